From an optimization exercise on the open Yosys and OpenROAD flow, aimed at small area; shortcuts taken in it are not production practice.
RTL that was checked went through simulation tests only; none was proved equivalent to the original.
Order is by start time. A run may have started before the one above it ended, and the first run may already hold edits.
Some runs may be left out. An edit can pass the tests and still lose a function that they never use.
No functional check of the RTL was part of runs 1, 5, 6 and 9.

===== flow/run.sh =====
#!/bin/bash
# synth_recipe.tcl (not shown) runs the flow's synth.tcl, then flattens the netlist and writes it again
# the make line also repeats each setting of config.mk as NAME=value (left out here)
make -C /OpenROAD-flow-scripts/flow DESIGN_CONFIG=/design/flow/config.mk WORK_HOME=/design/flow/orfs CLKGATE_MAP_FILE= SYNTH_SCRIPT=/design/flow/synth_recipe.tcl finish

===== flow/config.mk =====
export PLATFORM = sky130hd
export DESIGN_NAME = fabric_bitstream_loader
export DESIGN_NICKNAME = fabric_bitstream_loader
export VERILOG_FILES = /design/flow/design.v
export SDC_FILE = /design/flow/constraint.sdc
export NUM_CORES = 4
export LEC_CHECK = 0
export CAP_MARGIN = 20
export CORE_MARGIN = 2
export CORE_UTILIZATION = 40
export SLEW_MARGIN = 20

===== flow/constraint.sdc =====
create_clock -name core_clock -period 5.0 [get_ports {clk_i}]
set_input_delay 1.0000 -clock core_clock [delete_from_list [all_inputs] [get_ports {clk_i}]]
set_output_delay 1.0000 -clock core_clock [all_outputs]
set_load 0.01 [all_outputs]

===== flow/design.v =====
module fabric_bitstream_loader #(
    parameter int          NUM_ROWS       = 16,
    parameter int          NUM_COLUMNS    = 16,
    parameter int          FRAMES_PER_COL = 20,
    parameter logic [31:0] SYNC_WORD      = 32'hFAB0_FAB1
) (
    input  logic                                clk_i,
    input  logic                                rst_ni,
    input  logic [31:0]                         bitstream_data_i,
    input  logic                                bitstream_valid_i,
    output logic [NUM_ROWS*32-1:0]              frame_data_o,
    output logic [NUM_COLUMNS*FRAMES_PER_COL-1:0] frame_strobe_o,
    output logic                                config_busy_o,
    output logic                                config_done_o,
    output logic                                error_o
);
    localparam int FW = NUM_ROWS * 32;
    localparam int NS = NUM_COLUMNS * FRAMES_PER_COL;
    localparam int RW = (NUM_ROWS > 1) ? $clog2(NUM_ROWS) : 1;
    localparam logic [3:0] OP_WRITE  = 4'h1;
    localparam logic [3:0] OP_DESYNC = 4'hD;
    typedef enum logic [1:0] {S_IDLE, S_HEADER, S_DATA, S_CHECK} state_t;
    logic [31:0] sum_q, sum_d;
    state_t          state_q, state_d;
    logic [RW-1:0]   row_q, row_d;
    logic [FW-1:0]   buf_q, buf_d;
    logic [FW-1:0]   frame_q, frame_d;
    logic [7:0]      col_q, col_d;
    logic [4:0]      frm_q, frm_d;
    logic            ok_q, ok_d;
    logic            pend_q, pend_d;
    logic [NS-1:0]   strobe_q, strobe_d;
    logic            done_q, done_d;
    logic            err_q, err_d;
    logic [FW-1:0]   shift_w;
    logic [31:0]     tgt_idx;
    logic            in_range;
    if (NUM_ROWS > 1) begin : g_shift
        assign shift_w = {buf_q[FW-33:0], bitstream_data_i};
    end else begin : g_single
        assign shift_w = bitstream_data_i;
    end
    assign tgt_idx  = 32'(col_q) * 32'(FRAMES_PER_COL) + 32'(frm_q);
    assign in_range = ({24'd0, bitstream_data_i[23:16]} < 32'(NUM_COLUMNS)) &&
                      ({27'd0, bitstream_data_i[4:0]}   < 32'(FRAMES_PER_COL));
    always_comb begin
        state_d  = state_q;
        row_d    = row_q;
        buf_d    = buf_q;
        frame_d  = frame_q;
        col_d    = col_q;
        frm_d    = frm_q;
        ok_d     = ok_q;
        pend_d   = 1'b0;
        done_d   = 1'b0;
        err_d    = err_q;
        strobe_d = pend_q ? (NS'(1) << tgt_idx) : '0;
        sum_d    = sum_q;
        if (bitstream_valid_i) begin
            case (state_q)
                S_IDLE: begin
                    if (bitstream_data_i == SYNC_WORD) begin
                        state_d = S_HEADER;
                        err_d   = 1'b0;
                        sum_d   = '0;
                    end
                end
                S_HEADER: begin
                    case (bitstream_data_i[31:28])
                        OP_WRITE: begin
                            state_d = S_DATA;
                            row_d   = '0;
                            col_d   = bitstream_data_i[23:16];
                            frm_d   = bitstream_data_i[4:0];
                            ok_d    = in_range;
                            if (!in_range) err_d = 1'b1;
                        end
                        OP_DESYNC: begin
                            state_d = S_CHECK;
                        end
                        default: begin
                            state_d = S_IDLE;
                            err_d   = 1'b1;
                        end
                    endcase
                end
                S_DATA: begin
                    buf_d = shift_w;
                    sum_d = sum_q + bitstream_data_i;
                    if (row_q == RW'(NUM_ROWS - 1)) begin
                        frame_d = shift_w;
                        pend_d  = ok_q;
                        state_d = S_HEADER;
                    end else begin
                        row_d = row_q + 1'b1;
                    end
                end
                S_CHECK: begin
                    state_d = S_IDLE;
                    if (bitstream_data_i == sum_q) done_d = 1'b1;
                    else                           err_d  = 1'b1;
                end
                default: state_d = S_IDLE;
            endcase
        end
    end
    always_ff @(posedge clk_i or negedge rst_ni) begin
        if (!rst_ni) begin
            state_q  <= S_IDLE;
            row_q    <= '0;
            buf_q    <= '0;
            frame_q  <= '0;
            col_q    <= '0;
            frm_q    <= '0;
            ok_q     <= 1'b0;
            pend_q   <= 1'b0;
            strobe_q <= '0;
            done_q   <= 1'b0;
            err_q    <= 1'b0;
            sum_q    <= '0;
        end else begin
            state_q  <= state_d;
            row_q    <= row_d;
            buf_q    <= buf_d;
            frame_q  <= frame_d;
            col_q    <= col_d;
            frm_q    <= frm_d;
            ok_q     <= ok_d;
            pend_q   <= pend_d;
            strobe_q <= strobe_d;
            done_q   <= done_d;
            err_q    <= err_d;
            sum_q    <= sum_d;
        end
    end
    assign frame_data_o   = frame_q;
    assign frame_strobe_o = strobe_q;
    assign config_busy_o  = (state_q != S_IDLE);
    assign config_done_o  = done_q;
    assign error_o        = err_q;
endmodule

==> PnR_summary.wiki, run 1 <==
{| class="wikitable"
! Metric !! Value
|-
| Clock tree from TritonCTS || done
|-
| Reg clk slew, reported paths || ~60 ps
|-
| Post-CTS Setup Repair Bufs || 0
|-
| Endpoint required time on the critical path || about 5700 ps
|-
| Clk_skew || 31.65 ps
|-
| Drt via density || approximately 5.0
|-
| Number of antenna violations at the first check in global routing || 4
|-
| RSZ-0062 raised after global routing || no
|-
| Mapped Avg Cell Area || 11.83 um^2
|-
| Total CTS buffers || approximately 150
|-
| Worst-case headroom to the max-slew limit || 32.97%
|-
| Layout Cells excl Fill || 7070
|-
| Die outline width || 363.9 um
|-
| Final critical delay including setup and external delays || 4129 ps
|-
| Number of hold-slack violations in the final timing report || 0
|-
| Flop2flop setup slack || 870 ps
|-
| Antenna violation net count after detailed routing || 0
|-
| Critical path cell sequence || ha_1 -> ha_1 -> inv_1 -> fa_1 -> nor2b_1 -> o21ai_2 -> and2_1 -> xnor3_1 -> a2bb2oi_2 -> and3b_1 -> nand4_4 -> nor3_1
|-
| Top cell by count, worst path || sky130_fd_sc_hd__ha_1
|-
| Leading register cell type out of synthesis || sky130_fd_sc_hd__dfrtp_1
|-
| Die outline height || 363.9 um
|-
| Maximum clock frequency || 242.2 MHz
|-
| Via count || 35070
|-
| Highest cell delay on the worst timing path || 650 ps
|-
| Sequential cell area fraction in the yosys report || roughly two thirds
|-
| Vias in the first global route || 34870
|-
| Total area of sequential cells || 34210 um^2
|-
| Cell count after synthesis || 4381
|-
| Number of DRC violations after detailed routing || 0
|-
| Count of yosys warnings during synthesis || 1
|-
| Run status || timing/DRC/antenna clean
|-
| Gates resized, CTS repair || 0
|-
| Slew at the pin closest to its max-slew limit || 1004 ps
|-
| Number of DRC markers in iteration 0 || 2636
|-
| Min-delay worst type || in2async
|-
| Layout cell share with drive strength beyond 1 || 17.44%
|-
| Period utilization || 82.58%
|-
| Final setup violating endpoints || 0
|-
| Layout-stage area growth over the synthesis result || 30.11%
|-
| Type of element capturing the critical path || register
|-
| Count of nets after finishing || 5309
|-
| Detailed Routing Iterations Pass 1 || 6
|-
| WS Path Type || reg2reg
|-
| Largest fanout of any net on the critical path || 32
|-
| FF-to-FF path depth || 12
|-
| Syn Nets || approximately 4500
|-
| Max cap viols || 0
|-
| Setup crit start kind || register
|-
| CTS Hold Bufs || 0
|-
| H-tree depth || 4
|-
| Reg-to-Reg End || strobe_q[64]$_DFF_PN0_
|-
| Cell accounting for the most synthesized area || sky130_fd_sc_hd__dfrtp_1
|-
| Number of fillers in the final layout || approximately 11000
|-
| Asr flop ratio synth || 100.0%
|-
| Clock latency at the later pin of the worst-skew pair || 780 ps
|-
| Number of enable flip-flop cells after synthesis || 0
|-
| FF-to-FF Start || col_q[1]$_DFFE_PN0P_
|-
| Deepest clock path buffer count || 3
|-
| Slew Limit Fails || 0
|-
| Total Neg Setup Slack || 0 ps
|-
| Gr ovfl total || 0
|-
| Clock sink total || 1367
|-
| Initial core utilization || 40.17%
|-
| Total detailed-routing wirelength || between 150000 and 200000 um
|-
| Signal arrival time at the worst endpoint || 4770 ps
|-
| Std-Cell Core Area || about 130000 um^2
|-
| Maximum number of pins on one net before global-route repair || roughly 180
|-
| Largest cells by area after synthesis || sky130_fd_sc_hd__dfrtp_1 (66%), sky130_fd_sc_hd__mux2_2 (11%), sky130_fd_sc_hd__nand2_1 (11%)
|-
| Number of instances in the placed design || 6812
|-
| Critical-path cell with the highest stage delay || sky130_fd_sc_hd__nand4_4
|-
| Distinct cells, synth || 73
|-
| Global placement routability congestion || 0.8516
|-
| Area share of the largest cell type after synthesis || 66.01%
|-
| Count of standard-cell rows || roughly 130
|-
| Detailed placement HPWL || about 110000 um
|-
| Total of buffers placed on input and output ports || 869
|-
| Avg WL per Cell || roughly 22 um
|-
| Global-route usage over all layers || 23.79%
|-
| Clock tree root driver cell || sky130_fd_sc_hd__clkbuf_16
|-
| Cell area after technology mapping || ~52000 um^2
|-
| Post-synthesis sequential element count || 1367
|-
| Area of combinational cells with multiple inputs || 16430 um^2
|-
| DIE AREA || 132400 um^2
|-
| Wire length of the first global-routing pass || 235000 um
|-
| I/O Pins || 870
|}
-- cell type report --
type / instances / area share [%]
Inverter: 22 / 0.1225
Multi-Input combinational cell: 2732 / 24.37
Clock inverter: 32 / 0.5530
Clock buffer: 224 / 6.560
Timing Repair Buffer: 949 / 14.41
Antenna cell: 2 / 0.007423
Sequential cell: 1367 / 50.74
Tap cell: 1742 / 3.233
-- state kept, by name, summed over array words and instances (netlist names) --
| signal | cells |
|---|---|
| ok_q | 1 |
| buf_q | 480 |
| pend_q | 1 |
| strobe_q | 320 |
| sum_q | 32 |
| col_q | 8 |
| frm_q | 5 |
| done_q | 1 |
| err_q | 1 |
| frame_q | 512 |
| row_q | 4 |
| state_q | 2 |
-- cell usage in the layout (no fill, tap or decap), drive strengths merged, types with 4 or more instances in the layout --
cell type	synthesis	routed
clkinv	0	19
xor2	13	13
dfrtp	1367	1367
a21oi	34	34
a211oi	7	7
clkbuf	180	224
o41ai	4	4
a21o	15	15
and2	5	5
nor3	118	118
bufinv	0	4
clkdlybuf4s50	0	868
o21a	4	4
or2	10	10
xnor2	23	23
nand3	18	18
nand4	13	13
o31ai	16	16
o21ai	30	30
a22o	12	12
mux2	526	526
ha	53	53
nor4b	4	4
and3	5	5
nor2b	5	5
nor2	176	176
o211ai	4	4
nand2b	6	6
buf	80	81
a21boi	4	4
nor4	73	73
inv	22	28
nand2	1507	1507
-- synthesized netlist by cell type (6+ instances only) --
cell and number:
sky130_fd_sc_hd__a211oi_1 6, sky130_fd_sc_hd__a21o_1 15, sky130_fd_sc_hd__a21oi_1 34, sky130_fd_sc_hd__a22o_1 12, sky130_fd_sc_hd__buf_2 65, sky130_fd_sc_hd__buf_6 8, sky130_fd_sc_hd__clkbuf_1 180, sky130_fd_sc_hd__dfrtp_1 1367
sky130_fd_sc_hd__ha_1 53, sky130_fd_sc_hd__inv_1 22, sky130_fd_sc_hd__mux2_2 526, sky130_fd_sc_hd__nand2_1 1507, sky130_fd_sc_hd__nand2b_1 6, sky130_fd_sc_hd__nand3_1 10, sky130_fd_sc_hd__nand3_2 6, sky130_fd_sc_hd__nand4_1 10
sky130_fd_sc_hd__nor2_1 176, sky130_fd_sc_hd__nor3_1 58, sky130_fd_sc_hd__nor3_2 60, sky130_fd_sc_hd__nor4_1 68, sky130_fd_sc_hd__o21ai_0 25, sky130_fd_sc_hd__o31ai_1 16, sky130_fd_sc_hd__or2_2 9, sky130_fd_sc_hd__xnor2_1 23
sky130_fd_sc_hd__xor2_1 13
-- stage by stage --
stage	hold slack (ps)	utilization [%]	cell area (um^2)	setup slack, ps
after floorplan	440.2	-	51820	1728
after global placement	452.5	48.55	62620	619.5
after detailed placement	456.8	48.55	62620	537.5
after CTS	157.2	52.26	67410	878.3
after global routing	143.2	52.27	67420	631.5
final	119.3	52.27	67420	871.2
-- logic make-up after synthesis --
kind of cell	share of synthesized area [%]
AND/OR/NAND/NOR	16.15
XOR/XNOR	0.6519
multiplexers	11.46
buffers and inverters	2.330
flip-flops	66.01
adder cells (fa/ha/maj)	1.396
AO/OA/AOI/OAI	1.997
-- worst max-delay path by stage --
stage                                     from                     end  slack (ps)  cells after the start
after CTS                 col_q[1]$_DFFE_PN0P_  strobe_q[64]$_DFF_PN0_         880                     12
after global routing      col_q[1]$_DFFE_PN0P_  strobe_q[64]$_DFF_PN0_         630                     12
after floorplan            bitstream_data_i[0]   sum_q[28]$_DFFE_PN0P_        1730                      9
final                     col_q[1]$_DFFE_PN0P_  strobe_q[64]$_DFF_PN0_         870                     12
after global placement     bitstream_data_i[1]   sum_q[30]$_DFFE_PN0P_         620                     10
after detailed placement   bitstream_data_i[1]   sum_q[28]$_DFFE_PN0P_         540                      9
-- worst max-delay path, delay by kind of cell (launching register included) --
| kind | cells | cell delay (ps) |
|---|---|---|
| xor gates and xnor gates | 1 | 360 |
| buffers and inverters | 1 | 60 |
| adders and majority gates | 3 | 940 |
| and+or+nand+nor | 5 | 2000 |
| DFF | 1 | 420 |
| AOI/OAI and AO/OA | 2 | 230 |
-- metal layers --
layer  up-vias  GRT usage, %  share of wire, %
met4         0         9.804               4.0
met5         -             0                 0
li1      16060             -                 -
met1     17830         31.00                42
met3       258         6.648               6.9
met2       919         37.47                47
Power of run 1 is not shown: the default activity estimate is doubtful for this run.
==> run 2: changes to the inputs <==
==> flow/design.v (replaced) <==
module fabric_bitstream_loader #(
    parameter int          NUM_ROWS       = 16,
    parameter int          NUM_COLUMNS    = 16,
    parameter int          FRAMES_PER_COL = 20,
    parameter logic [31:0] SYNC_WORD      = 32'hFAB0_FAB1
) (
    input  logic                                clk_i,
    input  logic                                rst_ni,
    input  logic [31:0]                         bitstream_data_i,
    input  logic                                bitstream_valid_i,
    output logic [NUM_ROWS*32-1:0]              frame_data_o,
    output logic [NUM_COLUMNS*FRAMES_PER_COL-1:0] frame_strobe_o,
    output logic                                config_busy_o,
    output logic                                config_done_o,
    output logic                                error_o
);
    localparam int FW = NUM_ROWS * 32;
    localparam int NS = NUM_COLUMNS * FRAMES_PER_COL;
    localparam int RW = (NUM_ROWS > 1) ? $clog2(NUM_ROWS) : 1;
    localparam int CW = (NUM_COLUMNS > 1) ? $clog2(NUM_COLUMNS) : 1;
    localparam int BW = (NUM_ROWS > 1) ? FW - 32 : 32;
    localparam logic [3:0] OP_WRITE  = 4'h1;
    localparam logic [3:0] OP_DESYNC = 4'hD;
    typedef enum logic [1:0] {S_IDLE, S_HEADER, S_DATA, S_CHECK} state_t;
    logic [31:0] sum_q;
    state_t          state_q, state_d;
    logic [RW-1:0]   row_q;
    logic [BW-1:0]   buf_q;
    logic [FW-1:0]   frame_q;
    logic [CW-1:0]   col_q, scol_q;
    logic [4:0]      frm_q, sfrm_q;
    logic            ok_q;
    logic            pend_q, pend_d;
    logic            sflag_q;
    logic            done_q, done_d;
    logic            err_q, err_d;
    logic [FW-1:0]   shift_w;
    logic            in_range;
    logic            hdr_wr, dat_wr, last_wr, sync_wr;
    if (NUM_ROWS > 1) begin : g_shift
        assign shift_w = {buf_q[FW-33:0], bitstream_data_i};
    end else begin : g_single
        assign shift_w = bitstream_data_i;
    end
    assign in_range = ({24'd0, bitstream_data_i[23:16]} < 32'(NUM_COLUMNS)) &&
                      ({27'd0, bitstream_data_i[4:0]}   < 32'(FRAMES_PER_COL));
    assign sync_wr = bitstream_valid_i && (state_q == S_IDLE) && (bitstream_data_i == SYNC_WORD);
    assign hdr_wr  = bitstream_valid_i && (state_q == S_HEADER) && (bitstream_data_i[31:28] == OP_WRITE);
    assign dat_wr  = bitstream_valid_i && (state_q == S_DATA);
    assign last_wr = dat_wr && (row_q == RW'(NUM_ROWS - 1));
    always_comb begin
        state_d  = state_q;
        pend_d   = 1'b0;
        done_d   = 1'b0;
        err_d    = err_q;
        if (bitstream_valid_i) begin
            case (state_q)
                S_IDLE: begin
                    if (bitstream_data_i == SYNC_WORD) begin
                        state_d = S_HEADER;
                        err_d   = 1'b0;
                    end
                end
                S_HEADER: begin
                    case (bitstream_data_i[31:28])
                        OP_WRITE: begin
                            state_d = S_DATA;
                            if (!in_range) err_d = 1'b1;
                        end
                        OP_DESYNC: begin
                            state_d = S_CHECK;
                        end
                        default: begin
                            state_d = S_IDLE;
                            err_d   = 1'b1;
                        end
                    endcase
                end
                S_DATA: begin
                    if (row_q == RW'(NUM_ROWS - 1)) begin
                        pend_d  = ok_q;
                        state_d = S_HEADER;
                    end
                end
                S_CHECK: begin
                    state_d = S_IDLE;
                    if (bitstream_data_i == sum_q) done_d = 1'b1;
                    else                           err_d  = 1'b1;
                end
                default: state_d = S_IDLE;
            endcase
        end
    end
    always_ff @(posedge clk_i or negedge rst_ni) begin
        if (!rst_ni) begin
            state_q  <= S_IDLE;
            pend_q   <= 1'b0;
            sflag_q  <= 1'b0;
            done_q   <= 1'b0;
            err_q    <= 1'b0;
        end else begin
            state_q  <= state_d;
            pend_q   <= pend_d;
            sflag_q  <= pend_q;
            done_q   <= done_d;
            err_q    <= err_d;
        end
    end
    always_ff @(posedge clk_i or negedge rst_ni) begin
        if (!rst_ni)      frame_q <= '0;
        else if (last_wr) frame_q <= shift_w;
    end
    always_ff @(posedge clk_i) begin
        if (dat_wr) buf_q <= shift_w[BW-1:0];
    end
    always_ff @(posedge clk_i) begin
        if (hdr_wr) begin
            col_q <= bitstream_data_i[16 +: CW];
            frm_q <= bitstream_data_i[4:0];
            ok_q  <= in_range;
            row_q <= '0;
        end else if (dat_wr) begin
            row_q <= row_q + 1'b1;
        end
    end
    always_ff @(posedge clk_i) begin
        if (pend_q) begin
            scol_q <= col_q;
            sfrm_q <= frm_q;
        end
    end
    always_ff @(posedge clk_i) begin
        if (sync_wr)     sum_q <= '0;
        else if (dat_wr) sum_q <= sum_q + bitstream_data_i;
    end
    logic [NUM_COLUMNS-1:0]    col_hot;
    logic [FRAMES_PER_COL-1:0] frm_hot;
    always_comb begin
        for (int c = 0; c < NUM_COLUMNS; c++)
            col_hot[c] = sflag_q && (scol_q == CW'(c));
        for (int f = 0; f < FRAMES_PER_COL; f++)
            frm_hot[f] = (sfrm_q == 5'(f));
    end
    always_comb begin
        for (int c = 0; c < NUM_COLUMNS; c++)
            for (int f = 0; f < FRAMES_PER_COL; f++)
                frame_strobe_o[c*FRAMES_PER_COL + f] = col_hot[c] & frm_hot[f];
    end
    assign frame_data_o   = frame_q;
    assign config_busy_o  = (state_q != S_IDLE);
    assign config_done_o  = done_q;
    assign error_o        = err_q;
endmodule
==> run 2 against run 1 <==
Net effect: critical path depth fell by 8; routed wire length decreased by 29%; cell count decreased by 33%; worst hold slack improved by 210 ps; synthesized area decreased by 25%; via count down 32%; sequential share of layout area up 3.6 points; fmax fell by 12%; non-clock buffer count fell by 45; utilization up 2.3 points; die area fell by 24%; synthesized cell count shrank 43%; largest cell class unchanged.
==> PnR_summary.wiki, run 2 <==
{| class="wikitable"
! Metric !! Value
|-
| WS Path Type || reg2out
|-
| Clock tree from TritonCTS || done
|-
| Most common cell after layout, fill and taps aside || sky130_fd_sc_hd__clkdlybuf4s50_1
|-
| Layout cell share with drive strength beyond 1 || 21.27%
|-
| Number of hold-slack violations in the final timing report || 0
|-
| Gates resized, CTS repair || 0
|-
| Final critical delay including setup and external delays || 4707 ps
|-
| Die outline width || 316.5 um
|-
| Layout-stage area growth over the synthesis result || 35.10%
|-
| Post-synthesis sequential element count || 1053
|-
| Mapped Avg Cell Area || 15.76 um^2
|-
| Endpoint required time on the critical path || around 4000 ps
|-
| Worst setup path start || sfrm_q[4]$_DFFE_PP_
|-
| Count of standard-cell rows || 114
|-
| Largest register by flop count || frame_q
|-
| Most frequent cell after synthesis || sky130_fd_sc_hd__dfrtp_1
|-
| Worst-case headroom to the max-slew limit || 18.54%
|-
| Wire length of the first global-routing pass || 161400 um
|-
| Maximum clock frequency || 212.4 MHz
|-
| Number of enable flip-flop cells after synthesis || around 500
|-
| Run status || timing/DRC/antenna clean
|-
| Total CTS buffers || roughly 110
|-
| Gr ovfl total || 0
|-
| Distinct cells, synth || 75
|-
| Via count || 24000
|-
| Number of DRC violations after detailed routing || 0
|-
| I/O Pins || between 800 and 900
|-
| Detailed placement HPWL || just over 80000 um
|-
| Leading register cell type out of synthesis || sky130_fd_sc_hd__dfrtp_1
|-
| Slew at the pin closest to its max-slew limit || 1218 ps
|-
| Flop2flop setup slack || 2060 ps
|-
| RSZ-0062 raised after global routing || no
|-
| CP Capture Point || frame_strobe_o[289]
|-
| Avg WL per Cell || 23.88 um
|-
| Syn Nets || 2547
|-
| Signal arrival time at the worst endpoint || 3710 ps
|-
| Drt via density || 5.085
|-
| Largest cells by area after synthesis || sky130_fd_sc_hd__edfxtp_1 (38%), sky130_fd_sc_hd__dfrtp_1 (33%), sky130_fd_sc_hd__mux2_2 (15%)
|-
| Clock sink total || around 1100
|-
| Final setup violating endpoints || 0
|-
| Total detailed-routing wirelength || 112700 um
|-
| Count of nets after finishing || 3418
|-
| H-tree depth || 3
|-
| Deepest clock path buffer count || 3
|-
| Clk_skew || 27.60 ps
|-
| Period utilization || 94.15%
|-
| DIE AREA || 100200 um^2
|-
| Number of DRC markers in iteration 0 || 1998
|-
| Maximum number of pins on one net before global-route repair || 151
|-
| Final hold slack || 333.7 ps
|-
| Setup crit start kind || register
|-
| Max reg flops || approximately 500
|-
| Biggest registers after layout || frame_q x512, buf_q x480, sum_q x32
|-
| FF-to-FF Start || state_q[0]$_DFFE_PN0P_
|-
| Clock latency at the later pin of the worst-skew pair || 680 ps
|-
| Total of buffers placed on input and output ports || 869
|-
| Commonest cells after routing, fill and taps aside || sky130_fd_sc_hd__clkdlybuf4s50_1 (868), sky130_fd_sc_hd__dfrtp_1 (518), sky130_fd_sc_hd__mux2_2 (513)
|-
| Reg-to-Reg End || frame_q[422]$_DFFE_PN0P_
|-
| Cell count after synthesis || roughly 2500
|-
| Initial core utilization || 40.40%
|-
| Detailed Routing Iterations Pass 1 || 5
|-
| FF-to-FF path depth || 6
|-
| Number of antenna violations at the first check in global routing || 7
|-
| Largest fanout of any net on the critical path || 16
|-
| Max cap viols || 0
|-
| Slew Limit Fails || 0
|-
| Count of yosys warnings during synthesis || 1
|-
| CTS Hold Bufs || 0
|-
| Global placement routability congestion || 0.8790
|-
| Top post-synthesis cells by count || sky130_fd_sc_hd__dfrtp_1 (518), sky130_fd_sc_hd__mux2_2 (513), sky130_fd_sc_hd__edfxtp_1 (499)
|-
| Post-CTS Setup Repair Bufs || 0
|-
| Reg clk slew, reported paths || 60 ps
|-
| Antenna violation net count after detailed routing || 0
|-
| Clock tree root driver cell || sky130_fd_sc_hd__clkbuf_16
|-
| Type of element capturing the critical path || primary output
|-
| Total Neg Setup Slack || 0 ps
|-
| Vias in the first global route || 23730
|-
| Sequential cell area fraction in the yosys report || 73.37%
|-
| Std-Cell Core Area || around 97000 um^2
|-
| Cell area after technology mapping || 39070 um^2
|-
| Min-delay worst type || in2async
|-
| Die outline height || 316.5 um
|-
| Cell accounting for the most synthesized area || sky130_fd_sc_hd__edfxtp_1
|-
| Asr flop ratio synth || a little under 50%
|-
| Global-route usage over all layers || 21.68%
|-
| Area share of the largest cell type after synthesis || 38.35%
|}
[run 2: cell count changes after synthesis, moves of 15 or more]
cell                       previous run  this run
sky130_fd_sc_hd__nor4_1              68        10
sky130_fd_sc_hd__nor3_1              58         7
sky130_fd_sc_hd__nor3_2              60         0
sky130_fd_sc_hd__ha_1                53        32
sky130_fd_sc_hd__dfxtp_1              0        36
sky130_fd_sc_hd__nor2_1             176       354
sky130_fd_sc_hd__dfrtp_1           1367       518
sky130_fd_sc_hd__nand3_1             10        27
sky130_fd_sc_hd__edfxtp_1             0       499
sky130_fd_sc_hd__nand2_1           1507       103
sky130_fd_sc_hd__clkbuf_1           180        79
sky130_fd_sc_hd__xnor2_1             23         8
[run 2: metal layers]
layer  GRT usage (%)  wire length (um)  up-vias
met4           5.478              2744        6
met3           6.965             10050      184
met2           34.79             54080      930
li1                -                 -    10630
met5               0                42        -
met1           28.59             45760    12250
[run 2: worst min-delay path by stage]
| stage | start | to | cells past startpoint |
|---|---|---|---|
| after global placement | buf_q[293]$_DFFE_PP_ | buf_q[325]$_DFFE_PP_ | 0 |
| after CTS | rst_ni | frame_q[424]$_DFFE_PN0P_ | 1 |
| after floorplan | col_q[0]$_DFFE_PP_ | scol_q[0]$_DFFE_PP_ | 0 |
| after global routing | rst_ni | frame_q[488]$_DFFE_PN0P_ | 1 |
| final | rst_ni | frame_q[488]$_DFFE_PN0P_ | 1 |
| after detailed placement | buf_q[121]$_DFFE_PP_ | buf_q[153]$_DFFE_PP_ | 0 |
[run 2: metrics by stage]
| stage | cell area [um^2] | worst slack (ps) | cells | util (%) |
|---|---|---|---|---|
| finish | 52780 | 292.6 | 4719 | 54.58 |
| floorplan | 39080 | 808.0 | 2479 | - |
| detailed placement | 49240 | 1027 | 4519 | 50.91 |
| global placement | 49230 | 1080 | 4519 | 50.91 |
| CTS | 52780 | 332.5 | 4718 | 54.57 |
| global route | 52780 | 189.4 | 4718 | 54.58 |
[run 2: layout make-up]
cell class	count	area, um^2
antenna	1	2.502
clock buffer	172	3204
clock inverter	27	335.3
fill	7740	43930
inverter	11	48.80
multi-input combinational	1275	9773
sequential	1053	28670
tap	1276	1597
timing repair buffer	904	9154
[run 2: logic make-up (layout without fill, tap and decap cells)]
family | count (synthesis) | in the layout | share of synthesized area (%)
XOR/XNOR | 21 | 21 | 0.4708
multiplexers | 514 | 514 | 14.81
AO/OA/AOI/OAI | 135 | 135 | 2.319
buffers and inverters | 151 | 1114 | 1.643
adder cells (fa/ha/maj) | 33 | 33 | 1.076
AND/OR/NAND/NOR | 572 | 572 | 6.306
other | 0 | 1 | 0
flip-flops | 1053 | 1053 | 73.37
[run 2: critical path, stage by stage, from the launching register on]
cell	delay, ps
sky130_fd_sc_hd__edfxtp_1	460
sky130_fd_sc_hd__nor2b_1	470
sky130_fd_sc_hd__nand2_1	820
sky130_fd_sc_hd__nor2_1	650
sky130_fd_sc_hd__clkdlybuf4s50_1	640
Power of run 2 is not shown: the default activity estimate is doubtful for this run.
==> run 3: changes to the inputs <==
--- a/flow/design.v
+++ b/flow/design.v
@@ -25,8 +25,9 @@
     logic [31:0] sum_q;
     state_t          state_q, state_d;
     logic [RW-1:0]   row_q;
-    logic [BW-1:0]   buf_q;
-    logic [FW-1:0]   frame_q;
+    logic [BW-1:0]   buf_nq;     
+    logic [FW-1:0]   frame_nq;   
+    logic            fv_q;
     logic [CW-1:0]   col_q, scol_q;
     logic [4:0]      frm_q, sfrm_q;
     logic            ok_q;
@@ -38,9 +39,9 @@
     logic            in_range;
     logic            hdr_wr, dat_wr, last_wr, sync_wr;
     if (NUM_ROWS > 1) begin : g_shift
-        assign shift_w = {buf_q[FW-33:0], bitstream_data_i};
+        assign shift_w = {buf_nq[FW-33:0], ~bitstream_data_i};
     end else begin : g_single
-        assign shift_w = bitstream_data_i;
+        assign shift_w = ~bitstream_data_i;
     end
     assign in_range = ({24'd0, bitstream_data_i[23:16]} < 32'(NUM_COLUMNS)) &&
                       ({27'd0, bitstream_data_i[4:0]}   < 32'(FRAMES_PER_COL));
@@ -107,11 +108,14 @@
         end
     end
     always_ff @(posedge clk_i or negedge rst_ni) begin
-        if (!rst_ni)      frame_q <= '0;
-        else if (last_wr) frame_q <= shift_w;
+        if (!rst_ni)      fv_q <= 1'b0;
+        else if (last_wr) fv_q <= 1'b1;
     end
     always_ff @(posedge clk_i) begin
-        if (dat_wr) buf_q <= shift_w[BW-1:0];
+        if (last_wr) frame_nq <= shift_w;
+    end
+    always_ff @(posedge clk_i) begin
+        if (bitstream_valid_i) buf_nq <= shift_w[BW-1:0];
     end
     always_ff @(posedge clk_i) begin
         if (hdr_wr) begin
@@ -146,7 +150,7 @@
             for (int f = 0; f < FRAMES_PER_COL; f++)
                 frame_strobe_o[c*FRAMES_PER_COL + f] = col_hot[c] & frm_hot[f];
     end
-    assign frame_data_o   = frame_q;
+    assign frame_data_o   = ~frame_nq & {FW{fv_q}};
     assign config_busy_o  = (state_q != S_IDLE);
     assign config_done_o  = done_q;
     assign error_o        = err_q;
==> run 3 against run 2 <==
Net effect: synthesized cell count rose by 1.3%; worst hold slack improved by 85 ps; via count down 2.4%; die area rose by 0.35%; critical path depth did not move; register-to-register slack better by 150 ps; worst setup slack better by 110 ps; cell count rose by 0.81%; cell area grew 0.32%; first-iteration DRC count is 12% higher; count of clock-buffer cells in the layout decreased by 42.
==> PnR_summary.wiki, run 3 <==
{| class="wikitable"
! Metric !! Value
|-
| Area share of the largest cell type after synthesis || about 77%
|-
| Die outline height || around 320 um
|-
| Number of instances in the placed design || around 4600
|-
| Clk_skew || 22.30 ps
|-
| Total detailed-routing wirelength || 109000 um
|-
| Gates resized, CTS repair || 0
|-
| Max reg flops || 512
|-
| Number of DRC markers in iteration 0 || 2241
|-
| Std-Cell Core Area || 96850 um^2
|-
| Commonest cells after routing, fill and taps aside || sky130_fd_sc_hd__edfxtp_1 (1011), sky130_fd_sc_hd__clkdlybuf4s50_1 (868), sky130_fd_sc_hd__nor2b_1 (523)
|-
| Layout cell share with drive strength beyond 1 || 6.611%
|-
| Avg WL per Cell || about 23 um
|-
| Vias in the first global route || about 23000
|-
| Total CTS buffers || 105
|-
| Number of fillers in the final layout || 7692
|-
| CTS Hold Bufs || 0
|-
| CP Capture Point || frame_strobe_o[97]
|-
| Max cap viols || 0
|-
| RSZ-0062 raised after global routing || no
|-
| Gr ovfl total || 0
|-
| Worst-case headroom to the max-slew limit || 19.02%
|-
| Drt via density || about 4.9
|-
| Global-route usage over all layers || 20.73%
|-
| Distinct cells, synth || 69
|-
| Clock sink total || 1054
|-
| Biggest registers after layout || frame_nq x512, buf_nq x480, sum_q x32
|-
| Wire length of the first global-routing pass || approximately 150000 um
|-
| Slew Limit Fails || 0
|-
| Slew at the pin closest to its max-slew limit || around 1200 ps
|-
| Number of DRC violations after detailed routing || 0
|-
| Largest fanout of any net on the critical path || 16
|-
| Flop2flop setup slack || 2210 ps
|-
| Layout-stage area growth over the synthesis result || 35.04%
|-
| I/O Pins || 870
|-
| Sequential cell area fraction in the yosys report || 79.71%
|-
| Reg clk slew, reported paths || 60 ps
|-
| Via count || roughly 23000
|-
| Cell area after technology mapping || 39210 um^2
|-
| Min-delay worst type || reg2reg
|-
| Leading register cell type out of synthesis || sky130_fd_sc_hd__edfxtp_1
|-
| Largest register by flop count || frame_nq
|-
| WS Path Type || reg2out
|-
| Reg-to-Reg End || sum_q[27]$_SDFFE_PP0P_
|-
| Run status || timing/DRC/antenna clean
|-
| Signal arrival time at the worst endpoint || between 3000 and 4000 ps
|-
| Most frequent cell after synthesis || sky130_fd_sc_hd__edfxtp_1
|-
| Detailed placement HPWL || approximately 79000 um
|-
| Clock latency at the later pin of the worst-skew pair || between 600 and 700 ps
|-
| Count of standard-cell rows || 114
|-
| Count of nets after finishing || 3459
|-
| Number of hold-slack violations in the final timing report || 0
|-
| Antenna violation net count after detailed routing || 0
|-
| Number of antenna violations at the first check in global routing || 3
|-
| Syn Nets || 2580
|-
| FF-to-FF Start || sum_q[6]$_SDFFE_PP0P_
|-
| Final critical delay including setup and external delays || 4599 ps
|-
| Clock tree root driver cell || sky130_fd_sc_hd__clkbuf_16
|-
| Top post-synthesis cells by count || sky130_fd_sc_hd__edfxtp_1 (1011), sky130_fd_sc_hd__nor2b_1 (523), sky130_fd_sc_hd__nor2_1 (359)
|-
| Global placement routability congestion || about 0.92
|-
| Count of yosys warnings during synthesis || 1
|-
| FF-to-FF path depth || 9
|-
| Detailed Routing Iterations Pass 1 || 5
|-
| Asr flop ratio synth || 0.6641%
|-
| Die outline width || 317.1 um
|-
| Mapped Avg Cell Area || 15.61 um^2
|-
| Final setup violating endpoints || 0
|-
| Deepest clock path buffer count || 3
|-
| Post-CTS Setup Repair Bufs || 0
|-
| Cell accounting for the most synthesized area || sky130_fd_sc_hd__edfxtp_1
|-
| Setup crit start kind || register
|-
| Layout Cells excl Fill || between 4000 and 5000
|-
| Post-synthesis sequential element count || 1054
|-
| Largest cells by area after synthesis || sky130_fd_sc_hd__edfxtp_1 (77%), sky130_fd_sc_hd__nor2b_1 (8.3%), sky130_fd_sc_hd__nor2_1 (3.4%)
|-
| Worst setup path start || sfrm_q[2]$_DFFE_PP_
|-
| Initial core utilization || between 40% and 50%
|-
| Most common cell after layout, fill and taps aside || sky130_fd_sc_hd__edfxtp_1
|-
| H-tree depth || 3
|-
| Total of buffers placed on input and output ports || 869
|-
| Endpoint required time on the critical path || 4000 ps
|-
| Period utilization || between 90% and 100%
|-
| Type of element capturing the critical path || primary output
|-
| DIE AREA || ~100000 um^2
|-
| Clock tree from TritonCTS || done
|-
| Number of enable flip-flop cells after synthesis || 1011
|-
| Maximum number of pins on one net before global-route repair || 171
|-
| Cell count after synthesis || 2512
|-
| Maximum clock frequency || approximately 220 MHz
|}
==> run 3: how the worst min path moves through the flow <==
stage	cells past startpoint	slack [ps]	end	startpoint
after detailed placement	0	400	frame_nq[504]$_DFFE_PP_	buf_nq[472]$_DFFE_PP_
after floorplan	0	400	frame_nq[480]$_DFFE_PP_	buf_nq[448]$_DFFE_PP_
after global placement	0	400	frame_nq[497]$_DFFE_PP_	buf_nq[465]$_DFFE_PP_
final	0	420	frame_nq[504]$_DFFE_PP_	buf_nq[472]$_DFFE_PP_
after global routing	0	420	frame_nq[485]$_DFFE_PP_	buf_nq[453]$_DFFE_PP_
after CTS	0	420	frame_nq[485]$_DFFE_PP_	buf_nq[453]$_DFFE_PP_
==> run 3: worst max-delay path: stages (launching register included) <==
cell and delay [ps]:
sky130_fd_sc_hd__edfxtp_1 520, sky130_fd_sc_hd__nor3_1 470, sky130_fd_sc_hd__nand3_1 960, sky130_fd_sc_hd__nor2_1 370, sky130_fd_sc_hd__clkdlybuf4s50_1 590
==> run 3: metrics by stage <==
stage	hold WS, ps	cell area, um^2	setup WS, ps	utilization (%)	setup TNS (ps)
2_1_floorplan	400.3	39240	-4608	-	-2321720
3_3_place_gp	401.6	49420	1015	51.02	0
3_5_place_dp	404.5	49420	1005	51.02	0
4_1_cts	419.3	52940	372.7	54.66	0
5_1_grt	422.9	52950	219.9	54.67	0
6_report	418.4	52950	400.7	54.67	0
==> run 3: per-layer routing <==
| layer | wire length (um) | GRT usage [%] | share of wire [%] | vias to the layer above |
|---|---|---|---|---|
| met3 | 10050 | 6.671 | 9.2 | 217 |
| met2 | 51310 | 32.51 | 47 | 1064 |
| li1 | - | - | - | 10640 |
| met4 | 4620 | 8.962 | 4.2 | 4 |
| met1 | 42940 | 26.46 | 39 | 11500 |
| met5 | 96 | 0.6155 | 0.088 | - |
==> run 3: cell families (layout without fill, tap and decap cells) <==
| family | after synthesis | after routing | share of synthesized area, % |
|---|---|---|---|
| and+or+nand+nor | 1093 | 1093 | 14.57 |
| DFF | 1054 | 1054 | 79.71 |
| buffers and inverters | 178 | 1145 | 1.841 |
| AOI/OAI and AO/OA | 133 | 133 | 2.326 |
| adders and majority gates | 33 | 33 | 1.072 |
| xor gates and xnor gates | 20 | 20 | 0.4468 |
| muxes | 1 | 1 | 0.02553 |
| other | 0 | 2 | 0 |
==> run 3: layout make-up <==
cell class	count	area (um^2)	share of cell area [%]
multi-input cells	1280	7259	13.71
inverters	37	138.9	0.2623
flip-flops and latches	1054	31260	59.03
well taps	1276	1597	3.015
clock inverters	65	725.7	1.371
clock buffers	130	2794	5.277
diodes	2	5.005	0.009452
repair buffers	913	9171	17.32
Power of run 3 is not shown: the default activity estimate is doubtful for this run.
==> run 4: changes to the inputs <==
==> flow/flow/run.sh (new file) <==
#!/bin/bash
# Standard ORFS layout (standard.sh, standard synthesis unchanged) with
# smaller cells for port buffers and the clock tree.
set -euo pipefail
bash standard.sh \
  "BUFFER_PORTS_ARGS=-buffer_cell sky130_fd_sc_hd__buf_1" \
  "CTS_ARGS=-sink_clustering_enable -repair_clock_nets -dont_use_dummy_load -buf_list sky130_fd_sc_hd__clkbuf_8" \
  finish > make_finish.log 2>&1
==> flow/standard.sh (new file) <==
#!/bin/bash
# synth_recipe.tcl (not shown) runs the flow's synth.tcl, then flattens the netlist and writes it again
# the make line also repeats each setting of config.mk as NAME=value (left out here)
make -C /OpenROAD-flow-scripts/flow DESIGN_CONFIG=/design/flow/config.mk WORK_HOME=/design/flow/orfs CLKGATE_MAP_FILE= SYNTH_SCRIPT=/design/flow/synth_recipe.tcl "${@:-finish}"
removed: flow/run.sh
==> run 4 against run 3 <==
Net effect: cell count decreased by 0.48%; routed wire length decreased by 5.6%; synthesized area unchanged; count of clock-buffer cells in the layout increased by 35; critical path depth unchanged; still clean on timing, DRC and antenna; utilization decreased by 6.9 points; worst hold slack got worse by 290 ps; register-to-register slack improved by 30 ps; non-clock buffer count unchanged; cell area decreased by 13%; clock skew increased by 61 ps.
==> PnR_summary.wiki, run 4 <==
{| class="wikitable"
! Metric !! Value
|-
| CTS Hold Bufs || 0
|-
| Type of element capturing the critical path || primary output
|-
| Post-CTS Setup Repair Bufs || 0
|-
| Critical path cell sequence || nor2_1 -> nand3_1 -> nor2_1 -> buf_1
|-
| Total placed instance area || between 40000 and 50000 um^2
|-
| Signal arrival time at the worst endpoint || approximately 3300 ps
|-
| Sequential cell area fraction in the yosys report || 79.71%
|-
| Run status || timing/DRC/antenna clean
|-
| Gr ovfl total || 0
|-
| Syn Nets || 2580
|-
| Cell count after synthesis || ~2500
|-
| Layout cell share with drive strength beyond 1 || 6.988%
|-
| Highest cell delay on the worst timing path || around 950 ps
|-
| Max reg flops || 512
|-
| Drt via density || 4.912
|-
| H-tree depth || 4
|-
| Final setup violating endpoints || 0
|-
| Largest register by flop count || frame_nq
|-
| Most common cell after layout, fill and taps aside || sky130_fd_sc_hd__edfxtp_1
|-
| Asr flop ratio synth || 0.6641%
|-
| Largest fanout of any net on the critical path || 16
|-
| Maximum clock frequency || 233.9 MHz
|-
| Worst setup path start || sfrm_q[4]$_DFFE_PP_
|-
| Largest cells by area after synthesis || sky130_fd_sc_hd__edfxtp_1 (77%), sky130_fd_sc_hd__nor2b_1 (8.3%), sky130_fd_sc_hd__nor2_1 (3.4%)
|-
| Max cap viols || 0
|-
| Crit path buffers/inverters || 1
|-
| Reg-to-Reg End || sum_q[29]$_SDFFE_PP0P_
|-
| Detailed Routing Iterations Pass 1 || 5
|-
| Global-route usage over all layers || 19.28%
|-
| Number of antenna violations at the first check in global routing || 9
|-
| Leading register cell type out of synthesis || sky130_fd_sc_hd__edfxtp_1
|-
| Top cell by count, worst path || sky130_fd_sc_hd__nor2_1
|-
| Clock sink total || 1054
|-
| Total CTS buffers || 165
|-
| Number of DRC markers in iteration 0 || approximately 2300
|-
| FF-to-FF path depth || 9
|-
| CP Capture Point || frame_strobe_o[292]
|-
| Number of DRC violations after detailed routing || 0
|-
| Top post-synthesis cells by count || sky130_fd_sc_hd__edfxtp_1 (1011), sky130_fd_sc_hd__nor2b_1 (523), sky130_fd_sc_hd__nor2_1 (359)
|-
| Setup crit start kind || register
|-
| I/O Pins || 870
|-
| FF-to-FF Start || sum_q[1]$_SDFFE_PP0P_
|-
| Reg clk slew, reported paths || 60 ps
|-
| Worst-case headroom to the max-slew limit || 17.27%
|-
| Largest delay share family, worst path || simple AND/OR/NAND/NOR gates
|-
| Initial core utilization || approximately two fifths
|-
| Critical-path cell with the highest stage delay || sky130_fd_sc_hd__nand3_1
|-
| RSZ-0062 raised after global routing || no
|-
| Flop2flop setup slack || 2240 ps
|-
| Distinct cells, synth || just under 70
|-
| Post-synthesis sequential element count || 1054
|-
| Min-delay worst type || in2async
|-
| WS Path Type || reg2out
|-
| Antenna violation net count after detailed routing || 0
|-
| Vias in the first global route || around 21000
|-
| Count of nets after finishing || between 3000 and 4000
|-
| Count of yosys warnings during synthesis || 1
|-
| Number of hold-slack violations in the final timing report || 0
|-
| Global placement routability congestion || ~0.88
|-
| Final critical delay including setup and external delays || 4275 ps
|-
| Mapped Avg Cell Area || 15.61 um^2
|-
| Wire length of the first global-routing pass || approximately 140000 um
|-
| Cell accounting for the most synthesized area || sky130_fd_sc_hd__edfxtp_1
|-
| Most frequent cell after synthesis || sky130_fd_sc_hd__edfxtp_1
|-
| Clock tree root driver cell || sky130_fd_sc_hd__clkbuf_8
|-
| Final standard cell utilization of the core || a little under half
|-
| Number of enable flip-flop cells after synthesis || around 1000
|-
| Maximum number of pins on one net before global-route repair || 174
|-
| Period utilization || 85.51%
|-
| Slew at the pin closest to its max-slew limit || 1237 ps
|-
| Gates resized, CTS repair || 0
|-
| Logic depth of the worst setup path including buffers || 4
|-
| Cell area after technology mapping || roughly 39000 um^2
|-
| Die outline height || 317.1 um
|-
| Slew Limit Fails || 0
|-
| Die outline width || 317.1 um
|-
| Clock tree from TritonCTS || done
|-
| Area of all placed cells without fillers || 46240 um^2
|-
| Endpoint required time on the critical path || 4000 ps
|-
| Deepest clock path buffer count || 3
|-
| Via count || about 23000
|-
| Area share of the largest cell type after synthesis || 77.43%
|-
| DIE AREA || about 100000 um^2
|-
| Count of standard-cell rows || ~110
|-
| Clock latency at the later pin of the worst-skew pair || 830 ps
|-
| Biggest registers after layout || frame_nq x512, buf_nq x480, sum_q x32
|-
| Commonest cells after routing, fill and taps aside || sky130_fd_sc_hd__edfxtp_1 (1011), sky130_fd_sc_hd__buf_1 (868), sky130_fd_sc_hd__nor2b_1 (523)
|-
| Detailed placement HPWL || 72670 um
|-
| Layout-stage area growth over the synthesis result || 17.94%
|-
| Total detailed-routing wirelength || 103000 um
|-
| Std-Cell Core Area || 96850 um^2
|-
| Total of buffers placed on input and output ports || 869
|-
| Clk_skew || between 80 and 90 ps
|-
| Avg WL per Cell || 21.75 um
|}
## run 4: cell counts after synthesis
No cell type changed its count.
## run 4: metal layers
| metal | share of wire, % | GRT usage (%) | up-vias |
|---|---|---|---|
| met4 | 3.3 | 8.169 | 2 |
| met2 | 47 | 29.80 | 1055 |
| li1 | - | - | 10650 |
| met5 | 0.011 | 0 | - |
| met3 | 7.6 | 4.787 | 190 |
| met1 | 42 | 26.07 | 11360 |
## run 4: layout make-up
class | count | area, um^2
sequential | 1054 | 31260
timing repair buffer | 913 | 3691
fill | 8533 | 50610
clock buffer | 165 | 2271
antenna | 9 | 22.52
tap | 1276 | 1597
multi-input combinational | 1280 | 7264
inverter | 37 | 138.9
## run 4: how the worst min path moves through the flow
stage | endpoint | startpoint | slack (ps) | cells after the start
finish | state_q[1]$_DFFE_PN0P_ | rst_ni | 130 | 1
global route | state_q[1]$_DFFE_PN0P_ | rst_ni | 70 | 1
CTS | state_q[1]$_DFFE_PN0P_ | rst_ni | 30 | 1
detailed placement | frame_nq[504]$_DFFE_PP_ | buf_nq[472]$_DFFE_PP_ | 410 | 0
global placement | frame_nq[503]$_DFFE_PP_ | buf_nq[471]$_DFFE_PP_ | 400 | 0
floorplan | frame_nq[480]$_DFFE_PP_ | buf_nq[448]$_DFFE_PP_ | 400 | 0
## run 4: cell families after synthesis
kind of cell / count (synthesis) / share of synthesized area [%]
multiplexers: 1 / 0.02553
flip-flops: 1054 / 79.71
XOR/XNOR: 20 / 0.4468
adder cells (fa/ha/maj): 33 / 1.072
AO/OA/AOI/OAI: 133 / 2.326
buffers and inverters: 178 / 1.841
AND/OR/NAND/NOR: 1093 / 14.57
## run 4: per-stage QoR
step	setup WS (ps)	hold WS, ps	TNS [ps]	cells
6_report	724.7	131.0	0	4734
5_1_grt	603.9	65.69	0	4731
4_1_cts	668.5	33.66	0	4724
3_5_place_dp	1429	405.2	0	4559
3_3_place_gp	1461	401.1	0	4559
2_1_floorplan	-4608	400.3	-2321720	2512
## run 4: worst register-to-register path, delay by kind of cell (launching register included)
kind,cells,cell delay (ps)
AO/OA/AOI/OAI,7,1740
adder cells (fa/ha/maj),1,350
AND/OR/NAND/NOR,1,250
flip-flops,1,320
Power of run 4 is not shown: the default activity estimate is doubtful for this run.
==> run 5: changes to the inputs <==
--- a/flow/design.v
+++ b/flow/design.v
@@ -27,7 +27,7 @@
     logic [RW-1:0]   row_q;
     logic [BW-1:0]   buf_nq;     
     logic [FW-1:0]   frame_nq;   
-    logic            fv_q;
+    logic            fvn_q;      
     logic [CW-1:0]   col_q, scol_q;
     logic [4:0]      frm_q, sfrm_q;
     logic            ok_q;
@@ -108,8 +108,8 @@
         end
     end
     always_ff @(posedge clk_i or negedge rst_ni) begin
-        if (!rst_ni)      fv_q <= 1'b0;
-        else if (last_wr) fv_q <= 1'b1;
+        if (!rst_ni)      fvn_q <= 1'b1;
+        else if (last_wr) fvn_q <= 1'b0;
     end
     always_ff @(posedge clk_i) begin
         if (last_wr) frame_nq <= shift_w;
@@ -150,7 +150,7 @@
             for (int f = 0; f < FRAMES_PER_COL; f++)
                 frame_strobe_o[c*FRAMES_PER_COL + f] = col_hot[c] & frm_hot[f];
     end
-    assign frame_data_o   = ~frame_nq & {FW{fv_q}};
+    assign frame_data_o   = ~(frame_nq | {FW{fvn_q}});
     assign config_busy_o  = (state_q != S_IDLE);
     assign config_done_o  = done_q;
     assign error_o        = err_q;
==> flow/flow/run.sh (replaced) <==
#!/bin/bash
# Standard ORFS layout (standard.sh, standard synthesis unchanged) with
# smaller cells for port buffers and larger clock sink clusters.
set -euo pipefail
bash standard.sh \
  "BUFFER_PORTS_ARGS=-buffer_cell sky130_fd_sc_hd__buf_1" \
  "CTS_ARGS=-sink_clustering_enable -repair_clock_nets -dont_use_dummy_load -sink_clustering_size 18 -sink_clustering_max_diameter 50 -buf_list sky130_fd_sc_hd__clkbuf_8" \
  finish > make_finish.log 2>&1
--- a/flow/config.mk
+++ b/flow/config.mk
@@ -7,5 +7,5 @@
 export LEC_CHECK = 0
 export CAP_MARGIN = 20
 export CORE_MARGIN = 2
-export CORE_UTILIZATION = 40
+export CORE_UTILIZATION = 60
 export SLEW_MARGIN = 20
==> run 5 against run 4 <==
Net effect: sequential share of layout area up 4.6 points; still clean; count of clock-buffer cells in the layout down 80; clock skew up 15 ps; critical path depth up 1; worst hold slack better by 250 ps; cell area down 6.3%; global-route usage up 12 points.
==> PnR_summary.wiki, run 5 <==
{| class="wikitable"
! Metric !! Value
|-
| Run status || timing/DRC/antenna clean
|-
| FF-to-FF Start || sum_q[0]$_SDFFE_PP0P_
|-
| Distinct cells, synth || 67
|-
| Wire length of the first global-routing pass || ~150000 um
|-
| Std-Cell Core Area || roughly 63000 um^2
|-
| Count of yosys warnings during synthesis || 1
|-
| Total of buffers placed on input and output ports || 869
|-
| H-tree depth || 3
|-
| Max cap viols || 0
|-
| Post-synthesis sequential element count || 1054
|-
| Number of DRC violations after detailed routing || 0
|-
| Post-CTS Setup Repair Bufs || 0
|-
| WS Path Type || reg2out
|-
| Top post-synthesis cells by count || sky130_fd_sc_hd__edfxtp_1 (1011), sky130_fd_sc_hd__nor2_1 (871), sky130_fd_sc_hd__clkbuf_1 (126)
|-
| Commonest cells after routing, fill and taps aside || sky130_fd_sc_hd__edfxtp_1 (1011), sky130_fd_sc_hd__nor2_1 (869), sky130_fd_sc_hd__buf_1 (868)
|-
| Endpoint required time on the critical path || approximately 4000 ps
|-
| Final standard cell utilization of the core || 69.06%
|-
| Setup crit start kind || register
|-
| Clock latency at the later pin of the worst-skew pair || 680 ps
|-
| Largest cells by area after synthesis || sky130_fd_sc_hd__edfxtp_1 (80%), sky130_fd_sc_hd__nor2_1 (8.6%), sky130_fd_sc_hd__dfxtp_1 (1.9%)
|-
| Clk_skew || 98.23 ps
|-
| Number of DRC markers in iteration 0 || 2922
|-
| Initial core utilization || 60.44%
|-
| Number of antenna violations at the first check in global routing || 5
|-
| CP Capture Point || frame_strobe_o[155]
|-
| Antenna violation net count after detailed routing || 0
|-
| Number of enable flip-flop cells after synthesis || between 1000 and 1500
|-
| CTS Hold Bufs || 0
|-
| Slew at the pin closest to its max-slew limit || 1248 ps
|-
| I/O Pins || 870
|-
| Final setup violating endpoints || 0
|-
| Worst-case headroom to the max-slew limit || 16.59%
|-
| Detailed placement HPWL || between 70000 and 80000 um
|-
| Flop2flop setup slack || 2160 ps
|-
| Global-route met1 utilization || 40.30%
|-
| Cell count after synthesis || 2512
|-
| Number of hold-slack violations in the final timing report || 0
|-
| Maximum number of pins on one net before global-route repair || 148
|-
| Clock sink total || 1054
|-
| Reg-to-Reg End || sum_q[28]$_SDFFE_PP0P_
|-
| GR Layer Usage met3 || 6.280%
|-
| Detailed Routing Iterations Pass 1 || 6
|-
| Via count || 23440
|-
| Layout-stage area growth over the synthesis result || 14.26%
|-
| FF-to-FF path depth || 11
|-
| Slew Limit Fails || 0
|-
| Sequential cell area fraction in the yosys report || 82.43%
|-
| Vias in the first global route || 22630
|-
| DIE AREA || 65220 um^2
|-
| Global placement routability congestion || 0.9561
|-
| Largest fanout of any net on the critical path || 13
|-
| Clock tree from TritonCTS || done
|-
| Reg clk slew, reported paths || 110 ps
|-
| Mapped Avg Cell Area || 15.09 um^2
|-
| Count of standard-cell rows || 92
|-
| Avg WL per Cell || around 25 um
|-
| Total Neg Setup Slack || 0 ps
|-
| Die outline width || 255.4 um
|-
| Global-route usage over all layers || 31.22%
|-
| Asr flop ratio synth || 0.6641%
|-
| Biggest registers after layout || frame_nq x512, buf_nq x480, sum_q x32
|-
| Min-delay worst type || reg2reg
|-
| Period utilization || slightly above 80%
|-
| Global routing met2 resource utilization || 50.42%
|-
| Deepest clock path buffer count || 3
|-
| Number of fillers in the final layout || between 4000 and 5000
|-
| Final critical delay including setup and external delays || between 4000 and 5000 ps
|-
| Most common cell after layout, fill and taps aside || sky130_fd_sc_hd__edfxtp_1
|-
| Largest register by flop count || frame_nq
|-
| Signal arrival time at the worst endpoint || 3130 ps
|-
| Leading register cell type out of synthesis || sky130_fd_sc_hd__edfxtp_1
|-
| Die outline height || 255.4 um
|-
| Total CTS buffers || 85
|-
| Worst setup path start || sfrm_q[4]$_DFFE_PP_
|-
| Gates resized, CTS repair || 0
|-
| Clock tree root driver cell || sky130_fd_sc_hd__clkbuf_8
|-
| Drt via density || 5.565
|-
| Most frequent cell after synthesis || sky130_fd_sc_hd__edfxtp_1
|-
| Area share of the largest cell type after synthesis || 80.07%
|-
| Cell area after technology mapping || 37920 um^2
|-
| Max reg flops || 512
|-
| GRT busiest layer || met2
|-
| Maximum clock frequency || 241.9 MHz
|-
| Gr ovfl total || 0
|-
| RSZ-0062 raised after global routing || no
|-
| Syn Nets || 2580
|-
| Layout cell share with drive strength beyond 1 || 4.606%
|-
| Total detailed-routing wirelength || between 100000 and 150000 um
|-
| Count of nets after finishing || around 3400
|-
| Cell accounting for the most synthesized area || sky130_fd_sc_hd__edfxtp_1
|-
| Type of element capturing the critical path || primary output
|}
run 5: how the worst min path moves through the flow:
stage,cells after the start,slack [ps],start,end
2_1_floorplan,0,400,buf_nq[448]$_DFFE_PP_,frame_nq[480]$_DFFE_PP_
3_3_place_gp,0,400,buf_nq[477]$_DFFE_PP_,frame_nq[509]$_DFFE_PP_
6_report,0,380,buf_nq[148]$_DFFE_PP_,buf_nq[180]$_DFFE_PP_
5_1_grt,1,350,rst_ni,pend_q$_DFF_PN0_
3_5_place_dp,0,400,col_q[3]$_DFFE_PP_,scol_q[3]$_DFFE_PP_
4_1_cts,1,340,rst_ni,pend_q$_DFF_PN0_
run 5: per-layer routing:
| layer | share of wire (%) | wire length [um] |
|---|---|---|
| met1 | 37 | 38200 |
| met2 | 48 | 49940 |
| met3 | 9.1 | 9471 |
| met4 | 5.8 | 6004 |
| met5 | 0.075 | 78 |
run 5: cell families (layout without fill, tap and decap cells):
| group | after synthesis | after routing | share of synthesized area (%) |
|---|---|---|---|
| compound gates | 133 | 133 | 2.406 |
| xor+xnor | 20 | 20 | 0.4620 |
| fa+ha+maj | 33 | 33 | 1.109 |
| buf+inv | 178 | 1031 | 1.878 |
| flops | 1054 | 1054 | 82.43 |
| mux | 1 | 1 | 0.02640 |
| other cells | 0 | 2 | 0 |
| simple gates | 1093 | 1093 | 11.69 |
run 5: critical path: stages (launching register included):
cell and delay [ps]:
sky130_fd_sc_hd__edfxtp_1 450, sky130_fd_sc_hd__nor2b_1 440, sky130_fd_sc_hd__nand4_1 720, sky130_fd_sc_hd__buf_4 510
sky130_fd_sc_hd__nor2_1 140, sky130_fd_sc_hd__buf_1 180
run 5: layout make-up:
type,count,area (um^2),area share (%)
clock buffers,85,1170,2.700
flip-flops and latches,1054,31260,72.16
multi-input cells,1280,5979,13.80
inverters,37,138.9,0.3206
well taps,846,1059,2.443
diodes,2,5.005,0.01155
repair buffers,909,3711,8.566
run 5: per-stage QoR:
step                worst slack, ps  cell area, um^2  cells  hold WS, ps
finish                        865.6            43320   4213        383.3
detailed placement             1325            42130   4125        404.5
CTS                           831.5            43300   4210        344.2
floorplan                     -4521            37950   2512        400.3
global placement               1363            42130   4125        401.3
global route                  671.7            43320   4212        353.2
Power of run 5 is not shown: the default activity estimate is doubtful for this run.
==> run 6: changes to the inputs <==
==> flow/flow/run.sh (replaced) <==
#!/bin/bash
# Standard ORFS layout (standard.sh, standard synthesis unchanged) with
# smaller cells for port buffers and larger clock sink clusters.
set -euo pipefail
bash standard.sh \
  "BUFFER_PORTS_ARGS=-buffer_cell sky130_fd_sc_hd__buf_1" \
  "CTS_ARGS=-sink_clustering_enable -repair_clock_nets -dont_use_dummy_load -sink_clustering_size 36 -sink_clustering_max_diameter 60 -buf_list sky130_fd_sc_hd__clkbuf_16" \
  finish > make_finish.log 2>&1
==> run 6 against run 5 <==
Net effect: worst hold slack gained 7.4 ps; utilization grew 0.14 points; synthesized cell count is the same; count of clock-buffer cells in the layout shrank 35; global-route usage shrank 0.15 points; worst setup slack gained 110 ps; first-iteration DRC count shrank 6.5%.
==> PnR_summary.wiki, run 6 <==
{| class="wikitable"
! Metric !! Value
|-
| Clk_skew || 68.29 ps
|-
| Syn Nets || around 2600
|-
| CTS Hold Bufs || 0
|-
| DIE AREA || 65220 um^2
|-
| Max reg flops || 512
|-
| RSZ-0062 raised after global routing || no
|-
| Type of element capturing the critical path || primary output
|-
| Number of DRC markers in iteration 0 || 2731
|-
| Std-Cell Core Area || 62740 um^2
|-
| Setup crit start kind || register
|-
| Sequential cell area fraction in the yosys report || 82.43%
|-
| Mapped Avg Cell Area || approximately 15 um^2
|-
| Total of buffers placed on input and output ports || 869
|-
| I/O Pins || 870
|-
| Period utilization || around four fifths
|-
| Antenna violation net count after detailed routing || 0
|-
| Biggest registers after layout || frame_nq x512, buf_nq x480, sum_q x32
|-
| Cell area after technology mapping || about 38000 um^2
|-
| Top post-synthesis cells by count || sky130_fd_sc_hd__edfxtp_1 (1011), sky130_fd_sc_hd__nor2_1 (871), sky130_fd_sc_hd__clkbuf_1 (126)
|-
| Asr flop ratio synth || 0.6641%
|-
| Detailed Routing Iterations Pass 1 || 6
|-
| WS Path Type || reg2out
|-
| Final critical delay including setup and external delays || 4025 ps
|-
| Distinct cells, synth || 67
|-
| Global-route usage over all layers || 31.07%
|-
| Clock tree from TritonCTS || done
|-
| Most common cell after layout, fill and taps aside || sky130_fd_sc_hd__edfxtp_1
|-
| Max cap viols || 0
|-
| Wire length of the first global-routing pass || 147700 um
|-
| Initial core utilization || 60.44%
|-
| Leading register cell type out of synthesis || sky130_fd_sc_hd__edfxtp_1
|-
| Total detailed-routing wirelength || just over 100000 um
|-
| Cell count after synthesis || 2512
|-
| Cell accounting for the most synthesized area || sky130_fd_sc_hd__edfxtp_1
|-
| Slew Limit Fails || 0
|-
| Largest cells by area after synthesis || sky130_fd_sc_hd__edfxtp_1 (80%), sky130_fd_sc_hd__nor2_1 (8.6%), sky130_fd_sc_hd__dfxtp_1 (1.9%)
|-
| Final setup violating endpoints || 0
|-
| Avg WL per Cell || 24.78 um
|-
| Worst-case headroom to the max-slew limit || 19.39%
|-
| Number of hold-slack violations in the final timing report || 0
|-
| Number of enable flip-flop cells after synthesis || 1011
|-
| Total Neg Setup Slack || 0 ps
|-
| Final standard cell utilization of the core || 69.19%
|-
| Total placed instance area || 42130 um^2
|-
| Slew at the pin closest to its max-slew limit || 1206 ps
|-
| Number of fillers in the final layout || 4355
|-
| Maximum number of pins on one net before global-route repair || 148
|-
| Run status || timing/DRC/antenna clean
|-
| Flop2flop setup slack || 2260 ps
|-
| Count of yosys warnings during synthesis || 1
|-
| Gates resized, CTS repair || 0
|-
| Largest fanout of any net on the critical path || 13
|-
| Count of standard-cell rows || 92
|-
| Area of all placed cells without fillers || 43410 um^2
|-
| Die outline height || approximately 260 um
|-
| Via count || 23420
|-
| Number of antenna violations at the first check in global routing || 7
|-
| Endpoint required time on the critical path || about 4000 ps
|-
| Deepest clock path buffer count || 3
|-
| Largest register by flop count || frame_nq
|-
| Global placement routability congestion || 0.9561
|-
| Drt via density || 5.602
|-
| Die outline width || 255.4 um
|-
| Vias in the first global route || roughly 22000
|-
| Clock latency at the later pin of the worst-skew pair || 650 ps
|-
| Count of nets after finishing || 3400
|-
| Clock tree root driver cell || sky130_fd_sc_hd__clkbuf_16
|-
| H-tree depth || 2
|-
| Layout cell share with drive strength beyond 1 || 3.604%
|-
| Number of DRC violations after detailed routing || 0
|-
| Detailed placement HPWL || 75110 um
|-
| Maximum clock frequency || 248.4 MHz
|-
| Post-synthesis sequential element count || 1054
|-
| Most frequent cell after synthesis || sky130_fd_sc_hd__edfxtp_1
|-
| Layout-stage area growth over the synthesis result || 14.48%
|-
| Area share of the largest cell type after synthesis || 80.07%
|-
| Post-CTS Setup Repair Bufs || 0
|-
| Gr ovfl total || 0
|-
| Min-delay worst type || reg2reg
|-
| Signal arrival time at the worst endpoint || 3030 ps
|-
| Total CTS buffers || 50
|-
| Reg clk slew, reported paths || ~100 ps
|-
| Commonest cells after routing, fill and taps aside || sky130_fd_sc_hd__edfxtp_1 (1011), sky130_fd_sc_hd__nor2_1 (869), sky130_fd_sc_hd__buf_1 (868)
|-
| Clock sink total || 1054
|}
[run 6: path summary, 6_finish.rpt]
kind	start	end	depth (start not counted)
min in group asynchronous	rst_ni	sflag_q$_DFF_PN0_	1
max in group asynchronous	rst_ni	state_q[1]$_DFFE_PN0P_	1
hold reg to reg	buf_nq[33]$_DFFE_PP_	frame_nq[65]$_DFFE_PP_	0
hold / removal	buf_nq[33]$_DFFE_PP_	frame_nq[65]$_DFFE_PP_	0
setup reg to reg	sum_q[0]$_SDFFE_PP0P_	sum_q[28]$_SDFFE_PP0P_	11
setup / recovery	sfrm_q[4]$_DFFE_PP_	frame_strobe_o[134]	5
[run 6: through the flow]
stage	hold slack (ps)	std cells	setup slack, ps
finish	390.7	4180	974.7
global route	403.4	4176	756.8
CTS	388.1	4175	925.5
detailed placement	404.5	4125	1325
global placement	401.3	4125	1363
floorplan	400.3	2512	-4521
[run 6: critical path, cell delays in order (launching register included)]
cell	delay, ps
sky130_fd_sc_hd__edfxtp_1	440
sky130_fd_sc_hd__nor2_1	450
sky130_fd_sc_hd__nand4_1	700
sky130_fd_sc_hd__buf_4	490
sky130_fd_sc_hd__nor2_1	130
sky130_fd_sc_hd__buf_1	180
[run 6: per-layer routing]
layer  wire length [um]  GRT usage, %  vias to the layer above  share of wire (%)
li1                   -             -                    10430                  -
met1              38190         40.16                    11350                 37
met2              50080         50.04                     1332                 48
met3               8831         5.714                      294                8.5
met4               6442         18.09                        4                6.2
met5                 29             0                        -              0.028
[run 6: kinds of logic after synthesis]
family	Yosys count	synth area share [%]
DFF	1054	82.43
adders and majority gates	33	1.109
xor gates and xnor gates	20	0.4620
and+or+nand+nor	1093	11.69
AOI/OAI and AO/OA	133	2.406
muxes	1	0.02640
buffers and inverters	178	1.878
[run 6: final cells by class]
type	count	area (um^2)	area share [%]
antenna	4	10.01	0.02306
clock buffer	50	1251	2.882
sequential	1054	31260	72.01
inverter	37	138.9	0.3199
timing repair buffer	909	3711	8.549
multi-input combinational	1280	5979	13.77
tap	846	1059	2.438
Power of run 6 is not shown: the default activity estimate is doubtful for this run.
==> run 7: changes to the inputs <==
--- a/flow/design.v
+++ b/flow/design.v
@@ -37,7 +37,7 @@
     logic            err_q, err_d;
     logic [FW-1:0]   shift_w;
     logic            in_range;
-    logic            hdr_wr, dat_wr, last_wr, sync_wr;
+    logic            hdr_wr, dat_wr, last_wr;
     if (NUM_ROWS > 1) begin : g_shift
         assign shift_w = {buf_nq[FW-33:0], ~bitstream_data_i};
     end else begin : g_single
@@ -45,7 +45,6 @@
     end
     assign in_range = ({24'd0, bitstream_data_i[23:16]} < 32'(NUM_COLUMNS)) &&
                       ({27'd0, bitstream_data_i[4:0]}   < 32'(FRAMES_PER_COL));
-    assign sync_wr = bitstream_valid_i && (state_q == S_IDLE) && (bitstream_data_i == SYNC_WORD);
     assign hdr_wr  = bitstream_valid_i && (state_q == S_HEADER) && (bitstream_data_i[31:28] == OP_WRITE);
     assign dat_wr  = bitstream_valid_i && (state_q == S_DATA);
     assign last_wr = dat_wr && (row_q == RW'(NUM_ROWS - 1));
@@ -134,8 +133,7 @@
         end
     end
     always_ff @(posedge clk_i) begin
-        if (sync_wr)     sum_q <= '0;
-        else if (dat_wr) sum_q <= sum_q + bitstream_data_i;
+        sum_q <= (state_q == S_IDLE) ? '0 : sum_q + (dat_wr ? bitstream_data_i : '0);
     end
     logic [NUM_COLUMNS-1:0]    col_hot;
     logic [FRAMES_PER_COL-1:0] frm_hot;
==> flow/flow/run.sh (replaced) <==
#!/bin/bash
# Standard ORFS layout (standard.sh, standard synthesis unchanged) with
# smaller cells for port buffers and larger clock sink clusters.
set -euo pipefail
bash standard.sh \
  "BUFFER_PORTS_ARGS=-buffer_cell sky130_fd_sc_hd__buf_1" \
  "CTS_ARGS=-sink_clustering_enable -repair_clock_nets -dont_use_dummy_load -sink_clustering_size 18 -sink_clustering_max_diameter 50 -buf_list sky130_fd_sc_hd__clkbuf_8" \
  finish > make_finish.log 2>&1
==> run 7 against run 6 <==
Net effect: synthesized cell count grew 1.1%; first-iteration DRC count rose by 14%; register-to-register slack got worse by 970 ps; worst hold slack lost 69 ps; cell area rose by 1.0%; fmax decreased by 2.5%; via count increased by 2.7%; die area up 0.85%; cell count is 2.2% higher; worst setup slack lost 100 ps; flip-flop and latch count unchanged; highest routed layer unchanged.
==> PnR_summary.wiki, run 7 <==
{| class="wikitable"
! Metric !! Value
|-
| Detailed placement HPWL || 77160 um
|-
| Clock latency at the later pin of the worst-skew pair || approximately 700 ps
|-
| Number of DRC violations after detailed routing || 0
|-
| Simple-Gate Fraction of Synth Area || a little under an eighth
|-
| Gr ovfl total || 0
|-
| Avg WL per Cell || 25.02 um
|-
| Post-CTS Setup Repair Bufs || 0
|-
| I/O Pins || 870
|-
| Asr flop ratio synth || 0.6641%
|-
| Number of antenna violations at the first check in global routing || 7
|-
| CTS Hold Bufs || 0
|-
| Min-delay worst type || in2async
|-
| Commonest cells after routing, fill and taps aside || sky130_fd_sc_hd__edfxtp_1 (1011), sky130_fd_sc_hd__nor2_1 (878), sky130_fd_sc_hd__buf_1 (868)
|-
| Detailed-route wire length on metal 1 || 39390 um
|-
| Count of standard-cell rows || 92
|-
| Cell area after technology mapping || 38250 um^2
|-
| Signal arrival time at the worst endpoint || 3130 ps
|-
| Count of nets after finishing || between 3000 and 4000
|-
| Most common cell after layout, fill and taps aside || sky130_fd_sc_hd__edfxtp_1
|-
| Total detailed-routing wirelength || 106900 um
|-
| Antenna violation net count after detailed routing || 0
|-
| Max cap viols || 0
|-
| Via count || 24050
|-
| WS Path Type || reg2out
|-
| Die outline height || 256.5 um
|-
| Maximum number of pins on one net before global-route repair || 186
|-
| CP Capture Point || frame_strobe_o[295]
|-
| Biggest registers after layout || frame_nq x512, buf_nq x480, sum_q x32
|-
| Vias in the first global route || 23050
|-
| Metal3 WL || just under 10000 um
|-
| Wire length of the first global-routing pass || 151000 um
|-
| Slew Limit Fails || 0
|-
| Clock sink total || 1054
|-
| Worst setup path start || sfrm_q[4]$_DFFE_PP_
|-
| Uppermost metal layer occupied by signal nets || met5
|-
| Fraction of synthesized cell area in xor and xnor cells || 1.030%
|-
| Largest register by flop count || frame_nq
|-
| DIE AREA || about 66000 um^2
|-
| Flop2flop setup slack || 1290 ps
|-
| Initial core utilization || 60.63%
|-
| Setup crit start kind || register
|-
| Die outline width || roughly 260 um
|-
| FF-to-FF path depth || 11
|-
| Clk_skew || 75.79 ps
|-
| Reg-to-Reg End || sum_q[24]$_SDFF_PP0_
|-
| Post-synthesis sequential element count || 1054
|-
| Number of DRC markers in iteration 0 || around 3100
|-
| Final standard cell utilization of the core || 69.52%
|-
| Largest cells by area after synthesis || sky130_fd_sc_hd__edfxtp_1 (79%), sky130_fd_sc_hd__nor2_1 (8.6%), sky130_fd_sc_hd__dfxtp_1 (1.9%)
|-
| Mapped Avg Cell Area || 15.06 um^2
|-
| Drt via density || 5.633
|-
| Worst-case headroom to the max-slew limit || 16.53%
|-
| Layout-stage area growth over the synthesis result || 14.65%
|-
| Global placement routability congestion || 0.9315
|-
| Number of enable flip-flop cells after synthesis || 1011
|-
| Slew at the pin closest to its max-slew limit || between 1000 and 1500 ps
|-
| Type of element capturing the critical path || primary output
|-
| Area share of the largest cell type after synthesis || 79.38%
|-
| Leading register cell type out of synthesis || sky130_fd_sc_hd__edfxtp_1
|-
| Layout cell share with drive strength beyond 1 || 5.057%
|-
| Reg clk slew, reported paths || 100 ps
|-
| FF-to-FF Start || state_q[0]$_DFFE_PN0P_
|-
| Cell accounting for the most synthesized area || sky130_fd_sc_hd__edfxtp_1
|-
| Gates resized, CTS repair || 0
|-
| Count of yosys warnings during synthesis || 1
|-
| Distinct cells, synth || roughly 70
|-
| Max reg flops || 512
|-
| Final critical delay including setup and external delays || 4129 ps
|-
| Most frequent cell after synthesis || sky130_fd_sc_hd__edfxtp_1
|-
| Number of hold-slack violations in the final timing report || 0
|-
| Detailed Routing Iterations Pass 1 || 6
|-
| Global-route usage over all layers || 31.85%
|-
| Clock tree root driver cell || sky130_fd_sc_hd__clkbuf_8
|-
| RSZ-0062 raised after global routing || no
|-
| Largest fanout of any net on the critical path || 10
|-
| Run status || timing/DRC/antenna clean
|-
| Cell count after synthesis || around 2500
|-
| Endpoint required time on the critical path || 4000 ps
|-
| Sequential cell area fraction in the yosys report || approximately 82%
|-
| Complex-gate fraction of the synthesized area || around 2.3%
|-
| Multiplexer share of the synthesized area || 0.1865%
|-
| Top post-synthesis cells by count || sky130_fd_sc_hd__edfxtp_1 (1011), sky130_fd_sc_hd__nor2_1 (878), sky130_fd_sc_hd__clkbuf_1 (122)
|-
| Final setup violating endpoints || 0
|-
| Deepest clock path buffer count || 3
|-
| Total CTS buffers || 83
|-
| Period utilization || 82.57%
|-
| Final hold slack || 321.8 ps
|-
| Total of buffers placed on input and output ports || ~870
|-
| Met2 Routed Length || 51740 um
|-
| Clock tree from TritonCTS || done
|-
| Adder-cell share of the synthesized area || under 10%
|-
| Combinational family with the most area after synthesis || simple AND/OR/NAND/NOR gates
|-
| Std-Cell Core Area || 63080 um^2
|-
| Syn Nets || 2608
|-
| Maximum clock frequency || 242.2 MHz
|-
| H-tree depth || 3
|}
run 7: stage by stage:
stage	std cells	setup TNS [ps]	instance area, um^2	setup slack, ps
finish	4270	0	43850	871.5
global route	4268	0	43850	707.9
CTS	4267	0	43830	864.9
detailed placement	4184	0	42690	814.6
global placement	4182	0	42660	853.2
floorplan	2540	-215170	38260	-419.2
run 7: how the worst min path moves through the flow:
stage | cells past startpoint | end | from
after CTS | 1 | state_q[0]$_DFFE_PN0P_ | rst_ni
after global placement | 0 | frame_nq[486]$_DFFE_PP_ | buf_nq[454]$_DFFE_PP_
after floorplan | 0 | frame_nq[480]$_DFFE_PP_ | buf_nq[448]$_DFFE_PP_
after global routing | 1 | state_q[0]$_DFFE_PN0P_ | rst_ni
final | 1 | state_q[0]$_DFFE_PN0P_ | rst_ni
after detailed placement | 0 | frame_nq[500]$_DFFE_PP_ | buf_nq[468]$_DFFE_PP_
run 7: logic make-up (layout without fill, tap and decap cells):
group | Yosys count | after routing
and+or+nand+nor | 1097 | 1097
adders and majority gates | 33 | 33
AOI/OAI and AO/OA | 127 | 127
muxes | 7 | 7
buffers and inverters | 177 | 1058
other | 0 | 3
DFF | 1054 | 1054
xor gates and xnor gates | 45 | 45
run 7: area by class of cell:
class	count	area, um^2
timing repair buffer	929	3874
clock buffer	83	1142
fill	4412	19230
tap	846	1059
antenna	3	7.507
sequential	1054	31260
inverter	46	172.7
multi-input combinational	1309	6336
run 7: critical path, stage by stage, from the launching register on:
cell and delay [ps]:
sky130_fd_sc_hd__edfxtp_1 480, sky130_fd_sc_hd__nor2b_1 510, sky130_fd_sc_hd__nand4_1 690, sky130_fd_sc_hd__buf_4 470, sky130_fd_sc_hd__nor2_1 150, sky130_fd_sc_hd__buf_1 190
run 7: layer usage:
layer,vias up,track usage (%)
li1,10640,-
met1,11690,41.34
met2,1432,51.25
met3,290,6.139
met4,4,17.78
met5,-,0
Power of run 7 is not shown: the default activity estimate is doubtful for this run.
==> run 8: changes to the inputs <==
==> flow/flow/run.sh (replaced) <==
#!/bin/bash
# Standard ORFS layout (standard.sh, standard synthesis unchanged) with
# smaller cells for port buffers and larger clock sink clusters.
set -euo pipefail
bash standard.sh \
  "BUFFER_PORTS_ARGS=-buffer_cell sky130_fd_sc_hd__buf_1" \
  "CTS_ARGS=-sink_clustering_enable -repair_clock_nets -dont_use_dummy_load -sink_clustering_size 24 -sink_clustering_max_diameter 40 -buf_list sky130_fd_sc_hd__clkbuf_8" \
  finish > make_finish.log 2>&1
==> run 8 against run 7 <==
Net effect: via count grew 0.96%; die area is the same; synthesized cell count is the same; fmax shrank 2.9%; non-clock buffer count is the same; first-iteration DRC count shrank 3.7%; register-to-register slack gained 80 ps; count of clock-buffer cells in the layout grew 23.
==> PnR_summary.wiki, run 8 <==
{| class="wikitable"
! Metric !! Value
|-
| Antenna violation net count after detailed routing || 0
|-
| Final critical delay including setup and external delays || around 4300 ps
|-
| Number of hold-slack violations in the final timing report || 0
|-
| I/O Pins || 870
|-
| Maximum number of pins on one net before global-route repair || ~190
|-
| Cell accounting for the most synthesized area || sky130_fd_sc_hd__edfxtp_1
|-
| Global-route usage over all layers || a little under a third
|-
| Setup crit start kind || register
|-
| Endpoint required time on the critical path || 4000 ps
|-
| Run status || timing/DRC/antenna clean
|-
| Critical-path cell with the highest stage delay || sky130_fd_sc_hd__nand4_1
|-
| Gates resized, CTS repair || 0
|-
| Layout-stage area growth over the synthesis result || 15.47%
|-
| Post-synthesis sequential element count || 1054
|-
| DIE AREA || 65780 um^2
|-
| Cell area after technology mapping || 38250 um^2
|-
| Clock tree root driver cell || sky130_fd_sc_hd__clkbuf_8
|-
| Clock tree from TritonCTS || done
|-
| Final setup violating endpoints || 0
|-
| Layout cell share with drive strength beyond 1 || 5.691%
|-
| Wire length of the first global-routing pass || about 150000 um
|-
| Clk_skew || approximately 100 ps
|-
| Distinct cells, synth || a little under 70
|-
| Clock latency at the later pin of the worst-skew pair || 730 ps
|-
| Number of DRC markers in iteration 0 || 2989
|-
| Drt via density || 5.658
|-
| RSZ-0062 raised after global routing || no
|-
| Asr flop ratio synth || less than 1%
|-
| Slew at the pin closest to its max-slew limit || 1238 ps
|-
| WS Path Type || reg2out
|-
| Total Neg Setup Slack || 0 ps
|-
| Signal arrival time at the worst endpoint || 3250 ps
|-
| Leading register cell type out of synthesis || sky130_fd_sc_hd__edfxtp_1
|-
| Total of buffers placed on input and output ports || 869
|-
| Area share of the largest cell type after synthesis || 79.38%
|-
| Maximum clock frequency || 235.2 MHz
|-
| Sequential cell area fraction in the yosys report || 81.72%
|-
| Clock sink total || 1054
|-
| Mapped Avg Cell Area || between 15 and 20 um^2
|-
| Biggest registers after layout || frame_nq x512, buf_nq x480, sum_q x32
|-
| Detailed placement HPWL || 77160 um
|-
| Avg WL per Cell || 25.04 um
|-
| Largest cells by area after synthesis || sky130_fd_sc_hd__edfxtp_1 (79%), sky130_fd_sc_hd__nor2_1 (8.6%), sky130_fd_sc_hd__dfxtp_1 (1.9%)
|-
| Via count || 24280
|-
| CTS Hold Bufs || 0
|-
| Worst-case headroom to the max-slew limit || between 15 and 20%
|-
| Max cap viols || 0
|-
| Detailed Routing Iterations Pass 1 || 6
|-
| Commonest cells after routing, fill and taps aside || sky130_fd_sc_hd__edfxtp_1 (1011), sky130_fd_sc_hd__nor2_1 (878), sky130_fd_sc_hd__buf_1 (868)
|-
| Count of nets after finishing || 3514
|-
| Global placement routability congestion || between 0.9 and 1
|-
| Number of instances in the placed design || approximately 4200
|-
| Number of antenna violations at the first check in global routing || 6
|-
| Deepest clock path buffer count || 3
|-
| Total detailed-routing wirelength || 107500 um
|-
| Die outline width || roughly 260 um
|-
| Vias in the first global route || 23230
|-
| Number of enable flip-flop cells after synthesis || 1011
|-
| Count of yosys warnings during synthesis || 1
|-
| Reg clk slew, reported paths || 100 ps
|-
| Die outline height || 256.5 um
|-
| Period utilization || 85.04%
|-
| Cell count after synthesis || 2540
|-
| Count of standard-cell rows || 92
|-
| Syn Nets || 2608
|-
| Most common cell after layout, fill and taps aside || sky130_fd_sc_hd__edfxtp_1
|-
| Layout Cells excl Fill || 4292
|-
| Top post-synthesis cells by count || sky130_fd_sc_hd__edfxtp_1 (1011), sky130_fd_sc_hd__nor2_1 (878), sky130_fd_sc_hd__clkbuf_1 (122)
|-
| Flop2flop setup slack || 1370 ps
|-
| Total CTS buffers || about 110
|-
| Number of DRC violations after detailed routing || 0
|-
| Type of element capturing the critical path || primary output
|-
| Largest register by flop count || frame_nq
|-
| Initial core utilization || between 60% and 70%
|-
| Critical path cell sequence || nor2b_1 -> nand4_1 -> buf_4 -> nor2_1 -> buf_1
|-
| Most frequent cell after synthesis || sky130_fd_sc_hd__edfxtp_1
|-
| Largest fanout of any net on the critical path || 10
|-
| H-tree depth || 3
|-
| Highest cell delay on the worst timing path || 760 ps
|-
| Std-Cell Core Area || between 60000 and 70000 um^2
|-
| Max reg flops || approximately 510
|-
| Gr ovfl total || 0
|-
| Final hold slack || between 300 and 400 ps
|-
| Min-delay worst type || in2async
|-
| Post-CTS Setup Repair Bufs || 0
|-
| Slew Limit Fails || 0
|}
[run 8: cell counts after synthesis]
No cell type changed its count.
[run 8: logic make-up after synthesis]
family          after synthesis  share of synthesized area [%]
flops                      1054                          81.72
buf+inv                     177                          1.770
compound gates              127                          2.326
fa+ha+maj                    33                          1.099
mux                           7                         0.1865
simple gates               1097                          11.87
xor+xnor                     45                          1.030
[run 8: metal layers]
metal | track usage (%) | routed length, um | vias to the layer above
li1 | - | - | 10680
met1 | 41.16 | 39410 | 11760
met2 | 51.32 | 51690 | 1525
met3 | 6.514 | 9873 | 311
met4 | 18.35 | 6480 | 4
met5 | 0 | 24 | -
[run 8: final cells by class]
type | instances | area (um^2)
tap | 846 | 1059
multi-input combinational | 1309 | 6336
inverter | 46 | 172.7
sequential | 1054 | 31260
fill | 4345 | 18920
clock buffer | 106 | 1459
antenna | 2 | 5.005
timing repair buffer | 929 | 3874
[run 8: metrics by stage]
stage | util [%] | cell area, um^2 | worst slack (ps)
2_1_floorplan | - | 38260 | -419.2
3_3_place_gp | 67.63 | 42660 | 853.2
3_5_place_dp | 67.67 | 42690 | 814.6
4_1_cts | 69.98 | 44140 | 828.1
5_1_grt | 70.01 | 44160 | 682.8
6_report | 70.01 | 44160 | 747.9
[run 8: worst paths after layout]
check,start,to,depth (start not counted)
max,sfrm_q[4]$_DFFE_PP_,frame_strobe_o[295],5
max in group asynchronous,rst_ni,done_q$_DFF_PN0_,1
min,rst_ni,pend_q$_DFF_PN0_,1
min in group core_clock,buf_nq[55]$_DFFE_PP_,buf_nq[87]$_DFFE_PP_,0
max reg2reg,state_q[0]$_DFFE_PN0P_,sum_q[24]$_SDFF_PP0_,11
min reg2reg,buf_nq[55]$_DFFE_PP_,buf_nq[87]$_DFFE_PP_,0
[run 8: critical path, delay by kind of cell, from the launching register on]
kind / cells / cell delay, ps
buffers and inverters: 2 / 680
AND/OR/NAND/NOR: 3 / 1410
flip-flops: 1 / 470
Power of run 8 is not shown: the default activity estimate is doubtful for this run.
==> run 9: changes to the inputs <==
--- a/flow/design.v
+++ b/flow/design.v
@@ -37,7 +37,8 @@
     logic            err_q, err_d;
     logic [FW-1:0]   shift_w;
     logic            in_range;
-    logic            hdr_wr, dat_wr, last_wr;
+    logic            hdr_wr, dat_wr, last_wr, sync_wr;
+    logic            sum_eq;
     if (NUM_ROWS > 1) begin : g_shift
         assign shift_w = {buf_nq[FW-33:0], ~bitstream_data_i};
     end else begin : g_single
@@ -45,6 +46,7 @@
     end
     assign in_range = ({24'd0, bitstream_data_i[23:16]} < 32'(NUM_COLUMNS)) &&
                       ({27'd0, bitstream_data_i[4:0]}   < 32'(FRAMES_PER_COL));
+    assign sync_wr = bitstream_valid_i && (state_q == S_IDLE) && (bitstream_data_i == SYNC_WORD);
     assign hdr_wr  = bitstream_valid_i && (state_q == S_HEADER) && (bitstream_data_i[31:28] == OP_WRITE);
     assign dat_wr  = bitstream_valid_i && (state_q == S_DATA);
     assign last_wr = dat_wr && (row_q == RW'(NUM_ROWS - 1));
@@ -84,7 +86,7 @@
                 end
                 S_CHECK: begin
                     state_d = S_IDLE;
-                    if (bitstream_data_i == sum_q) done_d = 1'b1;
+                    if (sum_eq) done_d = 1'b1;
                     else                           err_d  = 1'b1;
                 end
                 default: state_d = S_IDLE;
@@ -132,8 +134,18 @@
             sfrm_q <= frm_q;
         end
     end
+    logic [31:0] sum_p, sum_g, sum_c, sum_n;
+    assign sum_p = sum_q ^ bitstream_data_i;
+    assign sum_g = sum_q & bitstream_data_i;
+    always_comb begin
+        sum_c[0] = 1'b0;
+        for (int i = 1; i < 32; i++) sum_c[i] = sum_g[i-1] | (sum_p[i-1] & sum_c[i-1]);
+    end
+    assign sum_n  = sum_p ^ sum_c;
+    assign sum_eq = ~|sum_p;
     always_ff @(posedge clk_i) begin
-        sum_q <= (state_q == S_IDLE) ? '0 : sum_q + (dat_wr ? bitstream_data_i : '0);
+        if (sync_wr)     sum_q <= '0;
+        else if (dat_wr) sum_q <= sum_n;
     end
     logic [NUM_COLUMNS-1:0]    col_hot;
     logic [FRAMES_PER_COL-1:0] frm_hot;
==> flow/flow/run.sh (replaced) <==
#!/bin/bash
# Standard ORFS layout (standard.sh, standard synthesis unchanged) with
# smaller cells for port buffers and larger clock sink clusters.
set -euo pipefail
bash standard.sh \
  "BUFFER_PORTS_ARGS=-buffer_cell sky130_fd_sc_hd__buf_1" \
  "CTS_ARGS=-sink_clustering_enable -repair_clock_nets -dont_use_dummy_load -sink_clustering_size 18 -sink_clustering_max_diameter 50 -buf_list sky130_fd_sc_hd__clkbuf_8" \
  finish > make_finish.log 2>&1
==> run 9 against run 8 <==
Net effect: now fails the layout checks on setup timing; clock skew is 41 ps lower; critical path depth increased by 31; utilization shrank 0.12 points; cell count decreased by 6.1%; critical path type is now in2reg; largest cell class unchanged.
==> PnR_summary.wiki, run 9 <==
{| class="wikitable"
! Metric !! Value
|-
| Run status || failed layout checks
|-
| Failing Checks || setup timing
|-
| Wire length of the first global-routing pass || 139600 um
|-
| Clk_skew || 58.30 ps
|-
| Largest fanout of any net on the critical path || 2
|-
| Global placement routability congestion || 0.9390
|-
| Via count || between 20000 and 25000
|-
| Reg clk slew, reported paths || 100 ps
|-
| Die outline height || 252.6 um
|-
| Signal arrival time at the worst endpoint || 12280 ps
|-
| Final critical delay including setup and external delays || 11720 ps
|-
| Largest cells by area after synthesis || sky130_fd_sc_hd__edfxtp_1 (82%), sky130_fd_sc_hd__nor2_1 (8.6%), sky130_fd_sc_hd__dfxtp_1 (1.9%)
|-
| Global routing met2 resource utilization || 51.26%
|-
| Number of DRC markers in iteration 0 || 2568
|-
| Min-delay worst type || in2async
|-
| GR Layer Usage met3 || between 5 and 6%
|-
| Antenna violation net count after detailed routing || 0
|-
| Cell area after technology mapping || 37070 um^2
|-
| DIE AREA || 63790 um^2
|-
| Total of buffers placed on input and output ports || 869
|-
| Distinct cells, synth || 40
|-
| Global-route usage over all layers || 31.09%
|-
| Drt via density || ~5.5
|-
| CTS Hold Bufs || 0
|-
| Number of enable flip-flop cells after synthesis || 1011
|-
| Clock tree from TritonCTS || done
|-
| GRT busiest layer || met2
|-
| Count of yosys warnings during synthesis || 1
|-
| Number of hold-slack violations in the final timing report || 0
|-
| Critical-path cell with the highest stage delay || sky130_fd_sc_hd__fa_2
|-
| Maximum clock frequency || 85.31 MHz
|-
| Layout-stage area growth over the synthesis result || 15.70%
|-
| RSZ-0062 raised after global routing || yes
|-
| Clock tree root driver cell || sky130_fd_sc_hd__clkbuf_8
|-
| Cell count after synthesis || 2318
|-
| Std-Cell Core Area || slightly above 60000 um^2
|-
| Total placed instance area || ~42000 um^2
|-
| Type of element capturing the critical path || register
|-
| Mapped Avg Cell Area || approximately 16 um^2
|-
| Setup crit start kind || primary input
|-
| Top post-synthesis cells by count || sky130_fd_sc_hd__edfxtp_1 (1011), sky130_fd_sc_hd__nor2_1 (845), sky130_fd_sc_hd__clkbuf_1 (120)
|-
| Avg WL per Cell || ~25 um
|-
| Commonest cells after routing, fill and taps aside || sky130_fd_sc_hd__edfxtp_1 (1011), sky130_fd_sc_hd__buf_1 (867), sky130_fd_sc_hd__nor2_1 (844)
|-
| Endpoint required time on the critical path || 5560 ps
|-
| Vias in the first global route || about 21000
|-
| Gr ovfl total || 0
|-
| Initial core utilization || 60.40%
|-
| Number of DRC violations after detailed routing || 0
|-
| Number of antenna violations at the first check in global routing || 4
|-
| Die outline width || 252.6 um
|-
| Detailed Routing Iterations Pass 1 || 6
|-
| Area of all placed cells without fillers || between 40000 and 50000 um^2
|-
| Global-route met1 utilization || 41.01%
|-
| Worst-case headroom to the max-slew limit || 21.66%
|-
| Largest register by flop count || frame_nq
|-
| Detailed placement HPWL || 73760 um
|-
| Count of standard-cell rows || between 90 and 100
|-
| Cell accounting for the most synthesized area || sky130_fd_sc_hd__edfxtp_1
|-
| Number of fillers in the final layout || ~4200
|-
| H-tree depth || 3
|-
| Syn Nets || 2415
|-
| Biggest registers after layout || frame_nq x512, buf_nq x480, sum_q x32
|-
| Slew Limit Fails || 0
|-
| Worst-case setup margin in the final layout || -6722 ps
|-
| Deepest clock path buffer count || 3
|-
| Sequential cell area fraction in the yosys report || between 80 and 90%
|-
| Count of nets after finishing || approximately 3300
|-
| Total CTS buffers || 81
|-
| I/O Pins || 870
|-
| Total detailed-routing wirelength || 101900 um
|-
| Final setup violating endpoints || 20
|-
| Clock sink total || 1054
|-
| Most frequent cell after synthesis || sky130_fd_sc_hd__edfxtp_1
|-
| Maximum number of pins on one net before global-route repair || 178
|-
| Top cell by count, worst path || sky130_fd_sc_hd__fa_2
|-
| Period utilization || 234.4%
|-
| Max cap viols || 0
|-
| Post-synthesis sequential element count || between 1000 and 1500
|-
| Leading register cell type out of synthesis || sky130_fd_sc_hd__edfxtp_1
|-
| Highest cell delay on the worst timing path || ~370 ps
|-
| Asr flop ratio synth || 0.6641%
|-
| Layout cell share with drive strength beyond 1 || 6.702%
|-
| Slew at the pin closest to its max-slew limit || 1172 ps
|-
| Area share of the largest cell type after synthesis || between 80% and 90%
|-
| Most common cell after layout, fill and taps aside || sky130_fd_sc_hd__edfxtp_1
|-
| Max reg flops || ~510
|-
| Clock latency at the later pin of the worst-skew pair || 680 ps
|-
| WS Path Type || in2reg
|}
[run 9: changes by cell type in the layout (fill, tap and decap cells not counted), sizes merged, moves of 12 or more]
cell,delta
nand2,+35
and2,-34
buf,+33
nor2,-33
fa,+29
xor2,-28
clkbuf,-25
o21ai,-24
nor3,-20
inv,-12
nand4,-12
[run 9: area by class of cell]
type / instances / area (um^2) / area share (%)
inverters: 34 / 127.6 / 0.2975
diodes: 2 / 5.005 / 0.01167
flip-flops and latches: 1054 / 31260 / 72.88
repair buffers: 962 / 4063 / 9.472
clock buffers: 81 / 1115 / 2.599
multi-input cells: 1107 / 5333 / 12.43
well taps: 790 / 988.4 / 2.305
[run 9: final timing paths]
check | startpoint | endpoint | slack (ps) | cells after the start
worst min-delay path | rst_ni | pend_q$_DFF_PN0_ | 270 | 1
worst min register to register | buf_nq[129]$_DFFE_PP_ | buf_nq[161]$_DFFE_PP_ | 400 | 0
worst max-delay path | bitstream_data_i[0] | sum_q[31]$_SDFFE_PP0P_ | -6720 | 36
max in group asynchronous | rst_ni | fvn_q$_DFFE_PN1P_ | 4300 | 1
worst max register to register | sum_q[0]$_SDFFE_PP0P_ | sum_q[31]$_SDFFE_PP0P_ | -6610 | 35
min in group core_clock | buf_nq[129]$_DFFE_PP_ | buf_nq[161]$_DFFE_PP_ | 400 | 0
[run 9: worst max-delay path, delay by kind of cell]
| kind | cells | cell delay [ps] |
|---|---|---|
| xor+xnor | 2 | 260 |
| fa+ha+maj | 31 | 10740 |
| buf+inv | 1 | 100 |
| simple gates | 2 | 180 |
[run 9: repair_timing]
item                                   4_1_cts  5_1_grt
endpoints found under the hold margin        0        0
setup endpoints to repair                   20       21
setup buffers                                1        0
pin swaps                                    2        2
gates resized for setup                      4        3
[run 9: cell families after synthesis]
| logic type | after synthesis | synth area share, % |
|---|---|---|
| flops | 1054 | 84.32 |
| simple gates | 997 | 10.60 |
| buf+inv | 157 | 1.600 |
| fa+ha+maj | 62 | 2.700 |
| compound gates | 41 | 0.6143 |
| xor+xnor | 6 | 0.1418 |
| mux | 1 | 0.03037 |
[run 9: stage by stage]
step	cells	hold slack [ps]	worst slack, ps	setup TNS (ps)	util, %
final	4030	265.0	-6722	-72410	69.89
after global routing	4030	250.9	-6916	-75210	69.89
after CTS	4028	222.8	-6635	-70750	69.87
after detailed placement	3946	404.5	-7438	-86820	68.02
after global placement	3946	400.7	-7403	-85080	68.02
after floorplan	2318	400.3	-6829	-2188220	-
[run 9: per-layer routing]
layer	part of all wire, %	vias to the layer above	wire length, um
li1	-	9806	-
met4	4.2	0	4308
met1	38	10930	38280
met2	50	1251	50800
met5	0	-	0
met3	8.4	217	8520
Power of run 9 is not shown: the default activity estimate is doubtful for this run.
==> run 10: changes to the inputs <==
--- a/flow/design.v
+++ b/flow/design.v
@@ -137,10 +137,25 @@
     logic [31:0] sum_p, sum_g, sum_c, sum_n;
     assign sum_p = sum_q ^ bitstream_data_i;
     assign sum_g = sum_q & bitstream_data_i;
-    always_comb begin
-        sum_c[0] = 1'b0;
-        for (int i = 1; i < 32; i++) sum_c[i] = sum_g[i-1] | (sum_p[i-1] & sum_c[i-1]);
+    for (genvar l = 0; l <= 5; l++) begin : g_pl
+        logic [31:0] gg, pp;
+        if (l == 0) begin : g_in
+            assign gg = sum_g;
+            assign pp = sum_p;
+        end else begin : g_lvl
+            for (genvar i = 0; i < 32; i++) begin : g_pi
+                if ((i >> (l-1)) & 1) begin : g_op
+                    localparam int J = ((i >> (l-1)) << (l-1)) - 1;
+                    assign gg[i] = g_pl[l-1].gg[i] | (g_pl[l-1].pp[i] & g_pl[l-1].gg[J]);
+                    assign pp[i] = g_pl[l-1].pp[i] & g_pl[l-1].pp[J];
+                end else begin : g_pass
+                    assign gg[i] = g_pl[l-1].gg[i];
+                    assign pp[i] = g_pl[l-1].pp[i];
+                end
+            end
+        end
     end
+    assign sum_c = {g_pl[5].gg[30:0], 1'b0};
     assign sum_n  = sum_p ^ sum_c;
     assign sum_eq = ~|sum_p;
     always_ff @(posedge clk_i) begin
==> flow/flow/run.sh (replaced) <==
#!/bin/bash
# Standard ORFS layout (standard.sh, standard synthesis unchanged) with
# smaller cells for port buffers and larger clock sink clusters.
set -euo pipefail
bash standard.sh \
  "BUFFER_PORTS_ARGS=-buffer_cell sky130_fd_sc_hd__buf_1" \
  "CTS_ARGS=-sink_clustering_enable -repair_clock_nets -dont_use_dummy_load -sink_clustering_size 20 -sink_clustering_max_diameter 70 -buf_list sky130_fd_sc_hd__clkbuf_8" \
  finish > make_finish.log 2>&1
==> run 10 against run 9 <==
Net effect: the run now finishes clean; synthesized cell count up 4.3%; utilization down 0.99 points; count of clock-buffer cells in the layout down 22; worst hold slack worse by 29 ps; synthesized area up 0.93%; sequential share of layout area up 0.63 points; fmax rose to 2.8 times the previous value; register-to-register slack better by 8800 ps; cell count up 1.8%; global-route usage up 0.49 points.
==> PnR_summary.wiki, run 10 <==
{| class="wikitable"
! Metric !! Value
|-
| Post-synthesis sequential element count || around 1100
|-
| Cell accounting for the most synthesized area || sky130_fd_sc_hd__edfxtp_1
|-
| Layout cell share with drive strength beyond 1 || about 4.2%
|-
| FF-to-FF path depth || 10
|-
| Cell count after synthesis || 2417
|-
| Critical path cell sequence || nor2_1 -> nand3_1 -> buf_4 -> nor2_1 -> buf_1
|-
| Min-delay worst type || in2async
|-
| Detailed Routing Iterations Pass 1 || 5
|-
| Layout Cells excl Fill || 4102
|-
| Maximum clock frequency || 240.8 MHz
|-
| Number of DRC markers in iteration 0 || 2847
|-
| Avg WL per Cell || ~26 um
|-
| Number of fillers in the final layout || 4423
|-
| Largest register by flop count || frame_nq
|-
| Reg clk slew, reported paths || between 100 and 150 ps
|-
| Total CTS buffers || 59
|-
| Slew Limit Fails || 0
|-
| Top cell by count, worst path || sky130_fd_sc_hd__nor2_1
|-
| Std-Cell Core Area || ~60000 um^2
|-
| DIE AREA || 64370 um^2
|-
| FF-to-FF Start || sum_q[0]$_SDFFE_PP0P_
|-
| Antenna violation net count after detailed routing || 0
|-
| Top post-synthesis cells by count || sky130_fd_sc_hd__edfxtp_1 (1011), sky130_fd_sc_hd__nor2_1 (877), sky130_fd_sc_hd__clkbuf_1 (120)
|-
| Largest cells by area after synthesis || sky130_fd_sc_hd__edfxtp_1 (81%), sky130_fd_sc_hd__nor2_1 (8.8%), sky130_fd_sc_hd__dfxtp_1 (1.9%)
|-
| Signal arrival time at the worst endpoint || 3150 ps
|-
| Global-route usage over all layers || 31.58%
|-
| Max cap viols || 0
|-
| Distinct cells, synth || 74
|-
| Max reg flops || between 500 and 600
|-
| Type of element capturing the critical path || primary output
|-
| Number of instances in the placed design || 4042
|-
| Post-CTS Setup Repair Bufs || 0
|-
| Setup crit start kind || register
|-
| Die outline height || 253.7 um
|-
| Clk_skew || 45.44 ps
|-
| Clock sink total || 1054
|-
| Sequential cell area fraction in the yosys report || 83.54%
|-
| Detailed placement HPWL || 75900 um
|-
| Critical-path cell with the highest stage delay || sky130_fd_sc_hd__nand3_1
|-
| Via count || around 23000
|-
| H-tree depth || 2
|-
| Total of buffers placed on input and output ports || 869
|-
| Vias in the first global route || about 21000
|-
| Final standard cell utilization of the core || 68.90%
|-
| RSZ-0062 raised after global routing || no
|-
| WS Path Type || reg2out
|-
| Total detailed-routing wirelength || 104700 um
|-
| Run status || timing/DRC/antenna clean
|-
| Wire length of the first global-routing pass || approximately 140000 um
|-
| Maximum number of pins on one net before global-route repair || 159
|-
| Most frequent cell after synthesis || sky130_fd_sc_hd__edfxtp_1
|-
| Flop2flop setup slack || 2170 ps
|-
| Mapped Avg Cell Area || roughly 15 um^2
|-
| Highest cell delay on the worst timing path || 710 ps
|-
| Endpoint required time on the critical path || 4000 ps
|-
| Syn Nets || 2489
|-
| Number of hold-slack violations in the final timing report || 0
|-
| Gr ovfl total || 0
|-
| Most common cell after layout, fill and taps aside || sky130_fd_sc_hd__edfxtp_1
|-
| Die outline width || 253.7 um
|-
| Number of DRC violations after detailed routing || 0
|-
| Asr flop ratio synth || 0.6641%
|-
| Final hold slack || 235.8 ps
|-
| Total Neg Setup Slack || 0 ps
|-
| I/O Pins || 870
|-
| Number of enable flip-flop cells after synthesis || 1011
|-
| Period utilization || slightly above 80%
|-
| Drt via density || 5.559
|-
| Final critical delay including setup and external delays || just over 4000 ps
|-
| CTS Hold Bufs || 0
|-
| Count of standard-cell rows || 91
|-
| Clock latency at the later pin of the worst-skew pair || 720 ps
|-
| Initial core utilization || slightly above 60%
|-
| Global placement routability congestion || 0.9847
|-
| Gates resized, CTS repair || 0
|-
| Final setup violating endpoints || 0
|-
| Biggest registers after layout || frame_nq x512, buf_nq x480, sum_q x32
|-
| Worst-case headroom to the max-slew limit || 23.08%
|-
| Largest fanout of any net on the critical path || 11
|-
| Cell area after technology mapping || 37420 um^2
|-
| Number of antenna violations at the first check in global routing || 5
|-
| Commonest cells after routing, fill and taps aside || sky130_fd_sc_hd__edfxtp_1 (1011), sky130_fd_sc_hd__nor2_1 (876), sky130_fd_sc_hd__buf_1 (868)
|-
| Count of nets after finishing || 3338
|-
| Clock tree root driver cell || sky130_fd_sc_hd__clkbuf_8
|-
| Count of yosys warnings during synthesis || 1
|-
| Reg-to-Reg End || sum_q[26]$_SDFFE_PP0P_
|-
| Area share of the largest cell type after synthesis || 81.14%
|-
| Clock tree from TritonCTS || done
|-
| Deepest clock path buffer count || 3
|-
| Layout-stage area growth over the synthesis result || 13.65%
|-
| Leading register cell type out of synthesis || sky130_fd_sc_hd__edfxtp_1
|-
| Slew at the pin closest to its max-slew limit || 1151 ps
|}
==> run 10: cell count changes after synthesis, sizes merged, moves of 5 or more <==
cell,before,now
a211oi,0,8
a21o,1,7
a21oi,33,28
fa,30,5
inv,34,44
nand2,89,79
nand3,14,22
nor2,845,879
o21ai,2,13
o21bai,0,6
xnor2,4,13
==> run 10: critical path: cells and delay by family, from the launching register on <==
family	cells	cell delay (ps)
simple gates	3	1300
buf+inv	2	690
flops	1	460
==> run 10: kinds of logic after synthesis <==
kind of cell | after synthesis | synth area share, %
buffers and inverters | 172 | 1.786
multiplexers | 1 | 0.02675
flip-flops | 1054 | 83.54
AO/OA/AOI/OAI | 93 | 1.859
AND/OR/NAND/NOR | 1041 | 11.01
adder cells (fa/ha/maj) | 37 | 1.338
XOR/XNOR | 19 | 0.4448
==> run 10: how the worst max path moves through the flow <==
stage | from | endpoint | slack [ps] | depth (start not counted)
after CTS | scol_q[3]$_DFFE_PP_ | frame_strobe_o[9] | 740 | 4
after detailed placement | bitstream_data_i[0] | sum_q[26]$_SDFFE_PP0P_ | 1350 | 11
after floorplan | bitstream_valid_i | frame_nq[0]$_DFFE_PP_ | -4410 | 4
after global placement | bitstream_data_i[0] | sum_q[26]$_SDFFE_PP0P_ | 1450 | 11
final | sfrm_q[0]$_DFFE_PP_ | frame_strobe_o[286] | 850 | 5
after global routing | scol_q[3]$_DFFE_PP_ | frame_strobe_o[64] | 690 | 4
==> run 10: stage by stage <==
stage | instance area (um^2) | worst slack (ps)
floorplan | 37440 | -4408
global placement | 41700 | 1446
detailed placement | 41700 | 1353
CTS | 42510 | 742.0
global route | 42520 | 690.3
finish | 42520 | 846.7
==> run 10: layout make-up <==
class | instances | area (um^2) | share of cell area (%)
Sequential cell | 1054 | 31260 | 73.51
Multi-Input combinational cell | 1191 | 5517 | 12.97
Timing Repair Buffer | 916 | 3719 | 8.745
Tap cell | 837 | 1047 | 2.463
Clock buffer | 59 | 812.0 | 1.910
Inverter | 44 | 165.2 | 0.3884
Antenna cell | 1 | 2.502 | 0.005885
==> run 10: per-layer routing <==
layer,part of all wire (%),vias up,wire length (um),global-route usage (%)
met5,0,-,0,0
met4,5.1,0,5376,15.33
met3,8.6,240,9028,5.685
met2,49,1289,51740,51.98
met1,37,11200,38530,41.23
li1,-,10080,-,-
Power of run 10 is not shown: the default activity estimate is doubtful for this run.
==> run 11: changes to the inputs <==
==> flow/flow/run.sh (replaced) <==
#!/bin/bash
# Standard ORFS layout (standard.sh, standard synthesis unchanged) with
# smaller cells for port buffers and larger clock sink clusters.
set -euo pipefail
bash standard.sh \
  "BUFFER_PORTS_ARGS=-buffer_cell sky130_fd_sc_hd__buf_1" \
  "CTS_ARGS=-sink_clustering_enable -repair_clock_nets -dont_use_dummy_load -sink_clustering_size 18 -sink_clustering_max_diameter 50 -buf_list sky130_fd_sc_hd__clkbuf_8" \
  finish > make_finish.log 2>&1
==> run 11 against run 10 <==
Net effect: routed wire length up 0.53%; still clean; worst hold slack gained 25 ps; fmax shrank 0.48%; register-to-register slack hardly changed; flip-flop and latch count unchanged; via count up 0.72%; non-clock buffer count rose by 1; die area is the same.
==> PnR_summary.wiki, run 11 <==
{| class="wikitable"
! Metric !! Value
|-
| Number of DRC violations after detailed routing || 0
|-
| Clock tree from TritonCTS || done
|-
| Wire length of the first global-routing pass || 144000 um
|-
| Clock tree root driver cell || sky130_fd_sc_hd__clkbuf_8
|-
| Avg WL per Cell || 25.49 um
|-
| Signal arrival time at the worst endpoint || 3170 ps
|-
| Total Neg Setup Slack || 0 ps
|-
| Global-route usage over all layers || 31.87%
|-
| Worst-case setup margin in the final layout || 826.6 ps
|-
| Reg clk slew, reported paths || 100 ps
|-
| Layout Cells excl Fill || 4128
|-
| Gr ovfl total || 0
|-
| Worst setup path start || sfrm_q[0]$_DFFE_PP_
|-
| Asr flop ratio synth || 0.6641%
|-
| Worst-case headroom to the max-slew limit || 23.68%
|-
| Biggest registers after layout || frame_nq x512, buf_nq x480, sum_q x32
|-
| Post-CTS Setup Repair Bufs || 0
|-
| Maximum number of pins on one net before global-route repair || 159
|-
| Clock latency at the later pin of the worst-skew pair || 690 ps
|-
| Period utilization || a little over four fifths
|-
| Cell count after synthesis || approximately 2400
|-
| Syn Nets || 2489
|-
| Largest fanout of any net on the critical path || 13
|-
| Global placement routability congestion || 0.9847
|-
| Commonest cells after routing, fill and taps aside || sky130_fd_sc_hd__edfxtp_1 (1011), sky130_fd_sc_hd__nor2_1 (876), sky130_fd_sc_hd__buf_1 (868)
|-
| Largest register by flop count || frame_nq
|-
| Count of nets after finishing || 3362
|-
| Layout cell share with drive strength beyond 1 || 4.836%
|-
| Largest cells by area after synthesis || sky130_fd_sc_hd__edfxtp_1 (81%), sky130_fd_sc_hd__nor2_1 (8.8%), sky130_fd_sc_hd__dfxtp_1 (1.9%)
|-
| Leading register cell type out of synthesis || sky130_fd_sc_hd__edfxtp_1
|-
| Layout-stage area growth over the synthesis result || 14.57%
|-
| Die outline height || ~250 um
|-
| Via count || between 20000 and 25000
|-
| Mapped Avg Cell Area || 15.48 um^2
|-
| Final critical delay including setup and external delays || 4173 ps
|-
| Placement-stage worst setup slack || between 1000 and 1500 ps
|-
| RSZ-0062 raised after global routing || no
|-
| Max cap viols || 0
|-
| Cell area after technology mapping || approximately 37000 um^2
|-
| Count of yosys warnings during synthesis || 1
|-
| Run status || timing/DRC/antenna clean
|-
| Critical-path cell with the highest stage delay || sky130_fd_sc_hd__nand3_1
|-
| Cell accounting for the most synthesized area || sky130_fd_sc_hd__edfxtp_1
|-
| Total placed instance area || about 42000 um^2
|-
| Total CTS buffers || 82
|-
| Endpoint required time on the critical path || 4000 ps
|-
| Drt via density || 5.564
|-
| Number of antenna violations at the first check in global routing || 7
|-
| Area share of the largest cell type after synthesis || 81.14%
|-
| Count of standard-cell rows || 91
|-
| Detailed placement HPWL || 75900 um
|-
| CTS Hold Bufs || 0
|-
| Number of fillers in the final layout || approximately 4400
|-
| Final setup violating endpoints || 0
|-
| Die outline width || 253.7 um
|-
| Distinct cells, synth || 74
|-
| Largest delay share family, worst path || simple AND/OR/NAND/NOR gates
|-
| Antenna violation net count after detailed routing || 0
|-
| Number of hold-slack violations in the final timing report || 0
|-
| Clk_skew || 64.25 ps
|-
| Flop2flop setup slack || 2160 ps
|-
| Post-synthesis sequential element count || 1054
|-
| Total of buffers placed on input and output ports || approximately 870
|-
| Initial core utilization || between 60% and 70%
|-
| Most common cell after layout, fill and taps aside || sky130_fd_sc_hd__edfxtp_1
|-
| FF-to-FF Start || sum_q[0]$_SDFFE_PP0P_
|-
| DIE AREA || 64370 um^2
|-
| Most frequent cell after synthesis || sky130_fd_sc_hd__edfxtp_1
|-
| Maximum clock frequency || 239.6 MHz
|-
| Critical path cell sequence || nor2b_1 -> nand3_1 -> buf_4 -> nor2_1 -> buf_1
|-
| Setup crit start kind || register
|-
| Std-Cell Core Area || between 60000 and 70000 um^2
|-
| Min-delay worst type || in2async
|-
| Area of all placed cells without fillers || 42870 um^2
|-
| Sequential cell area fraction in the yosys report || a little over four fifths
|-
| Type of element capturing the critical path || primary output
|-
| Crit path buffers/inverters || 2
|-
| Total area of sequential cells || about 31000 um^2
|-
| WS Path Type || reg2out
|-
| Detailed Routing Iterations Pass 1 || 6
|-
| FF-to-FF path depth || 10
|-
| Reg-to-Reg End || sum_q[26]$_SDFFE_PP0P_
|-
| Area of combinational cells with multiple inputs || 5514 um^2
|-
| Number of enable flip-flop cells after synthesis || just over 1000
|-
| Slew at the pin closest to its max-slew limit || between 1000 and 1500 ps
|-
| H-tree depth || 3
|-
| Highest cell delay on the worst timing path || 540 ps
|-
| I/O Pins || 870
|-
| Total detailed-routing wirelength || 105200 um
|-
| Deepest clock path buffer count || 3
|-
| Gates resized, CTS repair || 0
|-
| Number of DRC markers in iteration 0 || 2794
|-
| Vias in the first global route || 21340
|-
| Number of instances in the placed design || 4042
|-
| Top post-synthesis cells by count || sky130_fd_sc_hd__edfxtp_1 (1011), sky130_fd_sc_hd__nor2_1 (877), sky130_fd_sc_hd__clkbuf_1 (120)
|-
| Max reg flops || around 510
|-
| Slew Limit Fails || 0
|-
| Clock sink total || about 1100
|}
[run 11: cell counts after synthesis]
Identical to the previous run, type by type.
[run 11: how the worst max path moves through the flow]
stage                                         to  cells after the start
final                          frame_strobe_o[9]                      5
after global routing          frame_strobe_o[64]                      4
after CTS                      frame_strobe_o[9]                      4
after detailed placement  sum_q[26]$_SDFFE_PP0P_                     11
after global placement    sum_q[26]$_SDFFE_PP0P_                     11
after floorplan            frame_nq[0]$_DFFE_PP_                      4
[run 11: kinds of logic after synthesis]
group,synth area share [%]
AO/OA/AOI/OAI,1.859
XOR/XNOR,0.4448
adder cells (fa/ha/maj),1.338
buffers and inverters,1.786
flip-flops,83.54
multiplexers,0.02675
AND/OR/NAND/NOR,11.01
[run 11: layer usage]
layer / up-vias / global-route usage, % / wire, um
met5: - / 0 / 13
met4: 2 / 15.90 / 5550
met3: 266 / 6.463 / 9342
met2: 1344 / 52.18 / 51960
met1: 11220 / 41.15 / 38370
li1: 10140 / - / -
[run 11: worst reg2reg max path, stage by stage (launching register included)]
cell and delay (ps):
sky130_fd_sc_hd__dfxtp_1 320, sky130_fd_sc_hd__ha_1 190, sky130_fd_sc_hd__fa_1 430, sky130_fd_sc_hd__a211oi_2 270, sky130_fd_sc_hd__o211ai_2 150, sky130_fd_sc_hd__a31oi_4 290
sky130_fd_sc_hd__a211oi_4 140, sky130_fd_sc_hd__o21ai_2 220, sky130_fd_sc_hd__a21boi_1 140, sky130_fd_sc_hd__or3_1 310, sky130_fd_sc_hd__a32o_1 260
[run 11: final cells by class]
type                    instances  share of cell area (%)
repair buffers                917                   8.739
multi-input cells            1191                   12.86
inverters                      44                  0.3853
flip-flops and latches       1054                   72.92
clock buffers                  82                   2.633
well taps                     837                   2.443
diodes                          3                 0.01751
[run 11: through the flow]
step                      hold WS (ps)  util [%]
after floorplan                  400.3         -
after global routing             242.0     69.46
final                            261.1     69.47
after CTS                        225.3     69.40
after global placement           400.3     67.57
after detailed placement         404.5     67.57
Power of run 11 is not shown: the default activity estimate is doubtful for this run.
==> run 12: changes to the inputs <==
==> flow/flow/run.sh (replaced) <==
#!/bin/bash
# Standard ORFS layout (standard.sh, standard synthesis unchanged) with
# smaller cells for port buffers and larger clock sink clusters.
set -euo pipefail
bash standard.sh \
  "BUFFER_PORTS_ARGS=-buffer_cell sky130_fd_sc_hd__buf_1" \
  "CTS_ARGS=-sink_clustering_enable -repair_clock_nets -dont_use_dummy_load -sink_clustering_size 20 -sink_clustering_max_diameter 60 -buf_list sky130_fd_sc_hd__clkbuf_8" \
  finish > make_finish.log 2>&1
--- a/flow/config.mk
+++ b/flow/config.mk
@@ -7,5 +7,5 @@
 export LEC_CHECK = 0
 export CAP_MARGIN = 20
 export CORE_MARGIN = 2
-export CORE_UTILIZATION = 60
+export CORE_UTILIZATION = 70
 export SLEW_MARGIN = 20
==> run 12 against run 11 <==
Net effect: the run now fails in I/O pin placement; synthesized area unchanged; synthesized cell count unchanged.
==> PnR_summary.wiki, run 12 <==
{| class="wikitable"
! Metric !! Value
|-
| Stopped at || I/O pin placement
|-
| Area share of the largest cell type after synthesis || 81.14%
|-
| Count of standard-cell rows || 84
|-
| Cell area after technology mapping || 37420 um^2
|-
| Count of yosys warnings during synthesis || 1
|-
| Most frequent cell after synthesis || sky130_fd_sc_hd__edfxtp_1
|-
| Die outline width || 235.2 um
|-
| Cell count after synthesis || roughly 2400
|-
| Cell accounting for the most synthesized area || sky130_fd_sc_hd__edfxtp_1
|-
| Largest cells by area after synthesis || sky130_fd_sc_hd__edfxtp_1 (81%), sky130_fd_sc_hd__nor2_1 (8.8%), sky130_fd_sc_hd__dfxtp_1 (1.9%)
|-
| Post-synthesis sequential element count || 1054
|-
| Run status || aborted with a tool error
|-
| Asr flop ratio synth || 0.6641%
|-
| Distinct cells, synth || 74
|-
| Top post-synthesis cells by count || sky130_fd_sc_hd__edfxtp_1 (1011), sky130_fd_sc_hd__nor2_1 (877), sky130_fd_sc_hd__clkbuf_1 (120)
|-
| Initial core utilization || 71.06%
|-
| Syn Nets || 2489
|-
| Error that ended the run || [ERROR PPL-0024] Number of IO pins (870) exceeds maximum number of available positions (846). Increase the die perimeter from 940.78um to 1183.20um.
|-
| Sequential cell area fraction in the yosys report || 83.54%
|-
| Die outline height || 235.2 um
|-
| Leading register cell type out of synthesis || sky130_fd_sc_hd__edfxtp_1
|-
| Number of enable flip-flop cells after synthesis || just over 1000
|-
| Mapped Avg Cell Area || 15.48 um^2
|}
## run 12: logic make-up after synthesis
group	count (synthesis)	synth area share, %
mux	1	0.02675
buf+inv	172	1.786
simple gates	1041	11.01
compound gates	93	1.859
xor+xnor	19	0.4448
fa+ha+maj	37	1.338
flops	1054	83.54
==> run 13: changes to the inputs <==
--- a/flow/config.mk
+++ b/flow/config.mk
@@ -7,5 +7,5 @@
 export LEC_CHECK = 0
 export CAP_MARGIN = 20
 export CORE_MARGIN = 2
-export CORE_UTILIZATION = 70
+export CORE_UTILIZATION = 60
 export SLEW_MARGIN = 20
==> run 13 against run 12 <==
Net effect: the run now finishes clean; synthesized area unchanged; synthesized cell count unchanged.
==> PnR_summary.wiki, run 13 <==
{| class="wikitable"
! Metric !! Value
|-
| Gates resized, CTS repair || 0
|-
| Number of hold-slack violations in the final timing report || 0
|-
| Die outline width || 253.7 um
|-
| Total detailed-routing wirelength || 104700 um
|-
| Final hold slack || 262.0 ps
|-
| Maximum clock frequency || 240.1 MHz
|-
| Final critical delay including setup and external delays || 4165 ps
|-
| Endpoint required time on the critical path || 4000 ps
|-
| RSZ-0062 raised after global routing || no
|-
| Clock tree from TritonCTS || done
|-
| Reg clk slew, reported paths || about 110 ps
|-
| Slew at the pin closest to its max-slew limit || 1201 ps
|-
| CTS Hold Bufs || 0
|-
| Distinct cells, synth || 74
|-
| Leading register cell type out of synthesis || sky130_fd_sc_hd__edfxtp_1
|-
| Largest fanout of any net on the critical path || 13
|-
| Global placement routability congestion || approximately 0.98
|-
| Avg WL per Cell || ~25 um
|-
| Drt via density || 5.553
|-
| Area share of the largest cell type after synthesis || 81.14%
|-
| Most frequent cell after synthesis || sky130_fd_sc_hd__edfxtp_1
|-
| Clock latency at the later pin of the worst-skew pair || roughly 740 ps
|-
| Top post-synthesis cells by count || sky130_fd_sc_hd__edfxtp_1 (1011), sky130_fd_sc_hd__nor2_1 (877), sky130_fd_sc_hd__clkbuf_1 (120)
|-
| Number of DRC violations after detailed routing || 0
|-
| Wire length of the first global-routing pass || 143500 um
|-
| Layout cell share with drive strength beyond 1 || 4.224%
|-
| Max cap viols || 0
|-
| Initial core utilization || 60.63%
|-
| Clock sink total || 1054
|-
| Largest cells by area after synthesis || sky130_fd_sc_hd__edfxtp_1 (81%), sky130_fd_sc_hd__nor2_1 (8.8%), sky130_fd_sc_hd__dfxtp_1 (1.9%)
|-
| Deepest clock path buffer count || 3
|-
| Vias in the first global route || 21190
|-
| Cell count after synthesis || roughly 2400
|-
| Mapped Avg Cell Area || approximately 15 um^2
|-
| Largest register by flop count || frame_nq
|-
| Sequential cell area fraction in the yosys report || 83.54%
|-
| Number of DRC markers in iteration 0 || 2732
|-
| Antenna violation net count after detailed routing || 0
|-
| H-tree depth || 2
|-
| Count of yosys warnings during synthesis || 1
|-
| Number of fillers in the final layout || roughly 4400
|-
| Layout-stage area growth over the synthesis result || 13.79%
|-
| Global-route usage over all layers || about a third
|-
| Count of standard-cell rows || 91
|-
| Gr ovfl total || 0
|-
| Worst-case setup margin in the final layout || 835.2 ps
|-
| WS Path Type || reg2out
|-
| Highest cell delay on the worst timing path || 550 ps
|-
| Worst-case headroom to the max-slew limit || around a fifth
|-
| Die outline height || between 200 and 300 um
|-
| Cell area after technology mapping || 37420 um^2
|-
| Total placed instance area || 41700 um^2
|-
| Number of enable flip-flop cells after synthesis || 1011
|-
| I/O Pins || 870
|-
| Std-Cell Core Area || 61710 um^2
|-
| DIE AREA || around 64000 um^2
|-
| Via count || 22800
|-
| Run status || timing/DRC/antenna clean
|-
| Max reg flops || 512
|-
| Maximum number of pins on one net before global-route repair || 159
|-
| Detailed Routing Iterations Pass 1 || 6
|-
| Slew Limit Fails || 0
|-
| Type of element capturing the critical path || primary output
|-
| Syn Nets || 2489
|-
| Min-delay worst type || in2async
|-
| Signal arrival time at the worst endpoint || 3160 ps
|-
| Total of buffers placed on input and output ports || 869
|-
| Count of nets after finishing || 3341
|-
| Critical path cell sequence || nor2b_1 -> nand3_1 -> buf_4 -> nor2_1 -> buf_1
|-
| Most common cell after layout, fill and taps aside || sky130_fd_sc_hd__edfxtp_1
|-
| Biggest registers after layout || frame_nq x512, buf_nq x480, sum_q x32
|-
| Critical-path cell with the highest stage delay || sky130_fd_sc_hd__nand3_1
|-
| Clk_skew || 74.38 ps
|-
| Period utilization || 83.30%
|-
| Post-synthesis sequential element count || 1054
|-
| Detailed placement HPWL || 75900 um
|-
| Number of antenna violations at the first check in global routing || 6
|-
| Area of all placed cells without fillers || about 43000 um^2
|-
| Clock tree root driver cell || sky130_fd_sc_hd__clkbuf_8
|-
| Commonest cells after routing, fill and taps aside || sky130_fd_sc_hd__edfxtp_1 (1011), sky130_fd_sc_hd__nor2_1 (876), sky130_fd_sc_hd__buf_1 (868)
|-
| Cell accounting for the most synthesized area || sky130_fd_sc_hd__edfxtp_1
|-
| Total CTS buffers || 61
|-
| Setup crit start kind || register
|-
| Post-CTS Setup Repair Bufs || 0
|-
| Asr flop ratio synth || 0.6641%
|-
| Placement-stage worst setup slack || 1353 ps
|-
| Final setup violating endpoints || 0
|}
run 13: cell counts after synthesis:
No cell type changed its count.
run 13: area by class of cell:
type	count	area [um^2]	area share [%]
repair buffers	917	3746	8.798
inverters	44	165.2	0.3879
flip-flops and latches	1054	31260	73.42
multi-input cells	1191	5514	12.95
clock buffers	61	839.6	1.972
well taps	837	1047	2.460
diodes	2	5.005	0.01175
run 13: routing by layer:
layer | vias to the layer above | track usage [%] | wire (um)
met5 | - | 0 | 13
met1 | 11160 | 41.30 | 37800
li1 | 10090 | - | -
met3 | 270 | 6.074 | 9681
met4 | 2 | 15.18 | 5629
met2 | 1277 | 51.95 | 51540
run 13: final timing paths:
path | end | depth (start not counted) | startpoint | slack (ps)
worst min-delay path | sflag_q$_DFF_PN0_ | 1 | rst_ni | 260
min in group core_clock | frame_nq[216]$_DFFE_PP_ | 0 | buf_nq[184]$_DFFE_PP_ | 390
max in group asynchronous | done_q$_DFF_PN0_ | 1 | rst_ni | 4380
worst max-delay path | frame_strobe_o[9] | 5 | sfrm_q[4]$_DFFE_PP_ | 840
worst max register to register | sum_q[26]$_SDFFE_PP0P_ | 10 | sum_q[0]$_SDFFE_PP0P_ | 2140
worst min register to register | frame_nq[216]$_DFFE_PP_ | 0 | buf_nq[184]$_DFFE_PP_ | 390
run 13: kinds of logic (layout without fill, tap and decap cells):
group,Yosys count,after routing,share of synthesized area (%)
flops,1054,1054,83.54
compound gates,93,93,1.859
other cells,0,2,0
buf+inv,172,1022,1.786
xor+xnor,19,19,0.4448
fa+ha+maj,37,37,1.338
simple gates,1041,1041,11.01
mux,1,1,0.02675
run 13: through the flow:
step,TNS [ps],utilization [%],cells
finish,0,68.99,4106
global route,0,68.99,4105
CTS,0,68.93,4103
detailed placement,0,67.57,4042
global placement,0,67.57,4042
floorplan,-2265550,-,2417
run 13: worst max-delay path: cells and delay by family (launching register included):
family	cells	cell delay, ps
buf+inv	2	620
simple gates	3	1400
flops	1	460
Power of run 13 is not shown: the default activity estimate is doubtful for this run.
==> run 14: changes to the inputs <==
--- a/flow/config.mk
+++ b/flow/config.mk
@@ -5,7 +5,7 @@
 export SDC_FILE = /design/flow/constraint.sdc
 export NUM_CORES = 4
 export LEC_CHECK = 0
-export CAP_MARGIN = 20
+export CAP_MARGIN = 5
 export CORE_MARGIN = 2
 export CORE_UTILIZATION = 60
-export SLEW_MARGIN = 20
+export SLEW_MARGIN = 5
==> run 14 against run 13 <==
Net effect: sequential share of layout area increased by 0.056 points; synthesized area unchanged; die area unchanged; clock skew decreased by 1.5 ps; via count increased by 0.20%; count of clock-buffer cells in the layout unchanged; routed wire length about the same; cell area about the same; critical path type unchanged; first-iteration DRC count about the same; global-route usage unchanged; fmax decreased by 4.5%; largest cell class unchanged; critical endpoint unchanged; synthesized cell count unchanged.
==> PnR_summary.wiki, run 14 <==
{| class="wikitable"
! Metric !! Value
|-
| Clock sink total || 1054
|-
| Vias in the first global route || 21190
|-
| Slew Limit Fails || 0
|-
| Final critical delay including setup and external delays || 4361 ps
|-
| Post-CTS Setup Repair Bufs || 0
|-
| Final setup violating endpoints || 0
|-
| Signal arrival time at the worst endpoint || 3360 ps
|-
| Area share of the largest cell type after synthesis || 81.14%
|-
| Count of standard-cell rows || 91
|-
| Endpoint required time on the critical path || 4000 ps
|-
| Asr flop ratio synth || 0.6641%
|-
| Reg-to-Reg End || sum_q[26]$_SDFFE_PP0P_
|-
| Max reg flops || 512
|-
| Total of buffers placed on input and output ports || 869
|-
| Via count || between 20000 and 25000
|-
| RSZ-0062 raised after global routing || no
|-
| Final standard cell utilization of the core || 68.94%
|-
| Gr ovfl total || 0
|-
| Initial core utilization || 60.63%
|-
| Worst-case setup margin in the final layout || 639.0 ps
|-
| Largest cells by area after synthesis || sky130_fd_sc_hd__edfxtp_1 (81%), sky130_fd_sc_hd__nor2_1 (8.8%), sky130_fd_sc_hd__dfxtp_1 (1.9%)
|-
| Cell accounting for the most synthesized area || sky130_fd_sc_hd__edfxtp_1
|-
| Distinct cells, synth || 74
|-
| Complex-gate fraction of the synthesized area || around 1.9%
|-
| Total detailed-routing wirelength || 104700 um
|-
| Drt via density || roughly 5.6
|-
| Flop2flop setup slack || 2150 ps
|-
| Period utilization || 87.22%
|-
| Total CTS buffers || 61
|-
| Syn Nets || 2489
|-
| Detailed Routing Iterations Pass 1 || 6
|-
| DIE AREA || 64370 um^2
|-
| Max cap viols || 0
|-
| I/O Pins || 870
|-
| Cell area after technology mapping || approximately 37000 um^2
|-
| Simple-Gate Fraction of Synth Area || 11.01%
|-
| Most common cell after layout, fill and taps aside || sky130_fd_sc_hd__edfxtp_1
|-
| FF-to-FF path depth || 10
|-
| Adder-cell share of the synthesized area || under 10%
|-
| Gates resized, CTS repair || 0
|-
| Die outline width || 253.7 um
|-
| Most frequent cell after synthesis || sky130_fd_sc_hd__edfxtp_1
|-
| Slew at the pin closest to its max-slew limit || 1289 ps
|-
| Number of enable flip-flop cells after synthesis || 1011
|-
| Die outline height || 253.7 um
|-
| Largest register by flop count || frame_nq
|-
| Maximum number of pins on one net before global-route repair || 159
|-
| Run status || timing/DRC/antenna clean
|-
| Antenna violation net count after detailed routing || 0
|-
| Min-delay worst type || in2async
|-
| Clock tree root driver cell || sky130_fd_sc_hd__clkbuf_8
|-
| Commonest cells after routing, fill and taps aside || sky130_fd_sc_hd__edfxtp_1 (1011), sky130_fd_sc_hd__nor2_1 (876), sky130_fd_sc_hd__buf_1 (868)
|-
| Type of element capturing the critical path || primary output
|-
| Clock latency at the later pin of the worst-skew pair || around 740 ps
|-
| Leading register cell type out of synthesis || sky130_fd_sc_hd__edfxtp_1
|-
| Layout-stage area growth over the synthesis result || 13.71%
|-
| Biggest registers after layout || frame_nq x512, buf_nq x480, sum_q x32
|-
| Combinational family with the most area after synthesis || simple AND/OR/NAND/NOR gates
|-
| H-tree depth || 2
|-
| Sequential cell area fraction in the yosys report || 83.54%
|-
| Clk_skew || approximately 73 ps
|-
| Post-synthesis sequential element count || around 1100
|-
| Worst-case headroom to the max-slew limit || 13.87%
|-
| Multiplexer share of the synthesized area || 0.02675%
|-
| Number of hold-slack violations in the final timing report || 0
|-
| Layout cell share with drive strength beyond 1 || 4.133%
|-
| Final hold slack || 257.2 ps
|-
| Top post-synthesis cells by count || sky130_fd_sc_hd__edfxtp_1 (1011), sky130_fd_sc_hd__nor2_1 (877), sky130_fd_sc_hd__clkbuf_1 (120)
|-
| Cell count after synthesis || 2417
|-
| Clock tree from TritonCTS || done
|-
| Reg clk slew, reported paths || 120 ps
|-
| Largest fanout of any net on the critical path || 20
|-
| Global placement routability congestion || just under 1
|-
| Number of DRC markers in iteration 0 || 2730
|-
| Fraction of synthesized cell area in xor and xnor cells || 0.4448%
|-
| Global-route usage over all layers || between 30% and 40%
|-
| Deepest clock path buffer count || 3
|-
| Maximum clock frequency || approximately 230 MHz
|-
| Count of yosys warnings during synthesis || 1
|-
| Mapped Avg Cell Area || 15.48 um^2
|-
| Number of DRC violations after detailed routing || 0
|-
| Count of nets after finishing || 3340
|-
| Setup crit start kind || register
|-
| FF-to-FF Start || sum_q[0]$_SDFFE_PP0P_
|-
| Wire length of the first global-routing pass || 143500 um
|-
| CTS Hold Bufs || 0
|-
| Number of antenna violations at the first check in global routing || 6
|-
| Placement-stage worst setup slack || 1353 ps
|-
| Avg WL per Cell || 25.51 um
|-
| WS Path Type || reg2out
|-
| Std-Cell Core Area || 61710 um^2
|-
| Detailed placement HPWL || 75900 um
|}
run 14: area by class of cell:
class,instances,area (um^2)
Sequential cell,1054,31260
Fill cell,4431,19170
Multi-Input combinational cell,1191,5509
Timing Repair Buffer,916,3719
Tap cell,837,1047
Clock buffer,61,839.6
Inverter,44,165.2
Antenna cell,2,5.005
run 14: per-stage QoR:
stage | area (um^2) | setup TNS (ps) | instances
floorplan | 37440 | -2265550 | 2417
global placement | 41700 | 0 | 4042
detailed placement | 41700 | 0 | 4042
CTS | 42540 | 0 | 4103
global route | 42540 | 0 | 4104
finish | 42540 | 0 | 4105
run 14: cell families after synthesis:
logic type | after synthesis
XOR/XNOR | 19
adder cells (fa/ha/maj) | 37
multiplexers | 1
flip-flops | 1054
AND/OR/NAND/NOR | 1041
AO/OA/AOI/OAI | 93
buffers and inverters | 172
run 14: per-layer routing:
layer  part of all wire, %  track usage (%)  vias up
met3                   9.3            6.074      266
met4                   5.3            15.18        2
li1                      -                -    10080
met5                 0.012                0        -
met2                    49            51.95     1307
met1                    36            41.30    11190
run 14: worst max-delay path by stage:
stage | end | startpoint | slack (ps)
after floorplan | frame_nq[0]$_DFFE_PP_ | bitstream_valid_i | -4410
after global placement | sum_q[26]$_SDFFE_PP0P_ | bitstream_data_i[0] | 1450
after detailed placement | sum_q[26]$_SDFFE_PP0P_ | bitstream_data_i[0] | 1350
after CTS | frame_strobe_o[9] | scol_q[3]$_DFFE_PP_ | 760
after global routing | frame_strobe_o[9] | scol_q[3]$_DFFE_PP_ | 490
final | frame_strobe_o[9] | scol_q[3]$_DFFE_PP_ | 640
run 14: critical path, cell delays in order, from the launching register on:
cell and delay, ps:
sky130_fd_sc_hd__edfxtp_1 440, sky130_fd_sc_hd__nor3b_1 450, sky130_fd_sc_hd__nand2_1 850, sky130_fd_sc_hd__nor2_1 720, sky130_fd_sc_hd__buf_1 210
Power of run 14 is not shown: the default activity estimate is doubtful for this run.
==> run 15: changes to the inputs <==
--- a/flow/design.v
+++ b/flow/design.v
@@ -28,9 +28,12 @@
     logic [BW-1:0]   buf_nq;     
     logic [FW-1:0]   frame_nq;   
     logic            fvn_q;      
-    logic [CW-1:0]   col_q, scol_q;
-    logic [4:0]      frm_q, sfrm_q;
+    logic [CW-1:0]   col_nq;     
+    logic [4:0]      frm_nq;     
     logic            ok_q;
+    logic            hcap_q;
+    logic [31:0]     hdr_w;
+    logic            hdr_in_range;
     logic            pend_q, pend_d;
     logic            sflag_q;
     logic            done_q, done_d;
@@ -119,19 +122,20 @@
         if (bitstream_valid_i) buf_nq <= shift_w[BW-1:0];
     end
     always_ff @(posedge clk_i) begin
-        if (hdr_wr) begin
-            col_q <= bitstream_data_i[16 +: CW];
-            frm_q <= bitstream_data_i[4:0];
-            ok_q  <= in_range;
-            row_q <= '0;
-        end else if (dat_wr) begin
-            row_q <= row_q + 1'b1;
-        end
+        if (hdr_wr)      row_q <= '0;
+        else if (dat_wr) row_q <= row_q + 1'b1;
+    end
+    assign hdr_w        = ~buf_nq[31:0];
+    assign hdr_in_range = ({24'd0, hdr_w[23:16]} < 32'(NUM_COLUMNS)) &&
+                          ({27'd0, hdr_w[4:0]}   < 32'(FRAMES_PER_COL));
+    always_ff @(posedge clk_i) begin
+        hcap_q <= hdr_wr;
     end
     always_ff @(posedge clk_i) begin
-        if (pend_q) begin
-            scol_q <= col_q;
-            sfrm_q <= frm_q;
+        if (hcap_q) begin
+            col_nq <= buf_nq[16 +: CW];
+            frm_nq <= buf_nq[4:0];
+            ok_q   <= hdr_in_range;
         end
     end
     logic [31:0] sum_p, sum_g, sum_c, sum_n;
@@ -166,9 +170,9 @@
     logic [FRAMES_PER_COL-1:0] frm_hot;
     always_comb begin
         for (int c = 0; c < NUM_COLUMNS; c++)
-            col_hot[c] = sflag_q && (scol_q == CW'(c));
+            col_hot[c] = sflag_q && (~col_nq == CW'(c));
         for (int f = 0; f < FRAMES_PER_COL; f++)
-            frm_hot[f] = (sfrm_q == 5'(f));
+            frm_hot[f] = (~frm_nq == 5'(f));
     end
     always_comb begin
         for (int c = 0; c < NUM_COLUMNS; c++)
--- a/flow/config.mk
+++ b/flow/config.mk
@@ -5,7 +5,7 @@
 export SDC_FILE = /design/flow/constraint.sdc
 export NUM_CORES = 4
 export LEC_CHECK = 0
-export CAP_MARGIN = 5
+export CAP_MARGIN = 20
 export CORE_MARGIN = 2
 export CORE_UTILIZATION = 60
-export SLEW_MARGIN = 5
+export SLEW_MARGIN = 20
==> run 15 against run 14 <==
Net effect: register-to-register slack improved by 140 ps; utilization fell by 0.13 points; die area is 0.73% lower; cell count down 1.1%; flip-flop and latch count down 8; worst hold slack better by 19 ps; non-clock buffer count shrank 11; via count is 0.25% higher; largest cell class unchanged; synthesized cell count is 0.17% higher.
==> PnR_summary.wiki, run 15 <==
{| class="wikitable"
! Metric !! Value
|-
| Biggest registers after layout || frame_nq x512, buf_nq x480, sum_q x32
|-
| Largest cells by area after synthesis || sky130_fd_sc_hd__edfxtp_1 (81%), sky130_fd_sc_hd__nor2_1 (8.8%), sky130_fd_sc_hd__dfxtp_1 (2.0%)
|-
| Largest register by flop count || frame_nq
|-
| Die outline height || 252.8 um
|-
| Min-delay worst type || in2async
|-
| Number of enable flip-flop cells after synthesis || 1002
|-
| Post-synthesis sequential element count || 1046
|-
| Wire length of the first global-routing pass || around 140000 um
|-
| Number of DRC markers in iteration 0 || 3212
|-
| Cell area after technology mapping || roughly 37000 um^2
|-
| Avg WL per Cell || 26.03 um
|-
| Count of nets after finishing || 3343
|-
| Detailed Routing Iterations Pass 1 || 8
|-
| Max cap viols || 0
|-
| Final critical delay including setup and external delays || 4319 ps
|-
| Clock sink total || around 1000
|-
| Total detailed-routing wirelength || about 110000 um
|-
| Sequential cell area fraction in the yosys report || 83.49%
|-
| Layout cell share with drive strength beyond 1 || 3.763%
|-
| Cell accounting for the most synthesized area || sky130_fd_sc_hd__edfxtp_1
|-
| Period utilization || 86.38%
|-
| Mapped Avg Cell Area || 15.34 um^2
|-
| Area of combinational cells with multiple inputs || 5545 um^2
|-
| Most frequent cell after synthesis || sky130_fd_sc_hd__edfxtp_1
|-
| Area share of the largest cell type after synthesis || slightly above 80%
|-
| Die outline width || roughly 250 um
|-
| Via count || 22900
|-
| Commonest cells after routing, fill and taps aside || sky130_fd_sc_hd__edfxtp_1 (1002), sky130_fd_sc_hd__nor2_1 (870), sky130_fd_sc_hd__buf_1 (868)
|-
| Number of hold-slack violations in the final timing report || 0
|-
| Number of instances in the placed design || 3993
|-
| Count of yosys warnings during synthesis || 1
|-
| Area of all placed cells without fillers || 42310 um^2
|-
| Number of antenna violations at the first check in global routing || 6
|-
| Total CTS buffers || 66
|-
| CTS Hold Bufs || 0
|-
| Count of standard-cell rows || 91
|-
| Setup crit start kind || register
|-
| Clock tree from TritonCTS || done
|-
| Detailed placement HPWL || 76550 um
|-
| Gr ovfl total || 0
|-
| Clk_skew || around 69 ps
|-
| Global-route usage over all layers || between 30 and 40%
|-
| H-tree depth || 3
|-
| Syn Nets || 2493
|-
| Asr flop ratio synth || 0.6692%
|-
| Vias in the first global route || ~21000
|-
| Total placed instance area || 41380 um^2
|-
| WS Path Type || reg2out
|-
| Number of DRC violations after detailed routing || 0
|-
| Signal arrival time at the worst endpoint || 3320 ps
|-
| Layout Cells excl Fill || between 4000 and 5000
|-
| Max reg flops || a little over 500
|-
| Final setup violating endpoints || 0
|-
| Cell count after synthesis || 2421
|-
| Drt via density || 5.639
|-
| Maximum clock frequency || 231.5 MHz
|-
| Largest fanout of any net on the critical path || 20
|-
| Std-Cell Core Area || slightly above 60000 um^2
|-
| Endpoint required time on the critical path || 4000 ps
|-
| Type of element capturing the critical path || primary output
|-
| DIE AREA || 63900 um^2
|-
| Clock tree root driver cell || sky130_fd_sc_hd__clkbuf_8
|-
| Antenna violation net count after detailed routing || 0
|-
| Slew at the pin closest to its max-slew limit || 1296 ps
|-
| Layout-stage area growth over the synthesis result || 13.92%
|-
| Distinct cells, synth || 55
|-
| Total area of sequential cells || 31010 um^2
|-
| Number of fillers in the final layout || 4284
|-
| Clock latency at the later pin of the worst-skew pair || 640 ps
|-
| RSZ-0062 raised after global routing || no
|-
| Maximum number of pins on one net before global-route repair || 146
|-
| Gates resized, CTS repair || 0
|-
| Deepest clock path buffer count || 3
|-
| Total of buffers placed on input and output ports || 869
|-
| Initial core utilization || around three fifths
|-
| Post-CTS Setup Repair Bufs || 0
|-
| Global placement routability congestion || 0.9838
|-
| Reg clk slew, reported paths || 110 ps
|-
| I/O Pins || 870
|-
| Run status || timing/DRC/antenna clean
|-
| Slew Limit Fails || 0
|-
| Most common cell after layout, fill and taps aside || sky130_fd_sc_hd__edfxtp_1
|-
| Leading register cell type out of synthesis || sky130_fd_sc_hd__edfxtp_1
|-
| Final standard cell utilization of the core || 68.81%
|-
| Worst-case headroom to the max-slew limit || 13.39%
|-
| Final hold slack || 276.2 ps
|-
| Top post-synthesis cells by count || sky130_fd_sc_hd__edfxtp_1 (1002), sky130_fd_sc_hd__nor2_1 (872), sky130_fd_sc_hd__clkbuf_1 (122)
|}
run 15: logic make-up after synthesis:
| kind of cell | count (synthesis) | share of synthesized area (%) |
|---|---|---|
| multiplexers | 3 | 0.08086 |
| adder cells (fa/ha/maj) | 37 | 1.348 |
| XOR/XNOR | 20 | 0.4716 |
| buffers and inverters | 167 | 1.688 |
| flip-flops | 1046 | 83.49 |
| AND/OR/NAND/NOR | 1041 | 11.10 |
| AO/OA/AOI/OAI | 107 | 1.823 |
run 15: per-stage QoR:
stage	setup TNS, ps	setup slack [ps]
2_1_floorplan	-2212420	-4305
3_3_place_gp	0	1466
3_5_place_dp	0	1392
4_1_cts	0	854.9
5_1_grt	0	591.1
6_report	0	680.8
run 15: final cells by class:
cell class	instances	share of cell area (%)
Tap cell	790	2.336
Inverter	44	0.3904
Antenna cell	2	0.01183
Timing Repair Buffer	905	8.712
Sequential cell	1046	73.29
Clock buffer	66	2.147
Multi-Input combinational cell	1208	13.11
run 15: layer usage:
metal  share of wire, %  wire, um  track usage [%]
met5              0.051        54                0
met4                5.1      5378            15.22
met3                8.8      9333            6.702
met2                 48     51170            51.59
met1                 38     39750            42.44
run 15: final timing paths:
path	slack, ps	cells after the start	endpoint	from
setup / recovery	680	4	frame_strobe_o[29]	col_nq[1]$_DFFE_PP_
hold / removal	280	1	done_q$_DFF_PN0_	rst_ni
setup reg to reg	2290	9	sum_q[21]$_SDFFE_PP0P_	sum_q[0]$_SDFFE_PP0P_
hold reg to reg	370	0	sflag_q$_DFF_PN0_	pend_q$_DFF_PN0_
max in group asynchronous	4370	1	fvn_q$_DFFE_PN1P_	rst_ni
min in group core_clock	370	0	sflag_q$_DFF_PN0_	pend_q$_DFF_PN0_
run 15: critical path: stages (launching register included):
cell and delay (ps):
sky130_fd_sc_hd__edfxtp_1 490, sky130_fd_sc_hd__nor2b_1 370, sky130_fd_sc_hd__nand2_1 690, sky130_fd_sc_hd__nor2_1 900, sky130_fd_sc_hd__buf_1 230
Power of run 15 is not shown: the default activity estimate is doubtful for this run.
==> run 16: changes to the inputs <==
--- a/flow/config.mk
+++ b/flow/config.mk
@@ -8,4 +8,5 @@
 export CAP_MARGIN = 20
 export CORE_MARGIN = 2
 export CORE_UTILIZATION = 60
+export PLACE_DENSITY = 0.75
 export SLEW_MARGIN = 20
==> run 16 against run 15 <==
Net effect: register-to-register slack got worse by 70 ps; fmax increased by 8.4%; synthesized cell count unchanged; utilization about the same; via count decreased by 0.23%; critical path depth increased by 1; count of clock-buffer cells in the layout increased by 2; synthesized area unchanged; die area unchanged; worst hold slack improved by 93 ps; critical path type unchanged; critical endpoint is now frame_strobe_o[314]; largest cell class unchanged.
==> PnR_summary.wiki, run 16 <==
{| class="wikitable"
! Metric !! Value
|-
| Syn Nets || 2493
|-
| Via count || 22850
|-
| Critical path cell sequence || nor3b_1 -> nand2_1 -> buf_4 -> nor2_1 -> buf_1
|-
| Die outline height || 252.8 um
|-
| Global-route usage over all layers || 30.70%
|-
| Cell area after technology mapping || approximately 37000 um^2
|-
| Reg-to-Reg End || sum_q[21]$_SDFFE_PP0P_
|-
| Number of DRC markers in iteration 0 || 2657
|-
| Run status || timing/DRC/antenna clean
|-
| Drt via density || 5.615
|-
| Total area of sequential cells || between 30000 and 40000 um^2
|-
| Gr ovfl total || 0
|-
| Crit path buffers/inverters || 2
|-
| Total detailed-routing wirelength || 101500 um
|-
| Hold Path Stages || 0
|-
| WS Path Type || reg2out
|-
| Clock latency at the later pin of the worst-skew pair || 690 ps
|-
| Clock tree from TritonCTS || done
|-
| Detailed placement HPWL || 74220 um
|-
| Detailed Routing Iterations Pass 1 || 6
|-
| Wire length of the first global-routing pass || 138900 um
|-
| Signal arrival time at the worst endpoint || between 2000 and 3000 ps
|-
| Type of element capturing the critical path || primary output
|-
| Reg clk slew, reported paths || 120 ps
|-
| Commonest cells after routing, fill and taps aside || sky130_fd_sc_hd__edfxtp_1 (1002), sky130_fd_sc_hd__nor2_1 (871), sky130_fd_sc_hd__buf_1 (868)
|-
| Clock sink total || around 1000
|-
| Count of standard-cell rows || 91
|-
| Count of nets after finishing || 3346
|-
| Area share of the largest cell type after synthesis || 81.02%
|-
| Global placement routability congestion || roughly 1
|-
| Maximum clock frequency || 251.1 MHz
|-
| Worst-case headroom to the max-slew limit || 16.14%
|-
| Number of hold-slack violations in the final timing report || 0
|-
| I/O Pins || 870
|-
| Slew at the pin closest to its max-slew limit || 1255 ps
|-
| Largest register by flop count || frame_nq
|-
| Area of all placed cells without fillers || 42340 um^2
|-
| Setup crit start kind || register
|-
| Count of yosys warnings during synthesis || 1
|-
| FF-to-FF path depth || 9
|-
| Slew Limit Fails || 0
|-
| Std-Cell Core Area || 61480 um^2
|-
| Avg WL per Cell || 24.94 um
|-
| Mapped Avg Cell Area || 15.34 um^2
|-
| Largest delay share family, worst path || simple AND/OR/NAND/NOR gates
|-
| Top post-synthesis cells by count || sky130_fd_sc_hd__edfxtp_1 (1002), sky130_fd_sc_hd__nor2_1 (872), sky130_fd_sc_hd__clkbuf_1 (122)
|-
| CTS Hold Bufs || 0
|-
| Final setup violating endpoints || 0
|-
| DIE AREA || between 60000 and 70000 um^2
|-
| Die outline width || 252.8 um
|-
| Endpoint required time on the critical path || 4000 ps
|-
| Cell count after synthesis || ~2400
|-
| Leading register cell type out of synthesis || sky130_fd_sc_hd__edfxtp_1
|-
| Most common cell after layout, fill and taps aside || sky130_fd_sc_hd__edfxtp_1
|-
| Terminating pin of the worst hold path || sflag_q$_DFF_PN0_
|-
| Most frequent cell after synthesis || sky130_fd_sc_hd__edfxtp_1
|-
| Asr flop ratio synth || less than 1%
|-
| Number of DRC violations after detailed routing || 0
|-
| H-tree depth || 3
|-
| Number of antenna violations at the first check in global routing || 10
|-
| Final critical delay including setup and external delays || 3983 ps
|-
| Max reg flops || 512
|-
| Number of enable flip-flop cells after synthesis || 1002
|-
| Period utilization || 79.66%
|-
| Distinct cells, synth || 55
|-
| Antenna violation net count after detailed routing || 0
|-
| Critical-path cell with the highest stage delay || sky130_fd_sc_hd__nand2_1
|-
| Layout-stage area growth over the synthesis result || 14.00%
|-
| Sequential cell area fraction in the yosys report || 83.49%
|-
| Min-delay worst type || reg2reg
|-
| Launch point of the worst hold path || pend_q$_DFF_PN0_
|-
| Vias in the first global route || 20950
|-
| Post-synthesis sequential element count || 1046
|-
| Total CTS buffers || between 60 and 70
|-
| Biggest registers after layout || frame_nq x512, buf_nq x480, sum_q x32
|-
| Max cap viols || 0
|-
| Initial core utilization || around three fifths
|-
| Layout cell share with drive strength beyond 1 || 3.729%
|-
| Area of combinational cells with multiple inputs || 5533 um^2
|-
| Flop2flop setup slack || 2220 ps
|-
| Gates resized, CTS repair || 0
|-
| FF-to-FF Start || sum_q[0]$_SDFFE_PP0P_
|-
| RSZ-0062 raised after global routing || no
|-
| Post-CTS Setup Repair Bufs || 0
|-
| Total placed instance area || 41350 um^2
|-
| Deepest clock path buffer count || 3
|-
| Clock tree root driver cell || sky130_fd_sc_hd__clkbuf_8
|-
| Number of fillers in the final layout || 4130
|-
| Maximum number of pins on one net before global-route repair || 181
|-
| Largest fanout of any net on the critical path || 11
|-
| Clk_skew || 85.17 ps
|-
| Highest cell delay on the worst timing path || 540 ps
|-
| Cell accounting for the most synthesized area || sky130_fd_sc_hd__edfxtp_1
|-
| Total of buffers placed on input and output ports || between 800 and 900
|-
| Largest cells by area after synthesis || sky130_fd_sc_hd__edfxtp_1 (81%), sky130_fd_sc_hd__nor2_1 (8.8%), sky130_fd_sc_hd__dfxtp_1 (2.0%)
|}
run 16: cell counts after synthesis:
No cell type changed its count.
run 16: layout make-up:
type	count	area share [%]
sequential	1046	73.25
multi-input combinational	1208	13.07
timing repair buffer	906	8.707
tap	790	2.335
clock buffer	68	2.211
inverter	44	0.3901
antenna	7	0.04138
run 16: worst register-to-register path, stage by stage, from the launching register on:
cell and delay [ps]:
sky130_fd_sc_hd__dfxtp_1 330, sky130_fd_sc_hd__ha_1 190, sky130_fd_sc_hd__fa_1 420, sky130_fd_sc_hd__a211oi_1 300, sky130_fd_sc_hd__o211ai_1 250, sky130_fd_sc_hd__nand2_1 240
sky130_fd_sc_hd__a21oi_1 140, sky130_fd_sc_hd__o211a_1 270, sky130_fd_sc_hd__o211a_1 220, sky130_fd_sc_hd__a2111oi_0 340
run 16: through the flow:
stage	util [%]	setup TNS [ps]	cells	hold slack [ps]	setup slack, ps
2_1_floorplan	-	-2212420	2421	331.2	-4305
3_3_place_gp	67.25	0	3993	340.2	1427
3_5_place_dp	67.25	0	3993	346.6	1434
4_1_cts	68.77	0	4061	338.8	1061
5_1_grt	68.85	0	4068	351.8	915.6
6_report	68.86	0	4069	369.7	1017
run 16: layer usage:
metal | global-route usage, % | vias up | routed length, um
met2 | 48.96 | 1469 | 48910
met4 | 18.73 | 0 | 6551
met1 | 39.81 | 10990 | 36690
met5 | 0 | - | 0
met3 | 5.633 | 253 | 9337
li1 | - | 10140 | -
run 16: kinds of logic (layout without fill, tap and decap cells):
kind of cell    after synthesis  count (layout)  synth area share [%]
compound gates              107             107                 1.823
xor+xnor                     20              20                0.4716
fa+ha+maj                    37              37                 1.348
buf+inv                     167            1018                 1.688
flops                      1046            1046                 83.49
mux                           3               3               0.08086
other cells                   0               7                     0
simple gates               1041            1041                 11.10
run 16: how the worst max path moves through the flow:
stage / endpoint / slack, ps / cells after the start / start
after floorplan: frame_nq[0]$_DFFE_PP_ / -4310 / 3 / bitstream_valid_i
after global placement: sum_q[21]$_SDFFE_PP0P_ / 1430 / 10 / bitstream_data_i[0]
after detailed placement: sum_q[21]$_SDFFE_PP0P_ / 1430 / 10 / bitstream_data_i[0]
after CTS: frame_strobe_o[314] / 1060 / 5 / col_nq[2]$_DFFE_PP_
after global routing: frame_strobe_o[314] / 920 / 5 / col_nq[2]$_DFFE_PP_
final: frame_strobe_o[314] / 1020 / 5 / col_nq[2]$_DFFE_PP_
Power of run 16 is not shown: the default activity estimate is doubtful for this run.

-- separate check: timing with driven ports --
In the flow no input, the clock included, has a driving cell. The finished layouts below were timed again as built, in two steps. Step 1: set_driving_cell puts a clkbuf_16 on clk_i and a buf_2 on each other input, an assumption about the parent block. Step 2 moves the port delays by t, midway between the first and last clock arrival at a register: inputs arrive t later, outputs are due t later. That takes back most of the time a late clock gives input paths. Three values: ideal ports, drivers, drivers and shift; two values: the first two.
| run | t (ns) | setup WS [ns] | worst hold slack (ns) | latest minus earliest clock arrival (ns) | worst register clock-pin slew, ns |
|---|---|---|---|---|---|
| run 1 | 0.837 | 0.871 / 0.871 / 0.533 | 0.119 / 0.134 / 0.467 | 0.035 / 0.035 | 0.06 / 0.06 |
| run 2 | 0.734 | 0.293 / 0.226 / 0.959 | 0.334 / 0.320 / 0.426 | 0.028 / 0.029 | 0.07 / 0.07 |
| run 3 | 0.731 | 0.401 / 0.336 / 0.991 | 0.418 / 0.418 / 0.418 | 0.028 / 0.028 | 0.07 / 0.07 |
| run 4 | 0.852 | 0.725 / 0.664 / 1.289 | 0.131 / 0.206 / 0.365 | 0.102 / 0.103 | 0.07 / 0.07 |
| run 5 | 0.695 | 0.866 / 0.801 / 1.248 | 0.383 / 0.383 / 0.383 | 0.101 / 0.101 | 0.11 / 0.11 |
| run 6 | 0.679 | 0.975 / 0.906 / 1.263 | 0.391 / 0.391 / 0.391 | 0.079 / 0.079 | 0.12 / 0.12 |
| run 7 | 0.713 | 0.871 / 0.803 / 0.708 | 0.322 / 0.293 / 0.401 | 0.085 / 0.085 | 0.11 / 0.11 |
| run 8 | 0.746 | 0.748 / 0.680 / 0.745 | 0.319 / 0.287 / 0.379 | 0.099 / 0.099 | 0.10 / 0.10 |
| run 9 | 0.719 | -6.722 / -6.700 / -7.419 | 0.265 / 0.359 / 0.401 | 0.066 / 0.066 | 0.11 / 0.11 |
| run 10 | 0.759 | 0.847 / 0.782 / 1.290 | 0.236 / 0.335 / 0.421 | 0.060 / 0.060 | 0.12 / 0.12 |
| run 11 | 0.722 | 0.827 / 0.762 / 1.283 | 0.261 / 0.357 / 0.400 | 0.066 / 0.065 | 0.11 / 0.11 |
| run 13 | 0.748 | 0.835 / 0.770 / 1.286 | 0.262 / 0.360 / 0.393 | 0.108 / 0.108 | 0.12 / 0.12 |
| run 14 | 0.752 | 0.639 / 0.574 / 1.302 | 0.257 / 0.355 / 0.392 | 0.105 / 0.105 | 0.12 / 0.12 |
| run 15 | 0.684 | 0.681 / 0.618 / 1.302 | 0.276 / 0.371 / 0.371 | 0.094 / 0.094 | 0.12 / 0.12 |
| run 16 | 0.697 | 1.017 / 0.959 / 1.324 | 0.370 / 0.370 / 0.370 | 0.106 / 0.107 | 0.12 / 0.12 |
The setup slack of run 9, which loses most, moves by +0.022 ns with the drivers and by -0.697 ns with both steps.
